This design comes from an exercise in tuning for small area, a short achievable clock period and few clock cycles per item on the open sky130 flow, not from production work.
At most, simulation tests tie the RTL to the original design; equivalence was not proved.
Order is by start time. A run may have started before the one above it ended, and the first run may already hold edits.
Not every run is shown, and edits may drop behaviour that the tests do not exercise.
No functional check of the RTL was part of runs 3 to 5, 8, 9, 12, 13, 23 and 24.
Power figures rest on the tool's default switching activity, not on a simulated workload.

--- design/flow/run.sh ---
#!/bin/bash
# synth_recipe.tcl (not shown) runs the flow's synth.tcl, then flattens the netlist and writes it again
# the make line also repeats each setting of config.mk as NAME=value (left out here)
make -C /OpenROAD-flow-scripts/flow DESIGN_CONFIG=/design/flow/config.mk WORK_HOME=/design/flow/orfs CLKGATE_MAP_FILE= SYNTH_SCRIPT=/design/flow/synth_recipe.tcl finish
--- design/flow/config.mk ---
export PLATFORM = sky130hd
export DESIGN_NAME = integer_dct_8x8_2d
export DESIGN_NICKNAME = integer_dct_8x8_2d
export VERILOG_FILES = /design/flow/design.v
export SDC_FILE = /design/flow/constraint.sdc
export NUM_CORES = 4
export LEC_CHECK = 0
export CAP_MARGIN = 20
export CORE_MARGIN = 2
export CORE_UTILIZATION = 30
export SETUP_SLACK_MARGIN = 0.3
export SLEW_MARGIN = 20
--- design/flow/constraint.sdc ---
create_clock -name core_clock -period 7.5 [get_ports {clk}]
set_input_delay 1.5000 -clock core_clock [delete_from_list [all_inputs] [get_ports {clk}]]
set_output_delay 1.5000 -clock core_clock [all_outputs]
set_load 0.01 [all_outputs]
--- design/flow/design.v ---
`default_nettype none
package dct2d_pkg;
  localparam int LANES    = 8;
  localparam int SAMPLE_W = 8;
  localparam int COEF_W   = 16;
  localparam int ROW_W    = $clog2(LANES);
  localparam int NUM_BUF  = 2;
  localparam int BUF_W    = $clog2(NUM_BUF);
  localparam int ADDR_W   = BUF_W + ROW_W;
  localparam int HELD_W   = $clog2(NUM_BUF + 1);
  localparam int QDEPTH   = 2;
  localparam int QPTR_W   = $clog2(QDEPTH);
  localparam int QCNT_W   = $clog2(QDEPTH + 1);
  localparam logic [ROW_W-1:0] LAST_IDX = ROW_W'(LANES - 1);
  typedef logic [SAMPLE_W-1:0] sample_t;
  typedef logic [COEF_W-1:0]   coef_t;
  typedef logic [LANES*SAMPLE_W-1:0] srow_t;
  typedef logic [LANES*COEF_W-1:0]   vec_t;
  typedef logic [ADDR_W-1:0]   addr_t;
  typedef struct packed {
    logic  en;
    addr_t addr;
  } rd_req_t;
  typedef struct packed {
    logic             vld;
    logic [BUF_W-1:0] idx;
  } tok_t;
  function automatic coef_t asr(coef_t x, integer sh);
    asr = $signed(x) >>> sh;
  endfunction
  function automatic vec_t bf_pre(vec_t v);
    vec_t  r;
    coef_t a0, a1, a2, a3;
    a0 = v[0 +: 16] + v[112 +: 16];
    a1 = v[16 +: 16] + v[96 +: 16];
    a2 = v[32 +: 16] + v[80 +: 16];
    a3 = v[48 +: 16] + v[64 +: 16];
    r[64 +: 16] = v[0 +: 16] - v[112 +: 16];
    r[80 +: 16] = v[16 +: 16] - v[96 +: 16];
    r[96 +: 16] = v[32 +: 16] - v[80 +: 16];
    r[112 +: 16] = v[48 +: 16] - v[64 +: 16];
    r[0 +: 16] = a0 + a3;
    r[16 +: 16] = a1 + a2;
    r[32 +: 16] = a0 - a3;
    r[48 +: 16] = a1 - a2;
    bf_pre = r;
  endfunction
  function automatic vec_t bf_post(vec_t m);
    vec_t  r;
    coef_t c0, c1, c2, c3, c4, c5, c6, c7;
    coef_t q4, q7, o4, o5, o6, o7;
    c0 = m[0 +: 16] + m[16 +: 16];
    c1 = m[0 +: 16] - m[16 +: 16];
    c2 = m[32 +: 16] + asr(m[32 +: 16], 2) + asr(m[48 +: 16], 1);
    c3 = asr(m[32 +: 16], 1) - m[48 +: 16] - asr(m[48 +: 16], 2);
    q4 = asr(m[64 +: 16], 2);
    q7 = asr(m[112 +: 16], 2);
    o4 = q7 + m[64 +: 16] + q4 - asr(m[64 +: 16], 4);
    o7 = q4 - m[112 +: 16] + asr(m[112 +: 16], 4) - q7;
    o5 = m[80 +: 16] + m[96 +: 16] - asr(m[96 +: 16], 2) - asr(m[96 +: 16], 4);
    o6 = m[96 +: 16] - m[80 +: 16] + asr(m[80 +: 16], 2) + asr(m[80 +: 16], 4);
    c4 = o4 + o5;
    c5 = o4 - o5;
    c6 = o6 + o7;
    c7 = o6 - o7;
    r[0 +: 16] = c0;
    r[16 +: 16] = c4;
    r[32 +: 16] = c2;
    r[48 +: 16] = c5 - c7;
    r[64 +: 16] = c1;
    r[80 +: 16] = c5 + c7;
    r[96 +: 16] = c3;
    r[112 +: 16] = c6;
    bf_post = r;
  endfunction
endpackage
`default_nettype wire
`default_nettype none
module dct2d_front (
  input  logic              clk,
  input  logic              rst_n,
  input  logic              in_valid,
  output logic              in_stall,
  input  dct2d_pkg::srow_t  in_row,
  input  logic              release_blk,
  output dct2d_pkg::tok_t   tok_push,
  input  dct2d_pkg::rd_req_t rd_req,
  output dct2d_pkg::srow_t  rd_data
);
  dct2d_pkg::srow_t             mem [0:dct2d_pkg::NUM_BUF*dct2d_pkg::LANES-1];
  logic [dct2d_pkg::ROW_W-1:0]  wrow_r, wrow_nxt;
  logic [dct2d_pkg::BUF_W-1:0]  wbuf_r, wbuf_nxt;
  logic [dct2d_pkg::HELD_W-1:0] held_r, held_nxt;
  logic              accept;
  assign in_stall = (held_r == dct2d_pkg::HELD_W'(dct2d_pkg::NUM_BUF));
  assign accept   = in_valid && !in_stall;
  assign tok_push.vld = accept && (wrow_r == dct2d_pkg::LAST_IDX);
  assign tok_push.idx = wbuf_r;
  always_comb begin
    wrow_nxt = wrow_r;
    wbuf_nxt = wbuf_r;
    held_nxt = held_r;
    if (accept) begin
      wrow_nxt = wrow_r + dct2d_pkg::ROW_W'(1);
    end
    if (tok_push.vld) begin
      wbuf_nxt = wbuf_r + dct2d_pkg::BUF_W'(1);
    end
    if (tok_push.vld && !release_blk) begin
      held_nxt = held_r + dct2d_pkg::HELD_W'(1);
    end else if (!tok_push.vld && release_blk) begin
      held_nxt = held_r - dct2d_pkg::HELD_W'(1);
    end
  end
  always_ff @(posedge clk) begin
    if (!rst_n) begin
      wrow_r <= '0;
      wbuf_r <= '0;
      held_r <= '0;
    end else begin
      wrow_r <= wrow_nxt;
      wbuf_r <= wbuf_nxt;
      held_r <= held_nxt;
    end
  end
  always_ff @(posedge clk) begin
    if (accept) begin
      mem[{wbuf_r, wrow_r}] <= in_row;
    end
    if (rd_req.en) begin
      rd_data <= mem[rd_req.addr];
    end
  end
endmodule
`default_nettype wire
`default_nettype none
module dct2d_queue (
  input  logic                          clk,
  input  logic                          rst_n,
  input  dct2d_pkg::tok_t               push,
  input  logic                          pop,
  output logic                          empty,
  output logic                          full,
  output logic [dct2d_pkg::BUF_W-1:0]   head_idx
);
  logic [dct2d_pkg::BUF_W-1:0]  slots_r [0:dct2d_pkg::QDEPTH-1];
  logic [dct2d_pkg::QPTR_W-1:0] wp_r, rp_r;
  logic [dct2d_pkg::QCNT_W-1:0] cnt_r, cnt_nxt;
  logic              do_pop;
  assign empty    = (cnt_r == '0);
  assign full     = (cnt_r == dct2d_pkg::QCNT_W'(dct2d_pkg::QDEPTH));
  assign head_idx = slots_r[rp_r];
  assign do_pop   = pop && !empty;
  always_comb begin
    cnt_nxt = cnt_r;
    if (push.vld && !do_pop) begin
      cnt_nxt = cnt_r + dct2d_pkg::QCNT_W'(1);
    end else if (!push.vld && do_pop) begin
      cnt_nxt = cnt_r - dct2d_pkg::QCNT_W'(1);
    end
  end
  always_ff @(posedge clk) begin
    if (!rst_n) begin
      wp_r  <= '0;
      rp_r  <= '0;
      cnt_r <= '0;
    end else begin
      cnt_r <= cnt_nxt;
      if (push.vld) begin
        wp_r <= wp_r + dct2d_pkg::QPTR_W'(1);
      end
      if (do_pop) begin
        rp_r <= rp_r + dct2d_pkg::QPTR_W'(1);
      end
    end
  end
  always_ff @(posedge clk) begin
    if (push.vld) begin
      slots_r[wp_r] <= push.idx;
    end
  end
endmodule
`default_nettype wire
`default_nettype none
module dct2d_back (
  input  logic                         clk,
  input  logic                         rst_n,
  input  logic                         q_empty,
  input  logic [dct2d_pkg::BUF_W-1:0]  q_idx,
  output logic                         q_pop,
  output dct2d_pkg::rd_req_t           rd_req,
  input  dct2d_pkg::srow_t             rd_data,
  output logic                         release_blk,
  output logic                         out_valid,
  input  logic                         out_stall,
  output dct2d_pkg::vec_t              out_vec,
  output logic                         out_last
);
  typedef enum logic [2:0] {
    S_IDLE, S_LOAD, S_DRAIN, S_COLA, S_COLB, S_ROWA, S_ROWB
  } state_t;
  state_t           state_r;
  logic [dct2d_pkg::ROW_W-1:0] cnt_r;
  logic [dct2d_pkg::BUF_W-1:0] buf_r;
  logic             rdv_r;
  logic [511:0]     xrow_r;
  logic [1023:0]    mid_r;
  logic [1023:0]    ymat_r;
  logic [1023:0]    pre_in;
  logic [1023:0]    post_out;
  logic             out_free;
  assign out_free    = !out_valid || !out_stall;
  assign q_pop       = (state_r == S_IDLE) && !q_empty;
  assign rd_req.en   = (state_r == S_LOAD);
  assign rd_req.addr = {buf_r, cnt_r};
  assign release_blk = (state_r == S_DRAIN);
  for (genvar gl = 0; gl < 8; gl++) begin : g_lane
    for (genvar gr = 0; gr < 8; gr++) begin : g_row
      if (gl == 0) begin : g_mux
        assign pre_in[128*gl + 16*gr +: 16] = (state_r == S_ROWA) ? ymat_r[16*gr +: 16]
                                              : {8'd0, xrow_r[64*gr + 8*gl +: 8]};
      end else begin : g_col
        assign pre_in[128*gl + 16*gr +: 16] = {8'd0, xrow_r[64*gr + 8*gl +: 8]};
      end
    end
    assign post_out[128*gl +: 128] = dct2d_pkg::bf_post(mid_r[128*gl +: 128]);
  end
  always_ff @(posedge clk) begin
    if (rdv_r) begin
      xrow_r <= {rd_data, xrow_r[511:64]};
    end
    if (state_r == S_COLA || state_r == S_ROWA) begin
      for (int l = 0; l < 8; l++) begin
        mid_r[128*l +: 128] <= dct2d_pkg::bf_pre(pre_in[128*l +: 128]);
      end
    end
    if (state_r == S_COLB) begin
      for (int i = 0; i < 8; i++) begin
        for (int j = 0; j < 8; j++) begin
          ymat_r[128*i + 16*j +: 16] <= post_out[128*j + 16*i +: 16];
        end
      end
    end else if (state_r == S_ROWB && out_free) begin
      ymat_r <= {ymat_r[1023:896], ymat_r[1023:128]};
    end
  end
  always_ff @(posedge clk) begin
    if (!rst_n) begin
      state_r   <= S_IDLE;
      cnt_r     <= '0;
      buf_r     <= '0;
      rdv_r     <= 1'b0;
      out_valid <= 1'b0;
    end else begin
      rdv_r <= (state_r == S_LOAD);
      if (out_valid && !out_stall && state_r != S_ROWB) begin
        out_valid <= 1'b0;
      end
      case (state_r)
        S_IDLE: begin
          if (!q_empty) begin
            buf_r   <= q_idx;
            cnt_r   <= '0;
            state_r <= S_LOAD;
          end
        end
        S_LOAD: begin
          cnt_r <= cnt_r + dct2d_pkg::ROW_W'(1);
          if (cnt_r == dct2d_pkg::LAST_IDX) begin
            state_r <= S_DRAIN;
          end
        end
        S_DRAIN: state_r <= S_COLA;
        S_COLA:  state_r <= S_COLB;
        S_COLB:  state_r <= S_ROWA;
        S_ROWA:  state_r <= S_ROWB;
        S_ROWB: begin
          if (out_free) begin
            out_vec   <= post_out[127:0];
            out_last  <= (cnt_r == dct2d_pkg::LAST_IDX);
            out_valid <= 1'b1;
            cnt_r     <= cnt_r + dct2d_pkg::ROW_W'(1);
            state_r   <= (cnt_r == dct2d_pkg::LAST_IDX) ? S_IDLE : S_ROWA;
          end
        end
        default: state_r <= S_IDLE;
      endcase
    end
  end
endmodule
`default_nettype wire
`default_nettype none
module integer_dct_8x8_2d (
  input  logic                                clk,
  input  logic                                rst_n,
  input  logic                                in_valid,
  output logic                                in_stall,
  input  logic [dct2d_pkg::SAMPLE_W-1:0]      in_sample_0,
  input  logic [dct2d_pkg::SAMPLE_W-1:0]      in_sample_1,
  input  logic [dct2d_pkg::SAMPLE_W-1:0]      in_sample_2,
  input  logic [dct2d_pkg::SAMPLE_W-1:0]      in_sample_3,
  input  logic [dct2d_pkg::SAMPLE_W-1:0]      in_sample_4,
  input  logic [dct2d_pkg::SAMPLE_W-1:0]      in_sample_5,
  input  logic [dct2d_pkg::SAMPLE_W-1:0]      in_sample_6,
  input  logic [dct2d_pkg::SAMPLE_W-1:0]      in_sample_7,
  output logic                                out_valid,
  input  logic                                out_stall,
  output logic signed [dct2d_pkg::COEF_W-1:0] out_coef_0,
  output logic signed [dct2d_pkg::COEF_W-1:0] out_coef_1,
  output logic signed [dct2d_pkg::COEF_W-1:0] out_coef_2,
  output logic signed [dct2d_pkg::COEF_W-1:0] out_coef_3,
  output logic signed [dct2d_pkg::COEF_W-1:0] out_coef_4,
  output logic signed [dct2d_pkg::COEF_W-1:0] out_coef_5,
  output logic signed [dct2d_pkg::COEF_W-1:0] out_coef_6,
  output logic signed [dct2d_pkg::COEF_W-1:0] out_coef_7,
  output logic                                out_last_row
);
  dct2d_pkg::srow_t            in_row;
  dct2d_pkg::srow_t            rd_data;
  dct2d_pkg::rd_req_t          rd_req;
  dct2d_pkg::tok_t             tok_push;
  logic             release_blk;
  logic             q_pop;
  logic             q_empty;
  logic             q_full;
  logic [dct2d_pkg::BUF_W-1:0] q_idx;
  dct2d_pkg::vec_t             out_vec;
  assign in_row[0 +: 8] = in_sample_0;
  assign in_row[8 +: 8] = in_sample_1;
  assign in_row[16 +: 8] = in_sample_2;
  assign in_row[24 +: 8] = in_sample_3;
  assign in_row[32 +: 8] = in_sample_4;
  assign in_row[40 +: 8] = in_sample_5;
  assign in_row[48 +: 8] = in_sample_6;
  assign in_row[56 +: 8] = in_sample_7;
  assign out_coef_0 = out_vec[0 +: 16];
  assign out_coef_1 = out_vec[16 +: 16];
  assign out_coef_2 = out_vec[32 +: 16];
  assign out_coef_3 = out_vec[48 +: 16];
  assign out_coef_4 = out_vec[64 +: 16];
  assign out_coef_5 = out_vec[80 +: 16];
  assign out_coef_6 = out_vec[96 +: 16];
  assign out_coef_7 = out_vec[112 +: 16];
  dct2d_front u_front (
    .clk         (clk),
    .rst_n       (rst_n),
    .in_valid    (in_valid),
    .in_stall    (in_stall),
    .in_row      (in_row),
    .release_blk (release_blk),
    .tok_push    (tok_push),
    .rd_req      (rd_req),
    .rd_data     (rd_data)
  );
  dct2d_queue u_queue (
    .clk      (clk),
    .rst_n    (rst_n),
    .push     (tok_push),
    .pop      (q_pop),
    .empty    (q_empty),
    .full     (q_full),
    .head_idx (q_idx)
  );
  dct2d_back u_back (
    .clk         (clk),
    .rst_n       (rst_n),
    .q_empty     (q_empty),
    .q_idx       (q_idx),
    .q_pop       (q_pop),
    .rd_req      (rd_req),
    .rd_data     (rd_data),
    .release_blk (release_blk),
    .out_valid   (out_valid),
    .out_stall   (out_stall),
    .out_vec     (out_vec),
    .out_last    (out_last_row)
  );
endmodule
`default_nettype wire
==> results of run 1 <==
## logic make-up (layout without fill, tap and decap cells)
kind of cell,count (synthesis),after routing,synth area share
AO/OA/AOI/OAI,4342,4342,0.113
AND/OR/NAND/NOR,4255,4255,0.0775
buffers and inverters,3693,4214,0.0582
flip-flops,3500,3500,0.440
adder cells (fa/ha/maj),3423,3423,0.210
XOR/XNOR,1875,1875,0.0693
multiplexers,360,360,0.0320
other,0,36,0
## repair_timing
| item | 4_1_cts | 5_1_grt |
|---|---|---|
| setup buffers | 0 | 3 |
| gates resized for setup | 0 | 48 |
| endpoints found under the setup margin | 0 | 34 |
## power breakdown
| part | total, W | internal, W | switching, W |
|---|---|---|---|
| Sequential | 0.0236 | 0.0230 | 0.000557 |
| Clock | 0.0195 | 0.0112 | 0.00832 |
| Combinational | 0.0115 | 0.00431 | 0.00714 |
## final cells by class
| cell class | count | area (um^2) | share of cell area |
|---|---|---|---|
| multi-input cells | 14255 | 120000 | 0.450 |
| flip-flops and latches | 3500 | 105000 | 0.394 |
| clock buffers | 465 | 10300 | 0.0385 |
| inverters | 3142 | 11800 | 0.0443 |
| well taps | 10528 | 13200 | 0.0494 |
| repair buffers | 347 | 3660 | 0.0137 |
| clock inverters | 260 | 2670 | 0.0100 |
| diodes | 36 | 90.1 | 0.000338 |
## stage by stage
stage	instances	setup slack (ps)	power (W)	area, um^2	util
3_3_place_gp	31759	502	0.0352	253000	0.319
2_1_floorplan	21448	-9740	0.0316	238000	-
3_5_place_dp	31767	462	0.0354	253000	0.320
4_1_cts	32492	516	0.0549	266000	0.336
6_report	32533	639	0.0545	267000	0.336
5_1_grt	32513	225	0.0569	267000	0.336
## worst max-delay path, delay by kind of cell, from the launching register on
kind	cells	cell delay, ps
buffers and inverters	3	290
and+or+nand+nor	5	490
adders and majority gates	6	2510
AOI/OAI and AO/OA	11	2290
DFF	1	440
xor gates and xnor gates	3	520
## state kept, by name, indices dropped and copies added, names as in the netlist, 2 cells and up
register         cells
u_queue.slots_r      2
u_back.xrow_r      512
u_back.state_r       3
u_front.mem       1024
u_back.ymat_r     1024
u_front.held_r       2
u_back.out_vec     126
u_front.wrow_r       3
u_back.cnt_r         3
u_back.mid_r       728
u_front.rd_data     64
u_queue.cnt_r        2
## how the worst min path moves through the flow
stage | startpoint | endpoint | slack (ps) | depth (start not counted)
floorplan | u_front.rd_data[0] | u_back.xrow_r[448] | 400 | 0
global placement | u_front.rd_data[11] | u_back.xrow_r[459] | 400 | 0
detailed placement | u_front.rd_data[13] | u_back.xrow_r[461] | 400 | 0
CTS | u_front.rd_data[62] | u_back.xrow_r[510] | 380 | 0
global route | u_front.rd_data[62] | u_back.xrow_r[510] | 390 | 0
finish | u_front.rd_data[62] | u_back.xrow_r[510] | 360 | 0
## layout by cell type (no fill, tap or decap), types with 109 or more instances in the layout
master	instances
o31ai_1	167
mux4_2	320
buf_4	109
xor2_1	631
o21a_1	129
nand2_1	1565
nor3_1	236
inv_1	3135
fa_1	949
ha_1	2469
and3_1	111
clkdlybuf4s50_1	198
nand2b_1	158
o21bai_1	589
a21o_1	315
clkbuf_16	400
nor2_1	1557
o21ai_0	1147
edfxtp_1	3481
xnor2_1	1230
nor2b_1	187
a21oi_1	1300
## routing by layer
metal  vias to the layer above  routed length, um  GRT usage
met5                         -                265          0
met4                        42              15200     0.0347
met3                       707              31500     0.0188
met2                      3168             270000      0.234
met1                     75117             287000      0.210
li1                      73904                  -          -
==> flow_metrics.py, run 1 <==
metrics = {
    "clock_tree": {
        "numCtsBuffers": 397,
        "cts_buffer_depth": 4,
        "cts_tree": "done",
        "root_buffer": "clkbuf_16",
        "h-tree-depth": 5,
        "path_clk_slew_ps": 60,
        "cts_sinks": 3500,
        "hold_buffers": 0,
        "clock_latency_ps": 1100,
    },
    "detailed_routing": {
        "drc_errors": 0,
        "first_pass_iters": 6,
        "ant_nets": 0,
        "num_vias": 152938,
        "drt_wl_total_um": 604000,
        "routedWlPerCell_um": 18.6,
        "via_per_inst": 4.70,
        "dr.first_iter.drc_count": 11877,
    },
    "die": {
        "boundaryPins": 199,
        "start_util": 0.301,
        "fp.dieW_um": 895,
        "rows": 327,
        "die_h_um": 895,
        "core_area_um2": 793000,
        "dieArea_um2": 802000,
    },
    "global_route": {
        "overflow": 0,
        "grt_pass1_wl_um": 913000,
        "grtUsageTotal": 0.146,
        "grt_pass1_vias": 152540,
        "grt_max_degree": 202,
        "antenna_found_initial": 83,
    },
    "critical_path": {
        "r2r_slack_ps": 640,
        "critPathLaunch": "u_back.mid_r[450]",
        "setup.worst_path.start_class": "flop",
        "crit_end": "u_back.ymat_r[446]",
        "crit_path_frequent_cell": "nor2_1",
        "worstPathArrival_ps": 7560,
        "cp_slowest_cell": "fa_1",
        "cpPeakStageDelay_ps": 560,
        "crit_fanout": 10,
        "worstPathRequired_ps": 8200,
        "rr_endpoint": "u_back.ymat_r[446]",
        "reg2regPathDepth": 28,
        "r2r_start": "u_back.mid_r[450]",
        "critical_path_class": "reg2reg",
        "cp-end-kind": "flop",
    },
    "power": {
        "ir_drop_mv": 0.249,
        "power_density_nw_per_um2": 204,
        "p_leak_nw": 109,
    },
    "layout": {
        "area_delta_synth_final_pct": 11.8,
        "fin_nets": 25134,
        "final.fill_count": 78459,
        "layout-drive-gt1-share": 0.0600,
    },
    "sta": {
        "setup_viol": 0,
        "slew_headroom": 0.151,
        "worstMarginPinSlew_ps": 1260,
        "period_share": 0.915,
        "period_needed_ps": 6860,
        "fin_tns_setup_ps": 0,
        "hold_viol_final": 0,
        "rsz0062_at_grt": "yes",
        "slew_violations": 0,
        "skew_ps": 161,
        "fmax_ghz": 0.146,
        "timing.hold.ws_ps": 364,
    },
    "synth": {
        "async_flop_share": 0,
        "synthCells": 21448,
        "yosysWarnings": 3,
        "yosys.area.top_type": "edfxtp_1",
        "synth_flop_cell": "edfxtp_1",
        "avgSynthCellArea_um2": 11.1,
        "synth_seq_cells": 3500,
        "synth_top_cell_area_share": 0.438,
        "ys_top_cells_by_area": "edfxtp_1 44%, ha_1 13%, fa_1 8.0%",
        "post-synth-top-count-cell": "edfxtp_1",
        "synth_seq_area_share": 0.440,
        "syn_nets": 24939,
        "ys_types": 94,
        "synth_edf_count": 3481,
        "syn_area_um2": 238000,
        "synth_common_cells": "3,481 x edfxtp_1, 3,136 x inv_1, 2,474 x ha_1",
    },
    "placed_design": {
        "io_buffers": 198,
        "place_congestion": 0.883,
        "hpwl_um": 468000,
    },
    "hold_path": {
        "hold_class": "reg2reg",
    },
    "outcome": {
        "status": "no timing/DRC/antenna violations",
    },
    "flow_run": {
        "maxCapViolations": 0,
    },
}
Testbench counts, summed over its fixed seeds: cycles 7,240, blocks 256.
==> run 2, diff against run 1 <==
==> design/flow/design.v (replaced) <==
`default_nettype none
package dct2d_pkg;
  localparam int LANES    = 8;
  localparam int SAMPLE_W = 8;
  localparam int COEF_W   = 16;
endpackage
`default_nettype wire
`default_nettype none
module dct2d_front (
  input  logic        clk,
  input  logic        we,        
  input  logic [2:0]  wr,
  input  logic        wpar,      
  input  logic [63:0] in_row,    
  input  logic [2:0]  rcol,      
  input  logic        rpar,      
  output logic [63:0] col        
);
  logic [63:0] bdat;             
  logic [63:0] bout;             
  logic [63:0] rot1, rot2;
  for (genvar k = 0; k < 8; k++) begin : g_wrot
    assign rot1[8*k +: 8] = wr[0] ? in_row[8*((k + 7) % 8) +: 8] : in_row[8*k +: 8];
    assign rot2[8*k +: 8] = wr[1] ? rot1[8*((k + 6) % 8) +: 8]   : rot1[8*k +: 8];
    assign bdat[8*k +: 8] = wr[2] ? rot2[8*((k + 4) % 8) +: 8]   : rot2[8*k +: 8];
  end
  for (genvar k = 0; k < 8; k++) begin : g_bank
    logic [63:0] mv;             
    logic [2:0]  wa, ra;
    assign wa = wpar ? (3'(k) - wr) : wr;
    assign ra = rpar ? rcol : (3'(k) - rcol);
    always_ff @(posedge clk) begin
      for (int a = 0; a < 8; a++) begin
        if (we && wa == 3'(a)) begin
          mv[8*a +: 8] <= bdat[8*k +: 8];
        end
      end
    end
    assign bout[8*k +: 8] = mv[8*ra +: 8];
  end
  logic [63:0] q1, q2;
  for (genvar r = 0; r < 8; r++) begin : g_rrot
    assign q1[8*r +: 8]  = rcol[0] ? bout[8*((r + 1) % 8) +: 8] : bout[8*r +: 8];
    assign q2[8*r +: 8]  = rcol[1] ? q1[8*((r + 2) % 8) +: 8]   : q1[8*r +: 8];
    assign col[8*r +: 8] = rcol[2] ? q2[8*((r + 4) % 8) +: 8]   : q2[8*r +: 8];
  end
endmodule
`default_nettype wire
`default_nettype none
module dct2d_queue (
  input  logic        clk,
  input  logic        adv,
  input  logic [2:0]  ph,
  input  logic [10:0] y0,
  input  logic signed [10:0] y1, y2, y4, y6, y7,
  input  logic signed [11:0] y3, y5,
  output logic [95:0] row      
);
  logic [95:0] skq;            
  logic [95:0] r0, r1, r2, rin;
  for (genvar k = 0; k < 8; k++) begin : g_skew
    localparam int W = (k == 3 || k == 5) ? 12 : 11;
    logic [W*(k+1)-1:0] q;       
    logic [W-1:0] din;
    if (k == 0) begin : g_i0 assign din = y0; end
    else if (k == 1) begin : g_i1 assign din = y1; end
    else if (k == 2) begin : g_i2 assign din = y2; end
    else if (k == 3) begin : g_i3 assign din = y3; end
    else if (k == 4) begin : g_i4 assign din = y4; end
    else if (k == 5) begin : g_i5 assign din = y5; end
    else if (k == 6) begin : g_i6 assign din = y6; end
    else begin : g_i7 assign din = y7; end
    if (k == 0) begin : g_s0
      always_ff @(posedge clk) if (adv) q <= din;
    end else begin : g_sn
      always_ff @(posedge clk) if (adv) q <= {q[W*k-1:0], din};
    end
    if (k == 0) begin : g_zx
      assign skq[0 +: 12] = {1'b0, q[W*k +: W]};
    end else if (W == 11) begin : g_sx
      assign skq[12*k +: 12] = {q[W*k + W - 1], q[W*k +: W]};
    end else begin : g_w
      assign skq[12*k +: 12] = q[W*k +: W];
    end
  end
  logic [2:0] rs;
  assign rs = ph - 3'd1;
  for (genvar c = 0; c < 8; c++) begin : g_rot
    assign r0[12*c +: 12] = skq[12*(7 - c) +: 12];
    assign r1[12*c +: 12] = rs[0] ? r0[12*((c + 7) % 8) +: 12] : r0[12*c +: 12];
    assign r2[12*c +: 12] = rs[1] ? r1[12*((c + 6) % 8) +: 12] : r1[12*c +: 12];
    assign rin[12*c +: 12] = rs[2] ? r2[12*((c + 4) % 8) +: 12] : r2[12*c +: 12];
  end
  for (genvar c = 0; c < 8; c++) begin : g_deskew
    localparam int N = 8 - c;
    logic [12*N-1:0] q;          
    if (N == 1) begin : g_s1
      always_ff @(posedge clk) if (adv) q <= rin[12*c +: 12];
    end else begin : g_sn
      always_ff @(posedge clk) if (adv) q <= {q[12*(N-1)-1:0], rin[12*c +: 12]};
    end
    assign row[12*c +: 12] = q[12*(N-1) +: 12];
  end
endmodule
`default_nettype wire
`default_nettype none
module dct2d_colt (
  input  logic [63:0] x,      
  output logic [10:0] y0,
  output logic signed [10:0] y1, y2, y4, y6, y7,
  output logic signed [11:0] y3, y5
);
  logic signed [9:0]  s0, s1, s2, s3;
  logic signed [8:0]  d0, d1, d2, d3;
  logic signed [10:0] e0, e1;
  logic signed [9:0]  e2, e3;
  logic signed [9:0]  p0, p1, p2, p3;
  logic signed [10:0] k1, k3;
  logic signed [11:0] y0s;
  assign s0 = $signed({2'b0, x[7:0]})   + $signed({2'b0, x[63:56]});
  assign s1 = $signed({2'b0, x[15:8]})  + $signed({2'b0, x[55:48]});
  assign s2 = $signed({2'b0, x[23:16]}) + $signed({2'b0, x[47:40]});
  assign s3 = $signed({2'b0, x[31:24]}) + $signed({2'b0, x[39:32]});
  assign d0 = $signed({1'b0, x[7:0]})   - $signed({1'b0, x[63:56]});
  assign d1 = $signed({1'b0, x[15:8]})  - $signed({1'b0, x[55:48]});
  assign d2 = $signed({1'b0, x[23:16]}) - $signed({1'b0, x[47:40]});
  assign d3 = $signed({1'b0, x[31:24]}) - $signed({1'b0, x[39:32]});
  assign e0 = s0 + s3;
  assign e1 = s1 + s2;
  assign e2 = s0 - s3;
  assign e3 = s1 - s2;
  assign y0s = e0 + e1;
  assign y0  = y0s[10:0];
  assign y4  = e0 - e1;
  assign y2  = e2 + (e2 >>> 2) + (e3 >>> 1);
  assign y6  = (e2 >>> 1) - e3 - (e3 >>> 2);
  assign p0  = ((d3 >>> 2) + d0) + ((d0 >>> 2) - (d0 >>> 4));
  assign p3  = ((d0 >>> 2) - d3) + ((d3 >>> 4) - (d3 >>> 2));
  assign p1  = (d1 + d2) - ((d2 >>> 2) + (d2 >>> 4));
  assign p2  = (d2 - d1) + ((d1 >>> 2) + (d1 >>> 4));
  assign y1  = p0 + p1;
  assign k1  = p0 - p1;
  assign y7  = p2 + p3;
  assign k3  = p2 - p3;
  assign y3  = k1 - k3;
  assign y5  = k1 + k3;
endmodule
module dct2d_rowt (
  input  logic [95:0]  x,     
  output logic [127:0] y      
);
  logic signed [11:0] xi [0:7];
  logic signed [12:0] s0, s1, s2, s3, d0, d1, d2, d3;
  logic signed [13:0] e0, e1, e2, e3;
  logic signed [13:0] p0, p1, p2, p3;
  logic signed [14:0] k0, k1, k2, k3;
  logic signed [14:0] o0, o2, o3, o4, o5, o6;
  for (genvar c = 0; c < 8; c++) begin : g_x
    assign xi[c] = x[12*c +: 12];
  end
  assign s0 = xi[0] + xi[7];
  assign s1 = xi[1] + xi[6];
  assign s2 = xi[2] + xi[5];
  assign s3 = xi[3] + xi[4];
  assign d0 = xi[0] - xi[7];
  assign d1 = xi[1] - xi[6];
  assign d2 = xi[2] - xi[5];
  assign d3 = xi[3] - xi[4];
  assign e0 = s0 + s3;
  assign e1 = s1 + s2;
  assign e2 = s0 - s3;
  assign e3 = s1 - s2;
  assign o0 = e0 + e1;
  assign o4 = e0 - e1;
  assign o2 = e2 + (e2 >>> 2) + (e3 >>> 1);
  assign o6 = (e2 >>> 1) - e3 - (e3 >>> 2);
  assign p0 = ((d3 >>> 2) + d0) + ((d0 >>> 2) - (d0 >>> 4));
  assign p3 = ((d0 >>> 2) - d3) + ((d3 >>> 4) - (d3 >>> 2));
  assign p1 = (d1 + d2) - ((d2 >>> 2) + (d2 >>> 4));
  assign p2 = (d2 - d1) + ((d1 >>> 2) + (d1 >>> 4));
  assign k0 = p0 + p1;
  assign k1 = p0 - p1;
  assign k2 = p2 + p3;
  assign k3 = p2 - p3;
  assign o3 = k1 - k3;
  assign o5 = k1 + k3;
  assign y[0 +: 16]   = {o0[14], o0};
  assign y[16 +: 16]  = {k0[14], k0};
  assign y[32 +: 16]  = {o2[14], o2};
  assign y[48 +: 16]  = {o3[14], o3};
  assign y[64 +: 16]  = {o4[14], o4};
  assign y[80 +: 16]  = {o5[14], o5};
  assign y[96 +: 16]  = {o6[14], o6};
  assign y[112 +: 16] = {k2[14], k2};
endmodule
`default_nettype wire
`default_nettype none
module integer_dct_8x8_2d (
  input  logic                                clk,
  input  logic                                rst_n,
  input  logic                                in_valid,
  output logic                                in_stall,
  input  logic [dct2d_pkg::SAMPLE_W-1:0]      in_sample_0,
  input  logic [dct2d_pkg::SAMPLE_W-1:0]      in_sample_1,
  input  logic [dct2d_pkg::SAMPLE_W-1:0]      in_sample_2,
  input  logic [dct2d_pkg::SAMPLE_W-1:0]      in_sample_3,
  input  logic [dct2d_pkg::SAMPLE_W-1:0]      in_sample_4,
  input  logic [dct2d_pkg::SAMPLE_W-1:0]      in_sample_5,
  input  logic [dct2d_pkg::SAMPLE_W-1:0]      in_sample_6,
  input  logic [dct2d_pkg::SAMPLE_W-1:0]      in_sample_7,
  output logic                                out_valid,
  input  logic                                out_stall,
  output logic signed [dct2d_pkg::COEF_W-1:0] out_coef_0,
  output logic signed [dct2d_pkg::COEF_W-1:0] out_coef_1,
  output logic signed [dct2d_pkg::COEF_W-1:0] out_coef_2,
  output logic signed [dct2d_pkg::COEF_W-1:0] out_coef_3,
  output logic signed [dct2d_pkg::COEF_W-1:0] out_coef_4,
  output logic signed [dct2d_pkg::COEF_W-1:0] out_coef_5,
  output logic signed [dct2d_pkg::COEF_W-1:0] out_coef_6,
  output logic signed [dct2d_pkg::COEF_W-1:0] out_coef_7,
  output logic                                out_last_row
);
  logic [2:0] ph;        
  logic [2:0] wr;        
  logic       wpar;      
  logic       pend;      
  logic       rd_on;     
  logic       s_v;       
  logic       adv;
  logic       free;
  logic       we;
  logic       rd_now;
  logic [9:0] vl;        
  assign adv = ~s_v;
  always_comb begin
    if (rd_on) begin
      free = (wr < ph) || (wr == ph && adv);
    end else if (pend) begin
      free = (wr == 3'd0) && (ph == 3'd0) && adv;
    end else begin
      free = 1'b1;
    end
  end
  assign in_stall = ~free;
  assign we       = in_valid & free;
  assign rd_now   = adv & (rd_on | (pend & (ph == 3'd0)));
  always_ff @(posedge clk) begin
    if (!rst_n) begin
      ph    <= '0;
      wr    <= '0;
      wpar  <= 1'b0;
      pend  <= 1'b0;
      rd_on <= 1'b0;
      vl    <= '0;
    end else begin
      if (adv) begin
        ph <= ph + 3'd1;
        vl <= {vl[8:0], rd_now};
      end
      if (we) begin
        wr <= wr + 3'd1;
        if (wr == 3'd7) begin
          wpar <= ~wpar;
        end
      end
      if (we && wr == 3'd7) begin
        pend <= 1'b1;
      end else if (rd_now && !rd_on) begin
        pend <= 1'b0;
      end
      if (rd_now) begin
        rd_on <= (ph != 3'd7);
      end
    end
  end
  logic [63:0] in_row;
  logic [63:0] col;
  logic [63:0] colreg;
  assign in_row = {in_sample_7, in_sample_6, in_sample_5, in_sample_4,
                   in_sample_3, in_sample_2, in_sample_1, in_sample_0};
  dct2d_front u_front (
    .clk    (clk),
    .we     (we),
    .wr     (wr),
    .wpar   (wpar),
    .in_row (in_row),
    .rcol   (ph),
    .rpar   (~wpar),
    .col    (col)
  );
  always_ff @(posedge clk) begin
    if (adv) begin
      colreg <= col;
    end
  end
  logic [10:0]        c0;
  logic signed [10:0] c1, c2, c4, c6, c7;
  logic signed [11:0] c3, c5;
  dct2d_colt u_colt (
    .x  (colreg),
    .y0 (c0), .y1 (c1), .y2 (c2), .y3 (c3),
    .y4 (c4), .y5 (c5), .y6 (c6), .y7 (c7)
  );
  logic [95:0] crow;
  dct2d_queue u_tr (
    .clk (clk),
    .adv (adv),
    .ph  (ph),
    .y0  (c0), .y1 (c1), .y2 (c2), .y3 (c3),
    .y4  (c4), .y5 (c5), .y6 (c6), .y7 (c7),
    .row (crow)
  );
  logic        rv;        
  logic        rlast;
  logic [95:0] skid;
  logic        skid_last;
  logic [95:0] rsel;
  logic        take;      
  logic        fire;
  logic [127:0] ycoef;
  assign rv    = adv & vl[9];
  assign rlast = (ph == 3'd1);
  assign fire  = out_valid & ~out_stall;
  assign take  = (~out_valid | fire) & (s_v | rv);
  assign rsel  = s_v ? skid : crow;
  dct2d_rowt u_rowt (
    .x (rsel),
    .y (ycoef)
  );
  always_ff @(posedge clk) begin
    if (!rst_n) begin
      out_valid <= 1'b0;
      s_v       <= 1'b0;
    end else begin
      if (~out_valid | fire) begin
        out_valid <= s_v | rv;
      end
      if (s_v) begin
        if (~out_valid | fire) begin
          s_v <= 1'b0;
        end
      end else if (rv && out_valid && !fire) begin
        s_v <= 1'b1;
      end
    end
  end
  always_ff @(posedge clk) begin
    if (take) begin
      {out_coef_7, out_coef_6, out_coef_5, out_coef_4,
       out_coef_3, out_coef_2, out_coef_1, out_coef_0} <= ycoef;
      out_last_row <= s_v ? skid_last : rlast;
    end
    if (!s_v && rv && out_valid && !fire) begin
      skid      <= crow;
      skid_last <= rlast;
    end
  end
endmodule
`default_nettype wire
==> flow_metrics.py, run 2 <==
metrics = {
    "clock_tree": {
        "root_buffer": "clkbuf_16",
        "numCtsBuffers": 170,
        "h-tree-depth": 4,
        "cts_sinks": 1646,
        "clock_latency_ps": 830,
        "hold_buffers": 0,
        "cts_buffer_depth": 4,
        "cts_tree": "done",
        "path_clk_slew_ps": 60,
    },
    "synth": {
        "syn_area_um2": 91200,
        "avgSynthCellArea_um2": 14.0,
        "yosys.area.top_type": "edfxtp_1",
        "synth_seq_cells": 1646,
        "async_flop_share": 0,
        "ys_types": 84,
        "ys_top_cells_by_area": "edfxtp_1 54%, ha_1 8.9%, mux4_2 6.7%",
        "yosysWarnings": 5,
        "synth_flop_cell": "edfxtp_1",
        "post-synth-top-count-cell": "edfxtp_1",
        "syn_nets": 7440,
        "synth_top_cell_area_share": 0.535,
        "synth_common_cells": "1,625 x edfxtp_1, 755 x inv_1, 648 x ha_1",
        "synth_edf_count": 1625,
        "synthCells": 6534,
        "synth_seq_area_share": 0.540,
    },
    "critical_path": {
        "setup.worst_path.start_class": "flop",
        "crit_path_frequent_cell": "buf_4",
        "worstPathArrival_ps": 8300,
        "crit_fanout": 4,
        "cp_slowest_cell": "or4_1",
        "cpPeakStageDelay_ps": 510,
        "worstPathRequired_ps": 8010,
        "critical_path_class": "reg2reg",
        "cp-end-kind": "flop",
    },
    "die": {
        "dieArea_um2": 308000,
        "fp.dieW_um": 555,
        "core_area_um2": 303000,
        "rows": 202,
        "start_util": 0.301,
        "die_h_um": 555,
        "boundaryPins": 199,
    },
    "global_route": {
        "overflow": 0,
        "antenna_found_initial": 2,
        "grtUsageTotal": 0.130,
        "grt_pass1_vias": 54008,
        "grt_pass1_wl_um": 314000,
        "grt_max_degree": 187,
    },
    "detailed_routing": {
        "routedWlPerCell_um": 18.0,
        "ant_nets": 0,
        "num_vias": 52956,
        "drc_errors": 0,
        "via_per_inst": 4.63,
        "drt_wl_total_um": 206000,
        "first_pass_iters": 5,
        "dr.first_iter.drc_count": 3284,
    },
    "sta": {
        "slew_headroom": 0.267,
        "skew_ps": 76.8,
        "setup_viol": 8,
        "period_needed_ps": 7790,
        "rsz0062_at_grt": "yes",
        "period_share": 1.04,
        "fmax_ghz": 0.128,
        "worstMarginPinSlew_ps": 1070,
        "hold_viol_final": 0,
        "slew_violations": 0,
        "setup_slack_ps": -289,
    },
    "layout": {
        "top_register": "u_front.g_bank.mv",
        "layout_common_cells": "1,625 x edfxtp_1, 747 x inv_1, 604 x buf_4",
        "area_delta_synth_final_pct": 21.5,
        "reg_top3": "u_front.g_bank.mv (512), u_tr.g_deskew.q (432), u_tr.g_skew.q (401)",
        "postLayoutCoreUtil": 0.366,
        "largest_reg_flops": 512,
        "layout-drive-gt1-share": 0.244,
        "fin_nets": 8240,
        "final_common_cell": "edfxtp_1",
    },
    "hold_path": {
        "hold_class": "reg2reg",
    },
    "placed_design": {
        "io_buffers": 198,
        "hpwl_um": 156000,
        "place_congestion": 0.890,
    },
    "flow_run": {
        "maxCapViolations": 0,
    },
    "outcome": {
        "status": "complete, but fails checks",
        "so.violations": "setup timing",
    },
}
run 2: cells by family after synthesis:
logic type | synth area share
and+or+nand+nor | 0.0367
AOI/OAI and AO/OA | 0.0708
buffers and inverters | 0.0409
xor gates and xnor gates | 0.0527
DFF | 0.540
adders and majority gates | 0.131
muxes | 0.129
run 2: final timing paths:
check,end,slack (ps),cells after the start,startpoint
worst min register to register,u_tr.g_deskew[4].q[44],370,0,u_tr.g_deskew[4].q[32]
worst max register to register,out_coef_3[14],-290,36,s_v
worst max-delay path,out_coef_3[14],-290,36,s_v
worst min-delay path,u_tr.g_deskew[4].q[44],370,0,u_tr.g_deskew[4].q[32]
run 2: cell type report:
| type | count | area (um^2) |
|---|---|---|
| antenna | 2 | 5.00 |
| clock buffer | 201 | 4450 |
| clock inverter | 96 | 968 |
| fill | 28462 | 192000 |
| inverter | 765 | 2880 |
| multi-input combinational | 3913 | 41300 |
| sequential | 1646 | 49200 |
| tap | 3978 | 4980 |
| timing repair buffer | 838 | 7010 |
run 2: worst max-delay path: cells and delay by family, from the launching register on:
family	cells	cell delay, ps
AOI/OAI and AO/OA	9	1980
xor gates and xnor gates	6	980
adders and majority gates	6	1430
buffers and inverters	8	1020
DFF	1	420
muxes	1	270
and+or+nand+nor	6	1370
run 2: stage by stage:
| step | cells | area (um^2) | setup WS (ps) | hold slack [ps] | setup TNS [ps] |
|---|---|---|---|---|---|
| after floorplan | 6534 | 92000 | -6810 | 400 | -9409920 |
| after global placement | 11078 | 102000 | -554 | 400 | -4340 |
| after detailed placement | 11079 | 102000 | -651 | 405 | -5410 |
| after CTS | 11406 | 109000 | -303 | 375 | -1770 |
| after global routing | 11437 | 111000 | -577 | 373 | -4560 |
| final | 11439 | 111000 | -289 | 375 | -1660 |
run 2: what timing repair did:
item                                    CTS  global route
pin swaps                                63            94
setup buffers                            29            31
gates resized for setup                 160           291
cloned                                    1             0
endpoints found under the setup margin   27            38
run 2: layer usage:
metal,wire length (um),vias up,global-route usage
met5,0,-,0
met4,5920,0,0.0375
met3,7940,263,0.0166
met2,104000,1000,0.232
met1,88300,26320,0.164
li1,-,25373,-
Testbench counts for the RTL of run 2, summed over its fixed seeds: cycles 2,200, blocks 256.
Power of run 2 is left out: the tool's default activity adds up to more than one toggle a clock period on the data nets, which glitch-free logic cannot reach.
==> run 3, diff against run 2 <==
==> design/flow/design.v (replaced) <==
`default_nettype none
package dct2d_pkg;
  localparam int LANES    = 8;
  localparam int SAMPLE_W = 8;
  localparam int COEF_W   = 16;
endpackage
`default_nettype wire
`default_nettype none
module dct2d_front (
  input  logic        clk,
  input  logic        we,        
  input  logic [2:0]  wr,
  input  logic        wpar,      
  input  logic [63:0] in_row,    
  input  logic [2:0]  rcol,      
  input  logic        rpar,      
  output logic [63:0] col        
);
  logic [63:0] bdat;             
  logic [63:0] bout;             
  logic [63:0] rot1, rot2;
  for (genvar k = 0; k < 8; k++) begin : g_wrot
    assign rot1[8*k +: 8] = wr[0] ? in_row[8*((k + 7) % 8) +: 8] : in_row[8*k +: 8];
    assign rot2[8*k +: 8] = wr[1] ? rot1[8*((k + 6) % 8) +: 8]   : rot1[8*k +: 8];
    assign bdat[8*k +: 8] = wr[2] ? rot2[8*((k + 4) % 8) +: 8]   : rot2[8*k +: 8];
  end
  for (genvar k = 0; k < 8; k++) begin : g_bank
    logic [63:0] mv;             
    logic [2:0]  wa, ra;
    assign wa = wpar ? (3'(k) - wr) : wr;
    assign ra = rpar ? rcol : (3'(k) - rcol);
    always_ff @(posedge clk) begin
      for (int a = 0; a < 8; a++) begin
        if (we && wa == 3'(a)) begin
          mv[8*a +: 8] <= bdat[8*k +: 8];
        end
      end
    end
    assign bout[8*k +: 8] = mv[8*ra +: 8];
  end
  logic [63:0] q1, q2;
  for (genvar r = 0; r < 8; r++) begin : g_rrot
    assign q1[8*r +: 8]  = rcol[0] ? bout[8*((r + 1) % 8) +: 8] : bout[8*r +: 8];
    assign q2[8*r +: 8]  = rcol[1] ? q1[8*((r + 2) % 8) +: 8]   : q1[8*r +: 8];
    assign col[8*r +: 8] = rcol[2] ? q2[8*((r + 4) % 8) +: 8]   : q2[8*r +: 8];
  end
endmodule
`default_nettype wire
`default_nettype none
module dct2d_queue (
  input  logic        clk,
  input  logic        adv,
  input  logic [2:0]  ph,
  input  logic [71:0] cr,      
  output logic [95:0] rin      
);
  logic signed [9:0]  s0, s1, s2, s3;
  logic signed [8:0]  d0, d1, d2, d3;
  logic signed [9:0]  e0, e1, e2, e3;
  logic signed [11:0] y0;
  logic signed [10:0] y2, y4, y6;
  logic signed [9:0]  p0, p1, p2, p3;
  assign s0 = $signed({1'b0, cr[0 +: 9]});
  assign s1 = $signed({1'b0, cr[9 +: 9]});
  assign s2 = $signed({1'b0, cr[18 +: 9]});
  assign s3 = $signed({1'b0, cr[27 +: 9]});
  assign d0 = cr[36 +: 9];
  assign d1 = cr[45 +: 9];
  assign d2 = cr[54 +: 9];
  assign d3 = cr[63 +: 9];
  assign e0 = s0 + s3;
  assign e1 = s1 + s2;
  assign e2 = s0 - s3;
  assign e3 = s1 - s2;
  assign y0 = $signed({2'b0, e0}) + $signed({2'b0, e1});
  assign y4 = $signed({1'b0, e0}) - $signed({1'b0, e1});
  assign y2 = e2 + (e2 >>> 2) + (e3 >>> 1);
  assign y6 = (e2 >>> 1) - e3 - (e3 >>> 2);
  assign p0 = ((d3 >>> 2) + d0) + ((d0 >>> 2) - (d0 >>> 4));
  assign p3 = ((d0 >>> 2) - d3) + ((d3 >>> 4) - (d3 >>> 2));
  assign p1 = (d1 + d2) - ((d2 >>> 2) + (d2 >>> 4));
  assign p2 = (d2 - d1) + ((d1 >>> 2) + (d1 >>> 4));
  logic [10:0]        l0;            
  logic [32:0]        l2;            
  logic [54:0]        l4;            
  logic [76:0]        l6;            
  logic [39:0]        pr;            
  always_ff @(posedge clk) begin
    if (adv) begin
      l0 <= y0[10:0];
      l2 <= {l2[21:0], y2};
      l4 <= {l4[43:0], y4};
      l6 <= {l6[65:0], y6};
      pr <= {p3, p2, p1, p0};
    end
  end
  logic signed [9:0]  q0, q1, q2, q3;
  logic signed [10:0] y1, y7, k1, k3;
  assign q0 = pr[0 +: 10];
  assign q1 = pr[10 +: 10];
  assign q2 = pr[20 +: 10];
  assign q3 = pr[30 +: 10];
  assign y1 = q0 + q1;
  assign k1 = q0 - q1;
  assign y7 = q2 + q3;
  assign k3 = q2 - q3;
  logic [10:0] l1;                   
  logic [76:0] l7;                   
  logic [21:0] kr;
  always_ff @(posedge clk) begin
    if (adv) begin
      l1 <= y1;
      l7 <= {l7[65:0], y7};
      kr <= {k3, k1};
    end
  end
  logic signed [10:0] kk1, kk3;
  logic signed [11:0] y3, y5;
  assign kk1 = kr[0 +: 11];
  assign kk3 = kr[11 +: 11];
  assign y3  = kk1 - kk3;
  assign y5  = kk1 + kk3;
  logic [23:0] l3;                   
  logic [47:0] l5;                   
  always_ff @(posedge clk) begin
    if (adv) begin
      l3 <= {l3[11:0], y3};
      l5 <= {l5[35:0], y5};
    end
  end
  logic [95:0] skq;
  assign skq[0 +: 12]  = {1'b0, l0};
  assign skq[12 +: 12] = {l1[10], l1};
  assign skq[24 +: 12] = {l2[32], l2[22 +: 11]};
  assign skq[36 +: 12] = l3[12 +: 12];
  assign skq[48 +: 12] = {l4[54], l4[44 +: 11]};
  assign skq[60 +: 12] = l5[36 +: 12];
  assign skq[72 +: 12] = {l6[76], l6[66 +: 11]};
  assign skq[84 +: 12] = {l7[76], l7[66 +: 11]};
  logic [2:0]  rs;
  logic [95:0] r0, r1, r2;
  assign rs = ph - 3'd1;
  for (genvar c = 0; c < 8; c++) begin : g_rot
    assign r0[12*c +: 12]  = skq[12*(7 - c) +: 12];
    assign r1[12*c +: 12]  = rs[0] ? r0[12*((c + 7) % 8) +: 12] : r0[12*c +: 12];
    assign r2[12*c +: 12]  = rs[1] ? r1[12*((c + 6) % 8) +: 12] : r1[12*c +: 12];
    assign rin[12*c +: 12] = rs[2] ? r2[12*((c + 4) % 8) +: 12] : r2[12*c +: 12];
  end
endmodule
`default_nettype wire
`default_nettype none
module dct2d_back (
  input  logic         clk,
  input  logic         adv,
  input  logic [95:0]  rin,     
  output logic [127:0] y        
);
  typedef logic signed [12:0] w13_t;
  typedef logic signed [15:0] w16_t;
  logic [83:0] dl0;
  logic [59:0] dl1;
  logic [35:0] dl2;
  logic [11:0] dl3;
  always_ff @(posedge clk) begin
    if (adv) begin
      dl0 <= {dl0[71:0], rin[0 +: 12]};
      dl1 <= {dl1[47:0], rin[12 +: 12]};
      dl2 <= {dl2[23:0], rin[24 +: 12]};
      dl3 <= rin[36 +: 12];
    end
  end
  logic signed [11:0] x0, x1, x2, x3, x4, x5, x6, x7;
  assign x0 = dl0[72 +: 12];
  assign x1 = dl1[48 +: 12];
  assign x2 = dl2[24 +: 12];
  assign x3 = dl3;
  assign x4 = rin[48 +: 12];
  assign x5 = rin[60 +: 12];
  assign x6 = rin[72 +: 12];
  assign x7 = rin[84 +: 12];
  w13_t s3n, d3n, s2n, d2n;
  assign s3n = x3 + x4;
  assign d3n = x3 - x4;
  assign s2n = x2 + x5;
  assign d2n = x2 - x5;
  logic [25:0] sd3a, sd3b, sd2;
  always_ff @(posedge clk) begin
    if (adv) begin
      sd3a <= {d3n, s3n};
      sd3b <= sd3a;
      sd2  <= {d2n, s2n};
    end
  end
  w13_t s1n, d1n, s2, d2, s3, d3;
  assign s1n = x1 + x6;
  assign d1n = x1 - x6;
  assign s3  = sd3b[0 +: 13];
  assign d3  = sd3b[13 +: 13];
  assign s2  = sd2[0 +: 13];
  assign d2  = sd2[13 +: 13];
  w16_t t3, h3, g2;
  w16_t ua, va, w2a, w6a, p1a, p3a, p5a, p7a;
  assign t3  = d3 >>> 2;
  assign h3  = (d3 >>> 4) - d3 - t3;
  assign g2  = d2 - (d2 >>> 2) - (d2 >>> 4);
  assign ua  = s3 + s2;
  assign va  = s3 - s2;
  assign w2a = -(s3 + (s3 >>> 2) + (s2 >>> 1));
  assign w6a = s2 + (s2 >>> 2) - (s3 >>> 1);
  assign p1a = t3 + g2;
  assign p7a = d2 + h3;
  assign p3a = t3 + h3 - g2 - d2;
  assign p5a = t3 - h3 - g2 + d2;
  logic [12:0] s1r, d1r;
  logic [15:0] uar, var_, w2ar, w6ar, p1ar, p3ar, p5ar, p7ar;
  logic [1:0]  s2lo, s3lo1;
  always_ff @(posedge clk) begin
    if (adv) begin
      s1r   <= s1n;
      d1r   <= d1n;
      uar   <= ua;
      var_  <= va;
      w2ar  <= w2a;
      w6ar  <= w6a;
      p1ar  <= p1a;
      p3ar  <= p3a;
      p5ar  <= p5a;
      p7ar  <= p7a;
      s2lo  <= s2[1:0];
      s3lo1 <= s3[1:0];
    end
  end
  w13_t s0n, d0n, s1, d1;
  assign s0n = x0 + x7;
  assign d0n = x0 - x7;
  assign s1  = s1r;
  assign d1  = d1r;
  w16_t ub, vb, w2b, w6b, b1, b3, b5, b7, h1;
  assign ub  = $signed(uar) + s1;
  assign vb  = $signed(var_) - s1;
  assign w2b = $signed(w2ar) + (s1 >>> 1) - w16_t'({s1[0] < s2lo[0]});
  assign w6b = $signed(w6ar) - s1 - (s1 >>> 2) + w16_t'({s1[1:0] < s2lo});
  assign h1  = (d1 >>> 2) + (d1 >>> 4);
  assign b1  = $signed(p1ar) + d1;
  assign b7  = $signed(p7ar) - d1 + h1;
  assign b3  = $signed(p3ar) - h1;
  assign b5  = $signed(p5ar) - (d1 <<< 1) + h1;
  logic [12:0] s0r, d0r;
  logic [15:0] ubr, vbr, w2br, w6br, b1r, b3r, b5r, b7r;
  logic [1:0]  s3lo2;
  always_ff @(posedge clk) begin
    if (adv) begin
      s0r   <= s0n;
      d0r   <= d0n;
      ubr   <= ub;
      vbr   <= vb;
      w2br  <= w2b;
      w6br  <= w6b;
      b1r   <= b1;
      b3r   <= b3;
      b5r   <= b5;
      b7r   <= b7;
      s3lo2 <= s3lo1;
    end
  end
  w13_t s0, d0;
  assign s0 = s0r;
  assign d0 = d0r;
  w16_t g0, q0, o0, o1, o2, o3, o4, o5, o6, o7;
  assign q0 = d0 >>> 2;
  assign g0 = d0 + q0 - (d0 >>> 4);
  assign o0 = s0 + $signed(ubr);
  assign o4 = s0 + $signed(vbr);
  assign o2 = s0 + (s0 >>> 2) + $signed(w2br) - w16_t'({s0[1:0] < s3lo2});
  assign o6 = (s0 >>> 1) + $signed(w6br) - w16_t'({s0[0] < s3lo2[0]});
  assign o1 = g0 + $signed(b1r);
  assign o3 = g0 + q0 + $signed(b3r);
  assign o5 = g0 - q0 + $signed(b5r);
  assign o7 = q0 + $signed(b7r);
  assign y = {o7, o6, o5, o4, o3, o2, o1, o0};
endmodule
`default_nettype wire
`default_nettype none
module integer_dct_8x8_2d (
  input  logic                                clk,
  input  logic                                rst_n,
  input  logic                                in_valid,
  output logic                                in_stall,
  input  logic [dct2d_pkg::SAMPLE_W-1:0]      in_sample_0,
  input  logic [dct2d_pkg::SAMPLE_W-1:0]      in_sample_1,
  input  logic [dct2d_pkg::SAMPLE_W-1:0]      in_sample_2,
  input  logic [dct2d_pkg::SAMPLE_W-1:0]      in_sample_3,
  input  logic [dct2d_pkg::SAMPLE_W-1:0]      in_sample_4,
  input  logic [dct2d_pkg::SAMPLE_W-1:0]      in_sample_5,
  input  logic [dct2d_pkg::SAMPLE_W-1:0]      in_sample_6,
  input  logic [dct2d_pkg::SAMPLE_W-1:0]      in_sample_7,
  output logic                                out_valid,
  input  logic                                out_stall,
  output logic signed [dct2d_pkg::COEF_W-1:0] out_coef_0,
  output logic signed [dct2d_pkg::COEF_W-1:0] out_coef_1,
  output logic signed [dct2d_pkg::COEF_W-1:0] out_coef_2,
  output logic signed [dct2d_pkg::COEF_W-1:0] out_coef_3,
  output logic signed [dct2d_pkg::COEF_W-1:0] out_coef_4,
  output logic signed [dct2d_pkg::COEF_W-1:0] out_coef_5,
  output logic signed [dct2d_pkg::COEF_W-1:0] out_coef_6,
  output logic signed [dct2d_pkg::COEF_W-1:0] out_coef_7,
  output logic                                out_last_row
);
  logic [2:0] ph;        
  logic [2:0] wr;        
  logic       wpar;      
  logic       pend;      
  logic       rd_on;     
  logic       s_v;       
  logic       adv;
  logic       free;
  logic       we;
  logic       rd_now;
  logic [9:0] vl;        
  assign adv = ~s_v;
  always_comb begin
    if (rd_on) begin
      free = (wr < ph) || (wr == ph && adv);
    end else if (pend) begin
      free = (wr == 3'd0) && (ph == 3'd0) && adv;
    end else begin
      free = 1'b1;
    end
  end
  assign in_stall = ~free;
  assign we       = in_valid & free;
  assign rd_now   = adv & (rd_on | (pend & (ph == 3'd0)));
  always_ff @(posedge clk) begin
    if (!rst_n) begin
      ph    <= '0;
      wr    <= '0;
      wpar  <= 1'b0;
      pend  <= 1'b0;
      rd_on <= 1'b0;
      vl    <= '0;
    end else begin
      if (adv) begin
        ph <= ph + 3'd1;
        vl <= {vl[8:0], rd_now};
      end
      if (we) begin
        wr <= wr + 3'd1;
        if (wr == 3'd7) begin
          wpar <= ~wpar;
        end
      end
      if (we && wr == 3'd7) begin
        pend <= 1'b1;
      end else if (rd_now && !rd_on) begin
        pend <= 1'b0;
      end
      if (rd_now) begin
        rd_on <= (ph != 3'd7);
      end
    end
  end
  logic [63:0] in_row;
  logic [63:0] col;
  assign in_row = {in_sample_7, in_sample_6, in_sample_5, in_sample_4,
                   in_sample_3, in_sample_2, in_sample_1, in_sample_0};
  dct2d_front u_front (
    .clk    (clk),
    .we     (we),
    .wr     (wr),
    .wpar   (wpar),
    .in_row (in_row),
    .rcol   (ph),
    .rpar   (~wpar),
    .col    (col)
  );
  logic [71:0] crn;
  logic [71:0] cr;
  for (genvar i = 0; i < 4; i++) begin : g_sd
    assign crn[9*i +: 9]      = {1'b0, col[8*i +: 8]} + {1'b0, col[8*(7-i) +: 8]};
    assign crn[36 + 9*i +: 9] = {1'b0, col[8*i +: 8]} - {1'b0, col[8*(7-i) +: 8]};
  end
  always_ff @(posedge clk) begin
    if (adv) begin
      cr <= crn;
    end
  end
  logic [95:0] rin;
  dct2d_queue u_cq (
    .clk (clk),
    .adv (adv),
    .ph  (ph),
    .cr  (cr),
    .rin (rin)
  );
  logic [127:0] ycoef;
  dct2d_back u_rp (
    .clk (clk),
    .adv (adv),
    .rin (rin),
    .y   (ycoef)
  );
  logic         rv;        
  logic         rlast;
  logic [128:0] skid;
  logic         take;      
  logic         fire;
  assign rv    = adv & vl[9];
  assign rlast = (ph == 3'd1);
  assign fire  = out_valid & ~out_stall;
  assign take  = (~out_valid | fire) & (s_v | rv);
  always_ff @(posedge clk) begin
    if (!rst_n) begin
      out_valid <= 1'b0;
      s_v       <= 1'b0;
    end else begin
      if (~out_valid | fire) begin
        out_valid <= s_v | rv;
      end
      if (s_v) begin
        if (~out_valid | fire) begin
          s_v <= 1'b0;
        end
      end else if (rv && out_valid && !fire) begin
        s_v <= 1'b1;
      end
    end
  end
  always_ff @(posedge clk) begin
    if (take) begin
      {out_last_row, out_coef_7, out_coef_6, out_coef_5, out_coef_4,
       out_coef_3, out_coef_2, out_coef_1, out_coef_0} <= s_v ? skid : {rlast, ycoef};
    end
    if (!s_v && rv && out_valid && !fire) begin
      skid <= {rlast, ycoef};
    end
  end
endmodule
`default_nettype wire
--- a/design/flow/config.mk
+++ b/design/flow/config.mk
@@ -7,6 +7,6 @@
 export LEC_CHECK = 0
 export CAP_MARGIN = 20
 export CORE_MARGIN = 2
-export CORE_UTILIZATION = 30
+export CORE_UTILIZATION = 50
 export SETUP_SLACK_MARGIN = 0.3
 export SLEW_MARGIN = 20
==> flow_metrics.py, run 3 <==
metrics = {
    "synth": {
        "async_flop_share": 0,
        "synth_top_cell_area_share": 0.504,
        "yosys.area.top_type": "edfxtp_1",
        "synth-adder-area-share": 0.153,
        "yosysWarnings": 4,
        "synth_xor_area_frac": 0.0523,
        "synth_edf_count": 1801,
        "avgSynthCellArea_um2": 12.5,
        "ys_top_cells_by_area": "edfxtp_1 50%, ha_1 10%, fa_1 5.1%",
        "synth_seq_cells": 1822,
        "syn_nets": 9793,
        "synth_comb_area_leader": "adder cells",
        "post-synth-top-count-cell": "edfxtp_1",
        "ys_types": 88,
        "synth_compound_area_frac": 0.0847,
        "synthCells": 8584,
        "synth-simple-area-share": 0.0624,
        "syn_area_um2": 107000,
        "synth_common_cells": "1,801 x edfxtp_1, 1,058 x inv_1, 869 x ha_1",
        "synth_seq_area_share": 0.508,
        "synth_flop_cell": "edfxtp_1",
        "synthMuxAreaShare": 0.0957,
    },
    "layout": {
        "layout-drive-gt1-share": 0.0977,
        "area_delta_synth_final_pct": 11.2,
        "final.fill_count": 17677,
        "multi_input_area_um2": 48200,
        "largest_reg_flops": 512,
        "reg_top3": "u_front.g_bank.mv (512), skid (128), u_rp.dl0 (84)",
        "fin_nets": 10060,
        "final_common_cell": "edfxtp_1",
        "top_register": "u_front.g_bank.mv",
        "layout_common_cells": "1,801 x edfxtp_1, 1,053 x inv_1, 867 x ha_1",
        "register_area_um2": 54500,
    },
    "clock_tree": {
        "h-tree-depth": 4,
        "hold_buffers": 0,
        "cts_buffer_depth": 3,
        "cts_sinks": 1822,
        "post_cts_resized": 0,
        "root_buffer": "clkbuf_16",
        "clock_latency_ps": 850,
        "post_cts_buffers": 0,
        "path_clk_slew_ps": 60,
        "cts_tree": "done",
        "numCtsBuffers": 195,
    },
    "detailed_routing": {
        "routedWlPerCell_um": 21.1,
        "ant_nets": 0,
        "drc_errors": 0,
        "drt_wl_total_um": 250000,
        "via_per_inst": 5.47,
        "dr.first_iter.drc_count": 4989,
        "first_pass_iters": 6,
        "num_vias": 64865,
    },
    "die": {
        "start_util": 0.502,
        "fp.dieW_um": 467,
        "die_h_um": 467,
        "boundaryPins": 199,
        "core_area_um2": 214000,
        "rows": 170,
        "dieArea_um2": 218000,
    },
    "flow_run": {
        "maxCapViolations": 0,
    },
    "outcome": {
        "status": "no timing/DRC/antenna violations",
    },
    "critical_path": {
        "crit_fanout": 5,
        "cpPeakStageDelay_ps": 530,
        "crit_cells": 22,
        "worstPathArrival_ps": 6760,
        "worstPathRequired_ps": 8080,
        "crit_chain": "inv_1, fa_1, ha_1, nor2b_1, o21ai_0, a21boi_0, o21ai_1, a21oi_1, o21a_1, o21a_1, o41ai_1, xnor2_1, inv_1, fa_1, inv_1, fa_1, inv_1, ha_1, and3_1, a211o_1, a21oi_1, xnor2_1",
        "cp-end-kind": "flop",
        "crit_path_frequent_cell": "inv_1",
        "cpLargestDelayFamily": "adder cells",
        "crit_buf_inv": 4,
        "reg2regPathDepth": 22,
        "critical_path_class": "reg2reg",
        "cp_slowest_cell": "fa_1",
        "setup.worst_path.start_class": "flop",
    },
    "global_route": {
        "grtUsageTotal": 0.228,
        "antenna_found_initial": 6,
        "grt_max_degree": 159,
        "overflow": 0,
        "grt_pass1_wl_um": 382000,
        "grt_pass1_vias": 65068,
    },
    "sta": {
        "rsz0062_at_grt": "no",
        "slew_violations": 0,
        "period_needed_ps": 6180,
        "period_share": 0.824,
        "fmax_ghz": 0.162,
        "worstMarginPinSlew_ps": 1230,
        "fin_tns_setup_ps": 0,
        "skew_ps": 58.1,
        "hold_viol_final": 0,
        "setup_viol": 0,
        "setup_slack_ps": 1320,
        "slew_headroom": 0.175,
    },
    "placed_design": {
        "hpwl_um": 192000,
        "place_ws_ps": 1270,
        "place_congestion": 0.878,
        "io_buffers": 198,
    },
    "hold_path": {
        "hold-path-cell-count": 0,
        "hold_class": "reg2reg",
    },
}
## run 3: cell types whose count changed after synthesis, sizes merged, moves of 82 or more
cell / previous run / this run
nor2: 382 / 586
edfxtp: 1625 / 1801
a21oi: 354 / 542
o21ai: 126 / 303
fa: 190 / 272
ha: 648 / 869
nand2: 97 / 484
inv: 762 / 1060
## run 3: cells by family (layout without fill, tap and decap cells)
| logic type | count (synthesis) | in the layout |
|---|---|---|
| other cells | 0 | 7 |
| xor+xnor | 636 | 636 |
| mux | 723 | 723 |
| simple gates | 1519 | 1519 |
| compound gates | 1476 | 1476 |
| flops | 1822 | 1822 |
| buf+inv | 1261 | 1698 |
| fa+ha+maj | 1147 | 1147 |
## run 3: cell type report
type,instances,share of cell area
antenna,7,0.000147
clock buffer,227,0.0422
clock inverter,140,0.0125
inverter,1061,0.0334
multi-input combinational,5501,0.404
sequential,1822,0.457
tap,2838,0.0297
timing repair buffer,270,0.0215
## run 3: path summary, 6_finish.rpt
path	startpoint	to	slack, ps
worst max-delay path	u_rp.sd3b[15]	u_rp.p5ar[15]	1320
worst min-delay path	u_cq.l7[2]	u_cq.l7[13]	380
worst max register to register	u_rp.sd3b[15]	u_rp.p5ar[15]	1320
worst min register to register	u_cq.l7[2]	u_cq.l7[13]	380
## run 3: per-layer routing
metal | GRT usage | up-vias | part of all wire
met5 | 0 | - | 0
met1 | 0.304 | 31769 | 0.44
met2 | 0.393 | 1486 | 0.49
met4 | 0.0647 | 0 | 0.028
li1 | - | 31271 | -
met3 | 0.0281 | 339 | 0.043
## run 3: per-stage QoR
step / cell area, um^2 / hold slack (ps) / instances / utilization
2_1_floorplan: 107000 / 400 / 8584 / -
3_3_place_gp: 113000 / 401 / 11492 / 0.527
3_5_place_dp: 113000 / 405 / 11492 / 0.527
4_1_cts: 119000 / 374 / 11859 / 0.558
5_1_grt: 119000 / 381 / 11861 / 0.558
6_report: 119000 / 383 / 11866 / 0.558
Power of run 3 is left out for the same reason.
==> run 4, diff against run 3 <==
--- a/design/flow/config.mk
+++ b/design/flow/config.mk
@@ -5,8 +5,9 @@
 export SDC_FILE = /design/flow/constraint.sdc
 export NUM_CORES = 4
 export LEC_CHECK = 0
+export ABC_CLOCK_PERIOD_IN_PS = 3500
 export CAP_MARGIN = 20
 export CORE_MARGIN = 2
 export CORE_UTILIZATION = 50
-export SETUP_SLACK_MARGIN = 0.3
+export SETUP_SLACK_MARGIN = 4.0
 export SLEW_MARGIN = 20
==> flow_metrics.py, run 4 <==
metrics = {
    "die": {
        "fp.dieW_um": 467,
        "start_util": 0.502,
        "rows": 170,
        "boundaryPins": 199,
        "dieArea_um2": 218000,
        "die_h_um": 467,
        "core_area_um2": 214000,
    },
    "clock_tree": {
        "cts_tree": "done",
        "root_buffer": "clkbuf_16",
        "cts_sinks": 1822,
        "path_clk_slew_ps": 60,
        "clock_latency_ps": 870,
        "numCtsBuffers": 197,
        "hold_buffers": 0,
        "h-tree-depth": 4,
        "cts_buffer_depth": 3,
    },
    "synth": {
        "synth_edf_count": 1801,
        "synthCells": 8584,
        "yosys.area.top_type": "edfxtp_1",
        "async_flop_share": 0,
        "synth_flop_cell": "edfxtp_1",
        "syn_nets": 9793,
        "avgSynthCellArea_um2": 12.5,
        "synth_top_cell_area_share": 0.504,
        "yosysWarnings": 4,
        "ys_top_cells_by_area": "edfxtp_1 50%, ha_1 10%, fa_1 5.1%",
        "synth_seq_cells": 1822,
        "post-synth-top-count-cell": "edfxtp_1",
        "syn_area_um2": 107000,
        "synth_common_cells": "1,801 x edfxtp_1, 1,058 x inv_1, 869 x ha_1",
        "synth_seq_area_share": 0.508,
        "ys_types": 88,
    },
    "detailed_routing": {
        "drt_wl_total_um": 286000,
        "ant_nets": 0,
        "num_vias": 71027,
        "dr.first_iter.drc_count": 5412,
        "routedWlPerCell_um": 22.3,
        "first_pass_iters": 6,
        "drc_errors": 0,
        "via_per_inst": 5.55,
    },
    "placed_design": {
        "io_buffers": 198,
        "dp_cells": 11489,
        "hpwl_um": 192000,
        "place_congestion": 0.880,
    },
    "sta": {
        "slew_violations": 0,
        "period_share": 0.691,
        "worstMarginPinSlew_ps": 1400,
        "period_needed_ps": 5180,
        "rsz0062_at_grt": "yes",
        "setup_viol": 0,
        "fmax_ghz": 0.193,
        "slew_headroom": 0.0554,
        "hold_viol_final": 0,
        "fin_tns_setup_ps": 0,
        "skew_ps": 70.9,
        "timing.hold.ws_ps": 393,
    },
    "critical_path": {
        "critPathLaunch": "u_rp.sd3b[17]",
        "cp_slowest_cell": "fa_1",
        "setup.worst_path.start_class": "flop",
        "cpLargestDelayFamily": "adder cells",
        "crit_chain": "buf_6, inv_4, fa_1, ha_4, buf_4, o21a_1, o21ai_2, a21oi_2, o31ai_1, a21boi_1, o21ai_2, nand2b_1, a21o_1, a31oi_4, fa_1, inv_1, fa_1, ha_4, and3_4, a211o_1, a21oi_2, xnor2_1",
        "crit_path_frequent_cell": "fa_1",
        "worstPathArrival_ps": 5770,
        "critical_path_class": "reg2reg",
        "cpPeakStageDelay_ps": 610,
        "r2r_start": "u_rp.sd3b[17]",
        "worstPathRequired_ps": 8090,
        "crit_buf_inv": 4,
        "cp-end-kind": "flop",
        "crit_fanout": 5,
    },
    "layout": {
        "instances_no_fill": 12808,
        "final_common_cell": "edfxtp_1",
        "layout_common_cells": "1,801 x edfxtp_1, 916 x inv_1, 668 x ha_1",
        "postLayoutCoreUtil": 0.653,
        "reg_top3": "u_front.g_bank.mv (512), skid (128), u_rp.dl0 (84)",
        "area_delta_synth_final_pct": 30.2,
        "largest_reg_flops": 512,
        "fin_nets": 11010,
        "top_register": "u_front.g_bank.mv",
        "layout-drive-gt1-share": 0.338,
    },
    "global_route": {
        "overflow": 0,
        "grtUsageTotal": 0.253,
        "grt_max_degree": 112,
        "grt_pass1_vias": 71553,
        "antenna_found_initial": 4,
        "grt_pass1_wl_um": 423000,
    },
    "outcome": {
        "status": "no timing/DRC/antenna violations",
    },
    "hold_path": {
        "hp-start": "u_rp.dl1[34]",
        "hold_class": "reg2reg",
    },
    "flow_run": {
        "maxCapViolations": 0,
    },
}
## run 4: layer usage
layer / GRT usage / wire (um)
met1: 0.328 / 117000
met2: 0.440 / 144000
met3: 0.0373 / 15200
met4: 0.0742 / 9860
met5: 0 / 15
## run 4: kinds of logic (layout without fill, tap and decap cells)
kind of cell,Yosys count,count (layout),share of synthesized area
other cells,0,2,0
compound gates,1476,1476,0.0847
buf+inv,1261,2644,0.0447
xor+xnor,636,637,0.0523
fa+ha+maj,1147,1147,0.153
mux,723,723,0.0957
flops,1822,1822,0.508
simple gates,1519,1519,0.0624
## run 4: worst paths after layout
path                                       to  slack [ps]  cells after the start
worst max-delay path            u_rp.p5ar[15]        2320                     22
worst max register to register  u_rp.p5ar[15]        2320                     22
worst min-delay path             u_rp.dl1[46]         390                      0
worst min register to register   u_rp.dl1[46]         390                      0
## run 4: final cells by class
type	count	area [um^2]
Fill cell	15377	74200
Sequential cell	1822	54500
Tap cell	2838	3550
Inverter	1061	4110
Clock inverter	136	1650
Timing Repair inverter	1	8.76
Timing Repair Buffer	1216	12200
Multi-Input combinational cell	5502	58600
Antenna cell	2	5.00
Clock buffer	230	5110
## run 4: what timing repair did
action	4_1_cts	5_1_grt
pin swaps	695	702
setup buffers	615	308
setup endpoints to repair	1321	970
resized for setup	1711	844
hold endpoints to repair	0	0
gates cloned	27	1
## run 4: through the flow
stage	setup slack (ps)	area, um^2
after floorplan	2270	108000
after global routing	2100	140000
after CTS	2270	133000
after detailed placement	1500	113000
final	2320	140000
after global placement	1580	113000
Power of run 4 is left out for the same reason.
==> run 5, diff against run 4 <==
--- a/design/flow/design.v
+++ b/design/flow/design.v
@@ -74,28 +74,29 @@
   assign e3 = s1 - s2;
   assign y0 = $signed({2'b0, e0}) + $signed({2'b0, e1});
   assign y4 = $signed({1'b0, e0}) - $signed({1'b0, e1});
-  assign y2 = e2 + (e2 >>> 2) + (e3 >>> 1);
-  assign y6 = (e2 >>> 1) - e3 - (e3 >>> 2);
   assign p0 = ((d3 >>> 2) + d0) + ((d0 >>> 2) - (d0 >>> 4));
   assign p3 = ((d0 >>> 2) - d3) + ((d3 >>> 4) - (d3 >>> 2));
   assign p1 = (d1 + d2) - ((d2 >>> 2) + (d2 >>> 4));
   assign p2 = (d2 - d1) + ((d1 >>> 2) + (d1 >>> 4));
   logic [10:0]        l0;            
-  logic [32:0]        l2;            
   logic [54:0]        l4;            
-  logic [76:0]        l6;            
+  logic [19:0]        er;            
   logic [39:0]        pr;            
   always_ff @(posedge clk) begin
     if (adv) begin
       l0 <= y0[10:0];
-      l2 <= {l2[21:0], y2};
       l4 <= {l4[43:0], y4};
-      l6 <= {l6[65:0], y6};
+      er <= {e3, e2};
       pr <= {p3, p2, p1, p0};
     end
   end
+  logic signed [9:0]  f2, f3;
   logic signed [9:0]  q0, q1, q2, q3;
   logic signed [10:0] y1, y7, k1, k3;
+  assign f2 = er[0 +: 10];
+  assign f3 = er[10 +: 10];
+  assign y2 = f2 + (f2 >>> 2) + (f3 >>> 1);
+  assign y6 = (f2 >>> 1) - f3 - (f3 >>> 2);
   assign q0 = pr[0 +: 10];
   assign q1 = pr[10 +: 10];
   assign q2 = pr[20 +: 10];
@@ -105,11 +106,15 @@
   assign y7 = q2 + q3;
   assign k3 = q2 - q3;
   logic [10:0] l1;                   
+  logic [21:0] l2;                   
+  logic [65:0] l6;                   
   logic [76:0] l7;                   
   logic [21:0] kr;
   always_ff @(posedge clk) begin
     if (adv) begin
       l1 <= y1;
+      l2 <= {l2[10:0], y2};
+      l6 <= {l6[54:0], y6};
       l7 <= {l7[65:0], y7};
       kr <= {k3, k1};
     end
@@ -131,11 +136,11 @@
   logic [95:0] skq;
   assign skq[0 +: 12]  = {1'b0, l0};
   assign skq[12 +: 12] = {l1[10], l1};
-  assign skq[24 +: 12] = {l2[32], l2[22 +: 11]};
+  assign skq[24 +: 12] = {l2[21], l2[11 +: 11]};
   assign skq[36 +: 12] = l3[12 +: 12];
   assign skq[48 +: 12] = {l4[54], l4[44 +: 11]};
   assign skq[60 +: 12] = l5[36 +: 12];
-  assign skq[72 +: 12] = {l6[76], l6[66 +: 11]};
+  assign skq[72 +: 12] = {l6[65], l6[55 +: 11]};
   assign skq[84 +: 12] = {l7[76], l7[66 +: 11]};
   logic [2:0]  rs;
   logic [95:0] r0, r1, r2;
@@ -156,7 +161,8 @@
   output logic [127:0] y        
 );
   typedef logic signed [12:0] w13_t;
-  typedef logic signed [15:0] w16_t;
+  typedef logic signed [13:0] w14_t;
+  typedef logic signed [14:0] w15_t;
   logic [83:0] dl0;
   logic [59:0] dl1;
   logic [35:0] dl2;
@@ -178,106 +184,83 @@
   assign x5 = rin[60 +: 12];
   assign x6 = rin[72 +: 12];
   assign x7 = rin[84 +: 12];
-  w13_t s3n, d3n, s2n, d2n;
+  w13_t s3n, d3n, s2n, d2n, s1n, d1n;
   assign s3n = x3 + x4;
   assign d3n = x3 - x4;
   assign s2n = x2 + x5;
   assign d2n = x2 - x5;
-  logic [25:0] sd3a, sd3b, sd2;
+  assign s1n = x1 + x6;
+  assign d1n = x1 - x6;
+  logic [25:0] sd3a, sd3b, sd3c, sd3d, sd2a, sd2b, sd1;
   always_ff @(posedge clk) begin
     if (adv) begin
       sd3a <= {d3n, s3n};
       sd3b <= sd3a;
-      sd2  <= {d2n, s2n};
+      sd3c <= sd3b;
+      sd3d <= sd3c;
+      sd2a <= {d2n, s2n};
+      sd2b <= sd2a;
+      sd1  <= {d1n, s1n};
     end
   end
-  w13_t s1n, d1n, s2, d2, s3, d3;
-  assign s1n = x1 + x6;
-  assign d1n = x1 - x6;
-  assign s3  = sd3b[0 +: 13];
-  assign d3  = sd3b[13 +: 13];
-  assign s2  = sd2[0 +: 13];
-  assign d2  = sd2[13 +: 13];
-  w16_t t3, h3, g2;
-  w16_t ua, va, w2a, w6a, p1a, p3a, p5a, p7a;
-  assign t3  = d3 >>> 2;
-  assign h3  = (d3 >>> 4) - d3 - t3;
-  assign g2  = d2 - (d2 >>> 2) - (d2 >>> 4);
-  assign ua  = s3 + s2;
-  assign va  = s3 - s2;
-  assign w2a = -(s3 + (s3 >>> 2) + (s2 >>> 1));
-  assign w6a = s2 + (s2 >>> 2) - (s3 >>> 1);
-  assign p1a = t3 + g2;
-  assign p7a = d2 + h3;
-  assign p3a = t3 + h3 - g2 - d2;
-  assign p5a = t3 - h3 - g2 + d2;
-  logic [12:0] s1r, d1r;
-  logic [15:0] uar, var_, w2ar, w6ar, p1ar, p3ar, p5ar, p7ar;
-  logic [1:0]  s2lo, s3lo1;
+  w13_t s1, d1, s2, d2, s0n, d0n;
+  assign s1  = sd1[0 +: 13];
+  assign d1  = sd1[13 +: 13];
+  assign s2  = sd2b[0 +: 13];
+  assign d2  = sd2b[13 +: 13];
+  assign s0n = x0 + x7;
+  assign d0n = x0 - x7;
+  w14_t e1n, e3n, p1n, p2n;
+  assign e1n = s1 + s2;
+  assign e3n = s1 - s2;
+  assign p1n = (d1 + d2) - ((d2 >>> 2) + (d2 >>> 4));
+  assign p2n = (d2 - d1) + ((d1 >>> 2) + (d1 >>> 4));
+  logic [25:0] sd0;
+  logic [55:0] ep1;
   always_ff @(posedge clk) begin
     if (adv) begin
-      s1r   <= s1n;
-      d1r   <= d1n;
-      uar   <= ua;
-      var_  <= va;
-      w2ar  <= w2a;
-      w6ar  <= w6a;
-      p1ar  <= p1a;
-      p3ar  <= p3a;
-      p5ar  <= p5a;
-      p7ar  <= p7a;
-      s2lo  <= s2[1:0];
-      s3lo1 <= s3[1:0];
+      sd0 <= {d0n, s0n};
+      ep1 <= {p2n, p1n, e3n, e1n};
     end
   end
-  w13_t s0n, d0n, s1, d1;
-  assign s0n = x0 + x7;
-  assign d0n = x0 - x7;
-  assign s1  = s1r;
-  assign d1  = d1r;
-  w16_t ub, vb, w2b, w6b, b1, b3, b5, b7, h1;
-  assign ub  = $signed(uar) + s1;
-  assign vb  = $signed(var_) - s1;
-  assign w2b = $signed(w2ar) + (s1 >>> 1) - w16_t'({s1[0] < s2lo[0]});
-  assign w6b = $signed(w6ar) - s1 - (s1 >>> 2) + w16_t'({s1[1:0] < s2lo});
-  assign h1  = (d1 >>> 2) + (d1 >>> 4);
-  assign b1  = $signed(p1ar) + d1;
-  assign b7  = $signed(p7ar) - d1 + h1;
-  assign b3  = $signed(p3ar) - h1;
-  assign b5  = $signed(p5ar) - (d1 <<< 1) + h1;
-  logic [12:0] s0r, d0r;
-  logic [15:0] ubr, vbr, w2br, w6br, b1r, b3r, b5r, b7r;
-  logic [1:0]  s3lo2;
+  w13_t s0, d0, s3, d3;
+  assign s0 = sd0[0 +: 13];
+  assign d0 = sd0[13 +: 13];
+  assign s3 = sd3d[0 +: 13];
+  assign d3 = sd3d[13 +: 13];
+  w14_t e0n, e2n, p0n, p3n;
+  assign e0n = s0 + s3;
+  assign e2n = s0 - s3;
+  assign p0n = ((d3 >>> 2) + d0) + ((d0 >>> 2) - (d0 >>> 4));
+  assign p3n = ((d0 >>> 2) - d3) + ((d3 >>> 4) - (d3 >>> 2));
+  logic [55:0] ep0;
+  logic [55:0] ep1b;
   always_ff @(posedge clk) begin
     if (adv) begin
-      s0r   <= s0n;
-      d0r   <= d0n;
-      ubr   <= ub;
-      vbr   <= vb;
-      w2br  <= w2b;
-      w6br  <= w6b;
-      b1r   <= b1;
-      b3r   <= b3;
-      b5r   <= b5;
-      b7r   <= b7;
-      s3lo2 <= s3lo1;
+      ep0  <= {p3n, p0n, e2n, e0n};
+      ep1b <= ep1;
     end
   end
-  w13_t s0, d0;
-  assign s0 = s0r;
-  assign d0 = d0r;
-  w16_t g0, q0, o0, o1, o2, o3, o4, o5, o6, o7;
-  assign q0 = d0 >>> 2;
-  assign g0 = d0 + q0 - (d0 >>> 4);
-  assign o0 = s0 + $signed(ubr);
-  assign o4 = s0 + $signed(vbr);
-  assign o2 = s0 + (s0 >>> 2) + $signed(w2br) - w16_t'({s0[1:0] < s3lo2});
-  assign o6 = (s0 >>> 1) + $signed(w6br) - w16_t'({s0[0] < s3lo2[0]});
-  assign o1 = g0 + $signed(b1r);
-  assign o3 = g0 + q0 + $signed(b3r);
-  assign o5 = g0 - q0 + $signed(b5r);
-  assign o7 = q0 + $signed(b7r);
-  assign y = {o7, o6, o5, o4, o3, o2, o1, o0};
+  w14_t e0, e1, e2, e3, p0, p1, p2, p3;
+  assign e0 = ep0[0 +: 14];
+  assign e2 = ep0[14 +: 14];
+  assign p0 = ep0[28 +: 14];
+  assign p3 = ep0[42 +: 14];
+  assign e1 = ep1b[0 +: 14];
+  assign e3 = ep1b[14 +: 14];
+  assign p1 = ep1b[28 +: 14];
+  assign p2 = ep1b[42 +: 14];
+  w15_t o0, o1, o2, o3, o4, o5, o6, o7;
+  assign o0 = e0 + e1;
+  assign o4 = e0 - e1;
+  assign o2 = e2 + (e2 >>> 2) + (e3 >>> 1);
+  assign o6 = (e2 >>> 1) - e3 - (e3 >>> 2);
+  assign o1 = p0 + p1;
+  assign o7 = p2 + p3;
+  assign o3 = (p0 - p1) - (p2 - p3);
+  assign o5 = (p0 - p1) + (p2 - p3);
+  assign y = {o7[14], o7, o6[14], o6, o5[14], o5, o4[14], o4,
+              o3[14], o3, o2[14], o2, o1[14], o1, o0[14], o0};
 endmodule
 `default_nettype wire
 `default_nettype none
@@ -316,7 +299,7 @@
   logic       free;
   logic       we;
   logic       rd_now;
-  logic [9:0] vl;        
+  logic [10:0] vl;       
   assign adv = ~s_v;
   always_comb begin
     if (rd_on) begin
@@ -341,7 +324,7 @@
     end else begin
       if (adv) begin
         ph <= ph + 3'd1;
-        vl <= {vl[8:0], rd_now};
+        vl <= {vl[9:0], rd_now};
       end
       if (we) begin
         wr <= wr + 3'd1;
@@ -404,8 +387,8 @@
   logic [128:0] skid;
   logic         take;      
   logic         fire;
-  assign rv    = adv & vl[9];
-  assign rlast = (ph == 3'd1);
+  assign rv    = adv & vl[10];
+  assign rlast = (ph == 3'd2);
   assign fire  = out_valid & ~out_stall;
   assign take  = (~out_valid | fire) & (s_v | rv);
   always_ff @(posedge clk) begin
--- a/design/flow/config.mk
+++ b/design/flow/config.mk
@@ -5,9 +5,9 @@
 export SDC_FILE = /design/flow/constraint.sdc
 export NUM_CORES = 4
 export LEC_CHECK = 0
-export ABC_CLOCK_PERIOD_IN_PS = 3500
+export ABC_CLOCK_PERIOD_IN_PS = 3000
 export CAP_MARGIN = 20
 export CORE_MARGIN = 2
 export CORE_UTILIZATION = 50
-export SETUP_SLACK_MARGIN = 4.0
+export SETUP_SLACK_MARGIN = 4.5
 export SLEW_MARGIN = 20
==> flow_metrics.py, run 5 <==
metrics = {
    "outcome": {
        "status": "no timing/DRC/antenna violations",
    },
    "synth": {
        "synth_seq_area_share": 0.539,
        "syn_area_um2": 99100,
        "synth_common_cells": "1,766 x edfxtp_1, 770 x inv_1, 673 x ha_1",
        "syn_nets": 8421,
        "avgSynthCellArea_um2": 13.2,
        "synth_top_cell_area_share": 0.535,
        "post-synth-top-count-cell": "edfxtp_1",
        "ys_top_cells_by_area": "edfxtp_1 54%, ha_1 8.5%, mux4_2 4.9%",
        "synthCells": 7500,
        "yosysWarnings": 4,
        "synth_seq_cells": 1788,
        "async_flop_share": 0,
        "synth_edf_count": 1766,
        "synth_flop_cell": "edfxtp_1",
        "yosys.area.top_type": "edfxtp_1",
        "ys_types": 79,
    },
    "critical_path": {
        "cpLargestDelayFamily": "multiplexers",
        "critical_path_class": "reg2reg",
        "cp_slowest_cell": "mux4_2",
        "crit_chain": "buf_12, ha_4, ha_4, a21oi_4, buf_12, buf_8, mux2i_1, mux4_2, mux2i_4, mux2i_1, buf_4, mux2i_2, ha_2, inv_2, fa_2, inv_2, a21oi_4, o21bai_4, a21oi_2, nor2_1, nor2_2, o21bai_1, a21o_1",
        "worstPathRequired_ps": 8200,
        "cp-end-kind": "flop",
        "setup.worst_path.start_class": "flop",
        "cpPeakStageDelay_ps": 590,
        "crit_buf_inv": 6,
        "worstPathArrival_ps": 5100,
        "crit_fanout": 5,
    },
    "layout": {
        "fin_nets": 9344,
        "instances_no_fill": 11222,
        "design_area_um2": 126000,
        "layout-drive-gt1-share": 0.334,
        "layout_common_cells": "1,766 x edfxtp_1, 661 x inv_1, 504 x ha_1",
        "multi_input_area_um2": 49900,
        "reg_top3": "u_front.g_bank.mv (512), skid (119), u_rp.dl0 (84)",
        "largest_reg_flops": 512,
        "area_delta_synth_final_pct": 27.4,
        "final.fill_count": 14223,
        "final_common_cell": "edfxtp_1",
        "register_area_um2": 53500,
        "top_register": "u_front.g_bank.mv",
    },
    "sta": {
        "skew_ps": 27.3,
        "setup_viol": 0,
        "period_share": 0.586,
        "rsz0062_at_grt": "yes",
        "fin_tns_setup_ps": 0,
        "fmax_ghz": 0.227,
        "slew_headroom": 0.278,
        "setup_slack_ps": 3100,
        "worstMarginPinSlew_ps": 1080,
        "period_needed_ps": 4400,
        "slew_violations": 0,
        "hold_viol_final": 0,
    },
    "placed_design": {
        "dp_cells": 10127,
        "placed_area_um2": 104000,
        "place_ws_ps": 1220,
        "hpwl_um": 174000,
        "io_buffers": 198,
        "place_congestion": 0.889,
    },
    "clock_tree": {
        "numCtsBuffers": 190,
        "clock_latency_ps": 830,
        "cts_buffer_depth": 3,
        "cts_tree": "done",
        "cts_sinks": 1788,
        "path_clk_slew_ps": 60,
        "h-tree-depth": 4,
        "root_buffer": "clkbuf_16",
    },
    "global_route": {
        "grt_pass1_wl_um": 383000,
        "grt_max_degree": 184,
        "overflow": 0,
        "antenna_found_initial": 4,
        "grtUsageTotal": 0.249,
        "grt_pass1_vias": 63293,
    },
    "flow_run": {
        "maxCapViolations": 0,
    },
    "detailed_routing": {
        "routedWlPerCell_um": 23.4,
        "num_vias": 63461,
        "drt_wl_total_um": 263000,
        "dr.first_iter.drc_count": 5111,
        "first_pass_iters": 6,
        "drc_errors": 0,
        "via_per_inst": 5.66,
        "ant_nets": 0,
    },
    "hold_path": {
        "hold_class": "reg2reg",
    },
    "die": {
        "core_area_um2": 197000,
        "rows": 163,
        "start_util": 0.503,
        "fp.dieW_um": 449,
        "boundaryPins": 199,
        "dieArea_um2": 202000,
        "die_h_um": 449,
    },
}
## run 5: path summary, 6_finish.rpt
check | start | end | cells past startpoint | slack, ps
min reg2reg | u_rp.dl2[10] | u_rp.dl2[22] | 0 | 400
max reg2reg | ph[0] | cr[26] | 23 | 3100
min | u_rp.dl2[10] | u_rp.dl2[22] | 0 | 400
max | ph[0] | cr[26] | 23 | 3100
## run 5: stage by stage
step | util | hold slack (ps)
detailed placement | 0.526 | 405
global route | 0.640 | 401
CTS | 0.611 | 389
global placement | 0.526 | 400
finish | 0.640 | 401
floorplan | - | 400
## run 5: repair_timing
item / in CTS / in global routing
setup buffers: 455 / 258
endpoints found under the setup margin: 1386 / 977
hold endpoints to repair: 0 / 0
pin swaps: 496 / 541
gates cloned: 24 / 6
hold buffers: 0 / 0
gates resized for setup: 1764 / 714
## run 5: final cells by class
cell class	instances	area share
sequential	1788	0.424
multi-input combinational	4675	0.395
timing repair buffer	993	0.0822
clock buffer	227	0.0394
tap	2640	0.0262
inverter	773	0.0238
clock inverter	122	0.0100
timing repair inverter	2	0.000139
antenna	2	0.0000396
## run 5: kinds of logic after synthesis
logic type | count (synthesis) | synth area share
AND/OR/NAND/NOR | 1153 | 0.0530
XOR/XNOR | 466 | 0.0413
AO/OA/AOI/OAI | 1346 | 0.0860
adder cells (fa/ha/maj) | 853 | 0.121
flip-flops | 1788 | 0.539
buffers and inverters | 1039 | 0.0422
multiplexers | 855 | 0.117
## run 5: per-layer routing
| metal | vias to the layer above | track usage | share of wire |
|---|---|---|---|
| met5 | - | 0 | 0 |
| met4 | 0 | 0.117 | 0.051 |
| met3 | 498 | 0.0364 | 0.054 |
| met2 | 1852 | 0.423 | 0.50 |
| met1 | 31806 | 0.314 | 0.40 |
| li1 | 29305 | - | - |
Power of run 5 is left out for the same reason.
==> run 6, diff against run 5 <==
--- a/design/flow/design.v
+++ b/design/flow/design.v
@@ -8,42 +8,52 @@
 `default_nettype none
 module dct2d_front (
   input  logic        clk,
-  input  logic        we,        
-  input  logic [2:0]  wr,
-  input  logic        wpar,      
+  input  logic        step,      
+  input  logic        norm,      
+  input  logic [2:0]  k,         
+  input  logic [2:0]  ph,
   input  logic [63:0] in_row,    
-  input  logic [2:0]  rcol,      
-  input  logic        rpar,      
   output logic [63:0] col        
 );
-  logic [63:0] bdat;             
-  logic [63:0] bout;             
-  logic [63:0] rot1, rot2;
-  for (genvar k = 0; k < 8; k++) begin : g_wrot
-    assign rot1[8*k +: 8] = wr[0] ? in_row[8*((k + 7) % 8) +: 8] : in_row[8*k +: 8];
-    assign rot2[8*k +: 8] = wr[1] ? rot1[8*((k + 6) % 8) +: 8]   : rot1[8*k +: 8];
-    assign bdat[8*k +: 8] = wr[2] ? rot2[8*((k + 4) % 8) +: 8]   : rot2[8*k +: 8];
-  end
-  for (genvar k = 0; k < 8; k++) begin : g_bank
-    logic [63:0] mv;             
-    logic [2:0]  wa, ra;
-    assign wa = wpar ? (3'(k) - wr) : wr;
-    assign ra = rpar ? rcol : (3'(k) - rcol);
+  logic [7:1] mv;
+  for (genvar i = 1; i < 8; i++) begin : g_mv
+    assign mv[i] = step & (norm | (3'(i) > k));
+  end
+  logic [63:0] sko;               
+  assign sko[7:0] = in_row[7:0];
+  for (genvar c = 1; c < 8; c++) begin : g_skew
+    logic [8*c-1:0] q;
     always_ff @(posedge clk) begin
-      for (int a = 0; a < 8; a++) begin
-        if (we && wa == 3'(a)) begin
-          mv[8*a +: 8] <= bdat[8*k +: 8];
+      for (int i = 1; i <= c; i++) begin
+        if (mv[i]) begin
+          if (i == 1) q[7:0] <= in_row[8*c +: 8];
+          else        q[8*(i-1) +: 8] <= q[8*(i-2) +: 8];
         end
       end
     end
-    assign bout[8*k +: 8] = mv[8*ra +: 8];
+    assign sko[8*c +: 8] = q[8*(c-1) +: 8];
   end
-  logic [63:0] q1, q2;
-  for (genvar r = 0; r < 8; r++) begin : g_rrot
-    assign q1[8*r +: 8]  = rcol[0] ? bout[8*((r + 1) % 8) +: 8] : bout[8*r +: 8];
-    assign q2[8*r +: 8]  = rcol[1] ? q1[8*((r + 2) % 8) +: 8]   : q1[8*r +: 8];
-    assign col[8*r +: 8] = rcol[2] ? q2[8*((r + 4) % 8) +: 8]   : q2[8*r +: 8];
+  logic [63:0] r0, r1, r2, rot;
+  for (genvar r = 0; r < 8; r++) begin : g_rot
+    assign r0[8*r +: 8]  = sko[8*((8 - r) % 8) +: 8];
+    assign r1[8*r +: 8]  = ph[0] ? r0[8*((r + 7) % 8) +: 8] : r0[8*r +: 8];
+    assign r2[8*r +: 8]  = ph[1] ? r1[8*((r + 6) % 8) +: 8] : r1[8*r +: 8];
+    assign rot[8*r +: 8] = ph[2] ? r2[8*((r + 4) % 8) +: 8] : r2[8*r +: 8];
+  end
+  for (genvar r = 0; r < 7; r++) begin : g_deskew
+    localparam int N = 7 - r;
+    logic [8*N-1:0] q;
+    always_ff @(posedge clk) begin
+      for (int j = 1; j <= N; j++) begin
+        if (mv[j + r]) begin
+          if (j == 1) q[7:0] <= rot[8*r +: 8];
+          else        q[8*(j-1) +: 8] <= q[8*(j-2) +: 8];
+        end
+      end
+    end
+    assign col[8*r +: 8] = q[8*(N-1) +: 8];
   end
+  assign col[63:56] = rot[63:56];
 endmodule
 `default_nettype wire
 `default_nettype none
@@ -289,71 +299,75 @@
   output logic signed [dct2d_pkg::COEF_W-1:0] out_coef_7,
   output logic                                out_last_row
 );
-  logic [2:0] ph;        
-  logic [2:0] wr;        
-  logic       wpar;      
-  logic       pend;      
-  logic       rd_on;     
-  logic       s_v;       
-  logic       adv;
-  logic       free;
-  logic       we;
-  logic       rd_now;
-  logic [10:0] vl;       
-  assign adv = ~s_v;
-  always_comb begin
-    if (rd_on) begin
-      free = (wr < ph) || (wr == ph && adv);
-    end else if (pend) begin
-      free = (wr == 3'd0) && (ph == 3'd0) && adv;
-    end else begin
-      free = 1'b1;
-    end
-  end
-  assign in_stall = ~free;
-  assign we       = in_valid & free;
-  assign rd_now   = adv & (rd_on | (pend & (ph == 3'd0)));
+  logic [2:0]  ph;        
+  logic [2:0]  wr;        
+  logic        in_v;      
+  logic [63:0] in_row_r;
+  logic        bub_on;    
+  logic [2:0]  bub_cnt;   
+  logic        col_on;    
+  logic [2:0]  col_cnt;
+  logic        s_v;       
+  logic        adv;
+  logic        pending;
+  logic        bub;
+  logic        step;
+  logic        nstep;
+  logic        cv;
+  logic [10:0] vl;        
+  assign adv     = ~s_v;
+  assign pending = col_on | (|vl);
+  assign bub     = bub_on | (~in_v & pending);
+  assign step    = adv & (in_v | bub);
+  assign nstep   = step & in_v;
+  assign cv      = (nstep & (wr == 3'd7)) | (step & col_on);
+  assign in_stall = bub | (in_v & ~adv);
   always_ff @(posedge clk) begin
     if (!rst_n) begin
-      ph    <= '0;
-      wr    <= '0;
-      wpar  <= 1'b0;
-      pend  <= 1'b0;
-      rd_on <= 1'b0;
-      vl    <= '0;
+      ph      <= '0;
+      wr      <= '0;
+      in_v    <= 1'b0;
+      bub_on  <= 1'b0;
+      bub_cnt <= '0;
+      col_on  <= 1'b0;
+      col_cnt <= '0;
+      vl      <= '0;
     end else begin
-      if (adv) begin
+      in_v <= (in_valid & ~in_stall) | (in_v & ~nstep);
+      if (step) begin
         ph <= ph + 3'd1;
-        vl <= {vl[9:0], rd_now};
+        vl <= {vl[9:0], cv};
       end
-      if (we) begin
+      if (nstep) begin
         wr <= wr + 3'd1;
-        if (wr == 3'd7) begin
-          wpar <= ~wpar;
-        end
       end
-      if (we && wr == 3'd7) begin
-        pend <= 1'b1;
-      end else if (rd_now && !rd_on) begin
-        pend <= 1'b0;
+      if (step && bub) begin
+        bub_cnt <= bub_cnt + 3'd1;
+        bub_on  <= (bub_cnt != 3'd7);
       end
-      if (rd_now) begin
-        rd_on <= (ph != 3'd7);
+      if (nstep && wr == 3'd7) begin
+        col_on  <= 1'b1;
+        col_cnt <= 3'd1;
+      end else if (step && col_on) begin
+        col_cnt <= col_cnt + 3'd1;
+        col_on  <= (col_cnt != 3'd7);
       end
     end
   end
-  logic [63:0] in_row;
-  logic [63:0] col;
-  assign in_row = {in_sample_7, in_sample_6, in_sample_5, in_sample_4,
+  always_ff @(posedge clk) begin
+    if (in_valid && !in_stall) begin
+      in_row_r <= {in_sample_7, in_sample_6, in_sample_5, in_sample_4,
                    in_sample_3, in_sample_2, in_sample_1, in_sample_0};
+    end
+  end
+  logic [63:0] col;
   dct2d_front u_front (
     .clk    (clk),
-    .we     (we),
-    .wr     (wr),
-    .wpar   (wpar),
-    .in_row (in_row),
-    .rcol   (ph),
-    .rpar   (~wpar),
+    .step   (step),
+    .norm   (in_v),
+    .k      (wr),
+    .ph     (ph),
+    .in_row (in_row_r),
     .col    (col)
   );
   logic [71:0] crn;
@@ -363,22 +377,22 @@
     assign crn[36 + 9*i +: 9] = {1'b0, col[8*i +: 8]} - {1'b0, col[8*(7-i) +: 8]};
   end
   always_ff @(posedge clk) begin
-    if (adv) begin
+    if (step) begin
       cr <= crn;
     end
   end
   logic [95:0] rin;
   dct2d_queue u_cq (
     .clk (clk),
-    .adv (adv),
-    .ph  (ph),
+    .adv (step),
+    .ph  (ph + 3'd1),
     .cr  (cr),
     .rin (rin)
   );
   logic [127:0] ycoef;
   dct2d_back u_rp (
     .clk (clk),
-    .adv (adv),
+    .adv (step),
     .rin (rin),
     .y   (ycoef)
   );
@@ -387,8 +401,8 @@
   logic [128:0] skid;
   logic         take;      
   logic         fire;
-  assign rv    = adv & vl[10];
-  assign rlast = (ph == 3'd2);
+  assign rv    = step & vl[10];
+  assign rlast = (ph == 3'd1);
   assign fire  = out_valid & ~out_stall;
   assign take  = (~out_valid | fire) & (s_v | rv);
   always_ff @(posedge clk) begin
--- a/design/flow/config.mk
+++ b/design/flow/config.mk
@@ -5,7 +5,6 @@
 export SDC_FILE = /design/flow/constraint.sdc
 export NUM_CORES = 4
 export LEC_CHECK = 0
-export ABC_CLOCK_PERIOD_IN_PS = 3000
 export CAP_MARGIN = 20
 export CORE_MARGIN = 2
 export CORE_UTILIZATION = 50
==> flow_metrics.py, run 6 <==
metrics = {
    "outcome": {
        "status": "no timing/DRC/antenna violations",
    },
    "synth": {
        "synth_edf_count": 1766,
        "synth_common_cells": "1,766 x edfxtp_1, 769 x inv_1, 664 x ha_1",
        "ys_top_cells_by_area": "edfxtp_1 59%, ha_1 9.2%, fa_1 4.0%",
        "synth_seq_area_share": 0.594,
        "async_flop_share": 0,
        "synth_seq_cells": 1794,
        "synthCells": 6411,
        "synth_flop_cell": "edfxtp_1",
        "syn_area_um2": 90200,
        "ys_types": 78,
        "synth_top_cell_area_share": 0.588,
        "post-synth-top-count-cell": "edfxtp_1",
        "yosys.area.top_type": "edfxtp_1",
        "avgSynthCellArea_um2": 14.1,
        "syn_nets": 7323,
        "yosysWarnings": 4,
    },
    "detailed_routing": {
        "routedWlPerCell_um": 21.2,
        "drc_errors": 0,
        "via_per_inst": 5.34,
        "drt_wl_total_um": 206000,
        "num_vias": 51823,
        "first_pass_iters": 7,
        "ant_nets": 0,
        "dr.first_iter.drc_count": 3174,
    },
    "clock_tree": {
        "path_clk_slew_ps": 60,
        "numCtsBuffers": 189,
        "root_buffer": "clkbuf_16",
        "cts_sinks": 1794,
        "h-tree-depth": 4,
        "clock_latency_ps": 850,
        "cts_buffer_depth": 3,
        "cts_tree": "done",
    },
    "global_route": {
        "grt_pass1_vias": 52422,
        "grt_max_degree": 166,
        "overflow": 0,
        "grtUsageTotal": 0.219,
        "grt_pass1_wl_um": 308000,
        "antenna_found_initial": 1,
    },
    "critical_path": {
        "critical_path_class": "reg2reg",
        "worstPathArrival_ps": 4560,
        "r2r_slack_ps": 3540,
        "crit_fanout": 3,
        "r2r_start": "u_rp.sd3d[17]",
        "cpPeakStageDelay_ps": 470,
        "reg2regPathDepth": 20,
        "cp-end-kind": "flop",
        "rr_endpoint": "u_rp.ep0[55]",
        "crit_chain": "inv_2, ha_4, inv_4, fa_2, nand2_2, nand2_2, a21oi_4, o21ai_2, a21oi_2, xnor2_1, fa_1, ha_4, a21o_1, a21oi_4, nand2b_1, a21oi_2, o21ai_2, a31o_2, a21oi_2, xnor2_1",
        "crit_path_frequent_cell": "a21oi_2",
        "worstPathRequired_ps": 8090,
        "cp_slowest_cell": "fa_1",
        "setup.worst_path.start_class": "flop",
    },
    "die": {
        "start_util": 0.504,
        "fp.dieW_um": 429,
        "die_h_um": 429,
        "dieArea_um2": 184000,
        "core_area_um2": 179000,
        "boundaryPins": 199,
        "rows": 155,
    },
    "sta": {
        "hold_viol_final": 0,
        "skew_ps": 36.7,
        "worstMarginPinSlew_ps": 917,
        "period_share": 0.528,
        "slew_headroom": 0.389,
        "rsz0062_at_grt": "yes",
        "period_needed_ps": 3960,
        "timing.hold.ws_ps": 400,
        "fin_tns_setup_ps": 0,
        "setup_viol": 0,
        "slew_violations": 0,
        "fmax_ghz": 0.252,
    },
    "layout": {
        "area_delta_synth_final_pct": 23.5,
        "register_area_um2": 53600,
        "postLayoutCoreUtil": 0.623,
        "layout_common_cells": "1,766 x edfxtp_1, 694 x inv_1, 532 x ha_1",
        "layout-drive-gt1-share": 0.296,
        "fin_nets": 8115,
        "reg_top3": "u_front.g_deskew.q (224), u_front.g_skew.q (224), skid (119)",
        "final_common_cell": "edfxtp_1",
        "final.fill_count": 13263,
        "multi_input_area_um2": 38600,
    },
    "placed_design": {
        "place_congestion": 0.886,
        "io_buffers": 198,
        "hpwl_um": 139000,
    },
    "flow_run": {
        "maxCapViolations": 0,
    },
    "hold_path": {
        "hold-path-cell-count": 0,
        "hold_class": "reg2reg",
        "hp-start": "u_rp.sd3b[15]",
        "min_to": "u_rp.sd3c[15]",
    },
}
run 6: what timing repair did:
item	CTS	global route
resized for setup	1340	517
endpoints found under the setup margin	1081	610
setup buffers	365	147
pin swaps	396	372
gates cloned	11	1
hold buffers	0	0
run 6: area by class of cell:
type | instances | share of cell area
diodes | 2 | 0.0000449
clock buffers | 233 | 0.0442
clock inverters | 111 | 0.0113
inverters | 770 | 0.0266
multi-input cells | 3695 | 0.346
flip-flops and latches | 1794 | 0.481
well taps | 2355 | 0.0265
repair buffers | 752 | 0.0635
repair inverters | 1 | 0.000146
run 6: per-stage QoR:
step / cell area, um^2 / cells / worst slack (ps)
global route: 111000 / 9711 / 3370
CTS: 108000 / 9563 / 3570
floorplan: 90300 / 6411 / 1360
finish: 111000 / 9713 / 3540
detailed placement: 94900 / 8843 / 2510
global placement: 94900 / 8843 / 2550
run 6: worst max-delay path by stage:
stage,endpoint,slack [ps],cells past startpoint,start
floorplan,skid[100],1360,9,in_v
global placement,u_rp.sd2a[23],2550,13,ph[0]
detailed placement,u_rp.sd1[11],2510,11,ph[0]
CTS,out_coef_3[12],3570,19,u_rp.ep0[28]
global route,u_rp.ep0[55],3370,20,u_rp.sd3d[17]
finish,u_rp.ep0[55],3540,20,u_rp.sd3d[17]
run 6: cells by family after synthesis:
group	after synthesis	synth area share
AND/OR/NAND/NOR	812	0.0420
XOR/XNOR	490	0.0476
multiplexers	422	0.0673
flip-flops	1794	0.594
buffers and inverters	922	0.0390
AO/OA/AOI/OAI	1127	0.0778
adder cells (fa/ha/maj)	844	0.132
run 6: per-layer routing:
metal / part of all wire / wire length (um) / GRT usage / vias up
li1: - / - / - / 24685
met3: 0.035 / 7230 / 0.0295 / 415
met2: 0.52 / 107000 / 0.397 / 1112
met5: 0 / 0 / 0 / -
met4: 0.049 / 10100 / 0.0933 / 0
met1: 0.40 / 81700 / 0.261 / 25611
run 6: worst max-delay path: cells and delay by family (launching register included):
family          cells  cell delay (ps)
flops               1              370
xor+xnor            2              220
fa+ha+maj           4             1230
compound gates      9             1510
simple gates        3              250
buf+inv             2              120
Testbench counts for the RTL of run 6, summed over its fixed seeds: cycles 2,208, blocks 256.
Power of run 6 is left out for the same reason.
==> run 7, diff against run 6 <==
--- a/design/flow/config.mk
+++ b/design/flow/config.mk
@@ -7,6 +7,6 @@
 export LEC_CHECK = 0
 export CAP_MARGIN = 20
 export CORE_MARGIN = 2
-export CORE_UTILIZATION = 50
-export SETUP_SLACK_MARGIN = 4.5
+export CORE_UTILIZATION = 55
+export SETUP_SLACK_MARGIN = 3.4
 export SLEW_MARGIN = 20
==> flow_metrics.py, run 7 <==
metrics = {
    "sta": {
        "setup_viol": 0,
        "fin_tns_setup_ps": 0,
        "rsz0062_at_grt": "yes",
        "period_share": 0.530,
        "setup_slack_ps": 3530,
        "period_needed_ps": 3970,
        "fmax_ghz": 0.252,
        "slew_violations": 0,
        "skew_ps": 38.0,
        "slew_headroom": 0.243,
        "worstMarginPinSlew_ps": 1140,
        "hold_viol_final": 0,
    },
    "clock_tree": {
        "numCtsBuffers": 183,
        "clock_latency_ps": 830,
        "cts_buffer_depth": 3,
        "root_buffer": "clkbuf_16",
        "path_clk_slew_ps": 60,
        "h-tree-depth": 4,
        "hold_buffers": 0,
        "cts_tree": "done",
        "cts_sinks": 1794,
    },
    "synth": {
        "syn_area_um2": 90200,
        "yosys.area.top_type": "edfxtp_1",
        "synth_common_cells": "1,766 x edfxtp_1, 769 x inv_1, 664 x ha_1",
        "yosysWarnings": 4,
        "synth_seq_area_share": 0.594,
        "ys_types": 78,
        "synth_top_cell_area_share": 0.588,
        "syn_nets": 7323,
        "synth_edf_count": 1766,
        "synth_seq_cells": 1794,
        "post-synth-top-count-cell": "edfxtp_1",
        "async_flop_share": 0,
        "synthCells": 6411,
        "avgSynthCellArea_um2": 14.1,
        "ys_top_cells_by_area": "edfxtp_1 59%, ha_1 9.2%, fa_1 4.0%",
        "synth_flop_cell": "edfxtp_1",
    },
    "detailed_routing": {
        "routedWlPerCell_um": 20.8,
        "first_pass_iters": 5,
        "num_vias": 49132,
        "drt_wl_total_um": 189000,
        "via_per_inst": 5.42,
        "ant_nets": 0,
        "drc_errors": 0,
        "dr.first_iter.drc_count": 3161,
    },
    "critical_path": {
        "critical_path_class": "reg2reg",
        "worstPathRequired_ps": 8170,
        "cp-end-kind": "flop",
        "worstPathArrival_ps": 4650,
        "crit_fanout": 11,
        "setup.worst_path.start_class": "flop",
    },
    "global_route": {
        "overflow": 0,
        "grt_pass1_vias": 49114,
        "grt_max_degree": 332,
        "antenna_found_initial": 0,
        "grt_pass1_wl_um": 286000,
        "grtUsageTotal": 0.225,
    },
    "die": {
        "rows": 148,
        "core_area_um2": 163000,
        "start_util": 0.554,
        "die_h_um": 409,
        "dieArea_um2": 167000,
        "fp.dieW_um": 409,
        "boundaryPins": 199,
    },
    "layout": {
        "layout-drive-gt1-share": 0.135,
        "final_common_cell": "edfxtp_1",
        "reg_top3": "u_front.g_deskew.q (224), u_front.g_skew.q (224), skid (119)",
        "layout_common_cells": "1,766 x edfxtp_1, 761 x inv_1, 638 x ha_1",
        "area_delta_synth_final_pct": 13.5,
        "instances_no_fill": 9063,
        "fin_nets": 7646,
    },
    "placed_design": {
        "dp_cells": 8658,
        "place_ws_ps": 2370,
        "place_congestion": 0.906,
        "hpwl_um": 137000,
        "io_buffers": 198,
    },
    "outcome": {
        "status": "no timing/DRC/antenna violations",
    },
    "hold_path": {
        "hold_class": "reg2reg",
    },
    "flow_run": {
        "maxCapViolations": 0,
    },
}
run 7: cell counts after synthesis:
Identical to the previous run, type by type.
run 7: timing repair:
action | 4_1_cts | 5_1_grt
setup buffers | 34 | 28
cloned | 0 | 4
gates resized for setup | 73 | 127
endpoints found under the setup margin | 98 | 154
pin swaps | 13 | 60
run 7: stage by stage:
stage	area, um^2	utilization	hold slack, ps
floorplan	90300	-	400
global placement	94700	0.582	400
detailed placement	94700	0.582	405
CTS	102000	0.624	380
global route	102000	0.629	393
finish	102000	0.629	389
run 7: path summary, 6_finish.rpt:
path / startpoint / to / slack (ps) / cells after the start
setup reg to reg: ph[0] / u_rp.sd1[12] / 3530 / 14
hold reg to reg: u_cq.l7[55] / u_cq.l7[66] / 390 / 0
setup / recovery: ph[0] / u_rp.sd1[12] / 3530 / 14
hold / removal: u_cq.l7[55] / u_cq.l7[66] / 390 / 0
run 7: area by class of cell:
cell class,count,area (um^2)
clock buffers,208,4670
fillers,12207,60400
diodes,3,7.51
flip-flops and latches,1794,53600
repair inverters,1,11.3
repair buffers,289,2920
multi-input cells,3695,34000
well taps,2175,2720
inverters,770,2920
clock inverters,128,1540
run 7: critical path, stage by stage (launching register included):
cell,delay (ps)
dfxtp_4,410
ha_4,400
buf_6,210
mux4_2,330
mux2_2,300
ha_1,230
fa_1,440
a21o_1,190
a21oi_2,200
o21bai_1,110
a21oi_2,220
o21a_1,210
o21ai_0,140
o21ai_0,240
a31o_2,190
run 7: kinds of logic after synthesis:
group	after synthesis	share of synthesized area
compound gates	1127	0.0778
buf+inv	922	0.0390
simple gates	812	0.0420
fa+ha+maj	844	0.132
flops	1794	0.594
xor+xnor	490	0.0476
mux	422	0.0673
run 7: per-layer routing:
layer  GRT usage  up-vias  wire length (um)
met5           0        -                 0
li1            -    23747                 -
met4      0.0739        0              6380
met1       0.286    24178             79400
met3      0.0309      288              6290
met2       0.397      919             96700
Power of run 7 is left out for the same reason.
==> run 8, diff against run 7 <==
--- a/design/flow/design.v
+++ b/design/flow/design.v
@@ -315,47 +315,73 @@
   logic        nstep;
   logic        cv;
   logic [10:0] vl;        
+  logic        in_v_n, bub_on_n, col_on_n, s_v_n, pending_n;
+  logic [2:0]  bub_cnt_n, col_cnt_n;
+  logic [10:0] vl_n;
+  logic        in_take;   
+  logic        fire;      
   assign adv     = ~s_v;
   assign pending = col_on | (|vl);
   assign bub     = bub_on | (~in_v & pending);
   assign step    = adv & (in_v | bub);
   assign nstep   = step & in_v;
   assign cv      = (nstep & (wr == 3'd7)) | (step & col_on);
-  assign in_stall = bub | (in_v & ~adv);
+  assign in_take = ~bub & ~(in_v & ~adv);
+  assign fire    = out_valid & ~out_stall;
+  always_comb begin
+    in_v_n    = (in_valid & in_take) | (in_v & ~nstep);
+    bub_on_n  = bub_on;
+    bub_cnt_n = bub_cnt;
+    if (step && bub) begin
+      bub_cnt_n = bub_cnt + 3'd1;
+      bub_on_n  = (bub_cnt != 3'd7);
+    end
+    col_on_n  = col_on;
+    col_cnt_n = col_cnt;
+    if (nstep && wr == 3'd7) begin
+      col_on_n  = 1'b1;
+      col_cnt_n = 3'd1;
+    end else if (step && col_on) begin
+      col_cnt_n = col_cnt + 3'd1;
+      col_on_n  = (col_cnt != 3'd7);
+    end
+    vl_n = step ? {vl[9:0], cv} : vl;
+    pending_n = col_on_n | (|vl_n);
+    if (s_v) begin
+      s_v_n = ~(~out_valid | fire);
+    end else begin
+      s_v_n = rv & out_valid & ~fire;
+    end
+  end
   always_ff @(posedge clk) begin
     if (!rst_n) begin
-      ph      <= '0;
-      wr      <= '0;
-      in_v    <= 1'b0;
-      bub_on  <= 1'b0;
-      bub_cnt <= '0;
-      col_on  <= 1'b0;
-      col_cnt <= '0;
-      vl      <= '0;
+      ph       <= '0;
+      wr       <= '0;
+      in_v     <= 1'b0;
+      bub_on   <= 1'b0;
+      bub_cnt  <= '0;
+      col_on   <= 1'b0;
+      col_cnt  <= '0;
+      vl       <= '0;
+      in_stall <= 1'b0;
     end else begin
-      in_v <= (in_valid & ~in_stall) | (in_v & ~nstep);
+      in_v    <= in_v_n;
+      bub_on  <= bub_on_n;
+      bub_cnt <= bub_cnt_n;
+      col_on  <= col_on_n;
+      col_cnt <= col_cnt_n;
+      vl      <= vl_n;
+      in_stall <= bub_on_n | (~in_v_n & pending_n) | (in_v_n & s_v_n);
       if (step) begin
         ph <= ph + 3'd1;
-        vl <= {vl[9:0], cv};
       end
       if (nstep) begin
         wr <= wr + 3'd1;
       end
-      if (step && bub) begin
-        bub_cnt <= bub_cnt + 3'd1;
-        bub_on  <= (bub_cnt != 3'd7);
-      end
-      if (nstep && wr == 3'd7) begin
-        col_on  <= 1'b1;
-        col_cnt <= 3'd1;
-      end else if (step && col_on) begin
-        col_cnt <= col_cnt + 3'd1;
-        col_on  <= (col_cnt != 3'd7);
-      end
     end
   end
   always_ff @(posedge clk) begin
-    if (in_valid && !in_stall) begin
+    if (in_take) begin
       in_row_r <= {in_sample_7, in_sample_6, in_sample_5, in_sample_4,
                    in_sample_3, in_sample_2, in_sample_1, in_sample_0};
     end
@@ -398,13 +424,17 @@
   );
   logic         rv;        
   logic         rlast;
-  logic [128:0] skid;
+  logic [120:0] rrow;      
+  logic [120:0] skid;
+  logic [120:0] oreg;
   logic         take;      
-  logic         fire;
   assign rv    = step & vl[10];
   assign rlast = (ph == 3'd1);
-  assign fire  = out_valid & ~out_stall;
   assign take  = (~out_valid | fire) & (s_v | rv);
+  for (genvar j = 0; j < 8; j++) begin : g_orow
+    assign rrow[15*j +: 15] = ycoef[16*j +: 15];
+  end
+  assign rrow[120] = rlast;
   always_ff @(posedge clk) begin
     if (!rst_n) begin
       out_valid <= 1'b0;
@@ -413,23 +443,25 @@
       if (~out_valid | fire) begin
         out_valid <= s_v | rv;
       end
-      if (s_v) begin
-        if (~out_valid | fire) begin
-          s_v <= 1'b0;
-        end
-      end else if (rv && out_valid && !fire) begin
-        s_v <= 1'b1;
-      end
+      s_v <= s_v_n;
     end
   end
   always_ff @(posedge clk) begin
     if (take) begin
-      {out_last_row, out_coef_7, out_coef_6, out_coef_5, out_coef_4,
-       out_coef_3, out_coef_2, out_coef_1, out_coef_0} <= s_v ? skid : {rlast, ycoef};
+      oreg <= s_v ? skid : rrow;
     end
-    if (!s_v && rv && out_valid && !fire) begin
-      skid <= {rlast, ycoef};
+    if (!s_v) begin
+      skid <= rrow;
     end
   end
+  assign out_coef_0   = {oreg[14],  oreg[0 +: 15]};
+  assign out_coef_1   = {oreg[29],  oreg[15 +: 15]};
+  assign out_coef_2   = {oreg[44],  oreg[30 +: 15]};
+  assign out_coef_3   = {oreg[59],  oreg[45 +: 15]};
+  assign out_coef_4   = {oreg[74],  oreg[60 +: 15]};
+  assign out_coef_5   = {oreg[89],  oreg[75 +: 15]};
+  assign out_coef_6   = {oreg[104], oreg[90 +: 15]};
+  assign out_coef_7   = {oreg[119], oreg[105 +: 15]};
+  assign out_last_row = oreg[120];
 endmodule
 `default_nettype wire
--- a/design/flow/config.mk
+++ b/design/flow/config.mk
@@ -7,6 +7,6 @@
 export LEC_CHECK = 0
 export CAP_MARGIN = 20
 export CORE_MARGIN = 2
-export CORE_UTILIZATION = 55
-export SETUP_SLACK_MARGIN = 3.4
+export CORE_UTILIZATION = 60
+export SETUP_SLACK_MARGIN = 2.0
 export SLEW_MARGIN = 20
==> flow_metrics.py, run 8 <==
metrics = {
    "outcome": {
        "status": "no timing/DRC/antenna violations",
    },
    "die": {
        "start_util": 0.605,
        "rows": 141,
        "core_area_um2": 148000,
        "fp.dieW_um": 390,
        "die_h_um": 390,
        "boundaryPins": 199,
        "dieArea_um2": 152000,
    },
    "synth": {
        "syn_nets": 7512,
        "synth_seq_cells": 1799,
        "synth_seq_area_share": 0.586,
        "synth_flop_cell": "edfxtp_1",
        "synth_edf_count": 1649,
        "yosysWarnings": 4,
        "ys_top_cells_by_area": "edfxtp_1 55%, ha_1 9.3%, fa_1 4.0%",
        "syn_area_um2": 89600,
        "synthCells": 6598,
        "avgSynthCellArea_um2": 13.6,
        "async_flop_share": 0,
        "yosys.area.top_type": "edfxtp_1",
        "ys_types": 88,
        "post-synth-top-count-cell": "edfxtp_1",
        "synth_common_cells": "1,649 x edfxtp_1, 787 x inv_1, 666 x ha_1",
        "synth_top_cell_area_share": 0.553,
    },
    "critical_path": {
        "cp-end-kind": "flop",
        "worstPathRequired_ps": 8050,
        "cpPeakStageDelay_ps": 730,
        "cp_slowest_cell": "dfxtp_4",
        "crit_fanout": 36,
        "worstPathArrival_ps": 5510,
        "crit_chain": "inv_1, ha_4, mux4_2, mux2_2, ha_1, fa_1, a21o_1, a21oi_1, o21bai_1, a21oi_1, o21bai_1, a211oi_1, o21ai_0, xnor2_1",
        "setup.worst_path.start_class": "flop",
        "critical_path_class": "reg2reg",
    },
    "global_route": {
        "overflow": 0,
        "grt_pass1_wl_um": 286000,
        "antenna_found_initial": 0,
        "grt_max_degree": 156,
        "grt_pass1_vias": 49687,
        "grtUsageTotal": 0.247,
    },
    "layout": {
        "final.fill_count": 10475,
        "register_area_um2": 52500,
        "layout_common_cells": "1,649 x edfxtp_1, 787 x inv_1, 665 x ha_1",
        "fin_nets": 7779,
        "reg_top3": "u_front.g_deskew.q (224), u_front.g_skew.q (224)",
        "area_delta_synth_final_pct": 11.8,
        "final_common_cell": "edfxtp_1",
        "multi_input_area_um2": 33500,
        "layout-drive-gt1-share": 0.0961,
    },
    "clock_tree": {
        "hold_buffers": 0,
        "clock_latency_ps": 830,
        "cts_buffer_depth": 3,
        "h-tree-depth": 4,
        "path_clk_slew_ps": 60,
        "numCtsBuffers": 182,
        "root_buffer": "clkbuf_16",
        "cts_tree": "done",
        "cts_sinks": 1799,
    },
    "detailed_routing": {
        "drt_wl_total_um": 186000,
        "via_per_inst": 5.58,
        "first_pass_iters": 7,
        "routedWlPerCell_um": 20.8,
        "ant_nets": 0,
        "dr.first_iter.drc_count": 3224,
        "drc_errors": 0,
        "num_vias": 49998,
    },
    "sta": {
        "rsz0062_at_grt": "no",
        "worstMarginPinSlew_ps": 1090,
        "slew_headroom": 0.272,
        "fmax_ghz": 0.202,
        "skew_ps": 47.9,
        "fin_tns_setup_ps": 0,
        "setup_viol": 0,
        "slew_violations": 0,
        "period_share": 0.661,
        "hold_viol_final": 0,
        "period_needed_ps": 4960,
    },
    "placed_design": {
        "hpwl_um": 139000,
        "io_buffers": 198,
        "place_congestion": 0.919,
    },
    "flow_run": {
        "maxCapViolations": 0,
    },
    "hold_path": {
        "hold_class": "reg2reg",
    },
}
==> run 8: cell types whose count changed after synthesis, moves of 21 or more <==
cell | previous run | this run
a21o_1 | 92 | 68
a21oi_1 | 401 | 374
buf_2 | 9 | 30
dfxtp_1 | 28 | 150
edfxtp_1 | 1766 | 1649
mux2_2 | 254 | 163
nand2_1 | 200 | 270
nand3_1 | 26 | 58
nor2_1 | 286 | 313
o21ai_0 | 230 | 282
xor2_1 | 140 | 111
==> run 8: path summary, 6_finish.rpt <==
kind,from,slack [ps],cells past startpoint,to
min reg2reg,u_cq.l6[40],380,0,u_cq.l6[51]
min,u_cq.l6[40],380,0,u_cq.l6[51]
max,ph[1],2540,14,u_rp.sd1[10]
max reg2reg,ph[1],2540,14,u_rp.sd1[10]
==> run 8: final cells by class <==
cell class / instances / share of cell area
flip-flops and latches: 1799 / 0.525
multi-input cells: 3856 / 0.335
clock buffers: 225 / 0.0486
inverters: 792 / 0.0297
well taps: 1930 / 0.0241
repair buffers: 234 / 0.0234
clock inverters: 115 / 0.0144
diodes: 4 / 0.000100
==> run 8: logic make-up (layout without fill, tap and decap cells) <==
| family | Yosys count | in the layout | share of synthesized area |
|---|---|---|---|
| other | 0 | 4 | 0 |
| flip-flops | 1799 | 1799 | 0.586 |
| adder cells (fa/ha/maj) | 846 | 846 | 0.133 |
| buffers and inverters | 943 | 1366 | 0.0404 |
| XOR/XNOR | 455 | 455 | 0.0448 |
| AND/OR/NAND/NOR | 1048 | 1048 | 0.0559 |
| multiplexers | 344 | 344 | 0.0578 |
| AO/OA/AOI/OAI | 1163 | 1163 | 0.0815 |
==> run 8: timing repair <==
item,CTS,global route
setup buffers,0,1
endpoints found under the setup margin,0,1
resized for setup,0,0
==> run 8: per-stage QoR <==
step / hold WS [ps] / instance area [um^2] / setup slack (ps) / utilization / instances
floorplan: 400 / 89600 / 170 / - / 6598
global placement: 400 / 93800 / 2420 / 0.633 / 8609
detailed placement: 405 / 93800 / 2320 / 0.633 / 8609
CTS: 377 / 100000 / 2390 / 0.676 / 8949
global route: 386 / 100000 / 2180 / 0.676 / 8951
finish: 383 / 100000 / 2540 / 0.677 / 8955
==> run 8: worst max-delay path, delay by kind of cell (launching register included) <==
kind / cells / cell delay, ps
buffers and inverters: 1 / 190
flip-flops: 1 / 730
AO/OA/AOI/OAI: 7 / 1490
adder cells (fa/ha/maj): 3 / 1260
XOR/XNOR: 1 / 140
multiplexers: 2 / 880
==> run 8: routing by layer <==
layer  up-vias  track usage  part of all wire
li1      24216            -                 -
met1     24615        0.305              0.41
met2       914        0.450              0.53
met3       253       0.0301             0.031
met4         0       0.0809             0.031
met5         -            0                 0
Power of run 8 is left out for the same reason.
==> run 9, diff against run 8 <==
--- a/design/flow/config.mk
+++ b/design/flow/config.mk
@@ -8,5 +8,5 @@
 export CAP_MARGIN = 20
 export CORE_MARGIN = 2
 export CORE_UTILIZATION = 60
-export SETUP_SLACK_MARGIN = 2.0
+export SETUP_SLACK_MARGIN = 3.2
 export SLEW_MARGIN = 20
==> flow_metrics.py, run 9 <==
metrics = {
    "die": {
        "core_area_um2": 148000,
        "boundaryPins": 199,
        "fp.dieW_um": 390,
        "rows": 141,
        "start_util": 0.605,
        "dieArea_um2": 152000,
        "die_h_um": 390,
    },
    "synth": {
        "synthCells": 6598,
        "ys_types": 88,
        "synth_seq_cells": 1799,
        "synth_seq_area_share": 0.586,
        "avgSynthCellArea_um2": 13.6,
        "synth_top_cell_area_share": 0.553,
        "synth_flop_cell": "edfxtp_1",
        "synth_edf_count": 1649,
        "yosysWarnings": 4,
        "ys_top_cells_by_area": "edfxtp_1 55%, ha_1 9.3%, fa_1 4.0%",
        "yosys.area.top_type": "edfxtp_1",
        "syn_area_um2": 89600,
        "syn_nets": 7512,
        "synth_common_cells": "1,649 x edfxtp_1, 787 x inv_1, 666 x ha_1",
        "async_flop_share": 0,
        "post-synth-top-count-cell": "edfxtp_1",
    },
    "clock_tree": {
        "cts_buffer_depth": 3,
        "h-tree-depth": 4,
        "hold_buffers": 0,
        "numCtsBuffers": 179,
        "clock_latency_ps": 840,
        "cts_tree": "done",
        "cts_sinks": 1799,
        "root_buffer": "clkbuf_16",
        "path_clk_slew_ps": 60,
    },
    "sta": {
        "slew_violations": 0,
        "worstMarginPinSlew_ps": 1060,
        "fmax_ghz": 0.239,
        "skew_ps": 65.1,
        "fin_tns_setup_ps": 0,
        "slew_headroom": 0.290,
        "period_needed_ps": 4180,
        "rsz0062_at_grt": "yes",
        "hold_viol_final": 0,
        "setup_viol": 0,
        "period_share": 0.558,
    },
    "critical_path": {
        "worstPathArrival_ps": 4780,
        "cp_slowest_cell": "fa_1",
        "worstPathRequired_ps": 8090,
        "critical_path_class": "reg2reg",
        "crit_chain": "inv_2, ha_2, inv_1, fa_2, a21o_1, a21oi_2, o21ai_0, and2_1, o21ai_2, nand2_1, a21oi_2, xor2_1, fa_1, inv_2, ha_4, and2_1, o21ai_2, o31ai_2, o41a_1, xor2_1",
        "setup.worst_path.start_class": "flop",
        "cpLargestDelayFamily": "adder cells",
        "crit_buf_inv": 3,
        "cp-end-kind": "flop",
        "cpPeakStageDelay_ps": 550,
        "crit_fanout": 5,
    },
    "layout": {
        "final_common_cell": "edfxtp_1",
        "layout_common_cells": "1,649 x edfxtp_1, 780 x inv_1, 651 x ha_1",
        "layout-drive-gt1-share": 0.111,
        "final.fill_count": 10383,
        "area_delta_synth_final_pct": 12.6,
        "reg_top3": "u_front.g_deskew.q (224), u_front.g_skew.q (224)",
        "fin_nets": 7807,
    },
    "global_route": {
        "antenna_found_initial": 1,
        "overflow": 0,
        "grt_max_degree": 154,
        "grt_pass1_wl_um": 286000,
        "grt_pass1_vias": 49917,
        "grtUsageTotal": 0.247,
    },
    "flow_run": {
        "maxCapViolations": 0,
    },
    "placed_design": {
        "place_congestion": 0.896,
        "io_buffers": 198,
        "hpwl_um": 139000,
    },
    "outcome": {
        "status": "no timing/DRC/antenna violations",
    },
    "hold_path": {
        "hold_class": "reg2reg",
    },
    "detailed_routing": {
        "first_pass_iters": 5,
        "ant_nets": 0,
        "via_per_inst": 5.58,
        "routedWlPerCell_um": 20.9,
        "drc_errors": 0,
        "num_vias": 50069,
        "drt_wl_total_um": 187000,
        "dr.first_iter.drc_count": 2964,
    },
}
-- run 9: cell types whose count changed in the layout (fill, tap and decap cells not counted), sizes merged --
cell    before  now
bufinv      20   24
diode        4    1
clkbuf     225  219
inv        795  793
buf         36   63
-- run 9: worst reg2reg max path, cell delays in order, from the launching register on --
cell and delay (ps):
edfxtp_1 390, inv_2 90, ha_2 180, inv_1 60, fa_2 400, a21o_1 170, a21oi_2 140, o21ai_0 80
and2_1 180, o21ai_2 160, nand2_1 100, a21oi_2 190, xor2_1 110, fa_1 550, inv_2 50, ha_4 250
and2_1 160, o21ai_2 130, o31ai_2 90, o41a_1 330, xor2_1 140
-- run 9: final cells by class --
type                    count  area, um^2  share of cell area
flip-flops and latches   1799       52500               0.521
multi-input cells        3856       33900               0.336
clock buffers             215        4770              0.0473
inverters                 792        2980              0.0295
repair buffers            265        2690              0.0267
well taps                1930        2410              0.0239
clock inverters           117        1540              0.0152
diodes                      1        2.50           0.0000248
-- run 9: cells by family (layout without fill, tap and decap cells) --
logic type	after synthesis	count (layout)	synth area share
xor gates and xnor gates	455	455	0.0448
and+or+nand+nor	1048	1048	0.0559
muxes	344	344	0.0578
DFF	1799	1799	0.586
other	0	1	0
buffers and inverters	943	1389	0.0404
adders and majority gates	846	846	0.133
AOI/OAI and AO/OA	1163	1163	0.0815
-- run 9: metal layers --
layer	up-vias	wire, um	GRT usage	part of all wire
li1	24265	-	-	-
met1	24576	75600	0.303	0.40
met2	942	98700	0.447	0.53
met3	286	6290	0.0316	0.034
met4	0	6820	0.0903	0.036
met5	-	0	0	0
-- run 9: final timing paths --
check	start	end	slack (ps)	depth (start not counted)
worst max-delay path	u_rp.sd0[15]	u_rp.ep0[40]	3320	20
worst min-delay path	u_cq.l4[25]	u_cq.l4[36]	370	0
worst max register to register	u_rp.sd0[15]	u_rp.ep0[40]	3320	20
worst min register to register	u_cq.l4[25]	u_cq.l4[36]	370	0
-- run 9: stage by stage --
stage                     utilization  worst slack, ps  cell area (um^2)  hold WS (ps)  cells
after CTS                       0.678             3180            100000           370   8951
after global placement          0.634             2750             93800           400   8608
final                           0.681             3320            101000           369   8975
after detailed placement        0.634             2710             93800           405   8608
after floorplan                     -             2330             89700           400   6598
after global routing            0.681             3150            101000           386   8974
-- run 9: timing repair --
item                                    CTS  global route
resized for setup                        25            89
endpoints found under the hold margin     0             0
endpoints found under the setup margin   51           138
cloned                                    0             2
setup buffers                            11            20
pin swaps                                 4            30
Power of run 9 is left out for the same reason.
==> run 10, diff against run 9 <==
--- a/design/flow/design.v
+++ b/design/flow/design.v
@@ -66,7 +66,7 @@
 );
   logic signed [9:0]  s0, s1, s2, s3;
   logic signed [8:0]  d0, d1, d2, d3;
-  logic signed [9:0]  e0, e1, e2, e3;
+  logic signed [9:0]  e2, e3;
   logic signed [11:0] y0;
   logic signed [10:0] y2, y4, y6;
   logic signed [9:0]  p0, p1, p2, p3;
@@ -78,12 +78,10 @@
   assign d1 = cr[45 +: 9];
   assign d2 = cr[54 +: 9];
   assign d3 = cr[63 +: 9];
-  assign e0 = s0 + s3;
-  assign e1 = s1 + s2;
   assign e2 = s0 - s3;
   assign e3 = s1 - s2;
-  assign y0 = $signed({2'b0, e0}) + $signed({2'b0, e1});
-  assign y4 = $signed({1'b0, e0}) - $signed({1'b0, e1});
+  assign y0 = s0 + s1 + s2 + s3;
+  assign y4 = s0 + s3 - s1 - s2;
   assign p0 = ((d3 >>> 2) + d0) + ((d0 >>> 2) - (d0 >>> 4));
   assign p3 = ((d0 >>> 2) - d3) + ((d3 >>> 4) - (d3 >>> 2));
   assign p1 = (d1 + d2) - ((d2 >>> 2) + (d2 >>> 4));
@@ -267,8 +265,8 @@
   assign o6 = (e2 >>> 1) - e3 - (e3 >>> 2);
   assign o1 = p0 + p1;
   assign o7 = p2 + p3;
-  assign o3 = (p0 - p1) - (p2 - p3);
-  assign o5 = (p0 - p1) + (p2 - p3);
+  assign o3 = p0 + p3 - p1 - p2;
+  assign o5 = p0 + p2 - p1 - p3;
   assign y = {o7[14], o7, o6[14], o6, o5[14], o5, o4[14], o4,
               o3[14], o3, o2[14], o2, o1[14], o1, o0[14], o0};
 endmodule
--- a/design/flow/config.mk
+++ b/design/flow/config.mk
@@ -8,5 +8,5 @@
 export CAP_MARGIN = 20
 export CORE_MARGIN = 2
 export CORE_UTILIZATION = 60
-export SETUP_SLACK_MARGIN = 3.2
+export SETUP_SLACK_MARGIN = 3.6
 export SLEW_MARGIN = 20
==> flow_metrics.py, run 10 <==
metrics = {
    "synth": {
        "async_flop_share": 0,
        "avgSynthCellArea_um2": 13.9,
        "ys_types": 81,
        "synth_top_cell_area_share": 0.551,
        "synth-simple-area-share": 0.0533,
        "syn_area_um2": 89800,
        "synth_xor_area_frac": 0.0458,
        "yosys.area.top_type": "edfxtp_1",
        "synth_compound_area_frac": 0.0778,
        "ys_top_cells_by_area": "edfxtp_1 55%, ha_1 9.0%, fa_1 5.5%",
        "synth_edf_count": 1650,
        "synthCells": 6466,
        "synth_comb_area_leader": "adder cells",
        "post-synth-top-count-cell": "edfxtp_1",
        "syn_nets": 7431,
        "synth_seq_area_share": 0.585,
        "yosysWarnings": 4,
        "synth_common_cells": "1,650 x edfxtp_1, 688 x inv_1, 648 x ha_1",
        "synth_seq_cells": 1800,
        "synthMuxAreaShare": 0.0567,
        "synth-adder-area-share": 0.146,
        "synth_flop_cell": "edfxtp_1",
    },
    "layout": {
        "area_delta_synth_final_pct": 14.5,
        "fin_nets": 7805,
        "final_common_cell": "edfxtp_1",
        "postLayoutCoreUtil": 0.689,
        "instances_no_fill": 8940,
        "layout_common_cells": "1,650 x edfxtp_1, 665 x inv_1, 595 x ha_1",
        "layout-drive-gt1-share": 0.143,
        "design_area_um2": 103000,
        "reg_top3": "u_front.g_deskew.q (224), u_front.g_skew.q (224)",
    },
    "clock_tree": {
        "numCtsBuffers": 180,
        "cts_buffer_depth": 3,
        "clock_latency_ps": 830,
        "h-tree-depth": 4,
        "cts_sinks": 1800,
        "cts_tree": "done",
        "path_clk_slew_ps": 60,
        "root_buffer": "clkbuf_16",
    },
    "sta": {
        "hold_viol_final": 0,
        "slew_headroom": 0.304,
        "slew_violations": 0,
        "period_share": 0.542,
        "period_needed_ps": 4060,
        "fmax_ghz": 0.246,
        "fin_tns_setup_ps": 0,
        "rsz0062_at_grt": "yes",
        "skew_ps": 46.9,
        "setup_viol": 0,
        "worstMarginPinSlew_ps": 1040,
    },
    "placed_design": {
        "io_buffers": 198,
        "place_congestion": 0.900,
        "hpwl_um": 137000,
        "placed_area_um2": 94100,
        "dp_cells": 8491,
    },
    "flow_run": {
        "maxCapViolations": 0,
    },
    "global_route": {
        "grt_max_degree": 181,
        "overflow": 0,
        "antenna_found_initial": 4,
        "grtUsageTotal": 0.247,
        "grt_pass1_vias": 50108,
        "grt_pass1_wl_um": 287000,
    },
    "outcome": {
        "status": "no timing/DRC/antenna violations",
    },
    "die": {
        "start_util": 0.602,
        "core_area_um2": 149000,
        "boundaryPins": 199,
        "die_h_um": 391,
        "dieArea_um2": 153000,
        "fp.dieW_um": 391,
        "rows": 142,
    },
    "critical_path": {
        "cp_slowest_cell": "fa_1",
        "cp-end-kind": "flop",
        "worstPathArrival_ps": 4620,
        "worstPathRequired_ps": 8060,
        "setup.worst_path.start_class": "flop",
        "crit_chain": "ha_2, fa_2, buf_4, buf_4, xor2_1, fa_1, ha_1, a21oi_2, nor2b_1, or4_4, a41o_1, o41a_1, xor2_1",
        "critical_path_class": "reg2reg",
        "crit_fanout": 3,
        "cpPeakStageDelay_ps": 460,
    },
    "detailed_routing": {
        "num_vias": 50338,
        "routedWlPerCell_um": 21.2,
        "dr.first_iter.drc_count": 3079,
        "via_per_inst": 5.63,
        "drt_wl_total_um": 189000,
        "first_pass_iters": 7,
        "ant_nets": 0,
        "drc_errors": 0,
    },
    "hold_path": {
        "hold_class": "reg2reg",
    },
}
run 10: cell types whose count changed in the layout (fill, tap and decap cells not counted), sizes merged, moves of 22 or more:
cell,previous run,this run
a21boi,44,21
a21oi,380,322
buf,63,139
fa,180,249
inv,793,703
nand3,58,31
nor2,313,337
nor3,84,106
o21a,28,65
o21ai,306,282
o21bai,111,77
o41ai,12,37
xnor2,342,286
xor2,111,184
run 10: cells by family (layout without fill, tap and decap cells):
kind of cell,after synthesis,in the layout
xor+xnor,470,470
other cells,0,1
mux,336,336
buf+inv,839,1368
flops,1800,1800
compound gates,1103,1103
simple gates,1021,1021
fa+ha+maj,897,897
run 10: metal layers:
layer | share of wire | vias to the layer above | GRT usage
met5 | 0.000063 | - | 0
met4 | 0.032 | 2 | 0.0782
met3 | 0.038 | 294 | 0.0319
met2 | 0.51 | 1047 | 0.437
met1 | 0.41 | 24887 | 0.317
li1 | - | 24108 | -
run 10: critical path: cells and delay by family (launching register included):
family                   cells  cell delay (ps)
adder cells (fa/ha/maj)      4             1360
AO/OA/AOI/OAI                3              930
AND/OR/NAND/NOR              2              520
flip-flops                   1              400
XOR/XNOR                     2              330
buffers and inverters        2              270
run 10: final cells by class:
type | count | area, um^2
Antenna cell | 1 | 2.50
Clock inverter | 113 | 1380
Clock buffer | 224 | 4820
Sequential cell | 1800 | 52600
Tap cell | 1944 | 2430
Multi-Input combinational cell | 3827 | 35700
Timing Repair Buffer | 339 | 3340
Inverter | 691 | 2620
Fill cell | 10387 | 46400
Timing Repair inverter | 1 | 16.3
run 10: worst paths after layout:
check / startpoint / endpoint / slack [ps] / cells after the start
hold / removal: u_front.g_deskew[0].q[12] / u_front.g_deskew[0].q[20] / 390 / 0
hold reg to reg: u_front.g_deskew[0].q[12] / u_front.g_deskew[0].q[20] / 390 / 0
setup reg to reg: u_rp.sd1[15] / u_rp.ep1[53] / 3440 / 13
setup / recovery: u_rp.sd1[15] / u_rp.ep1[53] / 3440 / 13
run 10: stage by stage:
stage	setup slack, ps	hold slack (ps)
floorplan	2600	400
detailed placement	2380	405
global placement	2420	401
global route	3280	399
CTS	3390	380
finish	3440	393
run 10: timing repair:
item / in CTS / in global routing
pin swaps: 73 / 116
cloned: 2 / 2
gates resized for setup: 132 / 195
setup endpoints to repair: 320 / 268
hold buffers: 0 / 0
setup buffers: 72 / 35
Testbench counts for the RTL of run 10, summed over its fixed seeds: cycles 2,208, blocks 256.
Power of run 10 is not shown: the default activity estimate is doubtful for this run.
==> run 11, diff against run 10 <==
--- a/design/flow/config.mk
+++ b/design/flow/config.mk
@@ -8,5 +8,7 @@
 export CAP_MARGIN = 20
 export CORE_MARGIN = 2
 export CORE_UTILIZATION = 60
-export SETUP_SLACK_MARGIN = 3.6
+export CTS_CLUSTER_DIAMETER = 60
+export CTS_CLUSTER_SIZE = 25
+export SETUP_SLACK_MARGIN = 3.9
 export SLEW_MARGIN = 20
==> flow_metrics.py, run 11 <==
metrics = {
    "critical_path": {
        "worstPathRequired_ps": 8130,
        "cp-end-kind": "flop",
        "worstPathArrival_ps": 4740,
        "setup.worst_path.start_class": "flop",
        "crit_fanout": 5,
        "critical_path_class": "reg2reg",
    },
    "synth": {
        "synth_common_cells": "1,650 x edfxtp_1, 688 x inv_1, 648 x ha_1",
        "yosysWarnings": 4,
        "async_flop_share": 0,
        "ys_top_cells_by_area": "edfxtp_1 55%, ha_1 9.0%, fa_1 5.5%",
        "synth_edf_count": 1650,
        "synthCells": 6466,
        "yosys.area.top_type": "edfxtp_1",
        "syn_area_um2": 89800,
        "avgSynthCellArea_um2": 13.9,
        "synth_seq_area_share": 0.585,
        "synth_top_cell_area_share": 0.551,
        "syn_nets": 7431,
        "ys_types": 81,
        "synth_seq_cells": 1800,
        "post-synth-top-count-cell": "edfxtp_1",
        "synth_flop_cell": "edfxtp_1",
    },
    "sta": {
        "period_needed_ps": 4110,
        "fin_tns_setup_ps": 0,
        "period_share": 0.548,
        "setup_viol": 0,
        "worstMarginPinSlew_ps": 1010,
        "timing.hold.ws_ps": 406,
        "slew_violations": 0,
        "skew_ps": 34.7,
        "slew_headroom": 0.330,
        "hold_viol_final": 0,
        "rsz0062_at_grt": "yes",
        "fmax_ghz": 0.243,
    },
    "placed_design": {
        "io_buffers": 198,
        "placed_area_um2": 94100,
        "place_congestion": 0.917,
        "hpwl_um": 138000,
    },
    "layout": {
        "reg_top3": "u_front.g_deskew.q (224), u_front.g_skew.q (224)",
        "final_common_cell": "edfxtp_1",
        "register_area_um2": 52600,
        "postLayoutCoreUtil": 0.695,
        "design_area_um2": 104000,
        "layout-drive-gt1-share": 0.175,
        "layout_common_cells": "1,650 x edfxtp_1, 648 x inv_1, 552 x ha_1",
        "multi_input_area_um2": 36800,
        "area_delta_synth_final_pct": 15.4,
        "final.fill_count": 10250,
        "fin_nets": 7876,
    },
    "clock_tree": {
        "numCtsBuffers": 133,
        "cts_tree": "done",
        "root_buffer": "clkbuf_16",
        "path_clk_slew_ps": 90,
        "h-tree-depth": 4,
        "clock_latency_ps": 810,
        "cts_sinks": 1800,
        "cts_buffer_depth": 3,
    },
    "detailed_routing": {
        "num_vias": 50656,
        "drt_wl_total_um": 190000,
        "routedWlPerCell_um": 21.2,
        "first_pass_iters": 6,
        "ant_nets": 0,
        "drc_errors": 0,
        "via_per_inst": 5.65,
        "dr.first_iter.drc_count": 3268,
    },
    "die": {
        "core_area_um2": 149000,
        "dieArea_um2": 153000,
        "rows": 142,
        "fp.dieW_um": 391,
        "start_util": 0.602,
        "die_h_um": 391,
        "boundaryPins": 199,
    },
    "global_route": {
        "grtUsageTotal": 0.249,
        "antenna_found_initial": 2,
        "grt_pass1_wl_um": 289000,
        "overflow": 0,
        "grt_max_degree": 202,
        "grt_pass1_vias": 50313,
    },
    "flow_run": {
        "maxCapViolations": 0,
    },
    "outcome": {
        "status": "no timing/DRC/antenna violations",
    },
    "hold_path": {
        "hold_class": "reg2reg",
    },
}
[run 11: cell type report]
| class | count | area share |
|---|---|---|
| Sequential cell | 1800 | 0.507 |
| Multi-Input combinational cell | 3827 | 0.355 |
| Timing Repair Buffer | 457 | 0.0430 |
| Clock buffer | 143 | 0.0330 |
| Inverter | 691 | 0.0253 |
| Tap cell | 1944 | 0.0235 |
| Clock inverter | 99 | 0.0126 |
| Timing Repair inverter | 1 | 0.000157 |
| Antenna cell | 5 | 0.000121 |
[run 11: kinds of logic (layout without fill, tap and decap cells)]
family,after synthesis,in the layout,share of synthesized area
flip-flops,1800,1800,0.585
AO/OA/AOI/OAI,1103,1103,0.0778
AND/OR/NAND/NOR,1021,1021,0.0533
adder cells (fa/ha/maj),897,897,0.146
buffers and inverters,839,1391,0.0358
XOR/XNOR,470,470,0.0458
multiplexers,336,336,0.0567
other,0,5,0
[run 11: per-stage QoR]
| stage | setup WS [ps] | instances |
|---|---|---|
| 2_1_floorplan | 2600 | 6466 |
| 3_3_place_gp | 2390 | 8493 |
| 3_5_place_dp | 2300 | 8493 |
| 4_1_cts | 3340 | 8891 |
| 5_1_grt | 3180 | 8962 |
| 6_report | 3390 | 8967 |
[run 11: what timing repair did]
| item | in CTS | in global routing |
|---|---|---|
| gates resized for setup | 379 | 249 |
| setup endpoints to repair | 513 | 393 |
| pin swaps | 195 | 219 |
| cloned | 5 | 3 |
| hold buffers | 0 | 0 |
| setup buffers | 151 | 68 |
[run 11: critical path, cell delays in order (launching register included)]
cell      delay, ps
edfxtp_1        400
buf_4           150
ha_1            340
a21oi_2         220
o21ai_1         130
or4_4           430
nand2_1          90
xnor2_1         140
fa_1            480
ha_4            260
nor2b_1         130
a31o_1          230
o41ai_4         370
or4b_1          470
o211ai_1        100
[run 11: metal layers]
| metal | GRT usage | wire, um | vias up |
|---|---|---|---|
| met1 | 0.320 | 78600 | 25068 |
| met3 | 0.0273 | 6990 | 279 |
| met2 | 0.438 | 98100 | 1069 |
| li1 | - | - | 24240 |
| met4 | 0.0894 | 6750 | 0 |
| met5 | 0 | 0 | - |
[run 11: final timing paths]
path | cells after the start | endpoint | startpoint | slack, ps
worst min-delay path | 0 | u_cq.l4[13] | u_cq.l4[2] | 410
worst min register to register | 0 | u_cq.l4[13] | u_cq.l4[2] | 410
worst max register to register | 14 | u_rp.ep1[54] | u_rp.sd1[17] | 3390
worst max-delay path | 14 | u_rp.ep1[54] | u_rp.sd1[17] | 3390
Power of run 11 is not shown: the default activity estimate is doubtful for this run.
==> run 12, diff against run 11 <==
--- a/design/flow/design.v
+++ b/design/flow/design.v
@@ -15,9 +15,9 @@
   input  logic [63:0] in_row,    
   output logic [63:0] col        
 );
-  logic [7:1] mv;
-  for (genvar i = 1; i < 8; i++) begin : g_mv
-    assign mv[i] = step & (norm | (3'(i) > k));
+  logic [8:1] mv;
+  for (genvar i = 1; i < 9; i++) begin : g_mv
+    assign mv[i] = step & (norm | (4'(i) > {1'b0, k}));
   end
   logic [63:0] sko;               
   assign sko[7:0] = in_row[7:0];
@@ -40,8 +40,8 @@
     assign r2[8*r +: 8]  = ph[1] ? r1[8*((r + 6) % 8) +: 8] : r1[8*r +: 8];
     assign rot[8*r +: 8] = ph[2] ? r2[8*((r + 4) % 8) +: 8] : r2[8*r +: 8];
   end
-  for (genvar r = 0; r < 7; r++) begin : g_deskew
-    localparam int N = 7 - r;
+  for (genvar r = 0; r < 8; r++) begin : g_deskew
+    localparam int N = 8 - r;
     logic [8*N-1:0] q;
     always_ff @(posedge clk) begin
       for (int j = 1; j <= N; j++) begin
@@ -53,7 +53,6 @@
     end
     assign col[8*r +: 8] = q[8*(N-1) +: 8];
   end
-  assign col[63:56] = rot[63:56];
 endmodule
 `default_nettype wire
 `default_nettype none
@@ -64,12 +63,9 @@
   input  logic [71:0] cr,      
   output logic [95:0] rin      
 );
-  logic signed [9:0]  s0, s1, s2, s3;
-  logic signed [8:0]  d0, d1, d2, d3;
-  logic signed [9:0]  e2, e3;
-  logic signed [11:0] y0;
-  logic signed [10:0] y2, y4, y6;
-  logic signed [9:0]  p0, p1, p2, p3;
+  typedef logic signed [9:0] w10_t;
+  w10_t s0, s1, s2, s3;
+  logic signed [8:0] d0, d1, d2, d3;
   assign s0 = $signed({1'b0, cr[0 +: 9]});
   assign s1 = $signed({1'b0, cr[9 +: 9]});
   assign s2 = $signed({1'b0, cr[18 +: 9]});
@@ -78,33 +74,63 @@
   assign d1 = cr[45 +: 9];
   assign d2 = cr[54 +: 9];
   assign d3 = cr[63 +: 9];
-  assign e2 = s0 - s3;
-  assign e3 = s1 - s2;
-  assign y0 = s0 + s1 + s2 + s3;
-  assign y4 = s0 + s3 - s1 - s2;
-  assign p0 = ((d3 >>> 2) + d0) + ((d0 >>> 2) - (d0 >>> 4));
-  assign p3 = ((d0 >>> 2) - d3) + ((d3 >>> 4) - (d3 >>> 2));
-  assign p1 = (d1 + d2) - ((d2 >>> 2) + (d2 >>> 4));
-  assign p2 = (d2 - d1) + ((d1 >>> 2) + (d1 >>> 4));
-  logic [10:0]        l0;            
-  logic [54:0]        l4;            
-  logic [19:0]        er;            
-  logic [39:0]        pr;            
+  w10_t e0n, e1n, e2n, e3n, g0n, h3n, g2n, h1n;
+  assign e0n = s0 + s3;
+  assign e1n = s1 + s2;
+  assign e2n = s0 - s3;
+  assign e3n = s1 - s2;
+  assign g0n = d0 + (d0 >>> 2) - (d0 >>> 4);
+  assign h3n = (d3 >>> 4) - d3 - (d3 >>> 2);
+  assign g2n = d2 - (d2 >>> 2) - (d2 >>> 4);
+  assign h1n = (d1 >>> 2) + (d1 >>> 4) - d1;
+  logic [115:0] st1;
+  always_ff @(posedge clk) begin
+    if (adv) begin
+      st1 <= {d3, d2, d1, d0, h1n, g2n, h3n, g0n, e3n, e2n, e1n, e0n};
+    end
+  end
+  logic [9:0] e0, e1;
+  w10_t e2, e3, g0, h3, g2, h1;
+  logic signed [8:0] f0, f1, f2, f3;
+  assign e0 = st1[0 +: 10];
+  assign e1 = st1[10 +: 10];
+  assign e2 = st1[20 +: 10];
+  assign e3 = st1[30 +: 10];
+  assign g0 = st1[40 +: 10];
+  assign h3 = st1[50 +: 10];
+  assign g2 = st1[60 +: 10];
+  assign h1 = st1[70 +: 10];
+  assign f0 = st1[80 +: 9];
+  assign f1 = st1[89 +: 9];
+  assign f2 = st1[98 +: 9];
+  assign f3 = st1[107 +: 9];
+  logic [10:0]        y0;
+  logic signed [10:0] y2, y4, y6;
+  w10_t p0, p1, p2, p3;
+  assign y0 = {1'b0, e0} + {1'b0, e1};
+  assign y4 = $signed({1'b0, e0}) - $signed({1'b0, e1});
+  assign y2 = e2 + (e2 >>> 2) + (e3 >>> 1);
+  assign y6 = (e2 >>> 1) - e3 - (e3 >>> 2);
+  assign p0 = g0 + (f3 >>> 2);
+  assign p3 = h3 + (f0 >>> 2);
+  assign p1 = g2 + f1;
+  assign p2 = h1 + f2;
+  logic [10:0] l0;                   
+  logic [32:0] l2;                   
+  logic [54:0] l4;                   
+  logic [76:0] l6;                   
+  logic [39:0] pr;                   
   always_ff @(posedge clk) begin
     if (adv) begin
-      l0 <= y0[10:0];
+      l0 <= y0;
+      l2 <= {l2[21:0], y2};
       l4 <= {l4[43:0], y4};
-      er <= {e3, e2};
+      l6 <= {l6[65:0], y6};
       pr <= {p3, p2, p1, p0};
     end
   end
-  logic signed [9:0]  f2, f3;
-  logic signed [9:0]  q0, q1, q2, q3;
+  w10_t q0, q1, q2, q3;
   logic signed [10:0] y1, y7, k1, k3;
-  assign f2 = er[0 +: 10];
-  assign f3 = er[10 +: 10];
-  assign y2 = f2 + (f2 >>> 2) + (f3 >>> 1);
-  assign y6 = (f2 >>> 1) - f3 - (f3 >>> 2);
   assign q0 = pr[0 +: 10];
   assign q1 = pr[10 +: 10];
   assign q2 = pr[20 +: 10];
@@ -114,15 +140,11 @@
   assign y7 = q2 + q3;
   assign k3 = q2 - q3;
   logic [10:0] l1;                   
-  logic [21:0] l2;                   
-  logic [65:0] l6;                   
   logic [76:0] l7;                   
   logic [21:0] kr;
   always_ff @(posedge clk) begin
     if (adv) begin
       l1 <= y1;
-      l2 <= {l2[10:0], y2};
-      l6 <= {l6[54:0], y6};
       l7 <= {l7[65:0], y7};
       kr <= {k3, k1};
     end
@@ -144,15 +166,15 @@
   logic [95:0] skq;
   assign skq[0 +: 12]  = {1'b0, l0};
   assign skq[12 +: 12] = {l1[10], l1};
-  assign skq[24 +: 12] = {l2[21], l2[11 +: 11]};
+  assign skq[24 +: 12] = {l2[32], l2[22 +: 11]};
   assign skq[36 +: 12] = l3[12 +: 12];
   assign skq[48 +: 12] = {l4[54], l4[44 +: 11]};
   assign skq[60 +: 12] = l5[36 +: 12];
-  assign skq[72 +: 12] = {l6[65], l6[55 +: 11]};
+  assign skq[72 +: 12] = {l6[76], l6[66 +: 11]};
   assign skq[84 +: 12] = {l7[76], l7[66 +: 11]};
   logic [2:0]  rs;
   logic [95:0] r0, r1, r2;
-  assign rs = ph - 3'd1;
+  assign rs = ph - 3'd2;
   for (genvar c = 0; c < 8; c++) begin : g_rot
     assign r0[12*c +: 12]  = skq[12*(7 - c) +: 12];
     assign r1[12*c +: 12]  = rs[0] ? r0[12*((c + 7) % 8) +: 12] : r0[12*c +: 12];
@@ -170,105 +192,173 @@
 );
   typedef logic signed [12:0] w13_t;
   typedef logic signed [13:0] w14_t;
-  typedef logic signed [14:0] w15_t;
-  logic [83:0] dl0;
-  logic [59:0] dl1;
-  logic [35:0] dl2;
-  logic [11:0] dl3;
+  typedef logic signed [15:0] w16_t;
+  logic [95:0] dl0;
+  logic [71:0] dl1;
+  logic [47:0] dl2;
+  logic [23:0] dl3;
+  logic [47:0] dlh;
   always_ff @(posedge clk) begin
     if (adv) begin
-      dl0 <= {dl0[71:0], rin[0 +: 12]};
-      dl1 <= {dl1[47:0], rin[12 +: 12]};
-      dl2 <= {dl2[23:0], rin[24 +: 12]};
-      dl3 <= rin[36 +: 12];
+      dl0 <= {dl0[83:0], rin[0 +: 12]};
+      dl1 <= {dl1[59:0], rin[12 +: 12]};
+      dl2 <= {dl2[35:0], rin[24 +: 12]};
+      dl3 <= {dl3[11:0], rin[36 +: 12]};
+      dlh <= rin[48 +: 48];
     end
   end
   logic signed [11:0] x0, x1, x2, x3, x4, x5, x6, x7;
-  assign x0 = dl0[72 +: 12];
-  assign x1 = dl1[48 +: 12];
-  assign x2 = dl2[24 +: 12];
-  assign x3 = dl3;
-  assign x4 = rin[48 +: 12];
-  assign x5 = rin[60 +: 12];
-  assign x6 = rin[72 +: 12];
-  assign x7 = rin[84 +: 12];
-  w13_t s3n, d3n, s2n, d2n, s1n, d1n;
+  assign x0 = dl0[84 +: 12];
+  assign x1 = dl1[60 +: 12];
+  assign x2 = dl2[36 +: 12];
+  assign x3 = dl3[12 +: 12];
+  assign x4 = dlh[0 +: 12];
+  assign x5 = dlh[12 +: 12];
+  assign x6 = dlh[24 +: 12];
+  assign x7 = dlh[36 +: 12];
+  w13_t s3n, d3n, s2n, d2n, s1n, d1n, s0n, d0n;
   assign s3n = x3 + x4;
   assign d3n = x3 - x4;
   assign s2n = x2 + x5;
   assign d2n = x2 - x5;
   assign s1n = x1 + x6;
   assign d1n = x1 - x6;
-  logic [25:0] sd3a, sd3b, sd3c, sd3d, sd2a, sd2b, sd1;
-  always_ff @(posedge clk) begin
-    if (adv) begin
-      sd3a <= {d3n, s3n};
-      sd3b <= sd3a;
-      sd3c <= sd3b;
-      sd3d <= sd3c;
-      sd2a <= {d2n, s2n};
-      sd2b <= sd2a;
-      sd1  <= {d1n, s1n};
-    end
-  end
-  w13_t s1, d1, s2, d2, s0n, d0n;
-  assign s1  = sd1[0 +: 13];
-  assign d1  = sd1[13 +: 13];
-  assign s2  = sd2b[0 +: 13];
-  assign d2  = sd2b[13 +: 13];
   assign s0n = x0 + x7;
   assign d0n = x0 - x7;
-  w14_t e1n, e3n, p1n, p2n;
-  assign e1n = s1 + s2;
-  assign e3n = s1 - s2;
-  assign p1n = (d1 + d2) - ((d2 >>> 2) + (d2 >>> 4));
-  assign p2n = (d2 - d1) + ((d1 >>> 2) + (d1 >>> 4));
-  logic [25:0] sd0;
-  logic [55:0] ep1;
+  logic [25:0] r3;
+  logic [25:0] r2;
   always_ff @(posedge clk) begin
     if (adv) begin
-      sd0 <= {d0n, s0n};
-      ep1 <= {p2n, p1n, e3n, e1n};
+      r3 <= {d3n, s3n};
+      r2 <= {d2n, s2n};
     end
   end
-  w13_t s0, d0, s3, d3;
-  assign s0 = sd0[0 +: 13];
-  assign d0 = sd0[13 +: 13];
-  assign s3 = sd3d[0 +: 13];
-  assign d3 = sd3d[13 +: 13];
-  w14_t e0n, e2n, p0n, p3n;
-  assign e0n = s0 + s3;
-  assign e2n = s0 - s3;
-  assign p0n = ((d3 >>> 2) + d0) + ((d0 >>> 2) - (d0 >>> 4));
-  assign p3n = ((d0 >>> 2) - d3) + ((d3 >>> 4) - (d3 >>> 2));
-  logic [55:0] ep0;
-  logic [55:0] ep1b;
+  w13_t s3a, d3a;
+  w16_t h3n;
+  assign s3a = r3[0 +: 13];
+  assign d3a = r3[13 +: 13];
+  assign h3n = (d3a >>> 4) - d3a - (d3a >>> 2);
+  logic [41:0] r3b;                  
   always_ff @(posedge clk) begin
     if (adv) begin
-      ep0  <= {p3n, p0n, e2n, e0n};
-      ep1b <= ep1;
+      r3b <= {h3n, d3a, s3a};
     end
   end
-  w14_t e0, e1, e2, e3, p0, p1, p2, p3;
-  assign e0 = ep0[0 +: 14];
-  assign e2 = ep0[14 +: 14];
-  assign p0 = ep0[28 +: 14];
-  assign p3 = ep0[42 +: 14];
-  assign e1 = ep1b[0 +: 14];
-  assign e3 = ep1b[14 +: 14];
-  assign p1 = ep1b[28 +: 14];
-  assign p2 = ep1b[42 +: 14];
-  w15_t o0, o1, o2, o3, o4, o5, o6, o7;
+  w13_t s3b, d3b, s2b, d2b;
+  w16_t h3b, t3b;
+  assign s3b = r3b[0 +: 13];
+  assign d3b = r3b[13 +: 13];
+  assign h3b = r3b[26 +: 16];
+  assign t3b = d3b >>> 2;
+  assign s2b = r2[0 +: 13];
+  assign d2b = r2[13 +: 13];
+  w16_t g2n, thn, tmhn, dhn;
+  assign g2n  = d2b - (d2b >>> 2) - (d2b >>> 4);
+  assign thn  = t3b + h3b;
+  assign tmhn = t3b - h3b;
+  assign dhn  = d2b + h3b;
+  logic [25:0] r1;
+  logic [38:0] rs7;                  
+  logic [63:0] rh7;                  
+  logic [10:0] t3r;
+  always_ff @(posedge clk) begin
+    if (adv) begin
+      r1  <= {d1n, s1n};
+      rs7 <= {d2b, s2b, s3b};
+      rh7 <= {dhn, tmhn, thn, g2n};
+      t3r <= t3b[10:0];
+    end
+  end
+  w13_t s1c, d1c, s3c, s2c, d2c;
+  w16_t g2c, thc, tmhc, t3c;
+  assign s1c  = r1[0 +: 13];
+  assign d1c  = r1[13 +: 13];
+  assign s3c  = rs7[0 +: 13];
+  assign s2c  = rs7[13 +: 13];
+  assign d2c  = rs7[26 +: 13];
+  assign g2c  = rh7[0 +: 16];
+  assign thc  = rh7[16 +: 16];
+  assign tmhc = rh7[32 +: 16];
+  assign t3c  = $signed(t3r);
+  w14_t e1n, e3n;
+  w16_t b1n, tgdn, tgd5n, h1n, m1n;
+  assign e1n   = s1c + s2c;
+  assign e3n   = s1c - s2c;
+  assign b1n   = t3c + d1c + g2c;
+  assign tgdn  = thc - g2c - d2c;
+  assign tgd5n = tmhc - g2c + d2c;
+  assign h1n   = (d1c >>> 2) + (d1c >>> 4) - d1c;
+  assign m1n   = (d1c >>> 2) + (d1c >>> 4) - (d1c <<< 1);
+  logic [25:0]  r0;
+  logic [12:0]  s3r8;
+  logic [12:0]  d1r8;
+  logic [27:0]  er8;                 
+  logic [95:0]  br8;                 
+  always_ff @(posedge clk) begin
+    if (adv) begin
+      r0   <= {d0n, s0n};
+      s3r8 <= s3c;
+      d1r8 <= d1c;
+      er8  <= {e3n, e1n};
+      br8  <= {rh7[48 +: 16], m1n, h1n, tgd5n, tgdn, b1n};
+    end
+  end
+  w13_t s0, d0, s3d, d1d;
+  w16_t b1d, tgdd, tgd5d, h1d, m1d, dhd;
+  assign s0    = r0[0 +: 13];
+  assign d0    = r0[13 +: 13];
+  assign s3d   = s3r8;
+  assign d1d   = d1r8;
+  assign b1d   = br8[0 +: 16];
+  assign tgdd  = br8[16 +: 16];
+  assign tgd5d = br8[32 +: 16];
+  assign h1d   = br8[48 +: 16];
+  assign m1d   = br8[64 +: 16];
+  assign dhd   = br8[80 +: 16];
+  w14_t e0n, e2n;
+  w16_t g0n, b3n, b5n, b7n;
+  assign e0n = s0 + s3d;
+  assign e2n = s0 - s3d;
+  assign g0n = d0 + (d0 >>> 2) - (d0 >>> 4);
+  assign b3n = tgdd - (d1d >>> 2) - (d1d >>> 4);
+  assign b5n = tgd5d + m1d;
+  assign b7n = dhd + h1d;
+  logic [55:0] er9;                  
+  logic [15:0] g0r;
+  logic [12:0] d0r;
+  logic [63:0] br9;                  
+  always_ff @(posedge clk) begin
+    if (adv) begin
+      er9 <= {er8[14 +: 14], e2n, er8[0 +: 14], e0n};
+      g0r <= g0n;
+      d0r <= d0;
+      br9 <= {b7n, b5n, b3n, b1d};
+    end
+  end
+  w14_t e0, e1, e2, e3;
+  w16_t g0, q0, b1, b3, b5, b7;
+  w13_t d0e;
+  assign e0  = er9[0 +: 14];
+  assign e1  = er9[14 +: 14];
+  assign e2  = er9[28 +: 14];
+  assign e3  = er9[42 +: 14];
+  assign g0  = g0r;
+  assign d0e = d0r;
+  assign q0  = d0e >>> 2;
+  assign b1  = br9[0 +: 16];
+  assign b3  = br9[16 +: 16];
+  assign b5  = br9[32 +: 16];
+  assign b7  = br9[48 +: 16];
+  w16_t o0, o1, o2, o3, o4, o5, o6, o7;
   assign o0 = e0 + e1;
   assign o4 = e0 - e1;
   assign o2 = e2 + (e2 >>> 2) + (e3 >>> 1);
   assign o6 = (e2 >>> 1) - e3 - (e3 >>> 2);
-  assign o1 = p0 + p1;
-  assign o7 = p2 + p3;
-  assign o3 = p0 + p3 - p1 - p2;
-  assign o5 = p0 + p2 - p1 - p3;
-  assign y = {o7[14], o7, o6[14], o6, o5[14], o5, o4[14], o4,
-              o3[14], o3, o2[14], o2, o1[14], o1, o0[14], o0};
+  assign o1 = g0 + b1;
+  assign o3 = g0 + q0 + b3;
+  assign o5 = g0 - q0 + b5;
+  assign o7 = q0 + b7;
+  assign y = {o7, o6, o5, o4, o3, o2, o1, o0};
 endmodule
 `default_nettype wire
 `default_nettype none
@@ -312,10 +402,10 @@
   logic        step;
   logic        nstep;
   logic        cv;
-  logic [10:0] vl;        
+  logic [12:0] vl;        
   logic        in_v_n, bub_on_n, col_on_n, s_v_n, pending_n;
   logic [2:0]  bub_cnt_n, col_cnt_n;
-  logic [10:0] vl_n;
+  logic [12:0] vl_n;
   logic        in_take;   
   logic        fire;      
   assign adv     = ~s_v;
@@ -323,7 +413,7 @@
   assign bub     = bub_on | (~in_v & pending);
   assign step    = adv & (in_v | bub);
   assign nstep   = step & in_v;
-  assign cv      = (nstep & (wr == 3'd7)) | (step & col_on);
+  assign cv      = step & col_on;
   assign in_take = ~bub & ~(in_v & ~adv);
   assign fire    = out_valid & ~out_stall;
   always_comb begin
@@ -338,12 +428,12 @@
     col_cnt_n = col_cnt;
     if (nstep && wr == 3'd7) begin
       col_on_n  = 1'b1;
-      col_cnt_n = 3'd1;
+      col_cnt_n = 3'd0;
     end else if (step && col_on) begin
       col_cnt_n = col_cnt + 3'd1;
       col_on_n  = (col_cnt != 3'd7);
     end
-    vl_n = step ? {vl[9:0], cv} : vl;
+    vl_n = step ? {vl[11:0], cv} : vl;
     pending_n = col_on_n | (|vl_n);
     if (s_v) begin
       s_v_n = ~(~out_valid | fire);
@@ -409,7 +499,7 @@
   dct2d_queue u_cq (
     .clk (clk),
     .adv (step),
-    .ph  (ph + 3'd1),
+    .ph  (ph),
     .cr  (cr),
     .rin (rin)
   );
@@ -426,8 +516,8 @@
   logic [120:0] skid;
   logic [120:0] oreg;
   logic         take;      
-  assign rv    = step & vl[10];
-  assign rlast = (ph == 3'd1);
+  assign rv    = step & vl[12];
+  assign rlast = (ph == 3'd4);
   assign take  = (~out_valid | fire) & (s_v | rv);
   for (genvar j = 0; j < 8; j++) begin : g_orow
     assign rrow[15*j +: 15] = ycoef[16*j +: 15];
--- a/design/flow/config.mk
+++ b/design/flow/config.mk
@@ -8,7 +8,5 @@
 export CAP_MARGIN = 20
 export CORE_MARGIN = 2
 export CORE_UTILIZATION = 60
-export CTS_CLUSTER_DIAMETER = 60
-export CTS_CLUSTER_SIZE = 25
-export SETUP_SLACK_MARGIN = 3.9
+export SETUP_SLACK_MARGIN = 4.2
 export SLEW_MARGIN = 20
==> flow_metrics.py, run 12 <==
metrics = {
    "global_route": {
        "grt_pass1_wl_um": 351000,
        "grtUsageTotal": 0.253,
        "grt_pass1_vias": 59659,
        "grt_max_degree": 170,
        "overflow": 0,
        "antenna_found_initial": 4,
    },
    "critical_path": {
        "worstPathArrival_ps": 4080,
        "rr_endpoint": "u_rp.br8[76]",
        "crit_fanout": 4,
        "critical_path_class": "reg2reg",
        "reg2regPathDepth": 15,
        "r2r_start": "u_rp.r1[16]",
        "r2r_slack_ps": 4010,
        "cp-end-kind": "flop",
        "worstPathRequired_ps": 8080,
        "crit_end": "u_rp.br8[76]",
        "setup.worst_path.start_class": "flop",
        "critPathLaunch": "u_rp.r1[16]",
    },
    "detailed_routing": {
        "first_pass_iters": 6,
        "num_vias": 59404,
        "routedWlPerCell_um": 21.8,
        "via_per_inst": 5.60,
        "topRoutingLayerUsed": "met4",
        "drt_wl_total_um": 231000,
        "wl_met3_um": 7740,
        "met2_wirelength_um": 119000,
        "ant_nets": 0,
        "dr.first_iter.drc_count": 3789,
        "wl_met1_um": 94700,
        "drc_errors": 0,
    },
    "placed_design": {
        "place_congestion": 0.955,
        "place_ws_ps": 3540,
        "hpwl_um": 173000,
        "io_buffers": 198,
    },
    "hold_path": {
        "hold_class": "reg2reg",
        "hp-start": "u_front.g_skew[6].q[7]",
    },
    "sta": {
        "hold_viol_final": 0,
        "rsz0062_at_grt": "yes",
        "timing.hold.ws_ps": 409,
        "setup_viol": 0,
        "slew_violations": 0,
        "period_share": 0.466,
        "slew_headroom": 0.245,
        "fmax_ghz": 0.286,
        "period_needed_ps": 3490,
        "skew_ps": 50.4,
        "fin_tns_setup_ps": 0,
        "worstMarginPinSlew_ps": 1130,
        "setup_slack_ps": 4010,
    },
    "synth": {
        "synth_edf_count": 2083,
        "avgSynthCellArea_um2": 14.1,
        "synth_seq_cells": 2235,
        "synth_seq_area_share": 0.604,
        "synth-simple-area-share": 0.0526,
        "yosys.area.top_type": "edfxtp_1",
        "ys_top_cells_by_area": "edfxtp_1 58%, ha_1 8.8%, fa_1 4.2%",
        "synthCells": 7686,
        "post-synth-top-count-cell": "edfxtp_1",
        "synth-adder-area-share": 0.130,
        "synth_common_cells": "2,083 x edfxtp_1, 862 x inv_1, 762 x ha_1",
        "synth_xor_area_frac": 0.0471,
        "synth_comb_area_leader": "adder cells",
        "yosysWarnings": 4,
        "async_flop_share": 0,
        "synthMuxAreaShare": 0.0499,
        "synth_compound_area_frac": 0.0793,
        "synth_flop_cell": "edfxtp_1",
        "ys_types": 85,
        "syn_nets": 8746,
        "syn_area_um2": 109000,
        "synth_top_cell_area_share": 0.576,
    },
    "layout": {
        "top_register": "u_front.g_deskew.q",
        "layout_common_cells": "2,083 x edfxtp_1, 855 x inv_1, 752 x ha_1",
        "fin_nets": 9107,
        "multi_input_area_um2": 39500,
        "register_area_um2": 65600,
        "final_common_cell": "edfxtp_1",
        "area_delta_synth_final_pct": 12.1,
        "reg_top3": "u_front.g_deskew.q (288), u_front.g_skew.q (224)",
        "final.fill_count": 12793,
        "largest_reg_flops": 288,
        "layout-drive-gt1-share": 0.111,
    },
    "flow_run": {
        "maxCapViolations": 0,
    },
    "die": {
        "rows": 156,
        "core_area_um2": 180000,
        "start_util": 0.602,
        "boundaryPins": 199,
        "fp.dieW_um": 429,
        "dieArea_um2": 184000,
        "die_h_um": 429,
    },
    "clock_tree": {
        "h-tree-depth": 4,
        "cts_sinks": 2235,
        "path_clk_slew_ps": 60,
        "numCtsBuffers": 221,
        "root_buffer": "clkbuf_16",
        "cts_buffer_depth": 3,
        "clock_latency_ps": 880,
        "cts_tree": "done",
    },
    "power": {
        "power_density_nw_per_um2": 296,
        "p_leak_nw": 46.5,
        "ir_drop_mv": 0.239,
    },
    "outcome": {
        "status": "no timing/DRC/antenna violations",
    },
}
-- run 12: worst min-delay path by stage --
stage,to,slack [ps],depth (start not counted)
2_1_floorplan,u_cq.l2[11],400,0
3_3_place_gp,u_rp.dl1[32],400,0
3_5_place_dp,u_cq.l2[20],400,0
4_1_cts,u_front.g_deskew[5].q[12],400,0
5_1_grt,u_front.g_deskew[2].q[37],410,0
6_report,u_front.g_skew[6].q[15],410,0
-- run 12: power breakdown --
part           switching, W  internal (W)  leakage (nW)  total (W)
sequential         0.000659        0.0155          20.8     0.0162
combinational       0.00496       0.00369          22.0    0.00865
clock               0.00475       0.00648          3.61     0.0112
-- run 12: cell families (layout without fill, tap and decap cells) --
logic type               Yosys count  count (layout)
XOR/XNOR                         584             584
flip-flops                      2235            2235
other                              0               3
multiplexers                     339             339
buffers and inverters           1024            1578
AO/OA/AOI/OAI                   1334            1334
AND/OR/NAND/NOR                 1178            1178
adder cells (fa/ha/maj)          992             992
-- run 12: per-stage QoR --
step,power [W],utilization,cells,cell area [um^2]
floorplan,0.0223,-,7686,109000
global placement,0.0245,0.629,10127,113000
detailed placement,0.0247,0.629,10127,113000
CTS,0.0362,0.673,10576,121000
global route,0.0379,0.676,10611,122000
finish,0.0361,0.676,10613,122000
-- run 12: per-layer routing --
metal  vias up  global-route usage
li1      28645                   -
met1     29231               0.317
met2      1168               0.446
met3       360              0.0289
met4         0               0.107
met5         -                   0
-- run 12: timing repair --
item,CTS,global route
pin swaps,30,41
setup buffers,31,34
cloned,2,0
endpoints found under the setup margin,484,532
resized for setup,126,66
hold buffers,0,0
-- run 12: cell type report --
| type | count | area share |
|---|---|---|
| Timing Repair Buffer | 298 | 0.0237 |
| Antenna cell | 3 | 0.0000617 |
| Multi-Input combinational cell | 4427 | 0.325 |
| Tap cell | 2370 | 0.0244 |
| Sequential cell | 2235 | 0.539 |
| Clock buffer | 264 | 0.0476 |
| Inverter | 864 | 0.0267 |
| Clock inverter | 152 | 0.0138 |
-- run 12: critical path, cell delays in order, from the launching register on --
cell      delay, ps
edfxtp_1        430
buf_6           150
buf_6           110
fa_2            380
a21o_1          180
a21oi_2         160
o21bai_1        100
a21oi_2         230
xnor2_2         100
ha_1            360
o21a_1          140
nor2_2           90
a21oi_1          70
a211o_1         350
o22a_1          210
xor2_1          150
==> run 13, diff against run 12 <==
--- a/design/flow/config.mk
+++ b/design/flow/config.mk
@@ -8,5 +8,5 @@
 export CAP_MARGIN = 20
 export CORE_MARGIN = 2
 export CORE_UTILIZATION = 60
-export SETUP_SLACK_MARGIN = 4.2
+export SETUP_SLACK_MARGIN = 3.8
 export SLEW_MARGIN = 20
==> flow_metrics.py, run 13 <==
metrics = {
    "outcome": {
        "status": "no timing/DRC/antenna violations",
    },
    "sta": {
        "slew_violations": 0,
        "skew_ps": 50.2,
        "hold_viol_final": 0,
        "fmax_ghz": 0.278,
        "rsz0062_at_grt": "yes",
        "period_needed_ps": 3600,
        "setup_viol": 0,
        "fin_tns_setup_ps": 0,
        "worstMarginPinSlew_ps": 1180,
        "slew_headroom": 0.205,
        "period_share": 0.480,
    },
    "layout": {
        "reg_top3": "u_front.g_deskew.q (288), u_front.g_skew.q (224)",
        "top_register": "u_front.g_deskew.q",
        "layout-drive-gt1-share": 0.0974,
        "final_common_cell": "edfxtp_1",
        "largest_reg_flops": 288,
        "area_delta_synth_final_pct": 11.4,
        "design_area_um2": 121000,
        "fin_nets": 9048,
        "layout_common_cells": "2,083 x edfxtp_1, 862 x inv_1, 759 x ha_1",
    },
    "global_route": {
        "grt_max_degree": 169,
        "antenna_found_initial": 4,
        "overflow": 0,
        "grt_pass1_wl_um": 349000,
        "grtUsageTotal": 0.252,
        "grt_pass1_vias": 59447,
    },
    "clock_tree": {
        "cts_sinks": 2235,
        "path_clk_slew_ps": 60,
        "cts_buffer_depth": 3,
        "root_buffer": "clkbuf_16",
        "clock_latency_ps": 880,
        "cts_tree": "done",
        "hold_buffers": 0,
        "numCtsBuffers": 221,
        "h-tree-depth": 4,
    },
    "synth": {
        "synth_top_cell_area_share": 0.576,
        "synth_common_cells": "2,083 x edfxtp_1, 862 x inv_1, 762 x ha_1",
        "syn_nets": 8746,
        "synthCells": 7686,
        "avgSynthCellArea_um2": 14.1,
        "yosysWarnings": 4,
        "synth_seq_cells": 2235,
        "post-synth-top-count-cell": "edfxtp_1",
        "async_flop_share": 0,
        "yosys.area.top_type": "edfxtp_1",
        "synth_edf_count": 2083,
        "synth_seq_area_share": 0.604,
        "ys_top_cells_by_area": "edfxtp_1 58%, ha_1 8.8%, fa_1 4.2%",
        "synth_flop_cell": "edfxtp_1",
        "syn_area_um2": 109000,
        "ys_types": 85,
    },
    "die": {
        "boundaryPins": 199,
        "rows": 156,
        "dieArea_um2": 184000,
        "start_util": 0.602,
        "fp.dieW_um": 429,
        "die_h_um": 429,
        "core_area_um2": 180000,
    },
    "detailed_routing": {
        "dr.first_iter.drc_count": 3909,
        "num_vias": 59067,
        "routedWlPerCell_um": 21.8,
        "drt_wl_total_um": 230000,
        "first_pass_iters": 7,
        "drc_errors": 0,
        "ant_nets": 0,
        "via_per_inst": 5.60,
    },
    "critical_path": {
        "cp-end-kind": "flop",
        "crit_path_frequent_cell": "o21bai_1",
        "crit_chain": "ha_1, a21o_1, a21oi_2, o21bai_1, a2111o_1, a31oi_1, o21bai_1, xnor2_2, ha_4, and3_1, a211o_1, o22a_1, xor2_1",
        "crit_fanout": 5,
        "setup.worst_path.start_class": "flop",
        "cpPeakStageDelay_ps": 450,
        "critical_path_class": "reg2reg",
        "cp_slowest_cell": "a2111o_1",
        "worstPathArrival_ps": 4180,
        "worstPathRequired_ps": 8080,
    },
    "placed_design": {
        "hpwl_um": 173000,
        "place_congestion": 0.955,
        "placed_area_um2": 113000,
        "io_buffers": 198,
    },
    "power": {
        "ir_drop_mv": 0.237,
        "p_leak_nw": 45.9,
        "power_density_nw_per_um2": 296,
    },
    "flow_run": {
        "maxCapViolations": 0,
    },
    "hold_path": {
        "hold_class": "reg2reg",
    },
}
[run 13: timing repair]
| item | 4_1_cts | 5_1_grt |
|---|---|---|
| resized for setup | 6 | 9 |
| setup endpoints to repair | 9 | 6 |
| setup buffers | 8 | 0 |
| pin swaps | 4 | 2 |
[run 13: metrics by stage]
stage | utilization | hold WS (ps) | setup slack, ps | total power (W) | cells
global route | 0.671 | 409 | 3710 | 0.0376 | 10552
CTS | 0.671 | 404 | 3810 | 0.0360 | 10551
global placement | 0.629 | 400 | 3540 | 0.0245 | 10127
floorplan | - | 400 | 1760 | 0.0223 | 7686
detailed placement | 0.629 | 405 | 3540 | 0.0247 | 10127
finish | 0.671 | 411 | 3900 | 0.0357 | 10554
[run 13: path summary, 6_finish.rpt]
path	start	endpoint	slack (ps)	depth (start not counted)
worst max-delay path	u_rp.r1[16]	u_rp.br8[76]	3900	13
worst min-delay path	u_front.g_deskew[0].q[6]	u_front.g_deskew[0].q[14]	410	0
worst max register to register	u_rp.r1[16]	u_rp.br8[76]	3900	13
worst min register to register	u_front.g_deskew[0].q[6]	u_front.g_deskew[0].q[14]	410	0
[run 13: power by group]
group | switching [W] | internal (W)
registers | 0.000664 | 0.0155
clock network | 0.00474 | 0.00648
logic | 0.00483 | 0.00351
[run 13: kinds of logic (layout without fill, tap and decap cells)]
family | Yosys count | in the layout | synth area share
xor gates and xnor gates | 584 | 584 | 0.0471
other | 0 | 3 | 0
muxes | 339 | 339 | 0.0499
AOI/OAI and AO/OA | 1334 | 1334 | 0.0793
adders and majority gates | 992 | 992 | 0.130
buffers and inverters | 1024 | 1519 | 0.0365
and+or+nand+nor | 1178 | 1178 | 0.0526
DFF | 2235 | 2235 | 0.604
[run 13: cell type report]
cell class	instances	area, um^2
Clock inverter	152	1680
Multi-Input combinational cell	4427	39200
Sequential cell	2235	65600
Fill cell	12877	59300
Clock buffer	264	5800
Antenna cell	3	7.51
Tap cell	2370	2970
Inverter	864	3250
Timing Repair Buffer	239	2390
[run 13: worst max-delay path, delay by kind of cell (launching register included)]
kind | cells | cell delay, ps
flip-flops | 1 | 430
adder cells (fa/ha/maj) | 2 | 580
AO/OA/AOI/OAI | 8 | 1810
XOR/XNOR | 2 | 370
AND/OR/NAND/NOR | 1 | 140
[run 13: layer usage]
metal  global-route usage  vias up  wire, um
li1                     -    28506         -
met1                0.315    29027     94500
met2                0.443     1171    117000
met3               0.0288      363      7480
met4                0.109        0     10300
met5                    0        -         0
==> run 14, diff against run 13 <==
==> design/flow/design.v: back to that of run 10 <==
--- a/design/flow/config.mk
+++ b/design/flow/config.mk
@@ -5,8 +5,11 @@
 export SDC_FILE = /design/flow/constraint.sdc
 export NUM_CORES = 4
 export LEC_CHECK = 0
+export ABC_AREA = 1
 export CAP_MARGIN = 20
 export CORE_MARGIN = 2
 export CORE_UTILIZATION = 60
-export SETUP_SLACK_MARGIN = 3.8
+export CTS_CLUSTER_DIAMETER = 60
+export CTS_CLUSTER_SIZE = 25
+export SETUP_SLACK_MARGIN = 3.5
 export SLEW_MARGIN = 20
==> flow_metrics.py, run 14 <==
metrics = {
    "outcome": {
        "status": "no timing/DRC/antenna violations",
    },
    "detailed_routing": {
        "first_pass_iters": 6,
        "num_vias": 54107,
        "ant_nets": 0,
        "drt_wl_total_um": 192000,
        "routedWlPerCell_um": 19.1,
        "drc_errors": 0,
        "dr.first_iter.drc_count": 3763,
        "via_per_inst": 5.38,
    },
    "layout": {
        "area_delta_synth_final_pct": 10.3,
        "layout_common_cells": "1,650 x edfxtp_1, 1,356 x nand2_1, 993 x inv_1",
        "final_common_cell": "edfxtp_1",
        "layout-drive-gt1-share": 0.0627,
        "reg_top3": "u_front.g_deskew.q (224), u_front.g_skew.q (224)",
        "fin_nets": 8895,
        "design_area_um2": 99300,
    },
    "synth": {
        "synth-adder-area-share": 0.145,
        "synth_edf_count": 1650,
        "yosysWarnings": 4,
        "synth_xor_area_frac": 0.0421,
        "post-synth-top-count-cell": "edfxtp_1",
        "yosys.area.top_type": "edfxtp_1",
        "syn_nets": 8686,
        "synthCells": 7721,
        "ys_top_cells_by_area": "edfxtp_1 55%, ha_1 9.0%, nand2_1 5.7%",
        "synthMuxAreaShare": 0.000334,
        "ys_types": 59,
        "synth_comb_area_leader": "adder cells",
        "synth_compound_area_frac": 0.0847,
        "synth_seq_area_share": 0.584,
        "synth-simple-area-share": 0.0886,
        "avgSynthCellArea_um2": 11.7,
        "async_flop_share": 0,
        "synth_seq_cells": 1800,
        "synth_common_cells": "1,650 x edfxtp_1, 1,358 x nand2_1, 1,001 x inv_1",
        "syn_area_um2": 90000,
        "synth_flop_cell": "edfxtp_1",
        "synth_top_cell_area_share": 0.551,
    },
    "clock_tree": {
        "h-tree-depth": 4,
        "hold_buffers": 0,
        "cts_buffer_depth": 3,
        "clock_latency_ps": 820,
        "numCtsBuffers": 133,
        "cts_sinks": 1800,
        "cts_tree": "done",
        "path_clk_slew_ps": 90,
        "root_buffer": "clkbuf_16",
    },
    "critical_path": {
        "crit_end": "u_rp.sd0[21]",
        "worstPathArrival_ps": 4400,
        "crit_fanout": 39,
        "cp-end-kind": "flop",
        "critical_path_class": "reg2reg",
        "critPathLaunch": "ph[0]",
        "r2r_slack_ps": 3630,
        "reg2regPathDepth": 15,
        "r2r_start": "ph[0]",
        "rr_endpoint": "u_rp.sd0[21]",
        "worstPathRequired_ps": 8030,
        "setup.worst_path.start_class": "flop",
    },
    "placed_design": {
        "hpwl_um": 146000,
        "io_buffers": 198,
        "place_ws_ps": 2520,
        "placed_area_um2": 94000,
        "place_congestion": 0.948,
    },
    "global_route": {
        "grt_pass1_vias": 52358,
        "grt_pass1_wl_um": 294000,
        "grtUsageTotal": 0.252,
        "antenna_found_initial": 3,
        "grt_max_degree": 215,
        "overflow": 0,
    },
    "die": {
        "boundaryPins": 199,
        "die_h_um": 391,
        "core_area_um2": 149000,
        "dieArea_um2": 153000,
        "rows": 142,
        "fp.dieW_um": 391,
        "start_util": 0.602,
    },
    "flow_run": {
        "maxCapViolations": 0,
    },
    "sta": {
        "skew_ps": 41.3,
        "fmax_ghz": 0.258,
        "worstMarginPinSlew_ps": 995,
        "setup_slack_ps": 3630,
        "setup_viol": 0,
        "period_share": 0.516,
        "period_needed_ps": 3870,
        "slew_violations": 0,
        "rsz0062_at_grt": "yes",
        "hold_viol_final": 0,
        "slew_headroom": 0.337,
    },
    "hold_path": {
        "hold_class": "reg2reg",
    },
}
run 14: kinds of logic (layout without fill, tap and decap cells):
group | after synthesis | count (layout)
AND/OR/NAND/NOR | 1968 | 1968
flip-flops | 1800 | 1800
AO/OA/AOI/OAI | 1361 | 1361
buffers and inverters | 1259 | 1573
adder cells (fa/ha/maj) | 897 | 897
XOR/XNOR | 433 | 433
multiplexers | 3 | 3
other | 0 | 1
run 14: how the worst min path moves through the flow:
stage          depth (start not counted)  slack, ps           end         start
2_1_floorplan                          0        400   u_cq.l2[11]    u_cq.l2[0]
6_report                               0        400   u_cq.l5[19]    u_cq.l5[7]
3_5_place_dp                           0        400   u_cq.l2[16]    u_cq.l2[5]
4_1_cts                                0        410  u_rp.sd3c[5]  u_rp.sd3b[5]
5_1_grt                                0        410   u_cq.l5[20]    u_cq.l5[8]
3_3_place_gp                           0        400   u_cq.l6[29]   u_cq.l6[18]
run 14: per-layer routing:
metal / vias up / GRT usage / share of wire
li1: 26664 / - / -
met1: 25966 / 0.320 / 0.41
met2: 1166 / 0.446 / 0.51
met3: 309 / 0.0298 / 0.037
met4: 2 / 0.0896 / 0.036
met5: - / 0 / 0.000057
run 14: area by class of cell:
class / instances / area, um^2
Tap cell: 2016 / 2520
Fill cell: 11231 / 50100
Antenna cell: 1 / 2.50
Sequential cell: 1800 / 52600
Timing Repair Buffer: 258 / 2620
Clock inverter: 95 / 1290
Inverter: 1075 / 4060
Clock buffer: 145 / 3420
Multi-Input combinational cell: 4662 / 32800
run 14: timing repair:
| action | in CTS | in global routing |
|---|---|---|
| cloned | 0 | 2 |
| setup buffers | 7 | 17 |
| pin swaps | 0 | 8 |
| resized for setup | 15 | 62 |
| endpoints found under the setup margin | 103 | 371 |
run 14: critical path, stage by stage (launching register included):
cell	delay [ps]
dfxtp_4	500
ha_1	310
inv_2	60
nand2_1	70
nand2_4	200
inv_6	120
buf_12	190
nand3_1	80
o21ai_1	90
o21ai_0	580
ha_1	320
inv_1	70
fa_1	480
a31o_2	260
a31oi_1	160
xor2_1	80
run 14: metrics by stage:
stage                     setup TNS, ps  std cells  utilization  hold WS, ps
after floorplan                -9346250       7721            -          400
after global placement                0       9784        0.629          400
after detailed placement              0       9784        0.629          405
after CTS                             0      10031        0.662          409
after global routing                  0      10051        0.664          406
final                                 0      10052        0.664          404
Testbench counts for the RTL of run 14, summed over its fixed seeds: cycles 2,208, blocks 256.
Power of run 14 is left out: the tool's default activity adds up to more than one toggle a clock period on the data nets, which glitch-free logic cannot reach.
==> run 15, diff against run 14 <==
--- a/design/flow/config.mk
+++ b/design/flow/config.mk
@@ -5,10 +5,9 @@
 export SDC_FILE = /design/flow/constraint.sdc
 export NUM_CORES = 4
 export LEC_CHECK = 0
-export ABC_AREA = 1
 export CAP_MARGIN = 20
 export CORE_MARGIN = 2
-export CORE_UTILIZATION = 60
+export CORE_UTILIZATION = 70
 export CTS_CLUSTER_DIAMETER = 60
 export CTS_CLUSTER_SIZE = 25
 export SETUP_SLACK_MARGIN = 3.5
==> flow_metrics.py, run 15 <==
metrics = {
    "clock_tree": {
        "cts_tree": "done",
        "h-tree-depth": 3,
        "cts_sinks": 1800,
        "clock_latency_ps": 770,
        "hold_buffers": 0,
        "numCtsBuffers": 116,
        "path_clk_slew_ps": 90,
        "root_buffer": "clkbuf_16",
        "cts_buffer_depth": 3,
    },
    "synth": {
        "async_flop_share": 0,
        "ys_top_cells_by_area": "edfxtp_1 55%, ha_1 9.0%, fa_1 5.5%",
        "synthCells": 6466,
        "synth_edf_count": 1650,
        "synth_flop_cell": "edfxtp_1",
        "synth_seq_cells": 1800,
        "synth_top_cell_area_share": 0.551,
        "avgSynthCellArea_um2": 13.9,
        "synth_seq_area_share": 0.585,
        "yosys.area.top_type": "edfxtp_1",
        "ys_types": 81,
        "post-synth-top-count-cell": "edfxtp_1",
        "syn_nets": 7431,
        "synth_common_cells": "1,650 x edfxtp_1, 688 x inv_1, 648 x ha_1",
        "syn_area_um2": 89800,
        "yosysWarnings": 4,
    },
    "die": {
        "start_util": 0.705,
        "boundaryPins": 199,
        "core_area_um2": 128000,
        "fp.dieW_um": 362,
        "die_h_um": 362,
        "dieArea_um2": 131000,
        "rows": 131,
    },
    "layout": {
        "reg_top3": "u_front.g_deskew.q (224), u_front.g_skew.q (224)",
        "layout_common_cells": "1,650 x edfxtp_1, 673 x inv_1, 612 x ha_1",
        "fin_nets": 7721,
        "layout-drive-gt1-share": 0.119,
        "final_common_cell": "edfxtp_1",
        "area_delta_synth_final_pct": 11.1,
        "final.fill_count": 7354,
    },
    "sta": {
        "slew_violations": 0,
        "setup_slack_ps": 3310,
        "rsz0062_at_grt": "yes",
        "timing.hold.ws_ps": 395,
        "worstMarginPinSlew_ps": 1040,
        "skew_ps": 48.2,
        "slew_headroom": 0.304,
        "setup_viol": 0,
        "hold_viol_final": 0,
        "fmax_ghz": 0.239,
        "period_needed_ps": 4190,
        "fin_tns_setup_ps": 0,
        "period_share": 0.558,
    },
    "detailed_routing": {
        "num_vias": 51154,
        "via_per_inst": 6.01,
        "routedWlPerCell_um": 22.3,
        "first_pass_iters": 6,
        "drc_errors": 0,
        "dr.first_iter.drc_count": 4366,
        "ant_nets": 0,
        "drt_wl_total_um": 190000,
    },
    "critical_path": {
        "critical_path_class": "reg2reg",
        "r2r_slack_ps": 3310,
        "worstPathRequired_ps": 8090,
        "crit_fanout": 4,
        "setup.worst_path.start_class": "flop",
        "reg2regPathDepth": 15,
        "cp-end-kind": "flop",
        "worstPathArrival_ps": 4770,
        "rr_endpoint": "u_rp.ep1[54]",
        "r2r_start": "u_rp.sd1[17]",
    },
    "global_route": {
        "grtUsageTotal": 0.290,
        "antenna_found_initial": 5,
        "overflow": 0,
        "grt_pass1_vias": 50775,
        "grt_max_degree": 177,
        "grt_pass1_wl_um": 289000,
    },
    "hold_path": {
        "hold-path-cell-count": 0,
        "hold_class": "reg2reg",
        "min_to": "u_cq.l6[37]",
        "hp-start": "u_cq.l6[26]",
    },
    "placed_design": {
        "hpwl_um": 138000,
        "io_buffers": 198,
        "place_congestion": 0.921,
        "place_ws_ps": 2110,
    },
    "outcome": {
        "status": "no timing/DRC/antenna violations",
    },
    "flow_run": {
        "maxCapViolations": 0,
    },
}
-- run 15: changes by cell type in the layout (fill, tap and decap cells not counted), moves of 155 or more --
| cell | before | now |
|---|---|---|
| a21oi_1 | 471 | 286 |
| o21ai_1 | 238 | 8 |
| mux2_2 | 0 | 165 |
| nand2_1 | 1356 | 260 |
| xnor2_1 | 95 | 283 |
| inv_1 | 993 | 673 |
| nand3_1 | 224 | 30 |
| xor2_1 | 337 | 182 |
-- run 15: cell families (layout without fill, tap and decap cells) --
kind of cell	after synthesis	in the layout	share of synthesized area
xor+xnor	470	470	0.0458
fa+ha+maj	897	897	0.146
buf+inv	839	1226	0.0358
flops	1800	1800	0.585
other cells	0	1	0
mux	336	336	0.0567
simple gates	1021	1021	0.0533
compound gates	1103	1103	0.0778
-- run 15: per-layer routing --
metal | part of all wire | vias to the layer above | global-route usage | wire length, um
li1 | - | 23878 | - | -
met1 | 0.39 | 25352 | 0.372 | 75000
met2 | 0.51 | 1574 | 0.508 | 97500
met3 | 0.049 | 344 | 0.0312 | 9290
met4 | 0.045 | 6 | 0.118 | 8500
met5 | 0.00023 | - | 0 | 43
-- run 15: stage by stage --
step	area, um^2	std cells	util
after detailed placement	93700	8210	0.735
after global routing	99800	8515	0.783
after floorplan	90000	6466	-
after CTS	99200	8490	0.778
after global placement	93700	8210	0.735
final	99800	8516	0.783
-- run 15: layout make-up --
cell class | instances | area [um^2] | share of cell area
diodes | 1 | 2.50 | 0.0000251
multi-input cells | 3827 | 35200 | 0.352
inverters | 691 | 2620 | 0.0263
flip-flops and latches | 1800 | 52600 | 0.527
clock buffers | 130 | 3000 | 0.0300
repair inverters | 1 | 16.3 | 0.000163
well taps | 1662 | 2080 | 0.0208
clock inverters | 85 | 1290 | 0.0130
repair buffers | 319 | 3090 | 0.0309
-- run 15: worst max path at each step --
stage,start,endpoint,slack [ps],cells after the start
6_report,u_rp.sd1[17],u_rp.ep1[54],3310,15
5_1_grt,u_rp.sd1[17],u_rp.ep1[54],3210,16
4_1_cts,u_rp.sd1[16],u_rp.ep1[54],3370,16
3_5_place_dp,ph[1],u_rp.sd0[10],2110,13
3_3_place_gp,ph[1],u_rp.sd1[25],2210,10
2_1_floorplan,vl[3],u_front.g_deskew[0].q[0],2600,7
-- run 15: what timing repair did --
item / 4_1_cts / 5_1_grt
pin swaps: 60 / 79
resized for setup: 105 / 104
setup buffers: 63 / 25
cloned: 2 / 0
setup endpoints to repair: 355 / 50
-- run 15: critical path, cell delays in order, from the launching register on --
cell      delay (ps)
edfxtp_1         420
buf_4            170
ha_1             400
a21oi_4          240
o21ai_2          100
or4_4            420
a31o_2           280
a21oi_2          150
xnor2_1          160
fa_1             480
ha_2             230
nor3_1           240
nor2_2            70
o41ai_4           60
or4b_1           470
o211ai_1         110
Power of run 15 is not shown: the default activity estimate is doubtful for this run.
==> run 16, diff against run 15 <==
==> design/flow/config.mk (replaced) <==
export PLATFORM = sky130hd
export DESIGN_NAME = integer_dct_8x8_2d
export DESIGN_NICKNAME = integer_dct_8x8_2d
export VERILOG_FILES = /design/flow/design.v
export SDC_FILE = /design/flow/constraint.sdc
export NUM_CORES = 4
export LEC_CHECK = 0
export ABC_AREA = 1
export CAP_MARGIN = 20
export CORE_MARGIN = 2
export CORE_UTILIZATION = 65
export SETUP_SLACK_MARGIN = 3.5
export SLEW_MARGIN = 20
==> flow_metrics.py, run 16 <==
metrics = {
    "die": {
        "start_util": 0.655,
        "dieArea_um2": 141000,
        "core_area_um2": 137000,
        "boundaryPins": 199,
        "die_h_um": 376,
        "fp.dieW_um": 376,
        "rows": 136,
    },
    "synth": {
        "synth_flop_cell": "edfxtp_1",
        "synth_top_cell_area_share": 0.551,
        "async_flop_share": 0,
        "synth_edf_count": 1650,
        "synth_seq_cells": 1800,
        "yosysWarnings": 4,
        "ys_top_cells_by_area": "edfxtp_1 55%, ha_1 9.0%, nand2_1 5.7%",
        "synth_seq_area_share": 0.584,
        "syn_area_um2": 90000,
        "post-synth-top-count-cell": "edfxtp_1",
        "ys_types": 59,
        "avgSynthCellArea_um2": 11.7,
        "synthCells": 7721,
        "synth_common_cells": "1,650 x edfxtp_1, 1,358 x nand2_1, 1,001 x inv_1",
        "syn_nets": 8686,
        "yosys.area.top_type": "edfxtp_1",
    },
    "critical_path": {
        "crit_buf_inv": 1,
        "crit_chain": "inv_1, fa_1, o21ai_1, a21oi_1, o21ai_1, xor2_1, fa_1, ha_1, nand2_1, o21ai_0, a21oi_1, nor2_1, nor2_1, xnor2_1",
        "crit_fanout": 5,
        "critical_path_class": "reg2reg",
        "cpPeakStageDelay_ps": 500,
        "cp-end-kind": "flop",
        "worstPathArrival_ps": 4410,
        "cpLargestDelayFamily": "adder cells",
        "r2r_slack_ps": 3610,
        "r2r_start": "cr[1]",
        "reg2regPathDepth": 14,
        "setup.worst_path.start_class": "flop",
        "cp_slowest_cell": "edfxtp_1",
        "rr_endpoint": "u_cq.l4[9]",
        "worstPathRequired_ps": 8020,
    },
    "placed_design": {
        "io_buffers": 198,
        "dp_cells": 9564,
        "hpwl_um": 148000,
        "place_congestion": 0.915,
        "placed_area_um2": 93700,
    },
    "global_route": {
        "grt_pass1_vias": 54814,
        "grt_pass1_wl_um": 307000,
        "grtUsageTotal": 0.285,
        "grt_max_degree": 211,
        "antenna_found_initial": 2,
        "overflow": 0,
    },
    "detailed_routing": {
        "dr.first_iter.drc_count": 4623,
        "ant_nets": 0,
        "via_per_inst": 5.62,
        "num_vias": 55835,
        "first_pass_iters": 7,
        "drc_errors": 0,
        "routedWlPerCell_um": 20.3,
        "drt_wl_total_um": 202000,
    },
    "hold_path": {
        "min_to": "u_cq.l4[21]",
        "hold-path-cell-count": 0,
        "hp-start": "u_cq.l4[10]",
        "hold_class": "reg2reg",
    },
    "layout": {
        "reg_top3": "u_front.g_deskew.q (224), u_front.g_skew.q (224)",
        "area_delta_synth_final_pct": 11.6,
        "design_area_um2": 100000,
        "final.fill_count": 9134,
        "multi_input_area_um2": 32800,
        "layout-drive-gt1-share": 0.0691,
        "final_common_cell": "edfxtp_1",
        "instances_no_fill": 9930,
        "layout_common_cells": "1,650 x edfxtp_1, 1,358 x nand2_1, 992 x inv_1",
        "n_antenna_cell": 0,
        "register_area_um2": 52600,
        "fin_nets": 8950,
    },
    "clock_tree": {
        "path_clk_slew_ps": 60,
        "cts_buffer_depth": 3,
        "numCtsBuffers": 177,
        "root_buffer": "clkbuf_16",
        "cts_sinks": 1800,
        "h-tree-depth": 4,
        "clock_latency_ps": 850,
        "cts_tree": "done",
    },
    "sta": {
        "hold_viol_final": 0,
        "rsz0062_at_grt": "yes",
        "fmax_ghz": 0.257,
        "skew_ps": 81.4,
        "worstMarginPinSlew_ps": 1030,
        "slew_violations": 0,
        "period_needed_ps": 3890,
        "setup_viol": 0,
        "slew_headroom": 0.314,
        "period_share": 0.519,
    },
    "outcome": {
        "status": "no timing/DRC/antenna violations",
    },
    "flow_run": {
        "maxCapViolations": 0,
    },
}
-- run 16: kinds of logic (layout without fill, tap and decap cells) --
kind of cell    count (synthesis)  count (layout)  synth area share
simple gates                 1968            1968            0.0886
xor+xnor                      433             433            0.0421
compound gates               1361            1361            0.0847
buf+inv                      1259            1674            0.0548
flops                        1800            1800             0.584
fa+ha+maj                     897             897             0.145
mux                             3               3          0.000334
-- run 16: per-layer routing --
| metal | track usage | vias to the layer above | share of wire |
|---|---|---|---|
| li1 | - | 26782 | - |
| met1 | 0.354 | 26807 | 0.39 |
| met2 | 0.508 | 1823 | 0.52 |
| met3 | 0.0388 | 419 | 0.051 |
| met4 | 0.104 | 4 | 0.037 |
| met5 | 0 | - | 0.00012 |
-- run 16: area by class of cell --
| class | instances | area share |
|---|---|---|
| sequential | 1800 | 0.523 |
| multi-input combinational | 4662 | 0.327 |
| clock buffer | 230 | 0.0468 |
| inverter | 1075 | 0.0405 |
| timing repair buffer | 268 | 0.0269 |
| tap | 1794 | 0.0224 |
| clock inverter | 100 | 0.0133 |
| timing repair inverter | 1 | 0.0000498 |
-- run 16: through the flow --
stage | setup TNS, ps | util | setup WS [ps] | hold slack, ps
5_1_grt | 0 | 0.730 | 3380 | 400
2_1_floorplan | -9346250 | - | -9180 | 400
6_report | 0 | 0.730 | 3610 | 381
4_1_cts | 0 | 0.726 | 3500 | 392
3_3_place_gp | 0 | 0.682 | 2920 | 400
3_5_place_dp | 0 | 0.682 | 2830 | 405
-- run 16: how the worst max path moves through the flow --
stage | end | cells past startpoint | start
floorplan | cr[10] | 7 | vl[6]
global placement | u_rp.ep0[25] | 5 | s_v
detailed placement | u_rp.dl0[61] | 5 | s_v
CTS | u_rp.ep1[39] | 17 | u_rp.sd2b[15]
global route | u_rp.sd2a[11] | 16 | ph[0]
finish | u_cq.l4[9] | 14 | cr[1]
-- run 16: what timing repair did --
item / CTS / global route
hold endpoints to repair: 0 / 0
setup buffers: 2 / 32
hold buffers: 0 / 0
gates resized for setup: 16 / 74
pin swaps: 0 / 5
endpoints found under the setup margin: 971 / 626
gates cloned: 0 / 2
Power of run 16 is not shown: default switching activity piles up to over one toggle a cycle in this logic, so the estimate is an artifact.
==> run 17, diff against run 16 <==
--- a/design/flow/config.mk
+++ b/design/flow/config.mk
@@ -8,6 +8,8 @@
 export ABC_AREA = 1
 export CAP_MARGIN = 20
 export CORE_MARGIN = 2
-export CORE_UTILIZATION = 65
-export SETUP_SLACK_MARGIN = 3.5
+export CORE_UTILIZATION = 60
+export CTS_CLUSTER_DIAMETER = 60
+export CTS_CLUSTER_SIZE = 25
+export SETUP_SLACK_MARGIN = 3.9
 export SLEW_MARGIN = 20
==> flow_metrics.py, run 17 <==
metrics = {
    "outcome": {
        "status": "no timing/DRC/antenna violations",
    },
    "detailed_routing": {
        "num_vias": 55035,
        "drc_errors": 0,
        "routedWlPerCell_um": 19.5,
        "first_pass_iters": 6,
        "via_per_inst": 5.39,
        "ant_nets": 0,
        "dr.first_iter.drc_count": 3860,
        "drt_wl_total_um": 199000,
    },
    "layout": {
        "layout_common_cells": "1,650 x edfxtp_1, 1,336 x nand2_1, 969 x inv_1",
        "design_area_um2": 102000,
        "area_delta_synth_final_pct": 13.6,
        "final_common_cell": "edfxtp_1",
        "layout-drive-gt1-share": 0.117,
        "fin_nets": 9048,
        "n_antenna_cell": 0,
        "final.fill_count": 10938,
        "reg_top3": "u_front.g_deskew.q (224), u_front.g_skew.q (224)",
    },
    "flow_run": {
        "maxCapViolations": 0,
    },
    "sta": {
        "hold_viol_final": 0,
        "period_needed_ps": 3750,
        "period_share": 0.500,
        "worstMarginPinSlew_ps": 977,
        "rsz0062_at_grt": "yes",
        "slew_violations": 0,
        "skew_ps": 44.2,
        "slew_headroom": 0.349,
        "setup_viol": 0,
        "fmax_ghz": 0.266,
    },
    "critical_path": {
        "crit_end": "u_rp.ep0[39]",
        "worstPathArrival_ps": 4300,
        "crit_fanout": 4,
        "cpPeakStageDelay_ps": 580,
        "rr_endpoint": "u_rp.ep0[39]",
        "r2r_slack_ps": 3750,
        "critPathLaunch": "u_rp.sd0[17]",
        "setup.worst_path.start_class": "flop",
        "cp-end-kind": "flop",
        "cp_slowest_cell": "edfxtp_1",
        "crit_chain": "ha_4, inv_2, fa_2, nand3_2, nand2_2, a21oi_2, o21bai_1, nand2_1, nand2_1, nand2_1, nand2_2, xnor2_2, fa_1, inv_2, ha_4, a21oi_2, o21ai_2, a31oi_2, o21ai_1, xor2_1",
        "worstPathRequired_ps": 8050,
        "r2r_start": "u_rp.sd0[17]",
        "reg2regPathDepth": 20,
        "crit_path_frequent_cell": "nand2_1",
        "critical_path_class": "reg2reg",
    },
    "global_route": {
        "overflow": 0,
        "antenna_found_initial": 3,
        "grt_pass1_wl_um": 299000,
        "grt_pass1_vias": 53039,
        "grt_max_degree": 215,
        "grtUsageTotal": 0.256,
    },
    "clock_tree": {
        "root_buffer": "clkbuf_16",
        "cts_tree": "done",
        "path_clk_slew_ps": 90,
        "cts_buffer_depth": 3,
        "hold_buffers": 0,
        "h-tree-depth": 4,
        "numCtsBuffers": 133,
        "clock_latency_ps": 820,
        "cts_sinks": 1800,
    },
    "placed_design": {
        "place_congestion": 0.948,
        "io_buffers": 198,
        "hpwl_um": 146000,
        "placed_area_um2": 94000,
    },
    "hold_path": {
        "hold_class": "reg2reg",
        "hold-path-cell-count": 0,
    },
    "synth": {
        "synth_comb_area_leader": "adder cells",
        "synth_seq_cells": 1800,
        "synth_edf_count": 1650,
        "avgSynthCellArea_um2": 11.7,
        "synth_seq_area_share": 0.584,
        "synth-adder-area-share": 0.145,
        "synth_compound_area_frac": 0.0847,
        "synthMuxAreaShare": 0.000334,
        "ys_types": 59,
        "synth_common_cells": "1,650 x edfxtp_1, 1,358 x nand2_1, 1,001 x inv_1",
        "synth_top_cell_area_share": 0.551,
        "async_flop_share": 0,
        "post-synth-top-count-cell": "edfxtp_1",
        "synthCells": 7721,
        "yosys.area.top_type": "edfxtp_1",
        "syn_area_um2": 90000,
        "synth_flop_cell": "edfxtp_1",
        "yosysWarnings": 4,
        "synth-simple-area-share": 0.0886,
        "syn_nets": 8686,
        "synth_xor_area_frac": 0.0421,
        "ys_top_cells_by_area": "edfxtp_1 55%, ha_1 9.0%, nand2_1 5.7%",
    },
    "die": {
        "fp.dieW_um": 391,
        "rows": 142,
        "dieArea_um2": 153000,
        "boundaryPins": 199,
        "die_h_um": 391,
        "core_area_um2": 149000,
        "start_util": 0.602,
    },
}
==> run 17: stage by stage <==
stage                     hold slack, ps  setup TNS, ps  setup slack, ps  instances  utilization
final                                402              0             3750      10204        0.684
after global routing                 406              0             3590      10204        0.684
after CTS                            409              0             3780      10094        0.670
after detailed placement             405              0             2520       9784        0.629
after global placement               400              0             2570       9784        0.629
after floorplan                      400       -9346250            -9180       7721            -
==> run 17: logic make-up (layout without fill, tap and decap cells) <==
group | after synthesis | count (layout)
buffers and inverters | 1259 | 1726
AO/OA/AOI/OAI | 1361 | 1361
adder cells (fa/ha/maj) | 897 | 897
XOR/XNOR | 433 | 433
AND/OR/NAND/NOR | 1968 | 1968
flip-flops | 1800 | 1800
multiplexers | 3 | 3
==> run 17: worst min-delay path by stage <==
stage            startpoint           end  slack [ps]
6_report         u_cq.l5[7]   u_cq.l5[19]         400
2_1_floorplan    u_cq.l2[0]   u_cq.l2[11]         400
3_3_place_gp    u_cq.l6[18]   u_cq.l6[29]         400
5_1_grt          u_cq.l5[8]   u_cq.l5[20]         410
3_5_place_dp     u_cq.l2[5]   u_cq.l2[16]         400
4_1_cts        u_rp.sd3b[5]  u_rp.sd3c[5]         410
==> run 17: area by class of cell <==
| class | instances | area [um^2] | share of cell area |
|---|---|---|---|
| clock inverters | 95 | 1290 | 0.0126 |
| clock buffers | 145 | 3420 | 0.0334 |
| repair buffers | 408 | 4020 | 0.0393 |
| multi-input cells | 4662 | 34400 | 0.336 |
| flip-flops and latches | 1800 | 52600 | 0.514 |
| inverters | 1075 | 4080 | 0.0399 |
| repair inverters | 3 | 22.5 | 0.000220 |
| well taps | 2016 | 2520 | 0.0247 |
==> run 17: critical path, delay by kind of cell (launching register included) <==
family / cells / cell delay (ps)
adder cells (fa/ha/maj): 4 / 1330
AO/OA/AOI/OAI: 6 / 800
AND/OR/NAND/NOR: 6 / 440
XOR/XNOR: 2 / 290
flip-flops: 1 / 580
buffers and inverters: 2 / 100
==> run 17: what timing repair did <==
action	CTS	global route
gates cloned	5	6
gates resized for setup	177	286
setup endpoints to repair	839	799
pin swaps	50	127
setup buffers	65	104
==> run 17: per-layer routing <==
layer	GRT usage	routed length, um	vias to the layer above
li1	-	-	26976
met1	0.324	81600	26497
met2	0.455	102000	1208
met3	0.0309	7370	350
met4	0.0927	7850	4
met5	0	27	-
Power of run 17 is left out for the same reason.
==> run 18, diff against run 17 <==
--- a/design/flow/config.mk
+++ b/design/flow/config.mk
@@ -11,5 +11,5 @@
 export CORE_UTILIZATION = 60
 export CTS_CLUSTER_DIAMETER = 60
 export CTS_CLUSTER_SIZE = 25
-export SETUP_SLACK_MARGIN = 3.9
+export SETUP_SLACK_MARGIN = 4.3
 export SLEW_MARGIN = 20
==> flow_metrics.py, run 18 <==
metrics = {
    "sta": {
        "slew_headroom": 0.273,
        "skew_ps": 40.7,
        "rsz0062_at_grt": "yes",
        "setup_viol": 0,
        "setup_slack_ps": 3700,
        "period_needed_ps": 3800,
        "fmax_ghz": 0.263,
        "worstMarginPinSlew_ps": 1080,
        "hold_viol_final": 0,
        "period_share": 0.506,
        "slew_violations": 0,
    },
    "global_route": {
        "overflow": 0,
        "grt_pass1_wl_um": 314000,
        "grt_max_degree": 215,
        "grtUsageTotal": 0.270,
        "antenna_found_initial": 3,
        "grt_pass1_vias": 55524,
    },
    "hold_path": {
        "min_to": "u_cq.l5[19]",
        "hold-path-cell-count": 0,
        "hp-start": "u_cq.l5[7]",
        "hold_class": "reg2reg",
    },
    "placed_design": {
        "hpwl_um": 146000,
        "place_congestion": 0.948,
        "place_ws_ps": 2520,
        "io_buffers": 198,
    },
    "die": {
        "core_area_um2": 149000,
        "fp.dieW_um": 391,
        "die_h_um": 391,
        "boundaryPins": 199,
        "rows": 142,
        "dieArea_um2": 153000,
        "start_util": 0.602,
    },
    "synth": {
        "syn_nets": 8686,
        "yosys.area.top_type": "edfxtp_1",
        "async_flop_share": 0,
        "post-synth-top-count-cell": "edfxtp_1",
        "ys_types": 59,
        "synth_seq_area_share": 0.584,
        "avgSynthCellArea_um2": 11.7,
        "synth_top_cell_area_share": 0.551,
        "synthCells": 7721,
        "syn_area_um2": 90000,
        "synth_edf_count": 1650,
        "yosysWarnings": 4,
        "synth_flop_cell": "edfxtp_1",
        "synth_common_cells": "1,650 x edfxtp_1, 1,358 x nand2_1, 1,001 x inv_1",
        "ys_top_cells_by_area": "edfxtp_1 55%, ha_1 9.0%, nand2_1 5.7%",
        "synth_seq_cells": 1800,
    },
    "detailed_routing": {
        "num_vias": 57852,
        "dr.first_iter.drc_count": 4500,
        "first_pass_iters": 8,
        "via_per_inst": 5.48,
        "routedWlPerCell_um": 20.7,
        "ant_nets": 0,
        "drc_errors": 0,
        "drt_wl_total_um": 218000,
    },
    "clock_tree": {
        "path_clk_slew_ps": 90,
        "clock_latency_ps": 820,
        "numCtsBuffers": 133,
        "cts_sinks": 1800,
        "cts_tree": "done",
        "h-tree-depth": 4,
        "root_buffer": "clkbuf_16",
        "cts_buffer_depth": 3,
    },
    "flow_run": {
        "maxCapViolations": 0,
    },
    "critical_path": {
        "cpPeakStageDelay_ps": 530,
        "worstPathRequired_ps": 8030,
        "r2r_slack_ps": 3700,
        "critical_path_class": "reg2reg",
        "crit_path_frequent_cell": "nand2_1",
        "crit_fanout": 4,
        "setup.worst_path.start_class": "flop",
        "worstPathArrival_ps": 4320,
        "reg2regPathDepth": 16,
        "cp-end-kind": "flop",
        "crit_chain": "buf_6, ha_4, a21oi_1, nand2_1, nand2_1, o211ai_1, a21o_1, a21oi_2, xor2_1, fa_1, ha_4, nand2_1, nor2_2, nand4_1, o2111ai_2, xor2_1",
        "rr_endpoint": "u_rp.ep1[54]",
        "cp_slowest_cell": "edfxtp_1",
        "r2r_start": "u_rp.sd1[17]",
    },
    "layout": {
        "final_common_cell": "edfxtp_1",
        "n_antenna_cell": 0,
        "area_delta_synth_final_pct": 21.9,
        "fin_nets": 9392,
        "layout_common_cells": "1,650 x edfxtp_1, 1,219 x nand2_1, 891 x inv_1",
        "register_area_um2": 52600,
        "reg_top3": "u_front.g_deskew.q (224), u_front.g_skew.q (224)",
        "layout-drive-gt1-share": 0.222,
        "final.fill_count": 9837,
        "multi_input_area_um2": 38400,
    },
    "outcome": {
        "status": "no timing/DRC/antenna violations",
    },
}
## run 18: cell count changes in the layout (fill, tap and decap cells not counted), moves of 90 or more
cell / change
clkdlybuf4s50_1: -125
nand2_1: -117
ha_1: -93
dlygate4sd2_1: +121
ha_4: +93
buf_4: +226
a21oi_1: -90
## run 18: how the worst max path moves through the flow
| stage | start | cells after the start | to |
|---|---|---|---|
| detailed placement | ph[0] | 17 | u_rp.sd2a[10] |
| finish | u_rp.sd1[17] | 16 | u_rp.ep1[54] |
| global placement | ph[0] | 17 | u_rp.sd2a[10] |
| CTS | u_rp.sd1[17] | 20 | u_rp.ep1[55] |
| global route | u_rp.sd1[17] | 18 | u_rp.ep1[53] |
| floorplan | vl[6] | 7 | cr[10] |
## run 18: metal layers
metal | part of all wire | GRT usage
met5 | 0.000050 | 0
met4 | 0.049 | 0.116
met3 | 0.045 | 0.0336
met2 | 0.51 | 0.476
met1 | 0.39 | 0.336
## run 18: logic make-up after synthesis
kind of cell | synth area share
simple gates | 0.0886
flops | 0.584
compound gates | 0.0847
buf+inv | 0.0548
fa+ha+maj | 0.145
xor+xnor | 0.0421
mux | 0.000334
## run 18: metrics by stage
step	util	instances	instance area, um^2	setup TNS [ps]	hold slack [ps]
final	0.734	10548	110000	0	405
after global routing	0.734	10548	110000	0	406
after CTS	0.702	10336	105000	0	409
after detailed placement	0.629	9784	94000	0	405
after global placement	0.629	9784	94000	0	400
after floorplan	-	7721	90000	-9346250	400
## run 18: critical path, delay by kind of cell, from the launching register on
family / cells / cell delay (ps)
flip-flops: 1 / 530
AND/OR/NAND/NOR: 5 / 620
AO/OA/AOI/OAI: 5 / 750
XOR/XNOR: 2 / 340
adder cells (fa/ha/maj): 3 / 1090
buffers and inverters: 1 / 190
## run 18: layout make-up
cell class,count,share of cell area
Clock buffer,145,0.0311
Clock inverter,95,0.0117
Inverter,1075,0.0379
Multi-Input combinational cell,4662,0.350
Sequential cell,1800,0.479
Tap cell,2016,0.0230
Timing Repair Buffer,749,0.0666
Timing Repair inverter,6,0.000559
## run 18: timing repair
| action | 4_1_cts | 5_1_grt |
|---|---|---|
| hold buffers | 0 | 0 |
| resized for setup | 952 | 658 |
| setup buffers | 294 | 196 |
| cloned | 18 | 16 |
| endpoints found under the setup margin | 1132 | 652 |
| pin swaps | 306 | 426 |
Power of run 18 is left out for the same reason.
==> run 19, diff against run 18 <==
--- a/design/flow/design.v
+++ b/design/flow/design.v
@@ -300,34 +300,44 @@
   logic [2:0]  ph;        
   logic [2:0]  wr;        
   logic        in_v;      
+  logic        in_vb;     
   logic [63:0] in_row_r;
+  logic [63:0] in_row_b;
+  logic [63:0] in_row;
   logic        bub_on;    
   logic [2:0]  bub_cnt;   
   logic        col_on;    
   logic [2:0]  col_cnt;
-  logic        s_v;       
   logic        adv;
   logic        pending;
   logic        bub;
   logic        step;
   logic        nstep;
   logic        cv;
+  logic        accept;    
+  logic        load_r;    
   logic [10:0] vl;        
-  logic        in_v_n, bub_on_n, col_on_n, s_v_n, pending_n;
+  logic        in_v_n, in_vb_n, bub_on_n, col_on_n, pending_n;
   logic [2:0]  bub_cnt_n, col_cnt_n;
   logic [10:0] vl_n;
-  logic        in_take;   
-  logic        fire;      
-  assign adv     = ~s_v;
+  assign in_row  = {in_sample_7, in_sample_6, in_sample_5, in_sample_4,
+                    in_sample_3, in_sample_2, in_sample_1, in_sample_0};
+  assign adv     = ~out_valid | ~out_stall;
   assign pending = col_on | (|vl);
   assign bub     = bub_on | (~in_v & pending);
   assign step    = adv & (in_v | bub);
   assign nstep   = step & in_v;
   assign cv      = (nstep & (wr == 3'd7)) | (step & col_on);
-  assign in_take = ~bub & ~(in_v & ~adv);
-  assign fire    = out_valid & ~out_stall;
+  assign accept  = in_valid & ~in_stall;
+  assign load_r  = nstep | ~in_v;
   always_comb begin
-    in_v_n    = (in_valid & in_take) | (in_v & ~nstep);
+    if (load_r) begin
+      in_v_n  = in_vb | accept;
+      in_vb_n = 1'b0;
+    end else begin
+      in_v_n  = 1'b1;
+      in_vb_n = in_vb | accept;
+    end
     bub_on_n  = bub_on;
     bub_cnt_n = bub_cnt;
     if (step && bub) begin
@@ -345,17 +355,13 @@
     end
     vl_n = step ? {vl[9:0], cv} : vl;
     pending_n = col_on_n | (|vl_n);
-    if (s_v) begin
-      s_v_n = ~(~out_valid | fire);
-    end else begin
-      s_v_n = rv & out_valid & ~fire;
-    end
   end
   always_ff @(posedge clk) begin
     if (!rst_n) begin
       ph       <= '0;
       wr       <= '0;
       in_v     <= 1'b0;
+      in_vb    <= 1'b0;
       bub_on   <= 1'b0;
       bub_cnt  <= '0;
       col_on   <= 1'b0;
@@ -364,12 +370,13 @@
       in_stall <= 1'b0;
     end else begin
       in_v    <= in_v_n;
+      in_vb   <= in_vb_n;
       bub_on  <= bub_on_n;
       bub_cnt <= bub_cnt_n;
       col_on  <= col_on_n;
       col_cnt <= col_cnt_n;
       vl      <= vl_n;
-      in_stall <= bub_on_n | (~in_v_n & pending_n) | (in_v_n & s_v_n);
+      in_stall <= bub_on_n | (~in_v_n & pending_n) | in_vb_n;
       if (step) begin
         ph <= ph + 3'd1;
       end
@@ -379,9 +386,11 @@
     end
   end
   always_ff @(posedge clk) begin
-    if (in_take) begin
-      in_row_r <= {in_sample_7, in_sample_6, in_sample_5, in_sample_4,
-                   in_sample_3, in_sample_2, in_sample_1, in_sample_0};
+    if (load_r) begin
+      in_row_r <= in_vb ? in_row_b : in_row;
+    end
+    if (!load_r && !in_vb) begin
+      in_row_b <= in_row;
     end
   end
   logic [63:0] col;
@@ -423,12 +432,9 @@
   logic         rv;        
   logic         rlast;
   logic [120:0] rrow;      
-  logic [120:0] skid;
   logic [120:0] oreg;
-  logic         take;      
   assign rv    = step & vl[10];
   assign rlast = (ph == 3'd1);
-  assign take  = (~out_valid | fire) & (s_v | rv);
   for (genvar j = 0; j < 8; j++) begin : g_orow
     assign rrow[15*j +: 15] = ycoef[16*j +: 15];
   end
@@ -436,20 +442,13 @@
   always_ff @(posedge clk) begin
     if (!rst_n) begin
       out_valid <= 1'b0;
-      s_v       <= 1'b0;
-    end else begin
-      if (~out_valid | fire) begin
-        out_valid <= s_v | rv;
-      end
-      s_v <= s_v_n;
+    end else if (adv) begin
+      out_valid <= rv;
     end
   end
   always_ff @(posedge clk) begin
-    if (take) begin
-      oreg <= s_v ? skid : rrow;
-    end
-    if (!s_v) begin
-      skid <= rrow;
+    if (rv) begin
+      oreg <= rrow;
     end
   end
   assign out_coef_0   = {oreg[14],  oreg[0 +: 15]};
--- a/design/flow/config.mk
+++ b/design/flow/config.mk
@@ -11,5 +11,5 @@
 export CORE_UTILIZATION = 60
 export CTS_CLUSTER_DIAMETER = 60
 export CTS_CLUSTER_SIZE = 25
-export SETUP_SLACK_MARGIN = 4.3
+export SETUP_SLACK_MARGIN = 3.9
 export SLEW_MARGIN = 20
==> flow_metrics.py, run 19 <==
metrics = {
    "synth": {
        "synth_seq_area_share": 0.587,
        "syn_area_um2": 88600,
        "async_flop_share": 0,
        "synthMuxAreaShare": 0.000678,
        "synth_comb_area_leader": "adder cells",
        "synthCells": 7386,
        "synth-adder-area-share": 0.148,
        "ys_top_cells_by_area": "edfxtp_1 58%, ha_1 9.1%, fa_1 5.6%",
        "synth_common_cells": "1,713 x edfxtp_1, 1,265 x nand2_1, 1,020 x inv_1",
        "synth_edf_count": 1713,
        "synth_seq_cells": 1742,
        "synth-simple-area-share": 0.0766,
        "avgSynthCellArea_um2": 12.0,
        "yosys.area.top_type": "edfxtp_1",
        "synth_compound_area_frac": 0.0826,
        "synth_xor_area_frac": 0.0515,
        "synth_top_cell_area_share": 0.580,
        "synth_flop_cell": "edfxtp_1",
        "syn_nets": 8350,
        "yosysWarnings": 4,
        "ys_types": 51,
        "post-synth-top-count-cell": "edfxtp_1",
    },
    "sta": {
        "worstMarginPinSlew_ps": 930,
        "slew_violations": 0,
        "period_share": 0.506,
        "fin_tns_setup_ps": 0,
        "fmax_ghz": 0.264,
        "setup_viol": 0,
        "period_needed_ps": 3790,
        "rsz0062_at_grt": "yes",
        "skew_ps": 55.1,
        "slew_headroom": 0.380,
        "hold_viol_final": 0,
        "timing.hold.ws_ps": 385,
    },
    "layout": {
        "final_common_cell": "edfxtp_1",
        "layout_common_cells": "1,713 x edfxtp_1, 1,228 x nand2_1, 985 x inv_1",
        "area_delta_synth_final_pct": 13.6,
        "fin_nets": 8693,
        "final.fill_count": 10441,
        "layout-drive-gt1-share": 0.112,
        "reg_top3": "u_front.g_deskew.q (224), u_front.g_skew.q (224), oreg (120)",
    },
    "hold_path": {
        "hold-path-cell-count": 0,
        "hp-start": "u_rp.sd3a[4]",
        "min_to": "u_rp.sd3b[4]",
        "hold_class": "reg2reg",
    },
    "critical_path": {
        "setup.worst_path.start_class": "flop",
        "crit_buf_inv": 1,
        "cpPeakStageDelay_ps": 470,
        "crit_chain": "ha_2, inv_2, fa_2, nand3_2, nand2_2, a21oi_2, o21bai_1, nand2_1, nand2_1, nand2_1, nand2_2, nand2_1, nand2_1, a21oi_2, fa_1, ha_4, nand2_4, nor2_4, nand4_1, o2111ai_4, xor2_2",
        "r2r_start": "u_rp.sd0[17]",
        "rr_endpoint": "u_rp.ep0[41]",
        "worstPathArrival_ps": 4390,
        "cp_slowest_cell": "fa_1",
        "worstPathRequired_ps": 8090,
        "reg2regPathDepth": 21,
        "crit_fanout": 4,
        "cpLargestDelayFamily": "adder cells",
        "crit_path_frequent_cell": "nand2_1",
        "critical_path_class": "reg2reg",
        "r2r_slack_ps": 3710,
        "cp-end-kind": "flop",
    },
    "global_route": {
        "overflow": 0,
        "grt_pass1_vias": 51962,
        "grt_pass1_wl_um": 301000,
        "grt_max_degree": 200,
        "grtUsageTotal": 0.265,
        "antenna_found_initial": 3,
    },
    "clock_tree": {
        "clock_latency_ps": 800,
        "cts_tree": "done",
        "root_buffer": "clkbuf_16",
        "hold_buffers": 0,
        "path_clk_slew_ps": 90,
        "cts_sinks": 1742,
        "numCtsBuffers": 133,
        "cts_buffer_depth": 3,
        "h-tree-depth": 4,
    },
    "die": {
        "start_util": 0.602,
        "rows": 141,
        "dieArea_um2": 151000,
        "die_h_um": 388,
        "boundaryPins": 199,
        "core_area_um2": 147000,
        "fp.dieW_um": 388,
    },
    "detailed_routing": {
        "drt_wl_total_um": 203000,
        "dr.first_iter.drc_count": 3179,
        "first_pass_iters": 9,
        "via_per_inst": 5.44,
        "num_vias": 53159,
        "ant_nets": 0,
        "drc_errors": 0,
        "routedWlPerCell_um": 20.8,
    },
    "placed_design": {
        "hpwl_um": 152000,
        "place_congestion": 0.958,
        "io_buffers": 198,
    },
    "flow_run": {
        "maxCapViolations": 0,
    },
    "outcome": {
        "status": "no timing/DRC/antenna violations",
    },
}
## run 19: changes by cell type in the layout (fill, tap and decap cells not counted), sizes merged, moves of 60 or more
cell	before	now
buf	536	178
clkdlybuf4s50	73	198
dfxtp	150	29
dlygate4sd2	121	0
nand2	1363	1271
nand3	225	145
edfxtp	1650	1713
xor2	337	397
## run 19: what timing repair did
| action | in CTS | in global routing |
|---|---|---|
| setup endpoints to repair | 180 | 141 |
| hold endpoints to repair | 0 | 0 |
| gates cloned | 3 | 2 |
| gates resized for setup | 170 | 329 |
| pin swaps | 48 | 157 |
| setup buffers | 59 | 82 |
## run 19: worst reg2reg max path, cell delays in order (launching register included)
cell       delay (ps)
edfxtp_1          440
ha_2              220
inv_2              50
fa_2              360
nand3_2            80
nand2_2            70
a21oi_2           120
o21bai_1           90
nand2_1            70
nand2_1            40
nand2_1            70
nand2_2            80
nand2_1            70
nand2_1            70
a21oi_2           170
fa_1              470
ha_4              330
nand2_4            70
nor2_4            120
nand4_1           180
o2111ai_4         150
xor2_2            270
## run 19: cell type report
cell class                 instances  area [um^2]  share of cell area
antenna                            1         2.50           0.0000249
clock buffer                     141         3370              0.0335
clock inverter                   100         1410              0.0140
inverter                        1040         3970              0.0394
multi-input combinational       4433        33800               0.336
sequential                      1742        52000               0.517
tap                             1930         2410              0.0240
timing repair buffer             378         3660              0.0363
timing repair inverter             1         11.3            0.000112
## run 19: per-layer routing
layer,wire [um],part of all wire,global-route usage,vias to the layer above
li1,-,-,-,25848
met1,76100,0.37,0.301,25674
met2,107000,0.53,0.488,1230
met3,6380,0.031,0.0283,405
met4,13200,0.065,0.146,2
met5,20,0.000099,0,-
## run 19: worst max path at each step
stage / from / to / slack [ps] / depth (start not counted)
after CTS: u_rp.sd3d[17] / u_rp.ep0[54] / 3770 / 22
final: u_rp.sd0[17] / u_rp.ep0[41] / 3710 / 21
after floorplan: out_stall / ph[0] / 3030 / 7
after global placement: ph[0] / u_rp.sd3a[23] / 2580 / 18
after global routing: u_rp.sd3d[17] / u_rp.ep0[53] / 3520 / 17
after detailed placement: ph[0] / u_rp.sd3a[23] / 2510 / 18
## run 19: cell families (layout without fill, tap and decap cells)
| group | Yosys count | after routing |
|---|---|---|
| and+or+nand+nor | 1708 | 1710 |
| adders and majority gates | 896 | 896 |
| AOI/OAI and AO/OA | 1300 | 1300 |
| muxes | 6 | 6 |
| buffers and inverters | 1213 | 1660 |
| xor gates and xnor gates | 521 | 521 |
| DFF | 1742 | 1742 |
| other | 0 | 1 |
## run 19: per-stage QoR
step	instance area [um^2]	cells	utilization	setup WS, ps
2_1_floorplan	88700	7386	-	3030
3_3_place_gp	92700	9378	0.630	2580
3_5_place_dp	92700	9378	0.630	2510
4_1_cts	98700	9681	0.671	3770
5_1_grt	101000	9765	0.684	3520
6_report	101000	9766	0.684	3710
Testbench counts for the RTL of run 19, summed over its fixed seeds: cycles 2,208, blocks 256.
Power of run 19 is left out for the same reason.
==> run 20, diff against run 19 <==
--- a/design/flow/config.mk
+++ b/design/flow/config.mk
@@ -11,5 +11,5 @@
 export CORE_UTILIZATION = 60
 export CTS_CLUSTER_DIAMETER = 60
 export CTS_CLUSTER_SIZE = 25
-export SETUP_SLACK_MARGIN = 3.9
+export SETUP_SLACK_MARGIN = 3.7
 export SLEW_MARGIN = 20
==> flow_metrics.py, run 20 <==
metrics = {
    "sta": {
        "period_share": 0.508,
        "setup_viol": 0,
        "rsz0062_at_grt": "yes",
        "fin_tns_setup_ps": 0,
        "timing.hold.ws_ps": 387,
        "setup_slack_ps": 3690,
        "slew_headroom": 0.383,
        "slew_violations": 0,
        "hold_viol_final": 0,
        "period_needed_ps": 3810,
        "skew_ps": 53.2,
        "fmax_ghz": 0.263,
        "worstMarginPinSlew_ps": 925,
    },
    "synth": {
        "syn_area_um2": 88600,
        "yosysWarnings": 4,
        "syn_nets": 8350,
        "yosys.area.top_type": "edfxtp_1",
        "synthCells": 7386,
        "ys_types": 51,
        "synth_common_cells": "1,713 x edfxtp_1, 1,265 x nand2_1, 1,020 x inv_1",
        "async_flop_share": 0,
        "ys_top_cells_by_area": "edfxtp_1 58%, ha_1 9.1%, fa_1 5.6%",
        "avgSynthCellArea_um2": 12.0,
        "synth_seq_cells": 1742,
        "synth_flop_cell": "edfxtp_1",
        "synth_seq_area_share": 0.587,
        "synth_top_cell_area_share": 0.580,
        "post-synth-top-count-cell": "edfxtp_1",
        "synth_edf_count": 1713,
    },
    "detailed_routing": {
        "num_vias": 52562,
        "via_per_inst": 5.42,
        "dr.first_iter.drc_count": 3199,
        "ant_nets": 0,
        "drt_wl_total_um": 199000,
        "routedWlPerCell_um": 20.5,
        "drc_errors": 0,
        "first_pass_iters": 7,
    },
    "placed_design": {
        "place_congestion": 0.958,
        "dp_cells": 9378,
        "place_ws_ps": 2510,
        "io_buffers": 198,
        "hpwl_um": 152000,
    },
    "global_route": {
        "antenna_found_initial": 1,
        "grt_pass1_wl_um": 298000,
        "grt_pass1_vias": 51491,
        "grtUsageTotal": 0.262,
        "overflow": 0,
        "grt_max_degree": 200,
    },
    "die": {
        "fp.dieW_um": 388,
        "dieArea_um2": 151000,
        "die_h_um": 388,
        "start_util": 0.602,
        "boundaryPins": 199,
        "core_area_um2": 147000,
        "rows": 141,
    },
    "flow_run": {
        "maxCapViolations": 0,
    },
    "clock_tree": {
        "numCtsBuffers": 133,
        "cts_tree": "done",
        "h-tree-depth": 4,
        "cts_buffer_depth": 3,
        "cts_sinks": 1742,
        "clock_latency_ps": 790,
        "path_clk_slew_ps": 80,
        "root_buffer": "clkbuf_16",
    },
    "layout": {
        "final_common_cell": "edfxtp_1",
        "area_delta_synth_final_pct": 11.8,
        "fin_nets": 8626,
        "layout_common_cells": "1,713 x edfxtp_1, 1,255 x nand2_1, 1,005 x inv_1",
        "layout-drive-gt1-share": 0.0780,
        "instances_no_fill": 9701,
        "reg_top3": "u_front.g_deskew.q (224), u_front.g_skew.q (224), oreg (120)",
    },
    "critical_path": {
        "critical_path_class": "reg2reg",
        "crit_fanout": 4,
        "worstPathArrival_ps": 4380,
        "cp-end-kind": "flop",
        "setup.worst_path.start_class": "flop",
        "worstPathRequired_ps": 8070,
    },
    "outcome": {
        "status": "no timing/DRC/antenna violations",
    },
    "hold_path": {
        "hold_class": "reg2reg",
    },
}
-- run 20: through the flow --
step,util,instance area (um^2)
3_5_place_dp,0.630,92700
4_1_cts,0.666,97900
3_3_place_gp,0.630,92700
6_report,0.673,99000
5_1_grt,0.673,99000
2_1_floorplan,-,88700
-- run 20: metal layers --
metal,vias to the layer above,wire length [um],share of wire,global-route usage
li1,25726,-,-,-
met1,25300,74800,0.38,0.297
met2,1152,105000,0.53,0.485
met3,384,6030,0.030,0.0280
met4,0,12900,0.065,0.141
met5,-,0,0,0
-- run 20: area by class of cell --
cell class | instances | area [um^2]
Fill cell | 10668 | 48100
Clock buffer | 141 | 3370
Multi-Input combinational cell | 4434 | 32800
Timing Repair Buffer | 311 | 3070
Antenna cell | 3 | 7.51
Inverter | 1040 | 3960
Tap cell | 1930 | 2410
Sequential cell | 1742 | 52000
Clock inverter | 100 | 1410
-- run 20: worst paths after layout --
kind / from / endpoint / slack, ps / cells past startpoint
min: u_rp.sd3a[4] / u_rp.sd3b[4] / 390 / 0
min reg2reg: u_rp.sd3a[4] / u_rp.sd3b[4] / 390 / 0
max: u_rp.sd3d[17] / u_rp.ep0[54] / 3690 / 22
max reg2reg: u_rp.sd3d[17] / u_rp.ep0[54] / 3690 / 22
-- run 20: cell families (layout without fill, tap and decap cells) --
logic type / Yosys count / count (layout) / share of synthesized area
XOR/XNOR: 521 / 521 / 0.0515
flip-flops: 1742 / 1742 / 0.587
adder cells (fa/ha/maj): 896 / 896 / 0.148
other: 0 / 3 / 0
AND/OR/NAND/NOR: 1708 / 1711 / 0.0766
AO/OA/AOI/OAI: 1300 / 1300 / 0.0826
multiplexers: 6 / 6 / 0.000678
buffers and inverters: 1213 / 1592 / 0.0541
-- run 20: critical path, stage by stage (launching register included) --
cell and delay [ps]:
edfxtp_1 410, inv_2 110, ha_4 150, inv_4 40, fa_2 380, nand3_2 80
nand2_2 70, a21oi_2 130, o21bai_1 90, nand2_1 70, nand2_1 50, nand2_1 70
nand2_2 90, a21oi_2 120, o21bai_1 90, fa_1 480, inv_1 60, ha_4 290
nand2_1 120, nor2_4 110, nand4_1 140, o2111ai_2 140, xor2_2 310
-- run 20: what timing repair did --
item | in CTS | in global routing
hold buffers | 0 | 0
endpoints found under the hold margin | 0 | 0
gates resized for setup | 55 | 169
setup endpoints to repair | 148 | 81
setup buffers | 27 | 48
pin swaps | 15 | 54
cloned | 2 | 2
Power of run 20 is left out for the same reason.
==> run 21, diff against run 20 <==
--- a/design/flow/config.mk
+++ b/design/flow/config.mk
@@ -8,8 +8,8 @@
 export ABC_AREA = 1
 export CAP_MARGIN = 20
 export CORE_MARGIN = 2
-export CORE_UTILIZATION = 60
-export CTS_CLUSTER_DIAMETER = 60
-export CTS_CLUSTER_SIZE = 25
-export SETUP_SLACK_MARGIN = 3.7
+export CORE_UTILIZATION = 65
+export CTS_CLUSTER_DIAMETER = 80
+export CTS_CLUSTER_SIZE = 30
+export SETUP_SLACK_MARGIN = 3.8
 export SLEW_MARGIN = 20
==> flow_metrics.py, run 21 <==
metrics = {
    "detailed_routing": {
        "routedWlPerCell_um": 21.4,
        "ant_nets": 0,
        "dr.first_iter.drc_count": 4177,
        "num_vias": 53610,
        "drt_wl_total_um": 204000,
        "drc_errors": 0,
        "first_pass_iters": 6,
        "via_per_inst": 5.62,
    },
    "flow_run": {
        "maxCapViolations": 0,
    },
    "sta": {
        "fmax_ghz": 0.258,
        "worstMarginPinSlew_ps": 1090,
        "fin_tns_setup_ps": 0,
        "hold_viol_final": 0,
        "period_share": 0.518,
        "period_needed_ps": 3880,
        "skew_ps": 31.8,
        "slew_headroom": 0.273,
        "slew_violations": 0,
        "setup_viol": 0,
        "rsz0062_at_grt": "yes",
    },
    "synth": {
        "synth_compound_area_frac": 0.0826,
        "synth_flop_cell": "edfxtp_1",
        "synth_xor_area_frac": 0.0515,
        "ys_types": 51,
        "synth_edf_count": 1713,
        "synth_comb_area_leader": "adder cells",
        "yosysWarnings": 4,
        "yosys.area.top_type": "edfxtp_1",
        "post-synth-top-count-cell": "edfxtp_1",
        "synth-simple-area-share": 0.0766,
        "ys_top_cells_by_area": "edfxtp_1 58%, ha_1 9.1%, fa_1 5.6%",
        "avgSynthCellArea_um2": 12.0,
        "synth_seq_cells": 1742,
        "synth-adder-area-share": 0.148,
        "synth_common_cells": "1,713 x edfxtp_1, 1,265 x nand2_1, 1,020 x inv_1",
        "async_flop_share": 0,
        "synth_top_cell_area_share": 0.580,
        "syn_area_um2": 88600,
        "synth_seq_area_share": 0.587,
        "synthCells": 7386,
        "syn_nets": 8350,
        "synthMuxAreaShare": 0.000678,
    },
    "global_route": {
        "overflow": 0,
        "grt_pass1_wl_um": 300000,
        "grtUsageTotal": 0.285,
        "grt_pass1_vias": 52704,
        "grt_max_degree": 183,
        "antenna_found_initial": 2,
    },
    "critical_path": {
        "cpPeakStageDelay_ps": 520,
        "crit_chain": "ha_4, inv_4, fa_2, nand3_2, nand2_2, a21oi_2, o21bai_2, nand2_1, nand2_1, nand2_1, nand2_2, xnor2_2, fa_1, inv_2, ha_4, nand2_2, o21ai_2, a21oi_2, o21bai_2, xor2_2",
        "worstPathArrival_ps": 4430,
        "crit_fanout": 4,
        "cp_slowest_cell": "edfxtp_1",
        "cp-end-kind": "flop",
        "worstPathRequired_ps": 8040,
        "setup.worst_path.start_class": "flop",
        "critical_path_class": "reg2reg",
    },
    "die": {
        "boundaryPins": 199,
        "start_util": 0.654,
        "dieArea_um2": 139000,
        "fp.dieW_um": 373,
        "core_area_um2": 135000,
        "die_h_um": 373,
        "rows": 135,
    },
    "placed_design": {
        "hpwl_um": 152000,
        "place_congestion": 0.971,
        "io_buffers": 198,
    },
    "clock_tree": {
        "cts_buffer_depth": 3,
        "h-tree-depth": 3,
        "cts_sinks": 1742,
        "cts_tree": "done",
        "path_clk_slew_ps": 110,
        "root_buffer": "clkbuf_16",
        "clock_latency_ps": 760,
        "numCtsBuffers": 89,
    },
    "layout": {
        "final_common_cell": "edfxtp_1",
        "fin_nets": 8655,
        "layout_common_cells": "1,713 x edfxtp_1, 1,241 x nand2_1, 993 x inv_1",
        "layout-drive-gt1-share": 0.100,
        "reg_top3": "u_front.g_deskew.q (224), u_front.g_skew.q (224), oreg (120)",
        "area_delta_synth_final_pct": 11.7,
        "register_area_um2": 52000,
        "multi_input_area_um2": 33800,
        "final.fill_count": 8873,
    },
    "hold_path": {
        "hold_class": "reg2reg",
    },
    "outcome": {
        "status": "no timing/DRC/antenna violations",
    },
}
## run 21: cell counts after synthesis
Identical to the previous run, type by type.
## run 21: cell families after synthesis
group	after synthesis
and+or+nand+nor	1708
buffers and inverters	1213
xor gates and xnor gates	521
DFF	1742
adders and majority gates	896
AOI/OAI and AO/OA	1300
muxes	6
## run 21: stage by stage
step | util | instances | hold WS [ps] | instance area (um^2) | setup WS [ps]
after floorplan | - | 7386 | 400 | 88700 | 3030
after global placement | 0.682 | 9229 | 400 | 92400 | 2820
after detailed placement | 0.682 | 9229 | 405 | 92400 | 2780
after CTS | 0.715 | 9444 | 400 | 96900 | 3670
after global routing | 0.731 | 9537 | 409 | 99000 | 3530
final | 0.731 | 9539 | 404 | 99000 | 3620
## run 21: critical path, delay by kind of cell (launching register included)
| kind | cells | cell delay (ps) |
|---|---|---|
| AOI/OAI and AO/OA | 5 | 720 |
| adders and majority gates | 4 | 1390 |
| xor gates and xnor gates | 2 | 450 |
| and+or+nand+nor | 7 | 500 |
| buffers and inverters | 2 | 80 |
| DFF | 1 | 520 |
## run 21: path summary, 6_finish.rpt
| check | from | endpoint | slack, ps | depth (start not counted) |
|---|---|---|---|---|
| worst max-delay path | u_rp.sd0[17] | u_rp.ep0[40] | 3620 | 20 |
| worst min-delay path | u_rp.ep1[8] | u_rp.ep1b[8] | 400 | 0 |
| worst max register to register | u_rp.sd0[17] | u_rp.ep0[40] | 3620 | 20 |
| worst min register to register | u_rp.ep1[8] | u_rp.ep1b[8] | 400 | 0 |
## run 21: repair_timing
action | CTS | global route
gates resized for setup | 174 | 329
gates cloned | 6 | 3
pin swaps | 47 | 142
hold buffers | 0 | 0
endpoints found under the setup margin | 165 | 93
hold endpoints to repair | 0 | 0
setup buffers | 54 | 89
## run 21: metal layers
layer / GRT usage / vias to the layer above / wire length (um)
li1: - / 25712 / -
met1: 0.315 / 26008 / 73700
met2: 0.523 / 1413 / 107000
met3: 0.0307 / 477 / 7390
met4: 0.183 / 0 / 16100
met5: 0 / - / 0
## run 21: area by class of cell
class,instances,area share
sequential,1742,0.525
clock buffer,100,0.0231
multi-input combinational,4431,0.341
inverter,1040,0.0402
tap,1781,0.0225
antenna,3,0.0000758
timing repair inverter,2,0.000202
clock inverter,55,0.00921
timing repair buffer,385,0.0381
Power of run 21 is left out for the same reason.
==> run 22, diff against run 21 <==
--- a/design/flow/config.mk
+++ b/design/flow/config.mk
@@ -8,8 +8,8 @@
 export ABC_AREA = 1
 export CAP_MARGIN = 20
 export CORE_MARGIN = 2
-export CORE_UTILIZATION = 65
-export CTS_CLUSTER_DIAMETER = 80
-export CTS_CLUSTER_SIZE = 30
-export SETUP_SLACK_MARGIN = 3.8
+export CORE_UTILIZATION = 58
+export CTS_CLUSTER_DIAMETER = 50
+export CTS_CLUSTER_SIZE = 20
+export SETUP_SLACK_MARGIN = 3.75
 export SLEW_MARGIN = 20
==> flow_metrics.py, run 22 <==
metrics = {
    "clock_tree": {
        "h-tree-depth": 4,
        "numCtsBuffers": 159,
        "cts_tree": "done",
        "clock_latency_ps": 810,
        "hold_buffers": 0,
        "cts_sinks": 1742,
        "path_clk_slew_ps": 70,
        "root_buffer": "clkbuf_16",
        "cts_buffer_depth": 3,
    },
    "critical_path": {
        "cp-end-kind": "flop",
        "cpLargestDelayFamily": "adder cells",
        "reg2regPathDepth": 20,
        "cp_slowest_cell": "fa_1",
        "crit_chain": "ha_4, fa_2, nand3_2, nand2_2, a21oi_2, o21bai_2, nand2_1, nand2_1, nand2_1, nand2_2, xnor2_1, inv_1, fa_1, ha_4, buf_4, nand2_1, inv_1, a21boi_1, o21ai_0, xor2_1",
        "crit_buf_inv": 3,
        "cpPeakStageDelay_ps": 560,
        "worstPathArrival_ps": 4340,
        "critical_path_class": "reg2reg",
        "crit_fanout": 3,
        "crit_path_frequent_cell": "nand2_1",
        "rr_endpoint": "u_rp.ep1[53]",
        "r2r_start": "u_rp.sd1[17]",
        "worstPathRequired_ps": 8030,
        "setup.worst_path.start_class": "flop",
        "r2r_slack_ps": 3680,
    },
    "global_route": {
        "antenna_found_initial": 0,
        "grtUsageTotal": 0.254,
        "grt_max_degree": 224,
        "grt_pass1_wl_um": 300000,
        "grt_pass1_vias": 52886,
        "overflow": 0,
    },
    "layout": {
        "design_area_um2": 100000,
        "final_common_cell": "edfxtp_1",
        "layout-drive-gt1-share": 0.0917,
        "fin_nets": 8662,
        "final.fill_count": 11256,
        "multi_input_area_um2": 33000,
        "register_area_um2": 52000,
        "area_delta_synth_final_pct": 13.2,
        "layout_common_cells": "1,713 x edfxtp_1, 1,250 x nand2_1, 1,000 x inv_1",
        "reg_top3": "u_front.g_deskew.q (224), u_front.g_skew.q (224), oreg (120)",
    },
    "sta": {
        "slew_violations": 0,
        "fin_tns_setup_ps": 0,
        "slew_headroom": 0.394,
        "worstMarginPinSlew_ps": 908,
        "timing.hold.ws_ps": 395,
        "period_needed_ps": 3820,
        "skew_ps": 50.9,
        "setup_slack_ps": 3680,
        "setup_viol": 0,
        "fmax_ghz": 0.262,
        "rsz0062_at_grt": "yes",
        "period_share": 0.509,
        "hold_viol_final": 0,
    },
    "detailed_routing": {
        "drt_wl_total_um": 199000,
        "ant_nets": 0,
        "drc_errors": 0,
        "first_pass_iters": 6,
        "routedWlPerCell_um": 20.1,
        "dr.first_iter.drc_count": 3483,
        "via_per_inst": 5.32,
        "num_vias": 52488,
    },
    "synth": {
        "ys_top_cells_by_area": "edfxtp_1 58%, ha_1 9.1%, fa_1 5.6%",
        "yosysWarnings": 4,
        "syn_area_um2": 88600,
        "post-synth-top-count-cell": "edfxtp_1",
        "ys_types": 51,
        "synth_edf_count": 1713,
        "yosys.area.top_type": "edfxtp_1",
        "async_flop_share": 0,
        "avgSynthCellArea_um2": 12.0,
        "synth_common_cells": "1,713 x edfxtp_1, 1,265 x nand2_1, 1,020 x inv_1",
        "synthCells": 7386,
        "syn_nets": 8350,
        "synth_top_cell_area_share": 0.580,
        "synth_seq_cells": 1742,
        "synth_flop_cell": "edfxtp_1",
        "synth_seq_area_share": 0.587,
    },
    "hold_path": {
        "min_to": "u_rp.dl0[60]",
        "hp-start": "u_rp.dl0[48]",
        "hold_class": "reg2reg",
        "hold-path-cell-count": 0,
    },
    "die": {
        "core_area_um2": 152000,
        "start_util": 0.583,
        "die_h_um": 395,
        "fp.dieW_um": 395,
        "rows": 143,
        "boundaryPins": 199,
        "dieArea_um2": 156000,
    },
    "placed_design": {
        "io_buffers": 198,
        "hpwl_um": 151000,
        "place_congestion": 0.941,
        "placed_area_um2": 92800,
        "place_ws_ps": 2540,
    },
    "flow_run": {
        "maxCapViolations": 0,
    },
    "outcome": {
        "status": "no timing/DRC/antenna violations",
    },
}
[run 22: changes by cell type in the layout (fill, tap and decap cells not counted), sizes merged]
cell / before / now
buf: 182 / 121
bufbuf: 3 / 1
clkinvlp: 2 / 14
bufinv: 0 / 10
diode: 3 / 1
clkinv: 33 / 54
clkbuf: 102 / 171
inv: 1062 / 1086
[run 22: logic make-up after synthesis]
kind of cell	synth area share
and+or+nand+nor	0.0766
AOI/OAI and AO/OA	0.0826
muxes	0.000678
buffers and inverters	0.0541
adders and majority gates	0.148
xor gates and xnor gates	0.0515
DFF	0.587
[run 22: worst max path at each step]
| stage | endpoint | depth (start not counted) | slack, ps | start |
|---|---|---|---|---|
| final | u_rp.ep1[53] | 20 | 3680 | u_rp.sd1[17] |
| after global routing | u_rp.ep1[53] | 20 | 3420 | u_rp.sd1[17] |
| after CTS | u_rp.ep0[52] | 15 | 3730 | u_rp.sd3d[19] |
| after detailed placement | u_rp.sd0[23] | 17 | 2540 | ph[0] |
| after global placement | u_rp.sd0[23] | 17 | 2610 | ph[0] |
| after floorplan | ph[0] | 7 | 3030 | out_stall |
[run 22: per-layer routing]
layer,GRT usage,vias to the layer above,wire (um)
met5,0,-,0
met4,0.154,0,13600
met3,0.0271,403,6020
met2,0.464,1154,104000
met1,0.286,25125,74800
li1,-,25806,-
[run 22: layout make-up]
type	instances	area share
sequential	1742	0.519
multi-input combinational	4431	0.329
clock buffer	167	0.0400
inverter	1040	0.0394
timing repair buffer	324	0.0324
tap	2030	0.0253
clock inverter	124	0.0157
antenna	1	0.0000249
[run 22: metrics by stage]
stage / instances / utilization
after global placement: 9477 / 0.611
after floorplan: 7386 / -
after CTS: 9811 / 0.652
after detailed placement: 9477 / 0.611
after global routing: 9858 / 0.661
final: 9859 / 0.661
[run 22: worst register-to-register path, stage by stage (launching register included)]
cell      delay, ps
edfxtp_1        440
ha_4            210
fa_2            400
nand3_2          80
nand2_2          80
a21oi_2         170
o21bai_2        100
nand2_1          60
nand2_1          60
nand2_1          70
nand2_2          70
xnor2_1         150
inv_1            80
fa_1            560
ha_4            240
buf_4           140
nand2_1          60
inv_1            60
a21boi_1        240
o21ai_0         150
xor2_1          160
[run 22: timing repair]
action,4_1_cts,5_1_grt
setup buffers,42,43
gates cloned,1,4
gates resized for setup,78,210
pin swaps,28,73
hold endpoints to repair,0,0
setup endpoints to repair,129,69
Power of run 22 is left out for the same reason.
==> run 23, diff against run 22 <==
--- a/design/flow/design.v
+++ b/design/flow/design.v
@@ -199,13 +199,18 @@
   assign d2n = x2 - x5;
   assign s1n = x1 + x6;
   assign d1n = x1 - x6;
-  logic [25:0] sd3a, sd3b, sd3c, sd3d, sd2a, sd2b, sd1;
+  logic signed [12:0] d3c;
+  logic signed [13:0] h3c;
+  assign d3c = sd3c[13 +: 13];
+  assign h3c = (d3c >>> 4) - d3c - (d3c >>> 2);
+  logic [25:0] sd3a, sd3b, sd3c, sd2a, sd2b, sd1;
+  logic [37:0] sd3d;                 
   always_ff @(posedge clk) begin
     if (adv) begin
       sd3a <= {d3n, s3n};
       sd3b <= sd3a;
       sd3c <= sd3b;
-      sd3d <= sd3c;
+      sd3d <= {d3c[12:2], h3c, sd3c[12:0]};
       sd2a <= {d2n, s2n};
       sd2b <= sd2a;
       sd1  <= {d1n, s1n};
@@ -231,42 +236,58 @@
       ep1 <= {p2n, p1n, e3n, e1n};
     end
   end
-  w13_t s0, d0, s3, d3;
-  assign s0 = sd0[0 +: 13];
-  assign d0 = sd0[13 +: 13];
-  assign s3 = sd3d[0 +: 13];
-  assign d3 = sd3d[13 +: 13];
-  w14_t e0n, e2n, p0n, p3n;
+  typedef logic signed [15:0] w16_t;
+  w13_t s0, d0, s3;
+  w14_t h3;
+  logic signed [10:0] t3;
+  w14_t p1a, p2a;
+  assign s0  = sd0[0 +: 13];
+  assign d0  = sd0[13 +: 13];
+  assign s3  = sd3d[0 +: 13];
+  assign h3  = sd3d[13 +: 14];
+  assign t3  = sd3d[27 +: 11];
+  assign p1a = ep1[28 +: 14];
+  assign p2a = ep1[42 +: 14];
+  w14_t e0n, e2n, g0n, p3n;
+  w16_t nn, kkn, mn;
   assign e0n = s0 + s3;
   assign e2n = s0 - s3;
-  assign p0n = ((d3 >>> 2) + d0) + ((d0 >>> 2) - (d0 >>> 4));
-  assign p3n = ((d0 >>> 2) - d3) + ((d3 >>> 4) - (d3 >>> 2));
-  logic [55:0] ep0;
-  logic [55:0] ep1b;
+  assign g0n = d0 + (d0 >>> 2) - (d0 >>> 4);
+  assign p3n = (d0 >>> 2) + h3;
+  assign nn  = t3 + p1a;
+  assign kkn = t3 - p1a - p2a;
+  assign mn  = t3 - p1a + p2a;
+  logic [55:0] er;                   
+  logic [41:0] gpr;                  
+  logic [47:0] nkm;                  
   always_ff @(posedge clk) begin
     if (adv) begin
-      ep0  <= {p3n, p0n, e2n, e0n};
-      ep1b <= ep1;
+      er  <= {ep1[14 +: 14], e2n, ep1[0 +: 14], e0n};
+      gpr <= {p3n, p2a, g0n};
+      nkm <= {mn, kkn, nn};
     end
   end
-  w14_t e0, e1, e2, e3, p0, p1, p2, p3;
-  assign e0 = ep0[0 +: 14];
-  assign e2 = ep0[14 +: 14];
-  assign p0 = ep0[28 +: 14];
-  assign p3 = ep0[42 +: 14];
-  assign e1 = ep1b[0 +: 14];
-  assign e3 = ep1b[14 +: 14];
-  assign p1 = ep1b[28 +: 14];
-  assign p2 = ep1b[42 +: 14];
+  w14_t e0, e1, e2, e3, g0, p2, p3;
+  w16_t n, kk, m;
+  assign e0 = er[0 +: 14];
+  assign e1 = er[14 +: 14];
+  assign e2 = er[28 +: 14];
+  assign e3 = er[42 +: 14];
+  assign g0 = gpr[0 +: 14];
+  assign p2 = gpr[14 +: 14];
+  assign p3 = gpr[28 +: 14];
+  assign n  = nkm[0 +: 16];
+  assign kk = nkm[16 +: 16];
+  assign m  = nkm[32 +: 16];
   w15_t o0, o1, o2, o3, o4, o5, o6, o7;
   assign o0 = e0 + e1;
   assign o4 = e0 - e1;
   assign o2 = e2 + (e2 >>> 2) + (e3 >>> 1);
   assign o6 = (e2 >>> 1) - e3 - (e3 >>> 2);
-  assign o1 = p0 + p1;
+  assign o1 = g0 + n;
   assign o7 = p2 + p3;
-  assign o3 = p0 + p3 - p1 - p2;
-  assign o5 = p0 + p2 - p1 - p3;
+  assign o3 = g0 + p3 + kk;
+  assign o5 = g0 + m - p3;
   assign y = {o7[14], o7, o6[14], o6, o5[14], o5, o4[14], o4,
               o3[14], o3, o2[14], o2, o1[14], o1, o0[14], o0};
 endmodule
--- a/design/flow/config.mk
+++ b/design/flow/config.mk
@@ -8,8 +8,8 @@
 export ABC_AREA = 1
 export CAP_MARGIN = 20
 export CORE_MARGIN = 2
-export CORE_UTILIZATION = 58
-export CTS_CLUSTER_DIAMETER = 50
-export CTS_CLUSTER_SIZE = 20
-export SETUP_SLACK_MARGIN = 3.75
+export CORE_UTILIZATION = 60
+export CTS_CLUSTER_DIAMETER = 60
+export CTS_CLUSTER_SIZE = 25
+export SETUP_SLACK_MARGIN = 3.7
 export SLEW_MARGIN = 20
==> flow_metrics.py, run 23 <==
metrics = {
    "synth": {
        "synth_comb_area_leader": "adder cells",
        "avgSynthCellArea_um2": 11.4,
        "async_flop_share": 0,
        "ys_top_cells_by_area": "edfxtp_1 57%, ha_1 9.4%, nand2_1 6.0%",
        "synth_seq_area_share": 0.572,
        "synth_xor_area_frac": 0.0525,
        "synth_compound_area_frac": 0.0835,
        "synth_common_cells": "1,755 x edfxtp_1, 1,491 x nand2_1, 1,143 x inv_1",
        "synth-simple-area-share": 0.0924,
        "synth-adder-area-share": 0.141,
        "synth_flop_cell": "edfxtp_1",
        "synth_seq_cells": 1784,
        "synthCells": 8146,
        "synthMuxAreaShare": 0.000645,
        "post-synth-top-count-cell": "edfxtp_1",
        "yosysWarnings": 4,
        "yosys.area.top_type": "edfxtp_1",
        "syn_area_um2": 93100,
        "synth_edf_count": 1755,
        "syn_nets": 9132,
        "ys_types": 56,
        "synth_top_cell_area_share": 0.566,
    },
    "layout": {
        "final.fill_count": 11451,
        "instances_no_fill": 10531,
        "area_delta_synth_final_pct": 11.2,
        "multi_input_area_um2": 35200,
        "fin_nets": 9365,
        "design_area_um2": 104000,
        "layout_common_cells": "1,755 x edfxtp_1, 1,487 x nand2_1, 1,132 x inv_1",
        "layout-drive-gt1-share": 0.0636,
        "reg_top3": "u_front.g_deskew.q (224), u_front.g_skew.q (224), oreg (119)",
        "final_common_cell": "edfxtp_1",
        "register_area_um2": 53300,
    },
    "critical_path": {
        "cp-end-kind": "flop",
        "setup.worst_path.start_class": "flop",
        "worstPathArrival_ps": 4300,
        "r2r_slack_ps": 3790,
        "crit_fanout": 5,
        "rr_endpoint": "u_rp.ep1[40]",
        "reg2regPathDepth": 15,
        "r2r_start": "u_rp.sd2b[15]",
        "critical_path_class": "reg2reg",
        "worstPathRequired_ps": 8090,
    },
    "die": {
        "boundaryPins": 199,
        "start_util": 0.604,
        "core_area_um2": 154000,
        "die_h_um": 398,
        "fp.dieW_um": 398,
        "dieArea_um2": 158000,
        "rows": 144,
    },
    "sta": {
        "worstMarginPinSlew_ps": 1050,
        "slew_violations": 0,
        "rsz0062_at_grt": "yes",
        "slew_headroom": 0.303,
        "setup_viol": 0,
        "period_share": 0.494,
        "fin_tns_setup_ps": 0,
        "hold_viol_final": 0,
        "skew_ps": 53.5,
        "period_needed_ps": 3710,
        "fmax_ghz": 0.270,
    },
    "placed_design": {
        "place_congestion": 0.963,
        "placed_area_um2": 97200,
        "dp_cells": 10223,
        "io_buffers": 198,
        "hpwl_um": 168000,
    },
    "clock_tree": {
        "clock_latency_ps": 800,
        "cts_buffer_depth": 3,
        "hold_buffers": 0,
        "cts_sinks": 1784,
        "path_clk_slew_ps": 90,
        "h-tree-depth": 4,
        "root_buffer": "clkbuf_16",
        "numCtsBuffers": 136,
        "cts_tree": "done",
    },
    "global_route": {
        "grt_pass1_wl_um": 329000,
        "grt_pass1_vias": 57127,
        "antenna_found_initial": 8,
        "grt_max_degree": 136,
        "grtUsageTotal": 0.276,
        "overflow": 0,
    },
    "detailed_routing": {
        "topRoutingLayerUsed": "met5",
        "first_pass_iters": 6,
        "num_vias": 58350,
        "met2_wirelength_um": 113000,
        "dr.first_iter.drc_count": 4279,
        "routedWlPerCell_um": 20.8,
        "ant_nets": 0,
        "drt_wl_total_um": 220000,
        "drc_errors": 0,
        "via_per_inst": 5.54,
        "wl_met3_um": 8340,
        "wl_met1_um": 84300,
    },
    "outcome": {
        "status": "no timing/DRC/antenna violations",
    },
    "hold_path": {
        "hold-path-cell-count": 0,
        "min_to": "u_rp.dl2[29]",
        "hold_class": "reg2reg",
        "hp-start": "u_rp.dl2[17]",
    },
    "flow_run": {
        "maxCapViolations": 0,
    },
}
[run 23: cell types whose count changed after synthesis, sizes merged, moves of 23 or more]
cell	delta
xor2	+50
inv	+124
nand3	+85
nor4	+23
nand2	+226
nor2	+50
edfxtp	+42
ha	+53
fa	-31
[run 23: critical path, cell delays in order, from the launching register on]
cell,delay (ps)
edfxtp_1,480
ha_2,270
fa_1,420
nand3_1,100
nand2_1,110
nand4_1,90
o211ai_1,140
a21o_1,190
a21oi_1,150
fa_1,450
ha_2,420
nand2_1,90
nor2_1,130
nand4_1,120
o2111ai_1,100
xor2_1,260
[run 23: per-stage QoR]
step                      worst slack, ps  utilization  hold slack (ps)
after floorplan                    -10670            -              400
after global placement               2320        0.631              400
after detailed placement             2280        0.631              405
after CTS                            3660        0.667              389
after global routing                 3580        0.672              399
final                                3790        0.672              389
[run 23: cell families after synthesis]
family,count (synthesis)
mux,6
simple gates,2130
buf+inv,1369
flops,1784
xor+xnor,558
compound gates,1381
fa+ha+maj,918
[run 23: repair_timing]
item,CTS,global route
gates resized for setup,62,131
pin swaps,8,23
hold endpoints to repair,0,0
setup endpoints to repair,238,111
setup buffers,23,33
gates cloned,4,2
[run 23: final cells by class]
cell class | instances | area share
diodes | 3 | 0.0000725
inverters | 1164 | 0.0427
multi-input cells | 4995 | 0.340
repair inverters | 2 | 0.000338
well taps | 2044 | 0.0247
clock inverters | 101 | 0.0149
repair buffers | 296 | 0.0290
flip-flops and latches | 1784 | 0.514
clock buffers | 142 | 0.0337
[run 23: metal layers]
layer	track usage	up-vias
li1	-	28201
met1	0.321	28242
met2	0.498	1471
met3	0.0302	432
met4	0.152	4
met5	0	-
[run 23: worst max path at each step]
stage | from | end | cells past startpoint
6_report | u_rp.sd2b[15] | u_rp.ep1[40] | 15
3_3_place_gp | ph[0] | u_rp.sd2a[10] | 16
2_1_floorplan | out_stall | cr[10] | 4
4_1_cts | u_rp.sd3d[27] | u_rp.nkm[43] | 17
3_5_place_dp | ph[0] | u_rp.sd2a[10] | 14
5_1_grt | cr[45] | u_cq.l0[9] | 19
Power of run 23 is left out for the same reason.
==> run 24, diff against run 23 <==
--- a/design/flow/config.mk
+++ b/design/flow/config.mk
@@ -11,5 +11,5 @@
 export CORE_UTILIZATION = 60
 export CTS_CLUSTER_DIAMETER = 60
 export CTS_CLUSTER_SIZE = 25
-export SETUP_SLACK_MARGIN = 3.7
+export SETUP_SLACK_MARGIN = 3.95
 export SLEW_MARGIN = 20
==> flow_metrics.py, run 24 <==
metrics = {
    "clock_tree": {
        "root_buffer": "clkbuf_16",
        "numCtsBuffers": 136,
        "h-tree-depth": 4,
        "cts_sinks": 1784,
        "clock_latency_ps": 810,
        "path_clk_slew_ps": 100,
        "cts_tree": "done",
        "cts_buffer_depth": 3,
    },
    "global_route": {
        "antenna_found_initial": 5,
        "grt_pass1_wl_um": 332000,
        "grt_max_degree": 136,
        "overflow": 0,
        "grt_pass1_vias": 57600,
        "grtUsageTotal": 0.279,
    },
    "synth": {
        "synth-simple-area-share": 0.0924,
        "synth_xor_area_frac": 0.0525,
        "synth_edf_count": 1755,
        "synth_flop_cell": "edfxtp_1",
        "ys_types": 56,
        "synthCells": 8146,
        "synth_seq_cells": 1784,
        "synth_comb_area_leader": "adder cells",
        "synth_top_cell_area_share": 0.566,
        "async_flop_share": 0,
        "synth_compound_area_frac": 0.0835,
        "post-synth-top-count-cell": "edfxtp_1",
        "yosys.area.top_type": "edfxtp_1",
        "synth-adder-area-share": 0.141,
        "synthMuxAreaShare": 0.000645,
        "synth_seq_area_share": 0.572,
        "yosysWarnings": 4,
        "syn_nets": 9132,
        "syn_area_um2": 93100,
        "avgSynthCellArea_um2": 11.4,
        "ys_top_cells_by_area": "edfxtp_1 57%, ha_1 9.4%, nand2_1 6.0%",
        "synth_common_cells": "1,755 x edfxtp_1, 1,491 x nand2_1, 1,143 x inv_1",
    },
    "sta": {
        "slew_violations": 0,
        "rsz0062_at_grt": "yes",
        "hold_viol_final": 0,
        "period_share": 0.487,
        "slew_headroom": 0.305,
        "worstMarginPinSlew_ps": 1040,
        "fmax_ghz": 0.274,
        "skew_ps": 54.0,
        "setup_viol": 0,
        "timing.hold.ws_ps": 390,
        "period_needed_ps": 3650,
        "fin_tns_setup_ps": 0,
        "setup_slack_ps": 3850,
    },
    "critical_path": {
        "crit_fanout": 5,
        "critical_path_class": "reg2reg",
        "reg2regPathDepth": 18,
        "r2r_start": "u_rp.sd1[15]",
        "cpLargestDelayFamily": "adder cells",
        "crit_buf_inv": 1,
        "crit_path_frequent_cell": "nand2_2",
        "worstPathRequired_ps": 8070,
        "cp_slowest_cell": "edfxtp_1",
        "crit_chain": "ha_2, fa_2, a21oi_2, o21ai_2, nand2_1, a21oi_1, nor2_1, xor2_1, inv_1, fa_1, ha_4, nand2_2, nand2_2, a31oi_1, nand2_2, a21oi_4, o21ai_2, xor2_1",
        "r2r_slack_ps": 3850,
        "setup.worst_path.start_class": "flop",
        "worstPathArrival_ps": 4220,
        "cpPeakStageDelay_ps": 550,
        "cp-end-kind": "flop",
        "rr_endpoint": "u_rp.ep1[53]",
    },
    "layout": {
        "final_common_cell": "edfxtp_1",
        "multi_input_area_um2": 36500,
        "final.fill_count": 11217,
        "layout_common_cells": "1,755 x edfxtp_1, 1,457 x nand2_1, 1,113 x inv_1",
        "n_antenna_cell": 0,
        "area_delta_synth_final_pct": 13.6,
        "layout-drive-gt1-share": 0.0985,
        "reg_top3": "u_front.g_deskew.q (224), u_front.g_skew.q (224), oreg (119)",
        "fin_nets": 9462,
        "register_area_um2": 53300,
        "instances_no_fill": 10625,
    },
    "die": {
        "fp.dieW_um": 398,
        "boundaryPins": 199,
        "start_util": 0.604,
        "rows": 144,
        "core_area_um2": 154000,
        "die_h_um": 398,
        "dieArea_um2": 158000,
    },
    "flow_run": {
        "maxCapViolations": 0,
    },
    "hold_path": {
        "min_to": "u_rp.dl2[29]",
        "hold_class": "reg2reg",
        "hp-start": "u_rp.dl2[17]",
        "hold-path-cell-count": 0,
    },
    "placed_design": {
        "hpwl_um": 168000,
        "place_congestion": 0.963,
        "place_ws_ps": 2280,
        "dp_cells": 10223,
        "io_buffers": 198,
    },
    "detailed_routing": {
        "via_per_inst": 5.55,
        "dr.first_iter.drc_count": 4462,
        "ant_nets": 0,
        "drt_wl_total_um": 224000,
        "drc_errors": 0,
        "routedWlPerCell_um": 21.1,
        "first_pass_iters": 6,
        "num_vias": 59010,
    },
    "outcome": {
        "status": "no timing/DRC/antenna violations",
    },
}
-- run 24: cell types whose count changed in the layout (fill, tap and decap cells not counted), sizes merged --
cell      previous run  this run
clkinv              39        40
diode                3         0
a21oi              515       516
clkbuf             144       145
buf                 96       188
bufbuf               0         2
clkinvlp            10        11
inv               1208      1207
-- run 24: worst max-delay path by stage --
stage	from	end	slack [ps]	depth (start not counted)
5_1_grt	cr[67]	u_cq.pr[39]	3720	16
6_report	u_rp.sd1[15]	u_rp.ep1[53]	3850	18
4_1_cts	u_rp.sd1[15]	u_rp.ep1[53]	3900	18
3_3_place_gp	ph[0]	u_rp.sd2a[10]	2320	16
2_1_floorplan	out_stall	cr[10]	-10670	4
3_5_place_dp	ph[0]	u_rp.sd2a[10]	2280	14
-- run 24: timing repair --
| action | in CTS | in global routing |
|---|---|---|
| pin swaps | 39 | 127 |
| resized for setup | 177 | 348 |
| hold buffers | 0 | 0 |
| endpoints found under the setup margin | 988 | 554 |
| cloned | 7 | 6 |
| setup buffers | 65 | 81 |
-- run 24: logic make-up after synthesis --
| family | Yosys count |
|---|---|
| AND/OR/NAND/NOR | 2130 |
| flip-flops | 1784 |
| AO/OA/AOI/OAI | 1381 |
| buffers and inverters | 1369 |
| adder cells (fa/ha/maj) | 918 |
| XOR/XNOR | 558 |
| multiplexers | 6 |
-- run 24: cell type report --
cell class / instances / share of cell area
clock buffer: 142 / 0.0330
clock inverter: 101 / 0.0146
inverter: 1164 / 0.0421
multi-input combinational: 4996 / 0.345
sequential: 1784 / 0.504
tap: 2044 / 0.0242
timing repair buffer: 391 / 0.0366
timing repair inverter: 3 / 0.000414
-- run 24: metal layers --
metal	GRT usage	wire length [um]
met1	0.324	85700
met4	0.163	15000
met3	0.0308	8620
met2	0.499	115000
met5	0	10
-- run 24: per-stage QoR --
step                 util  instance area, um^2
floorplan               -                93200
global placement    0.631                97200
finish              0.686               106000
CTS                 0.673               104000
detailed placement  0.631                97200
global route        0.686               106000
-- run 24: worst reg2reg max path: stages, from the launching register on --
cell and delay, ps:
edfxtp_1 550, ha_2 280, fa_2 360, a21oi_2 150
o21ai_2 90, nand2_1 80, a21oi_1 60, nor2_1 110
xor2_1 150, inv_1 70, fa_1 520, ha_4 240
nand2_2 80, nand2_2 60, a31oi_1 170, nand2_2 110
a21oi_4 170, o21ai_2 70, xor2_1 140
Power of run 24 is left out for the same reason.
==> run 25, diff against run 24 <==
==> design/flow/design.v: back to that of run 19 <==
--- a/design/flow/config.mk
+++ b/design/flow/config.mk
@@ -11,5 +11,6 @@
 export CORE_UTILIZATION = 60
 export CTS_CLUSTER_DIAMETER = 60
 export CTS_CLUSTER_SIZE = 25
-export SETUP_SLACK_MARGIN = 3.95
+export SETUP_SLACK_MARGIN = 3.7
 export SLEW_MARGIN = 20
+export TNS_END_PERCENT = 5
==> flow_metrics.py, run 25 <==
metrics = {
    "sta": {
        "worstMarginPinSlew_ps": 991,
        "period_share": 0.518,
        "slew_headroom": 0.340,
        "period_needed_ps": 3890,
        "fin_tns_setup_ps": 0,
        "slew_violations": 0,
        "fmax_ghz": 0.257,
        "hold_viol_final": 0,
        "skew_ps": 34.8,
        "setup_viol": 0,
        "rsz0062_at_grt": "yes",
    },
    "hold_path": {
        "hold_class": "reg2reg",
        "min_to": "u_rp.sd3d[7]",
        "hold-path-cell-count": 0,
        "hp-start": "u_rp.sd3c[7]",
    },
    "layout": {
        "area_delta_synth_final_pct": 11.7,
        "fin_nets": 8613,
        "reg_top3": "u_front.g_deskew.q (224), u_front.g_skew.q (224), oreg (120)",
        "final_common_cell": "edfxtp_1",
        "layout_common_cells": "1,713 x edfxtp_1, 1,253 x nand2_1, 1,005 x inv_1",
        "postLayoutCoreUtil": 0.673,
        "design_area_um2": 99000,
        "layout-drive-gt1-share": 0.0748,
    },
    "synth": {
        "synth_edf_count": 1713,
        "ys_top_cells_by_area": "edfxtp_1 58%, ha_1 9.1%, fa_1 5.6%",
        "synth_top_cell_area_share": 0.580,
        "synth_flop_cell": "edfxtp_1",
        "syn_nets": 8350,
        "syn_area_um2": 88600,
        "synth_common_cells": "1,713 x edfxtp_1, 1,265 x nand2_1, 1,020 x inv_1",
        "post-synth-top-count-cell": "edfxtp_1",
        "yosys.area.top_type": "edfxtp_1",
        "yosysWarnings": 4,
        "async_flop_share": 0,
        "ys_types": 51,
        "avgSynthCellArea_um2": 12.0,
        "synth_seq_area_share": 0.587,
        "synth_seq_cells": 1742,
        "synthCells": 7386,
    },
    "clock_tree": {
        "h-tree-depth": 4,
        "clock_latency_ps": 780,
        "cts_buffer_depth": 3,
        "numCtsBuffers": 135,
        "path_clk_slew_ps": 80,
        "root_buffer": "clkbuf_16",
        "hold_buffers": 0,
        "cts_tree": "done",
        "cts_sinks": 1742,
    },
    "critical_path": {
        "critical_path_class": "reg2reg",
        "crit_fanout": 4,
        "cp-end-kind": "flop",
        "r2r_slack_ps": 3610,
        "rr_endpoint": "u_rp.ep0[53]",
        "reg2regPathDepth": 19,
        "worstPathRequired_ps": 8040,
        "setup.worst_path.start_class": "flop",
        "worstPathArrival_ps": 4430,
        "r2r_start": "u_rp.sd3d[15]",
    },
    "outcome": {
        "status": "no timing/DRC/antenna violations",
    },
    "detailed_routing": {
        "drt_wl_total_um": 200000,
        "via_per_inst": 5.42,
        "drc_errors": 0,
        "dr.first_iter.drc_count": 3258,
        "num_vias": 52485,
        "ant_nets": 0,
        "first_pass_iters": 7,
        "routedWlPerCell_um": 20.7,
    },
    "global_route": {
        "grt_max_degree": 230,
        "grt_pass1_vias": 51701,
        "antenna_found_initial": 1,
        "grt_pass1_wl_um": 301000,
        "overflow": 0,
        "grtUsageTotal": 0.265,
    },
    "placed_design": {
        "place_congestion": 0.961,
        "io_buffers": 198,
        "placed_area_um2": 92700,
        "hpwl_um": 152000,
    },
    "die": {
        "dieArea_um2": 151000,
        "core_area_um2": 147000,
        "boundaryPins": 199,
        "die_h_um": 388,
        "start_util": 0.602,
        "fp.dieW_um": 388,
        "rows": 141,
    },
    "flow_run": {
        "maxCapViolations": 0,
    },
}
==> run 25: cell types whose count changed in the layout (fill, tap and decap cells not counted), moves of 17 or more <==
cell      delta
nand2_1    -204
edfxtp_1    -42
nor2_1      -48
nor4_1      -17
o21a_1      -17
nand2_2     -18
fa_1        +40
xor2_1      -39
ha_4        -44
inv_1      -108
nand3_1     -78
buf_4       -79
==> run 25: routing by layer <==
metal / share of wire / track usage / vias up
met5: 0.00010 / 0 / -
met4: 0.056 / 0.133 / 2
met3: 0.032 / 0.0283 / 335
met2: 0.54 / 0.495 / 1065
met1: 0.37 / 0.300 / 25394
li1: - / - / 25689
==> run 25: how the worst max path moves through the flow <==
stage | depth (start not counted) | start | slack (ps) | end
after global placement | 18 | ph[1] | 2610 | u_rp.sd3a[23]
after detailed placement | 18 | ph[1] | 2550 | u_rp.sd3a[23]
after floorplan | 7 | out_stall | 3030 | ph[0]
final | 19 | u_rp.sd3d[15] | 3610 | u_rp.ep0[53]
after global routing | 18 | u_rp.sd0[17] | 3500 | u_rp.ep0[40]
after CTS | 21 | u_rp.sd1[17] | 3610 | u_rp.ep1[54]
==> run 25: repair_timing <==
item | CTS | global route
setup buffers | 24 | 31
endpoints found under the setup margin | 128 | 86
cloned | 6 | 1
pin swaps | 7 | 52
resized for setup | 61 | 137
==> run 25: area by class of cell <==
cell class | instances | area, um^2
Multi-Input combinational cell | 4433 | 32600
Tap cell | 1930 | 2410
Timing Repair Buffer | 297 | 3070
Antenna cell | 2 | 5.00
Inverter | 1040 | 3970
Sequential cell | 1742 | 52000
Fill cell | 10761 | 48100
Clock inverter | 104 | 1470
Clock buffer | 141 | 3490
==> run 25: kinds of logic (layout without fill, tap and decap cells) <==
logic type	after synthesis	count (layout)	share of synthesized area
adders and majority gates	896	896	0.148
DFF	1742	1742	0.587
xor gates and xnor gates	521	521	0.0515
AOI/OAI and AO/OA	1300	1300	0.0826
other	0	2	0
muxes	6	6	0.000678
and+or+nand+nor	1708	1710	0.0766
buffers and inverters	1213	1582	0.0541
==> run 25: metrics by stage <==
step | hold WS (ps) | setup WS [ps] | std cells
detailed placement | 405 | 2550 | 9379
floorplan | 400 | 3030 | 7386
global placement | 400 | 2610 | 9379
finish | 408 | 3610 | 9689
global route | 407 | 3500 | 9687
CTS | 400 | 3610 | 9654
==> run 25: critical path, stage by stage, from the launching register on <==
cell and delay [ps]:
edfxtp_1 440, ha_1 230, inv_1 130, fa_2 250
nand3_1 90, nand2_2 110, a21oi_2 50, o21bai_1 200
nand2_1 80, nand2_1 70, nand2_1 40, nand2_1 100
xnor2_1 130, inv_1 70, fa_1 540, ha_4 230
a21oi_2 160, a21boi_2 230, o21ai_1 130, xor2_2 370
Testbench counts for the RTL of run 25, summed over its fixed seeds: cycles 2,208, blocks 256.
Power of run 25 is left out for the same reason.
==> run 26, diff against run 25 <==
--- a/design/flow/config.mk
+++ b/design/flow/config.mk
@@ -11,6 +11,6 @@
 export CORE_UTILIZATION = 60
 export CTS_CLUSTER_DIAMETER = 60
 export CTS_CLUSTER_SIZE = 25
-export SETUP_SLACK_MARGIN = 3.7
+export SETUP_SLACK_MARGIN = 3.8
 export SLEW_MARGIN = 20
 export TNS_END_PERCENT = 5
==> flow_metrics.py, run 26 <==
metrics = {
    "outcome": {
        "status": "no timing/DRC/antenna violations",
    },
    "critical_path": {
        "crit_path_frequent_cell": "nand2_1",
        "critical_path_class": "reg2reg",
        "setup.worst_path.start_class": "flop",
        "worstPathRequired_ps": 8050,
        "worstPathArrival_ps": 4380,
        "cpPeakStageDelay_ps": 490,
        "cpLargestDelayFamily": "adder cells",
        "crit_fanout": 5,
        "crit_buf_inv": 1,
        "crit_chain": "ha_1, nand2_1, a21oi_1, a211oi_1, o21ai_1, nand2_1, nand2_1, a21oi_2, xor2_1, inv_1, fa_1, ha_4, nand2_1, nor2_2, nand4_1, o2111ai_2, xor2_2",
        "cp_slowest_cell": "edfxtp_1",
        "cp-end-kind": "flop",
    },
    "synth": {
        "synth_comb_area_leader": "adder cells",
        "async_flop_share": 0,
        "syn_nets": 8350,
        "synthMuxAreaShare": 0.000678,
        "synth_common_cells": "1,713 x edfxtp_1, 1,265 x nand2_1, 1,020 x inv_1",
        "synth_seq_area_share": 0.587,
        "synth_flop_cell": "edfxtp_1",
        "post-synth-top-count-cell": "edfxtp_1",
        "syn_area_um2": 88600,
        "synth_edf_count": 1713,
        "synth_top_cell_area_share": 0.580,
        "synth_seq_cells": 1742,
        "yosys.area.top_type": "edfxtp_1",
        "ys_top_cells_by_area": "edfxtp_1 58%, ha_1 9.1%, fa_1 5.6%",
        "avgSynthCellArea_um2": 12.0,
        "synthCells": 7386,
        "synth-simple-area-share": 0.0766,
        "ys_types": 51,
        "synth_xor_area_frac": 0.0515,
        "synth-adder-area-share": 0.148,
        "yosysWarnings": 4,
        "synth_compound_area_frac": 0.0826,
    },
    "placed_design": {
        "placed_area_um2": 92700,
        "place_congestion": 0.961,
        "hpwl_um": 152000,
        "io_buffers": 198,
        "dp_cells": 9379,
    },
    "sta": {
        "setup_viol": 0,
        "skew_ps": 36.5,
        "fmax_ghz": 0.261,
        "worstMarginPinSlew_ps": 955,
        "fin_tns_setup_ps": 0,
        "slew_violations": 0,
        "period_needed_ps": 3830,
        "period_share": 0.511,
        "hold_viol_final": 0,
        "slew_headroom": 0.363,
        "rsz0062_at_grt": "yes",
    },
    "layout": {
        "final_common_cell": "edfxtp_1",
        "layout-drive-gt1-share": 0.0768,
        "layout_common_cells": "1,713 x edfxtp_1, 1,249 x nand2_1, 1,002 x inv_1",
        "postLayoutCoreUtil": 0.674,
        "design_area_um2": 99200,
        "fin_nets": 8618,
        "area_delta_synth_final_pct": 11.9,
        "reg_top3": "u_front.g_deskew.q (224), u_front.g_skew.q (224), oreg (120)",
        "instances_no_fill": 9695,
    },
    "die": {
        "dieArea_um2": 151000,
        "die_h_um": 388,
        "rows": 141,
        "boundaryPins": 199,
        "start_util": 0.602,
        "core_area_um2": 147000,
        "fp.dieW_um": 388,
    },
    "global_route": {
        "overflow": 0,
        "grt_max_degree": 230,
        "grt_pass1_vias": 51801,
        "grtUsageTotal": 0.265,
        "grt_pass1_wl_um": 302000,
        "antenna_found_initial": 1,
    },
    "clock_tree": {
        "root_buffer": "clkbuf_16",
        "path_clk_slew_ps": 90,
        "cts_buffer_depth": 3,
        "numCtsBuffers": 135,
        "hold_buffers": 0,
        "clock_latency_ps": 780,
        "cts_tree": "done",
        "h-tree-depth": 4,
        "cts_sinks": 1742,
    },
    "detailed_routing": {
        "drt_wl_total_um": 200000,
        "num_vias": 52658,
        "first_pass_iters": 6,
        "ant_nets": 0,
        "routedWlPerCell_um": 20.7,
        "dr.first_iter.drc_count": 3334,
        "drc_errors": 0,
        "via_per_inst": 5.43,
    },
    "flow_run": {
        "maxCapViolations": 0,
    },
    "hold_path": {
        "hold_class": "reg2reg",
    },
}
[run 26: repair_timing]
action                                  in CTS  in global routing
pin swaps                                   19                 65
hold endpoints to repair                     0                  0
endpoints found under the setup margin     138                170
resized for setup                          100                121
setup buffers                               34                 26
cloned                                       6                  1
[run 26: per-stage QoR]
step	hold slack (ps)	worst slack, ps
after floorplan	400	3030
final	408	3670
after detailed placement	405	2550
after global routing	407	3450
after CTS	400	3700
after global placement	400	2610
[run 26: metal layers]
metal	routed length (um)	global-route usage	up-vias
li1	-	-	25694
met1	74400	0.301	25410
met2	108000	0.496	1192
met3	6810	0.0282	360
met4	11500	0.132	2
met5	20	0	-
[run 26: kinds of logic (layout without fill, tap and decap cells)]
group           count (synthesis)  count (layout)
flops                        1742            1742
simple gates                 1708            1710
mux                             6               6
other cells                     0               3
xor+xnor                      521             521
buf+inv                      1213            1587
compound gates               1300            1300
fa+ha+maj                     896             896
[run 26: final cells by class]
class | instances | area [um^2]
Clock buffer | 141 | 3490
Sequential cell | 1742 | 52000
Antenna cell | 3 | 7.51
Multi-Input combinational cell | 4433 | 32700
Inverter | 1040 | 3980
Tap cell | 1930 | 2410
Clock inverter | 104 | 1470
Timing Repair inverter | 1 | 11.3
Fill cell | 10717 | 47900
Timing Repair Buffer | 301 | 3080
[run 26: path summary, 6_finish.rpt]
path / from / endpoint / slack (ps) / cells past startpoint
setup / recovery: u_rp.sd3d[23] / u_rp.ep0[54] / 3670 / 17
hold reg to reg: u_cq.l4[15] / u_cq.l4[26] / 410 / 0
hold / removal: u_cq.l4[15] / u_cq.l4[26] / 410 / 0
setup reg to reg: u_rp.sd3d[23] / u_rp.ep0[54] / 3670 / 17
[run 26: worst reg2reg max path, stage by stage, from the launching register on]
cell and delay (ps):
edfxtp_1 490, ha_1 410, nand2_1 100, a21oi_1 60, a211oi_1 190, o21ai_1 160
nand2_1 90, nand2_1 60, a21oi_2 160, xor2_1 200, inv_1 80, fa_1 490
ha_4 320, nand2_1 100, nor2_2 120, nand4_1 140, o2111ai_2 150, xor2_2 320
Power of run 26 is left out for the same reason.

## separate check: timing with driven ports
How much do the figures lean on ideal ports? The routed layouts below were timed once more, with nothing changed but the port constraints.
Step 1 sets driving cells, clkbuf_16 on the clock port and buf_2 on the other inputs (assumed; they add their load-dependent delay and slew).
Step 2 times the ports against the registers' clock, not the clock port: input delays grow and output delays shrink by t, the midpoint of the rising clock arrivals with the driver on.
a / b / c = ideal ports / drivers / drivers and shift; a / b = the first two.
run	t, ns	slack for setup (ns)	worst register clock-pin slew, ns
run 1	1.159	0.639 / 0.639 / 0.639	0.07 / 0.07
run 2	0.891	-0.289 / -0.289 / -0.289	0.07 / 0.07
run 3	0.902	1.319 / 1.319 / 1.319	0.07 / 0.07
run 4	0.916	2.320 / 2.320 / 2.320	0.07 / 0.07
run 5	0.905	3.101 / 3.101 / 3.101	0.07 / 0.07
run 6	0.919	3.538 / 3.538 / 3.538	0.07 / 0.07
run 7	0.903	3.528 / 3.461 / 3.528	0.07 / 0.07
run 8	0.890	2.539 / 2.539 / 2.539	0.07 / 0.07
run 9	0.891	3.318 / 3.318 / 3.318	0.07 / 0.07
run 10	0.887	3.435 / 3.435 / 3.435	0.07 / 0.07
run 11	0.881	3.387 / 3.387 / 3.387	0.09 / 0.09
run 12	0.936	4.006 / 4.006 / 4.006	0.07 / 0.07
run 13	0.932	3.900 / 3.900 / 3.900	0.07 / 0.07
run 14	0.873	3.630 / 3.630 / 3.630	0.09 / 0.09
run 15	0.827	3.315 / 3.315 / 3.315	0.10 / 0.10
run 16	0.893	3.609 / 3.609 / 3.609	0.07 / 0.07
run 17	0.878	3.747 / 3.747 / 3.747	0.09 / 0.09
run 18	0.881	3.705 / 3.705 / 3.705	0.09 / 0.09
run 19	0.857	3.706 / 3.706 / 3.274	0.10 / 0.10
run 20	0.845	3.692 / 3.692 / 3.117	0.09 / 0.09
run 21	0.822	3.617 / 3.617 / 3.145	0.11 / 0.11
run 22	0.875	3.683 / 3.683 / 3.112	0.08 / 0.08
run 23	0.863	3.795 / 3.795 / 3.004	0.10 / 0.10
run 24	0.867	3.849 / 3.849 / 3.211	0.10 / 0.10
run 25	0.849	3.611 / 3.611 / 3.013	0.09 / 0.09
run 26	0.849	3.668 / 3.668 / 3.056	0.09 / 0.09
For run 23, which loses most, drivers alone change the setup slack by 0.000 ns; drivers and shift together by -0.791 ns.
